Source: an optimization exercise on an open RTL-to-GDS flow (aim: small area). Production flows keep margins and buffers that such runs may drop. Where RTL was checked, it was by simulation tests only, not by an equivalence proof against the original. Runs are listed by start time; runs that overlapped did not see each other's results, and the first one shown may already differ from the original design. The series may have gaps, and a smaller design here may also do less where the tests do not look. No functional check of the RTL was part of run 3. Power is estimated from default activity; no workload was simulated.

==> flow/constraint.sdc <==
create_clock -name core_clock -period 10.0 [get_ports {clk}]
set_input_delay 2.0000 -clock core_clock [delete_from_list [all_inputs] [get_ports {clk}]]
set_output_delay 2.0000 -clock core_clock [all_outputs]
set_load 0.01 [all_outputs]
==> flow/config.mk <==
export PLATFORM = sky130hd
export DESIGN_NAME = sdm_cic_decim
export DESIGN_NICKNAME = sdm_cic_decim
export VERILOG_FILES = /design/flow/design.v
export SDC_FILE = /design/flow/constraint.sdc
export NUM_CORES = 4
export LEC_CHECK = 0
export CAP_MARGIN = 20
export CORE_MARGIN = 2
export CORE_UTILIZATION = 40
export SLEW_MARGIN = 20
==> flow/run.sh <==
#!/bin/bash
# synth_recipe.tcl (not shown) runs the flow's synth.tcl, then flattens the netlist and writes it again
# the make line also repeats each setting of config.mk as NAME=value (left out here)
make -C /OpenROAD-flow-scripts/flow DESIGN_CONFIG=/design/flow/config.mk WORK_HOME=/design/flow/orfs CLKGATE_MAP_FILE= SYNTH_SCRIPT=/design/flow/synth_recipe.tcl finish
==> flow/design.v <==
module sdm_cic_decim #(
    parameter int unsigned CH         = 4,
    parameter int unsigned ORDER      = 4,
    parameter int unsigned DECIM_LOG2 = 6,
    parameter int unsigned OUT_W      = 16
) (
    input  logic                  clk,
    input  logic                  rst,
    input  logic                  sync_clr,
    input  logic                  valid_in,
    input  logic [CH-1:0]         din,
    output logic                  dout_valid,
    input  logic                  dout_ready,
    output logic [CH*OUT_W-1:0]   dout,
    output logic                  overrun
);
    localparam int unsigned ACC_W  = ORDER * DECIM_LOG2 + 1;
    localparam int unsigned INT_W  = ACC_W + 1;
    localparam int unsigned SHIFT  = ACC_W - OUT_W;
    localparam int unsigned WARM_W = $clog2(ORDER + 1);
    localparam logic [DECIM_LOG2-1:0]   CNT_LAST  = '1;
    localparam logic [WARM_W-1:0]       WARM_DONE = WARM_W'(ORDER);
    localparam logic [INT_W-1:0]        SAMP_POS  = INT_W'(1);
    localparam logic [INT_W-1:0]        SAMP_NEG  = '1;
    localparam logic signed [INT_W-1:0] SAT_MAX   = INT_W'((64'd1 << (OUT_W - 1)) - 64'd1);
    localparam logic signed [INT_W-1:0] SAT_MIN   = ~SAT_MAX;
    logic [INT_W-1:0]      r_int [CH][ORDER];
    logic [INT_W-1:0]      r_cmb [CH][ORDER+1];
    logic [INT_W-1:0]      r_dly [CH][ORDER];
    logic [ORDER:0]        r_cv;
    logic [ORDER:0]        r_ct;
    logic [DECIM_LOG2-1:0] r_dcnt;
    logic [WARM_W-1:0]     r_warm;
    logic                  w_cap;
    logic signed [INT_W-1:0] w_sh;
    logic [CH*OUT_W-1:0]   w_res;
    assign w_cap = valid_in && (r_dcnt == CNT_LAST);
    always_ff @(posedge clk or posedge rst) begin
        if (rst) begin
            r_dcnt <= '0;
            for (int unsigned c = 0; c < CH; c++)
                for (int unsigned k = 0; k < ORDER; k++)
                    r_int[c][k] <= '0;
        end else if (sync_clr) begin
            r_dcnt <= '0;
            for (int unsigned c = 0; c < CH; c++)
                for (int unsigned k = 0; k < ORDER; k++)
                    r_int[c][k] <= '0;
        end else if (valid_in) begin
            r_dcnt <= r_dcnt + 1'b1;
            for (int unsigned c = 0; c < CH; c++) begin
                r_int[c][0] <= r_int[c][0] + (din[c] ? SAMP_POS : SAMP_NEG);
                for (int unsigned k = 1; k < ORDER; k++)
                    r_int[c][k] <= r_int[c][k] + r_int[c][k-1];
            end
        end
    end
    always_ff @(posedge clk or posedge rst) begin
        if (rst) begin
            r_cv   <= '0;
            r_ct   <= '0;
            r_warm <= '0;
            for (int unsigned c = 0; c < CH; c++) begin
                for (int unsigned j = 0; j <= ORDER; j++) r_cmb[c][j] <= '0;
                for (int unsigned j = 0; j < ORDER; j++)  r_dly[c][j] <= '0;
            end
        end else if (sync_clr) begin
            r_cv   <= '0;
            r_ct   <= '0;
            r_warm <= '0;
            for (int unsigned c = 0; c < CH; c++) begin
                for (int unsigned j = 0; j <= ORDER; j++) r_cmb[c][j] <= '0;
                for (int unsigned j = 0; j < ORDER; j++)  r_dly[c][j] <= '0;
            end
        end else begin
            r_cv[0] <= w_cap;
            r_ct[0] <= w_cap && (r_warm == WARM_DONE);
            if (w_cap) begin
                if (r_warm != WARM_DONE) r_warm <= r_warm + 1'b1;
                for (int unsigned c = 0; c < CH; c++)
                    r_cmb[c][0] <= r_int[c][ORDER-1];
            end
            for (int unsigned j = 1; j <= ORDER; j++) begin
                r_cv[j] <= r_cv[j-1];
                r_ct[j] <= r_ct[j-1];
                if (r_cv[j-1]) begin
                    for (int unsigned c = 0; c < CH; c++) begin
                        r_cmb[c][j]   <= r_cmb[c][j-1] - r_dly[c][j-1];
                        r_dly[c][j-1] <= r_cmb[c][j-1];
                    end
                end
            end
        end
    end
    always_comb begin
        w_res = '0;
        w_sh  = '0;
        for (int unsigned c = 0; c < CH; c++) begin
            w_sh = $signed(r_cmb[c][ORDER]) >>> SHIFT;
            if (w_sh > SAT_MAX)
                w_res[c*OUT_W +: OUT_W] = OUT_W'(SAT_MAX);
            else if (w_sh < SAT_MIN)
                w_res[c*OUT_W +: OUT_W] = OUT_W'(SAT_MIN);
            else
                w_res[c*OUT_W +: OUT_W] = OUT_W'(w_sh);
        end
    end
    always_ff @(posedge clk or posedge rst) begin
        if (rst) begin
            dout_valid <= 1'b0;
            dout       <= '0;
            overrun    <= 1'b0;
        end else if (sync_clr) begin
            dout_valid <= 1'b0;
            dout       <= '0;
            overrun    <= 1'b0;
        end else if (r_cv[ORDER] && r_ct[ORDER]) begin
            dout       <= w_res;
            dout_valid <= 1'b1;
            if (dout_valid && !dout_ready) overrun <= 1'b1;
        end else if (dout_ready) begin
            dout_valid <= 1'b0;
        end
    end
endmodule
==> results of run 1 <==
-- worst min path at each step --
| stage | from | endpoint | cells after the start |
|---|---|---|---|
| 4_1_cts | r_ct[1] | r_ct[2] | 1 |
| 3_3_place_gp | r_ct[1] | r_ct[2] | 1 |
| 5_1_grt | r_ct[1] | r_ct[2] | 1 |
| 3_5_place_dp | r_ct[1] | r_ct[2] | 1 |
| 6_report | r_ct[1] | r_ct[2] | 1 |
| 2_1_floorplan | r_ct[0] | r_ct[1] | 1 |
-- logic make-up (layout without fill, tap and decap cells) --
| family | count (synthesis) | in the layout | synth area share |
|---|---|---|---|
| AO/OA/AOI/OAI | 2462 | 2462 | 0.1715 |
| XOR/XNOR | 617 | 617 | 0.05972 |
| adder cells (fa/ha/maj) | 823 | 823 | 0.1161 |
| buffers and inverters | 995 | 1057 | 0.04128 |
| flip-flops | 1401 | 1401 | 0.3875 |
| multiplexers | 693 | 693 | 0.07673 |
| AND/OR/NAND/NOR | 3018 | 3018 | 0.1472 |
-- cell usage in the layout (no fill, tap or decap), drive strengths merged, types with 40 or more instances in the layout --
cell	netlist	routed
nand2b	110	110
nor2b	110	110
inv	627	635
dfrtp	1401	1401
a21oi	776	776
nand3	144	144
nor2	1279	1279
a31oi	96	96
clkinv	3	40
buf	54	67
o21bai	83	83
and3	70	70
a21o	300	300
mux2i	688	688
clkbuf	311	216
nand4	53	53
or3	65	65
nand2	858	858
clkdlybuf4s50	0	72
nor3	167	167
o31ai	43	43
o21a	90	90
xnor2	374	374
xor2	243	243
a211oi	117	117
a22o	48	48
ha	795	795
o21ai	577	577
-- Yosys cell counts, drive strengths merged, types with 12 or more instances --
master / n / area, sq um
dfrtp: 1401 / 35060
nor2: 1279 / 4801
nand2: 858 / 3221
ha: 795 / 9947
a21oi: 776 / 3891
mux2i: 688 / 6887
inv: 627 / 2354
o21ai: 577 / 2892
xnor2: 374 / 3276
clkbuf: 311 / 1167
a21o: 300 / 2252
xor2: 243 / 2128
nor3: 167 / 840.8
nand3: 144 / 720.7
a211oi: 117 / 883.4
nand2b: 110 / 695.7
nor2b: 110 / 688.2
a31oi: 96 / 600.6
o21a: 90 / 675.7
o21bai: 83 / 623.1
and3: 70 / 437.9
or3: 65 / 406.6
buf: 54 / 202.7
nand4: 53 / 331.6
a22o: 48 / 420.4
o31ai: 43 / 332.8
and2: 35 / 219.0
nand3b: 35 / 262.8
o211ai: 29 / 217.7
fa: 28 / 560.5
a21boi: 26 / 195.2
a211o: 25 / 219.0
a31o: 21 / 183.9
or2: 21 / 131.4
a32o: 20 / 200.2
a41oi: 20 / 175.2
o22ai: 19 / 118.9
a221o: 18 / 180.2
a311oi: 18 / 157.7
a2111oi: 17 / 163.9
nor3b: 16 / 120.1
and4: 15 / 131.4
nor4: 14 / 87.58
o31a: 14 / 122.6
o221ai: 12 / 105.1
-- layout make-up --
class | count | area share
repair buffers | 139 | 0.01406
inverters | 630 | 0.02373
multi-input cells | 7613 | 0.5180
clock inverters | 72 | 0.01092
clock buffers | 216 | 0.04486
flip-flops and latches | 1401 | 0.3510
well taps | 2992 | 0.03746
-- per-layer routing --
layer | vias up | wire (um) | global-route usage
li1 | 35080 | - | -
met1 | 31730 | 102800 | 0.2519
met2 | 769 | 84400 | 0.2654
met3 | 234 | 5206 | 0.02005
met4 | 0 | 3677 | 0.03976
met5 | - | 0 | 0
-- per-stage QoR --
stage | utilization | cell area (sq um) | instances | power (mW)
floorplan | - | 90490 | 10010 | 7.691
global placement | 0.4195 | 94340 | 12770 | 8.074
detailed placement | 0.4195 | 94340 | 12770 | 8.118
CTS | 0.4443 | 99920 | 13060 | 14.37
global route | 0.4443 | 99930 | 13060 | 14.88
finish | 0.4443 | 99930 | 13060 | 14.17
-- where the power goes --
group          leakage (nW)  internal [mW]  switching (mW)
Sequential             19.4           5.85           0.221
Clock                  2.73           3.69            2.45
Combinational          23.5          0.792            1.16
Total                  45.6           10.3            3.84
-- state kept, by name (all words and copies together) (netlist names) --
name and flops:
r_dly 416, r_cmb 484, dout 64, r_cv 5
overrun 1, r_dcnt 6, r_ct 5, dout_valid 1
r_warm 3, r_int 416
-- worst reg2reg max path, delay by kind of cell, from the launching register on --
kind                       cells  cell delay, ps
DFF                            1             480
AOI/OAI and AO/OA              6            1680
adders and majority gates      2             610
buffers and inverters          1              60
and+or+nand+nor                4             970
==> key figures, run 1 <==
Clock network
  – Clock latency at the later pin of the worst-skew pair: 810 ps
  – Post-CTS resize count: 0
  – Hold_buf cts: 0
  – Clock root buffer: clkbuf_16
  – Num CTS Buffers: 158
  – CTS Sinks: 1401
  – H-tree levels: 4
  – CTS Buffer Depth: 3
  – Setup bufs post-CTS: 0
  – Reg clk slew, reported paths: 60 ps
  – CTS tree: built

Finish
  – Ratio of cells with drive above 1 in the final layout: 0.04021
  – N_diodes: 0
  – # nets final: 10780
  – Fillers: 21470
  – Area Growth Syn to Fin: 10.44%
  – Register area: 0.03507 sq mm
  – Area occupied by multi-input gates: 0.05176 sq mm

Worst setup path
  – Crit path max fanout: 26
  – Worst setup EP type: flip-flop
  – Reg2reg path depth: 13
  – Req. time, crit path: 10660 ps
  – Worst-path cell with the longest stage delay: a2111oi_1
  – Critical Path Max Stage Delay: 570 ps
  – Setup crit start kind: input pin
  – Crit path from: din[2]
  – WP buf/inv: 3
  – Crit Path Class: in2reg
  – Crit path DAT: 5700 ps
  – Top Family by Delay on Critical Path: compound AO/OA/AOI/OAI gates
  – Critical-path cell list: clkdlybuf4s50_1 -> inv_1 -> buf_4 -> fa_1 -> a21oi_1 -> o21ai_1 -> a2111oi_1 -> or3_1 -> a41oi_1 -> a221o_1 -> a41oi_1 -> a21oi_1 -> xnor2_1 -> o21ai_1
  – Reg2reg setup slack: 6080 ps
  – R2R Path End: r_int[9][22]
  – Critical Path Sink: r_int[8][24]
  – Crit path depth: 14
  – RR Startpoint: r_int[8][0]

Outcome
  – Outcome: finished clean

Place
  – Placement Setup Slack: 4146 ps
  – Post-DP HPWL: 138600 um
  – Port Buffer Count: 74
  – Final Wtd Congestion: 0.8511

STA
  – Worst Tran Pin Value: 1052 ps
  – Final hold slack: 464.1 ps
  – Final period util: 0.5038
  – Worst Setup Slack, final: 4962 ps
  – Final critical-path required period: 5038 ps
  – RSZ-0062 raised after global routing: no
  – Fmax: 198.5 MHz
  – Final Hold Fails: 0
  – Final setup vio count: 0
  – Max-slew violation count: 0
  – Fin Clk Skew: 27.76 ps
  – Fin Setup TNS: 0 ps
  – Slew headroom: 0.2984

Pwr
  – LEAKAGE: 45.64 nW
  – VDD IR-drop max: 150.9 uV
  – Pwr dens: 141.8 mW/mm^2

Detailed routing
  – Initial drt markers: 3927
  – Post-Route WL: 196100 um
  – First-pass DRT Iterations: 5
  – Via count: 67810
  – Residual DRC count: 0
  – Via density per instance: 5.191
  – Post-route ant nets: 0
  – Wire length per cell: 15.01 um

Global route
  – GRT Total Usage: 0.1704
  – Initial antenna violation count: 0
  – Largest net degree at the start of global routing: 210
  – Global-route wire length before repair: 337400 um
  – GR Overflow Total: 0
  – Number of global-route vias before repair: 66320

Floorplanning
  – Starting Density: 0.4023
  – Die Height: 479.6 um
  – I/O Pins: 75
  – Die X-Extent: 479.6 um
  – Die ar.: 0.2300 sq mm
  – Core area: 0.2249 sq mm
  – Core Rows: 174

Synth
  – Syn avg cell area: 9.040 sq um
  – Sequential fraction of the synthesis area: 0.3875
  – Post-synth EDFFs: 0
  – Post-synthesis cell area: 0.09048 sq mm
  – YS warnings: 4
  – Flops & latches, synth: 1401
  – Primary FF master, synth: dfrtp_1
  – Post-synthesis async set-or-reset flop share: 1.000
  – Cells after synthesis: 10010
  – Distinct cells, synth: 95

Worst hold path
  – Worst Hold Class: reg2reg

Job
  – Max Cap Violations: 0
==> run 2, diff against run 1 <==
==> flow/design.v (replaced) <==
module sdm_cic_decim #(
    parameter int unsigned CH         = 4,
    parameter int unsigned ORDER      = 4,
    parameter int unsigned DECIM_LOG2 = 6,
    parameter int unsigned OUT_W      = 16
) (
    input  logic                  clk,
    input  logic                  rst,
    input  logic                  sync_clr,
    input  logic                  valid_in,
    input  logic [CH-1:0]         din,
    output logic                  dout_valid,
    input  logic                  dout_ready,
    output logic [CH*OUT_W-1:0]   dout,
    output logic                  overrun
);
    function automatic logic [15:0] w0f(input logic [5:0] r);
        case (r)
            6'd0: w0f = 16'd39711;
            6'd1: w0f = 16'd37820;
            6'd2: w0f = 16'd35990;
            6'd3: w0f = 16'd34220;
            6'd4: w0f = 16'd32509;
            6'd5: w0f = 16'd30856;
            6'd6: w0f = 16'd29260;
            6'd7: w0f = 16'd27720;
            6'd8: w0f = 16'd26235;
            6'd9: w0f = 16'd24804;
            6'd10: w0f = 16'd23426;
            6'd11: w0f = 16'd22100;
            6'd12: w0f = 16'd20825;
            6'd13: w0f = 16'd19600;
            6'd14: w0f = 16'd18424;
            6'd15: w0f = 16'd17296;
            6'd16: w0f = 16'd16215;
            6'd17: w0f = 16'd15180;
            6'd18: w0f = 16'd14190;
            6'd19: w0f = 16'd13244;
            6'd20: w0f = 16'd12341;
            6'd21: w0f = 16'd11480;
            6'd22: w0f = 16'd10660;
            6'd23: w0f = 16'd9880;
            6'd24: w0f = 16'd9139;
            6'd25: w0f = 16'd8436;
            6'd26: w0f = 16'd7770;
            6'd27: w0f = 16'd7140;
            6'd28: w0f = 16'd6545;
            6'd29: w0f = 16'd5984;
            6'd30: w0f = 16'd5456;
            6'd31: w0f = 16'd4960;
            6'd32: w0f = 16'd4495;
            6'd33: w0f = 16'd4060;
            6'd34: w0f = 16'd3654;
            6'd35: w0f = 16'd3276;
            6'd36: w0f = 16'd2925;
            6'd37: w0f = 16'd2600;
            6'd38: w0f = 16'd2300;
            6'd39: w0f = 16'd2024;
            6'd40: w0f = 16'd1771;
            6'd41: w0f = 16'd1540;
            6'd42: w0f = 16'd1330;
            6'd43: w0f = 16'd1140;
            6'd44: w0f = 16'd969;
            6'd45: w0f = 16'd816;
            6'd46: w0f = 16'd680;
            6'd47: w0f = 16'd560;
            6'd48: w0f = 16'd455;
            6'd49: w0f = 16'd364;
            6'd50: w0f = 16'd286;
            6'd51: w0f = 16'd220;
            6'd52: w0f = 16'd165;
            6'd53: w0f = 16'd120;
            6'd54: w0f = 16'd84;
            6'd55: w0f = 16'd56;
            6'd56: w0f = 16'd35;
            6'd57: w0f = 16'd20;
            6'd58: w0f = 16'd10;
            6'd59: w0f = 16'd4;
            6'd60: w0f = 16'd1;
            6'd61: w0f = 16'd0;
            6'd62: w0f = 16'd0;
            6'd63: w0f = 16'd0;
            default: w0f = '0;
        endcase
    endfunction
    function automatic logic [17:0] w1f(input logic [5:0] r);
        case (r)
            6'd0: w1f = 18'd174531;
            6'd1: w1f = 18'd174220;
            6'd2: w1f = 18'd173790;
            6'd3: w1f = 18'd173244;
            6'd4: w1f = 18'd172585;
            6'd5: w1f = 18'd171816;
            6'd6: w1f = 18'd170940;
            6'd7: w1f = 18'd169960;
            6'd8: w1f = 18'd168879;
            6'd9: w1f = 18'd167700;
            6'd10: w1f = 18'd166426;
            6'd11: w1f = 18'd165060;
            6'd12: w1f = 18'd163605;
            6'd13: w1f = 18'd162064;
            6'd14: w1f = 18'd160440;
            6'd15: w1f = 18'd158736;
            6'd16: w1f = 18'd156955;
            6'd17: w1f = 18'd155100;
            6'd18: w1f = 18'd153174;
            6'd19: w1f = 18'd151180;
            6'd20: w1f = 18'd149121;
            6'd21: w1f = 18'd147000;
            6'd22: w1f = 18'd144820;
            6'd23: w1f = 18'd142584;
            6'd24: w1f = 18'd140295;
            6'd25: w1f = 18'd137956;
            6'd26: w1f = 18'd135570;
            6'd27: w1f = 18'd133140;
            6'd28: w1f = 18'd130669;
            6'd29: w1f = 18'd128160;
            6'd30: w1f = 18'd125616;
            6'd31: w1f = 18'd123040;
            6'd32: w1f = 18'd120435;
            6'd33: w1f = 18'd117804;
            6'd34: w1f = 18'd115150;
            6'd35: w1f = 18'd112476;
            6'd36: w1f = 18'd109785;
            6'd37: w1f = 18'd107080;
            6'd38: w1f = 18'd104364;
            6'd39: w1f = 18'd101640;
            6'd40: w1f = 18'd98911;
            6'd41: w1f = 18'd96180;
            6'd42: w1f = 18'd93450;
            6'd43: w1f = 18'd90724;
            6'd44: w1f = 18'd88005;
            6'd45: w1f = 18'd85296;
            6'd46: w1f = 18'd82600;
            6'd47: w1f = 18'd79920;
            6'd48: w1f = 18'd77259;
            6'd49: w1f = 18'd74620;
            6'd50: w1f = 18'd72006;
            6'd51: w1f = 18'd69420;
            6'd52: w1f = 18'd66865;
            6'd53: w1f = 18'd64344;
            6'd54: w1f = 18'd61860;
            6'd55: w1f = 18'd59416;
            6'd56: w1f = 18'd57015;
            6'd57: w1f = 18'd54660;
            6'd58: w1f = 18'd52354;
            6'd59: w1f = 18'd50100;
            6'd60: w1f = 18'd47901;
            6'd61: w1f = 18'd45760;
            6'd62: w1f = 18'd43680;
            6'd63: w1f = 18'd41664;
            default: w1f = '0;
        endcase
    endfunction
    function automatic logic [17:0] w2f(input logic [5:0] r);
        case (r)
            6'd0: w2f = 18'd47901;
            6'd1: w2f = 18'd50100;
            6'd2: w2f = 18'd52354;
            6'd3: w2f = 18'd54660;
            6'd4: w2f = 18'd57015;
            6'd5: w2f = 18'd59416;
            6'd6: w2f = 18'd61860;
            6'd7: w2f = 18'd64344;
            6'd8: w2f = 18'd66865;
            6'd9: w2f = 18'd69420;
            6'd10: w2f = 18'd72006;
            6'd11: w2f = 18'd74620;
            6'd12: w2f = 18'd77259;
            6'd13: w2f = 18'd79920;
            6'd14: w2f = 18'd82600;
            6'd15: w2f = 18'd85296;
            6'd16: w2f = 18'd88005;
            6'd17: w2f = 18'd90724;
            6'd18: w2f = 18'd93450;
            6'd19: w2f = 18'd96180;
            6'd20: w2f = 18'd98911;
            6'd21: w2f = 18'd101640;
            6'd22: w2f = 18'd104364;
            6'd23: w2f = 18'd107080;
            6'd24: w2f = 18'd109785;
            6'd25: w2f = 18'd112476;
            6'd26: w2f = 18'd115150;
            6'd27: w2f = 18'd117804;
            6'd28: w2f = 18'd120435;
            6'd29: w2f = 18'd123040;
            6'd30: w2f = 18'd125616;
            6'd31: w2f = 18'd128160;
            6'd32: w2f = 18'd130669;
            6'd33: w2f = 18'd133140;
            6'd34: w2f = 18'd135570;
            6'd35: w2f = 18'd137956;
            6'd36: w2f = 18'd140295;
            6'd37: w2f = 18'd142584;
            6'd38: w2f = 18'd144820;
            6'd39: w2f = 18'd147000;
            6'd40: w2f = 18'd149121;
            6'd41: w2f = 18'd151180;
            6'd42: w2f = 18'd153174;
            6'd43: w2f = 18'd155100;
            6'd44: w2f = 18'd156955;
            6'd45: w2f = 18'd158736;
            6'd46: w2f = 18'd160440;
            6'd47: w2f = 18'd162064;
            6'd48: w2f = 18'd163605;
            6'd49: w2f = 18'd165060;
            6'd50: w2f = 18'd166426;
            6'd51: w2f = 18'd167700;
            6'd52: w2f = 18'd168879;
            6'd53: w2f = 18'd169960;
            6'd54: w2f = 18'd170940;
            6'd55: w2f = 18'd171816;
            6'd56: w2f = 18'd172585;
            6'd57: w2f = 18'd173244;
            6'd58: w2f = 18'd173790;
            6'd59: w2f = 18'd174220;
            6'd60: w2f = 18'd174531;
            6'd61: w2f = 18'd174720;
            6'd62: w2f = 18'd174784;
            6'd63: w2f = 18'd174720;
            default: w2f = '0;
        endcase
    endfunction
    function automatic logic [15:0] w3f(input logic [5:0] r);
        case (r)
            6'd0: w3f = 16'd1;
            6'd1: w3f = 16'd4;
            6'd2: w3f = 16'd10;
            6'd3: w3f = 16'd20;
            6'd4: w3f = 16'd35;
            6'd5: w3f = 16'd56;
            6'd6: w3f = 16'd84;
            6'd7: w3f = 16'd120;
            6'd8: w3f = 16'd165;
            6'd9: w3f = 16'd220;
            6'd10: w3f = 16'd286;
            6'd11: w3f = 16'd364;
            6'd12: w3f = 16'd455;
            6'd13: w3f = 16'd560;
            6'd14: w3f = 16'd680;
            6'd15: w3f = 16'd816;
            6'd16: w3f = 16'd969;
            6'd17: w3f = 16'd1140;
            6'd18: w3f = 16'd1330;
            6'd19: w3f = 16'd1540;
            6'd20: w3f = 16'd1771;
            6'd21: w3f = 16'd2024;
            6'd22: w3f = 16'd2300;
            6'd23: w3f = 16'd2600;
            6'd24: w3f = 16'd2925;
            6'd25: w3f = 16'd3276;
            6'd26: w3f = 16'd3654;
            6'd27: w3f = 16'd4060;
            6'd28: w3f = 16'd4495;
            6'd29: w3f = 16'd4960;
            6'd30: w3f = 16'd5456;
            6'd31: w3f = 16'd5984;
            6'd32: w3f = 16'd6545;
            6'd33: w3f = 16'd7140;
            6'd34: w3f = 16'd7770;
            6'd35: w3f = 16'd8436;
            6'd36: w3f = 16'd9139;
            6'd37: w3f = 16'd9880;
            6'd38: w3f = 16'd10660;
            6'd39: w3f = 16'd11480;
            6'd40: w3f = 16'd12341;
            6'd41: w3f = 16'd13244;
            6'd42: w3f = 16'd14190;
            6'd43: w3f = 16'd15180;
            6'd44: w3f = 16'd16215;
            6'd45: w3f = 16'd17296;
            6'd46: w3f = 16'd18424;
            6'd47: w3f = 16'd19600;
            6'd48: w3f = 16'd20825;
            6'd49: w3f = 16'd22100;
            6'd50: w3f = 16'd23426;
            6'd51: w3f = 16'd24804;
            6'd52: w3f = 16'd26235;
            6'd53: w3f = 16'd27720;
            6'd54: w3f = 16'd29260;
            6'd55: w3f = 16'd30856;
            6'd56: w3f = 16'd32509;
            6'd57: w3f = 16'd34220;
            6'd58: w3f = 16'd35990;
            6'd59: w3f = 16'd37820;
            6'd60: w3f = 16'd39711;
            6'd61: w3f = 16'd41664;
            6'd62: w3f = 16'd43680;
            6'd63: w3f = 16'd45760;
            default: w3f = '0;
        endcase
    endfunction
    logic          r_vq;
    logic [CH-1:0] r_dq;
    logic [5:0]    r_rc;     
    logic [2:0]    r_warm;
    logic [2:0]    r_lat;    
    logic          r_res;
    logic [CH-1:0] r_fl;     
    logic w_cap, w_pre, w_shf;
    assign w_cap = r_vq && (r_rc == 6'd0);
    assign w_pre = w_cap || (r_lat != 3'd0 && r_lat != 3'd4);
    assign w_shf = (r_lat == 3'd4);
    always_ff @(posedge clk or posedge rst) begin
        if (rst) r_vq <= 1'b0;
        else     r_vq <= valid_in && !sync_clr;
    end
    always_ff @(posedge clk) begin
        r_dq <= din;
        if (w_cap) r_res <= (r_warm == 3'd4);
        if (r_vq && r_rc == 6'd32) r_fl <= r_dq;
    end
    always_ff @(posedge clk or posedge rst) begin
        if (rst) begin
            r_rc       <= 6'd1;
            r_warm     <= '0;
            r_lat      <= '0;
            dout_valid <= 1'b0;
            overrun    <= 1'b0;
        end else if (sync_clr) begin
            r_rc       <= 6'd1;
            r_warm     <= '0;
            r_lat      <= '0;
            dout_valid <= 1'b0;
            overrun    <= 1'b0;
        end else begin
            if (r_vq) r_rc <= r_rc + 1'b1;
            if (w_cap) begin
                r_lat <= 3'd1;
                if (r_warm != 3'd4) r_warm <= r_warm + 1'b1;
            end else if (w_shf) begin
                r_lat <= 3'd0;
            end else if (r_lat != 3'd0) begin
                r_lat <= r_lat + 1'b1;
            end
            if (w_shf && r_res) begin
                dout_valid <= 1'b1;
                if (dout_valid && !dout_ready) overrun <= 1'b1;
            end else if (dout_ready) begin
                dout_valid <= 1'b0;
            end
        end
    end
    logic [15:0] w0, w3;
    logic [17:0] w1, w2;
    logic [17:0] v1, v2, v3;
    assign w0 = w0f(r_rc);
    assign w1 = w1f(r_rc);
    assign w2 = w2f(r_rc);
    assign w3 = w3f(r_rc);
    assign v1 = w_pre ? 18'(w0) : w1;
    assign v2 = w_pre ? w1 : w2;
    assign v3 = w_pre ? w2 : 18'(w3);
    for (genvar c = 0; c < CH; c++) begin : g_ch
        logic [23:0] s0, s1, s2;
        logic [19:0] s3;
        logic [5:0]  p;
        logic        b, sat;
        assign b   = r_vq && r_dq[c];
        assign sat = r_fl[c] && (s0[23:8] == 16'd0);
        always_ff @(posedge clk) begin
            s0 <= (w_shf ? s1 : s0) + ((b && !w_pre) ? 24'(w0) : 24'd0);
            s1 <= (w_shf ? s2 : s1) + (b ? 24'(v1) : 24'd0);
            s2 <= (w_shf ? 24'(s3) : s2) + (b ? 24'(v2) : 24'd0);
            s3 <= (w_shf ? 20'(p) : s3) + (b ? 20'(v3) : 20'd0);
            p  <= w_pre ? p + (b ? 6'(w3[4:0]) : 6'd0) : 6'd0;
            if (w_shf) dout[c*OUT_W +: OUT_W] <= {!s0[23] && !sat, s0[22:8] | {15{sat}}};
        end
    end
endmodule
==> key figures, run 2 <==
Worst setup path
  – Crit path DAT: 7470 ps (+1770 ps)
  – Worst-path cell with the longest stage delay: nand2b_2
  – Critical Path Max Stage Delay: 810 ps (+240 ps)
  – Crit path max fanout: 31 (+19%)
  – Worst setup EP type: flip-flop
  – Crit path top cell by count: buf_4
  – Req. time, crit path: 10530 ps (-130 ps)
  – Critical-path cell list: inv_1 -> ha_1 -> buf_4 -> nor2b_1 -> nand2_1 -> nor3_4 -> nand2b_2 -> buf_4 -> nand2_1 -> a21boi_1 -> buf_4 -> nor2_1 -> inv_1 -> fa_1 -> and2b_1 -> o31ai_2 -> a21oi_1 -> a41oi_1 -> a31oi_1 -> a41oi_1 -> a21o_1 -> or3_1 -> a21oi_1
  – Setup crit start kind: flip-flop
  – Crit Path Class: reg2reg

Place
  – Post-DP HPWL: 83460 um (-40%)
  – Final Wtd Congestion: 1.059 (+24%)
  – Post-place instance area: 0.03761 sq mm (-60%)
  – Placement Setup Slack: 3066 ps (-1080 ps)
  – Port Buffer Count: 74 (unchanged)
  – Placed cells: 5802 (-55%)

Pwr
  – LEAKAGE: 18.07 nW (-60%)
  – Clock power share: 0.223 (-0.211)
  – Sw Pwr: 3.835 mW (-0.10%)
  – Seq pwr share: 0.332 (-0.096)
  – Logic pwr share: 0.445 (+0.307)
  – Switching Share: 0.4098 (+0.1388)
  – VDD IR-drop max: 170.2 uV (+13%)
  – Pwr dens: 237.1 mW/mm^2 (+67%)
  – Overall Power: 9.358 mW (-34%)
  – Internal Power: 5.523 mW (-47%)

Synth
  – Cells after synthesis: 4702 (-53%)
  – Synth top area cells: dfxtp_1, ha_1, nand2_1, nor2_1, edfxtp_1
  – Distinct cells, synth: 89 (-6.3%)
  – Area leader, netlist: dfxtp_1
  – Syn avg cell area: 7.571 sq um (-16%)
  – Synth top cells by count: nand2_1, nor2_1, dfxtp_1
  – Primary FF master, synth: dfxtp_1
  – Top cell type's share of synthesized area: 0.2227 (-0.1648)
  – Flops & latches, synth: 480 (-66%)
  – Post-synthesis async set-or-reset flop share: 0.03125 (-0.9688)
  – Post-synth EDFFs: 69 (+69)
  – Post-synthesis cell area: 0.03560 sq mm (-61%)
  – Sequential fraction of the synthesis area: 0.2915 (-0.09598)
  – Most common cell in the synthesized netlist: nand2_1
  – YS warnings: 1 (-3)

STA
  – Slew headroom: 0.1823 (-0.1160)
  – Final critical-path required period: 6942 ps (+1904 ps)
  – Final period util: 0.6942 (+0.1904)
  – Final Hold Fails: 0 (unchanged)
  – RSZ-0062 raised after global routing: no
  – Fmax: 144.1 MHz (-27%)
  – Final setup vio count: 0 (unchanged)
  – Fin Clk Skew: 55.62 ps (+27.86 ps)
  – Worst Setup Slack, final: 3058 ps (-1904 ps)
  – Fin Setup TNS: 0 ps (unchanged)
  – Final hold slack: 504.9 ps (+40.83 ps)
  – Worst Tran Pin Value: 1218 ps (+165.8 ps)
  – Max-slew violation count: 0 (unchanged)

Finish
  – N_diodes: 0 (unchanged)
  – # nets final: 5053 (-53%)
  – Register area: 0.01039 sq mm (-70%)
  – Ratio of cells with drive above 1 in the final layout: 0.05777 (+0.01755)
  – Most frequent cells in the layout: nand2_1, nor2_1, dfxtp_1
  – Finished Core Util: 0.4473 (+0.002973)
  – Largest regs: g_ch.s0: 96 flops, g_ch.s1: 96 flops, g_ch.s2: 96 flops
  – Fillers: 8794 (-59%)
  – Post-route cell area: 0.03947 sq mm (-61%)
  – Area occupied by multi-input gates: 0.02402 sq mm (-54%)
  – Area Growth Syn to Fin: 10.87%
  – Non-filler cells in the finished layout: 5908 (-55%)
  – Most common cell after layout, fill and taps aside: nand2_1

Clock network
  – Num CTS Buffers: 57 (-64%)
  – CTS Sinks: 480 (-66%)
  – CTS Buffer Depth: 3 (unchanged)
  – Clock latency at the later pin of the worst-skew pair: 660 ps (-150 ps)
  – CTS tree: built
  – Clock root buffer: clkbuf_16
  – Reg clk slew, reported paths: 60 ps (about the same)
  – Post-CTS resize count: 0 (unchanged)
  – H-tree levels: 2 (-2)
  – Setup bufs post-CTS: 0 (unchanged)
  – Hold_buf cts: 0 (unchanged)

Worst hold path
  – Worst Hold Class: reg2reg

Detailed routing
  – Metal1 wirelength: 51240 um (-50%)
  – Top Layer Used: met5
  – First-pass DRT Iterations: 8 (+3)
  – Post-route ant nets: 0 (unchanged)
  – Met3 WL: 9403 um (+81%)
  – Metal2 WL: 49120 um (-42%)
  – Via count: 32910 (-51%)
  – Residual DRC count: 0 (unchanged)
  – Post-Route WL: 117300 um (-40%)
  – Initial drt markers: 3245 (-17%)
  – Via density per instance: 5.571 (+7.3%)
  – Wire length per cell: 19.85 um (+32%)

Global route
  – Global-route wire length before repair: 179200 um (-47%)
  – Largest net degree at the start of global routing: 155 (-26%)
  – Initial antenna violation count: 5 (+5)
  – GRT Total Usage: 0.2516 (+0.08113)
  – Number of global-route vias before repair: 30800 (-54%)
  – GR Overflow Total: 0 (unchanged)

Job
  – Max Cap Violations: 0 (unchanged)

Floorplanning
  – Starting Density: 0.4034 (+0.001099)
  – Core Rows: 109 (-37%)
  – Die Height: 302.3 um (-37%)
  – Core area: 0.08824 sq mm (-61%)
  – Die ar.: 0.09140 sq mm (-60%)
  – Die X-Extent: 302.3 um (-37%)
  – I/O Pins: 75 (unchanged)

Outcome
  – Outcome: finished clean
## run 2: changes by cell type in the layout (fill, tap and decap cells not counted), moves of 396 or more
| cell | change |
|---|---|
| ha_1 | -467 |
| dfrtp_1 | -1387 |
| dfxtp_1 | +396 |
| nor2_1 | -691 |
| a21oi_1 | -467 |
| mux2i_1 | -627 |
| inv_1 | -485 |
## run 2: power by group through the flow
| stage | Combinational, mW | Sequential [mW] | Clock (mW) |
|---|---|---|---|
| floorplan | 3.06 | 2.98 | 0 |
| global placement | 4.05 | 3.12 | 0 |
| detailed placement | 4.08 | 3.14 | 0 |
| CTS | 4.11 | 3.11 | 2.13 |
| global route | 4.61 | 3.20 | 2.21 |
| finish | 4.16 | 3.11 | 2.08 |
## run 2: cell type report
class / instances / area share
Tap cell: 1165 / 0.03693
Clock buffer: 84 / 0.04130
Multi-Input combinational cell: 3884 / 0.6086
Inverter: 139 / 0.01341
Sequential cell: 480 / 0.2631
Timing Repair Buffer: 134 / 0.03081
Clock inverter: 22 / 0.005769
## run 2: final timing paths
path / from / to / slack (ps) / cells past startpoint
setup / recovery: r_rc[0] / g_ch[0].s2[22] / 3060 / 23
hold / removal: g_ch[3].s2[21] / g_ch[3].s2[21] / 500 / 2
setup reg to reg: r_rc[0] / g_ch[0].s2[22] / 3060 / 23
hold reg to reg: g_ch[3].s2[21] / g_ch[3].s2[21] / 500 / 2
max in group asynchronous: rst / r_rc[2] / 7820 / 2
min in group asynchronous: rst / r_lat[1] / 1700 / 2
## run 2: kinds of logic after synthesis
group           synth area share
xor+xnor                 0.08217
mux                      0.02017
buf+inv                  0.03701
simple gates              0.2610
fa+ha+maj                 0.1265
compound gates            0.1817
flops                     0.2915
## run 2: critical path, delay by kind of cell, from the launching register on
| family | cells | cell delay [ps] |
|---|---|---|
| flip-flops | 1 | 490 |
| buffers and inverters | 5 | 1490 |
| AO/OA/AOI/OAI | 8 | 1630 |
| adder cells (fa/ha/maj) | 2 | 630 |
| AND/OR/NAND/NOR | 8 | 2550 |
## run 2: per-layer routing
| metal | up-vias | global-route usage |
|---|---|---|
| met5 | - | 0.009834 |
| met4 | 4 | 0.1372 |
| met3 | 333 | 0.05107 |
| met2 | 1260 | 0.3850 |
| met1 | 15070 | 0.3309 |
| li1 | 16250 | - |
==> run 3, diff against run 2 <==
--- a/flow/design.v
+++ b/flow/design.v
@@ -290,6 +290,14 @@
             default: w3f = '0;
         endcase
     endfunction
+    function automatic logic [23:0] add24(input logic [23:0] a, input logic [23:0] b);
+        logic c;
+        c = 1'b0;
+        for (int i = 0; i < 24; i++) begin
+            add24[i] = a[i] ^ b[i] ^ c;
+            c = (a[i] & b[i]) | (c & (a[i] ^ b[i]));
+        end
+    endfunction
     logic          r_vq;
     logic [CH-1:0] r_dq;
     logic [5:0]    r_rc;     
@@ -359,10 +367,10 @@
         assign b   = r_vq && r_dq[c];
         assign sat = r_fl[c] && (s0[23:8] == 16'd0);
         always_ff @(posedge clk) begin
-            s0 <= (w_shf ? s1 : s0) + ((b && !w_pre) ? 24'(w0) : 24'd0);
-            s1 <= (w_shf ? s2 : s1) + (b ? 24'(v1) : 24'd0);
-            s2 <= (w_shf ? 24'(s3) : s2) + (b ? 24'(v2) : 24'd0);
-            s3 <= (w_shf ? 20'(p) : s3) + (b ? 20'(v3) : 20'd0);
+            s0 <= add24(w_shf ? s1 : s0, (b && !w_pre) ? 24'(w0) : 24'd0);
+            s1 <= add24(w_shf ? s2 : s1, b ? 24'(v1) : 24'd0);
+            s2 <= add24(w_shf ? 24'(s3) : s2, b ? 24'(v2) : 24'd0);
+            s3 <= 20'(add24(24'(w_shf ? 20'(p) : s3), b ? 24'(v3) : 24'd0));
             p  <= w_pre ? p + (b ? 6'(w3[4:0]) : 6'd0) : 6'd0;
             if (w_shf) dout[c*OUT_W +: OUT_W] <= {!s0[23] && !sat, s0[22:8] | {15{sat}}};
         end
==> key figures, run 3 <==
Worst setup path
  – Top Family by Delay on Critical Path: adder cells
  – Crit path max fanout: 23 (-26%)
  – Worst setup EP type: flip-flop
  – WP buf/inv: 7 (+2)
  – Crit Path Class: reg2reg
  – Crit path top cell by count: fa_1
  – Crit path DAT: 10140 ps (+2670 ps)
  – Worst-path cell with the longest stage delay: fa_1
  – Setup crit start kind: flip-flop
  – Critical Path Max Stage Delay: 480 ps (-330 ps)
  – Req. time, crit path: 10470 ps (-60 ps)

Worst hold path
  – Worst Hold Class: reg2reg

Detailed routing
  – Via count: 22940 (-30%)
  – Wire length per cell: 22.40 um (+13%)
  – Initial drt markers: 2300 (-29%)
  – Post-route ant nets: 0 (unchanged)
  – Post-Route WL: 94380 um (-20%)
  – Top Layer Used: met4
  – Via density per instance: 5.446 (-2.2%)
  – Residual DRC count: 0 (unchanged)
  – First-pass DRT Iterations: 6 (-2)
  – Metal2 WL: 41080 um (-16%)
  – Metal1 wirelength: 41270 um (-19%)
  – Met3 WL: 7368 um (-22%)

Job
  – Max Cap Violations: 0 (unchanged)

Finish
  – Finished Core Util: 0.4638 (+0.01648)
  – Most common cell after layout, fill and taps aside: nand2_1
  – Most frequent cells in the layout: nand2_1, dfxtp_1, inv_1
  – Largest regs: g_ch.s0: 96 flops, g_ch.s1: 96 flops, g_ch.s2: 96 flops
  – Fillers: 6971 (-21%)
  – Ratio of cells with drive above 1 in the final layout: 0.1279 (+0.07011)
  – # nets final: 3622 (-28%)
  – Area Growth Syn to Fin: 14.36%

Synth
  – Cells after synthesis: 3120 (-34%)
  – Post-synthesis cell area: 0.02969 sq mm (-17%)
  – Distinct cells, synth: 96 (+7.9%)
  – Flops & latches, synth: 480 (unchanged)
  – Sequential fraction of the synthesis area: 0.3495 (+0.05803)
  – Post-synth EDFFs: 69 (unchanged)
  – Synth top cells by count: nand2_1, dfxtp_1, inv_1
  – YS warnings: 1 (unchanged)
  – Most common cell in the synthesized netlist: nand2_1
  – Top cell type's share of synthesized area: 0.2670 (+0.04434)
  – Primary FF master, synth: dfxtp_1
  – Synth top area cells: dfxtp_1, fa_1, nand2_1, edfxtp_1, mux2i_1
  – Post-synthesis async set-or-reset flop share: 0.03125 (unchanged)
  – Syn avg cell area: 9.516 sq um (+26%)
  – Area leader, netlist: dfxtp_1

Floorplanning
  – Core area: 0.07321 sq mm (-17%)
  – I/O Pins: 75 (unchanged)
  – Die ar.: 0.07642 sq mm (-16%)
  – Die X-Extent: 276.4 um (-8.6%)
  – Starting Density: 0.4055 (+0.002102)
  – Die Height: 276.4 um (-8.6%)
  – Core Rows: 99 (-9.2%)

Clock network
  – Num CTS Buffers: 50 (-12%)
  – CTS Sinks: 480 (unchanged)
  – CTS tree: built
  – Hold_buf cts: 0 (unchanged)
  – H-tree levels: 2 (unchanged)
  – Clock root buffer: clkbuf_16
  – Clock latency at the later pin of the worst-skew pair: 600 ps (-60 ps)
  – Reg clk slew, reported paths: 60 ps (about the same)
  – CTS Buffer Depth: 3 (unchanged)

Global route
  – GRT Total Usage: 0.2447 (-0.006859)
  – GR Overflow Total: 0 (unchanged)
  – Initial antenna violation count: 1 (-4)
  – Number of global-route vias before repair: 22720 (-26%)
  – Global-route wire length before repair: 142500 um (-21%)
  – Largest net degree at the start of global routing: 124 (-20%)

Pwr
  – Sw Pwr: 2.828 mW (-26%)
  – Pwr dens: 226.0 mW/mm^2 (-4.7%)
  – VDD IR-drop max: 142.0 uV (-17%)
  – LEAKAGE: 14.41 nW (-20%)
  – Switching Share: 0.3686 (-0.04119)
  – Seq pwr share: 0.413 (+0.081)
  – Logic pwr share: 0.335 (-0.110)
  – Internal Power: 4.844 mW (-12%)
  – Clock power share: 0.252 (+0.029)
  – Overall Power: 7.673 mW (-18%)

STA
  – Final period util: 0.9670 (+0.2729)
  – RSZ-0062 raised after global routing: no
  – Final Hold Fails: 0 (unchanged)
  – Slew headroom: 0.1974 (+0.01503)
  – Final critical-path required period: 9670 ps (+2729 ps)
  – Worst Tran Pin Value: 1196 ps (-22.47 ps)
  – Fmax: 103.4 MHz (-28%)
  – Final setup vio count: 0 (unchanged)
  – Fin Clk Skew: 21.72 ps (-33.90 ps)
  – Max-slew violation count: 0 (unchanged)

Place
  – Post-DP HPWL: 69870 um (-16%)
  – Port Buffer Count: 74 (unchanged)
  – Final Wtd Congestion: 0.9803 (-7.4%)

Outcome
  – Outcome: finished clean
[run 3: changes by cell type in the layout (fill, tap and decap cells not counted), moves of 196 or more]
cell	before	now
a21oi_1	306	83
fa_1	20	233
ha_1	328	132
nand2_1	965	589
nor2_1	581	155
xnor2_1	229	29
[run 3: kinds of logic (layout without fill, tap and decap cells)]
kind of cell,after synthesis,after routing,share of synthesized area
other cells,0,1,0
compound gates,379,379,0.08796
flops,480,480,0.3495
fa+ha+maj,402,402,0.2372
mux,210,210,0.07405
simple gates,1127,1127,0.1718
xor+xnor,44,44,0.01298
buf+inv,478,611,0.06650
[run 3: routing by layer]
layer  up-vias  global-route usage
met5         -                   0
met4         0              0.1026
met3       241             0.04546
met2       893              0.3801
met1     11330              0.3349
li1      10480                   -
[run 3: power groups by stage]
stage / Clock [mW] / Combinational, mW / Sequential [mW]
after floorplan: 0 / 1.77 / 2.99
after global placement: 0 / 2.41 / 3.19
after detailed placement: 0 / 2.54 / 3.19
after CTS: 1.97 / 2.55 / 3.16
after global routing: 2.05 / 2.94 / 3.23
final: 1.93 / 2.57 / 3.17
[run 3: final timing paths]
check                                       to            from  slack, ps  depth (start not counted)
worst max-delay path            g_ch[3].s1[22]         r_rc[2]        330                         32
worst min register to register  g_ch[2].s3[19]  g_ch[2].s3[19]        470                          2
worst min-delay path            g_ch[2].s3[19]  g_ch[2].s3[19]        470                          2
min in group asynchronous             r_lat[2]             rst       1780                          2
max in group asynchronous              r_rc[2]             rst       7780                          2
worst max register to register  g_ch[3].s1[22]         r_rc[2]        330                         32
[run 3: what timing repair did]
action | in CTS | in global routing
pin swaps | 0 | 2
setup endpoints to repair | 10 | 39
setup buffers | 0 | 0
gates resized for setup | 10 | 43
[run 3: layout make-up]
cell class              instances  area (sq um)  area share
diodes                          1         2.502  0.00007370
clock buffers                  73          1491     0.04393
clock inverters                21         216.5    0.006375
inverters                     281          1071     0.03154
multi-input cells            2162         17510      0.5158
flip-flops and latches        480         10390      0.3059
well taps                     959          1200     0.03534
repair buffers                236          2073     0.06106
[run 3: through the flow]
stage          cell area [sq um]  setup TNS, ps  worst slack, ps  hold slack (ps)  cells
6_report                   33950              0            329.5            471.4   4213
3_5_place_dp               32070         -367.7           -90.28            467.2   4118
4_1_cts                    33810              0            13.40            475.7   4212
2_1_floorplan              29720              0            15.08            422.9   3120
5_1_grt                    33950              0            10.65            485.5   4212
3_3_place_gp               32060         -355.3           -88.40            463.0   4118
[run 3: worst min-delay path, cell delays in order, from the launching register on]
cell and delay, ps:
dfxtp_1 310, nand2_1 70, xnor2_1 50
==> run 4, diff against run 3 <==
--- a/flow/design.v
+++ b/flow/design.v
@@ -295,53 +295,37 @@
         c = 1'b0;
         for (int i = 0; i < 24; i++) begin
             add24[i] = a[i] ^ b[i] ^ c;
-            c = (a[i] & b[i]) | (c & (a[i] ^ b[i]));
+            c = (a[i] & b[i]) | (a[i] & c) | (b[i] & c);
         end
     endfunction
-    logic          r_vq;
-    logic [CH-1:0] r_dq;
-    logic [5:0]    r_rc;     
-    logic [2:0]    r_warm;
-    logic [2:0]    r_lat;    
-    logic          r_res;
-    logic [CH-1:0] r_fl;     
-    logic w_cap, w_pre, w_shf;
-    assign w_cap = r_vq && (r_rc == 6'd0);
-    assign w_pre = w_cap || (r_lat != 3'd0 && r_lat != 3'd4);
-    assign w_shf = (r_lat == 3'd4);
-    always_ff @(posedge clk or posedge rst) begin
-        if (rst) r_vq <= 1'b0;
-        else     r_vq <= valid_in && !sync_clr;
-    end
-    always_ff @(posedge clk) begin
-        r_dq <= din;
-        if (w_cap) r_res <= (r_warm == 3'd4);
-        if (r_vq && r_rc == 6'd32) r_fl <= r_dq;
-    end
+    localparam int unsigned LAT = 5;
+    logic [LAT-1:0] r_vd;             
+    logic [CH-1:0]  r_dd [LAT];       
+    logic [5:0]     r_rc;             
+    logic [2:0]     r_warm;
+    logic [CH-1:0]  r_fl;             
+    logic          w_cap;
+    logic [CH-1:0] w_b;
+    assign w_cap = r_vd[LAT-1] && (r_rc == 6'd0);
+    assign w_b   = r_vd[LAT-1] ? r_dd[LAT-1] : '0;
     always_ff @(posedge clk or posedge rst) begin
         if (rst) begin
+            r_vd       <= '0;
             r_rc       <= 6'd1;
             r_warm     <= '0;
-            r_lat      <= '0;
             dout_valid <= 1'b0;
             overrun    <= 1'b0;
         end else if (sync_clr) begin
+            r_vd       <= '0;
             r_rc       <= 6'd1;
             r_warm     <= '0;
-            r_lat      <= '0;
             dout_valid <= 1'b0;
             overrun    <= 1'b0;
         end else begin
-            if (r_vq) r_rc <= r_rc + 1'b1;
-            if (w_cap) begin
-                r_lat <= 3'd1;
-                if (r_warm != 3'd4) r_warm <= r_warm + 1'b1;
-            end else if (w_shf) begin
-                r_lat <= 3'd0;
-            end else if (r_lat != 3'd0) begin
-                r_lat <= r_lat + 1'b1;
-            end
-            if (w_shf && r_res) begin
+            r_vd <= {r_vd[LAT-2:0], valid_in};
+            if (r_vd[LAT-1]) r_rc <= r_rc + 1'b1;
+            if (w_cap && r_warm != 3'd4) r_warm <= r_warm + 1'b1;
+            if (w_cap && r_warm == 3'd4) begin
                 dout_valid <= 1'b1;
                 if (dout_valid && !dout_ready) overrun <= 1'b1;
             end else if (dout_ready) begin
@@ -349,30 +333,28 @@
             end
         end
     end
+    always_ff @(posedge clk) begin
+        r_dd[0] <= din;
+        for (int i = 1; i < LAT; i++) r_dd[i] <= r_dd[i-1];
+        if (r_vd[LAT-1] && r_rc == 6'd32) r_fl <= r_dd[LAT-1];
+    end
     logic [15:0] w0, w3;
     logic [17:0] w1, w2;
-    logic [17:0] v1, v2, v3;
     assign w0 = w0f(r_rc);
     assign w1 = w1f(r_rc);
     assign w2 = w2f(r_rc);
     assign w3 = w3f(r_rc);
-    assign v1 = w_pre ? 18'(w0) : w1;
-    assign v2 = w_pre ? w1 : w2;
-    assign v3 = w_pre ? w2 : 18'(w3);
     for (genvar c = 0; c < CH; c++) begin : g_ch
         logic [23:0] s0, s1, s2;
         logic [19:0] s3;
-        logic [5:0]  p;
-        logic        b, sat;
-        assign b   = r_vq && r_dq[c];
+        logic        sat;
         assign sat = r_fl[c] && (s0[23:8] == 16'd0);
         always_ff @(posedge clk) begin
-            s0 <= add24(w_shf ? s1 : s0, (b && !w_pre) ? 24'(w0) : 24'd0);
-            s1 <= add24(w_shf ? s2 : s1, b ? 24'(v1) : 24'd0);
-            s2 <= add24(w_shf ? 24'(s3) : s2, b ? 24'(v2) : 24'd0);
-            s3 <= 20'(add24(24'(w_shf ? 20'(p) : s3), b ? 24'(v3) : 24'd0));
-            p  <= w_pre ? p + (b ? 6'(w3[4:0]) : 6'd0) : 6'd0;
-            if (w_shf) dout[c*OUT_W +: OUT_W] <= {!s0[23] && !sat, s0[22:8] | {15{sat}}};
+            s0 <= add24(w_cap ? s1 : s0, w_b[c] ? 24'(w0) : 24'd0);
+            s1 <= add24(w_cap ? s2 : s1, w_b[c] ? 24'(w1) : 24'd0);
+            s2 <= add24(w_cap ? 24'(s3) : s2, w_b[c] ? 24'(w2) : 24'd0);
+            s3 <= 20'(add24(w_cap ? 24'd0 : 24'(s3), w_b[c] ? 24'(w3) : 24'd0));
+            if (w_cap) dout[c*OUT_W +: OUT_W] <= {!s0[23] && !sat, s0[22:8] | {15{sat}}};
         end
     end
 endmodule
--- a/flow/config.mk
+++ b/flow/config.mk
@@ -5,7 +5,9 @@
 export SDC_FILE = /design/flow/constraint.sdc
 export NUM_CORES = 4
 export LEC_CHECK = 0
-export CAP_MARGIN = 20
+export ABC_AREA = 1
+export CAP_MARGIN = 0
 export CORE_MARGIN = 2
 export CORE_UTILIZATION = 40
-export SLEW_MARGIN = 20
+export CTS_BUF_LIST = sky130_fd_sc_hd__clkbuf_4 sky130_fd_sc_hd__clkbuf_8
+export SLEW_MARGIN = 0
==> key figures, run 4 <==
Floorplanning
  – Die Height: 258.3 um (-6.5%)
  – Die ar.: 0.06674 sq mm (-13%)
  – I/O Pins: 75 (unchanged)
  – Die X-Extent: 258.3 um (-6.5%)
  – Starting Density: 0.4028 (-0.002708)
  – Core Rows: 93 (-6.1%)
  – Core area: 0.06423 sq mm (-12%)

Synth
  – Post-synthesis xor/xnor area fraction: 0.005416 (-0.007565)
  – Dominant combinational cell family by area after synthesis: adder cells
  – YS warnings: 2 (+1)
  – Mux cell area share after synthesis: 0 (-0.07405)
  – Sequential fraction of the synthesis area: 0.3946 (+0.04513)
  – Simple-Gate Fraction of Synth Area: 0.2172 (+0.04539)
  – Post-synthesis cell area: 0.02587 sq mm (-13%)
  – Syn avg cell area: 8.613 sq um (-9.5%)
  – Most common cell in the synthesized netlist: nand2_1
  – Cells after synthesis: 3004 (-3.7%)
  – Top cell type's share of synthesized area: 0.3002 (+0.03317)
  – Distinct cells, synth: 33 (-66%)
  – Synth top area cells: dfxtp_1, fa_1, nand2_1, edfxtp_1, ha_1
  – Primary FF master, synth: dfxtp_1
  – Post-synthesis async set-or-reset flop share: 0.03390 (+0.002648)
  – Adder-Cell Fraction of Synth Area: 0.2561 (+0.01890)
  – Area leader, netlist: dfxtp_1
  – Flops & latches, synth: 472 (-1.7%)
  – Post-synth EDFFs: 68 (-1.4%)
  – Compound-Gate Fraction of Synth Area: 0.06243 (-0.02553)
  – Synth top cells by count: nand2_1, dfxtp_1, nor2_1

Clock network
  – Reg clk slew, reported paths: 60 ps (about the same)
  – CTS tree: built
  – Clock latency at the later pin of the worst-skew pair: 680 ps (+80 ps)
  – H-tree levels: 3 (+1)
  – Num CTS Buffers: 79 (+58%)
  – Clock root buffer: clkbuf_8
  – CTS Sinks: 472 (-1.7%)
  – Hold_buf cts: 0 (unchanged)
  – CTS Buffer Depth: 3 (unchanged)

Worst setup path
  – Worst-path cell with the longest stage delay: dfstp_2
  – Crit Path Class: reg2reg
  – Reg2reg setup slack: 290 ps (-40 ps)
  – Crit path top cell by count: fa_2
  – WP buf/inv: 5 (-2)
  – Crit path DAT: 10250 ps (+110 ps)
  – Setup crit start kind: flip-flop
  – Crit path max fanout: 15 (-35%)
  – Req. time, crit path: 10550 ps (+80 ps)
  – Top Family by Delay on Critical Path: adder cells
  – Crit path from: r_rc[0]
  – Critical Path Max Stage Delay: 570 ps (+90 ps)
  – RR Startpoint: r_rc[0]
  – Worst setup EP type: flip-flop

Place
  – Placed cells: 3924 (-4.7%)
  – Post-DP HPWL: 63300 um (-9.4%)
  – Final Wtd Congestion: 0.9320 (-4.9%)
  – Port Buffer Count: 74 (unchanged)

Finish
  – Most common cell after layout, fill and taps aside: nand2_1
  – Non-filler cells in the finished layout: 4081 (-3.1%)
  – Area Growth Syn to Fin: 18.19%
  – Fillers: 6113 (-12%)
  – Largest regs: g_ch.s0: 96 flops, g_ch.s1: 96 flops, g_ch.s2: 96 flops
  – # nets final: 3545 (-2.1%)
  – Ratio of cells with drive above 1 in the final layout: 0.1513 (+0.02344)
  – Most frequent cells in the layout: nand2_1, dfxtp_1, nor2_1

Global route
  – GRT Total Usage: 0.2603 (+0.01555)
  – Largest net degree at the start of global routing: 226 (+82%)
  – Initial antenna violation count: 4 (+3)
  – Global-route wire length before repair: 130500 um (-8.4%)
  – GR Overflow Total: 0 (unchanged)
  – Number of global-route vias before repair: 21600 (-4.9%)

Detailed routing
  – First-pass DRT Iterations: 7 (+1)
  – Via count: 20970 (-8.6%)
  – Initial drt markers: 1851 (-20%)
  – Post-Route WL: 85610 um (-9.3%)
  – Via density per instance: 5.138 (-5.6%)
  – Wire length per cell: 20.98 um (-6.4%)
  – Residual DRC count: 0 (unchanged)
  – Post-route ant nets: 0 (unchanged)

STA
  – Max-slew violation count: 0 (unchanged)
  – Fin Clk Skew: 30.75 ps (+9.032 ps)
  – Final hold slack: 324.7 ps (-146.7 ps)
  – Worst Tran Pin Value: 1222 ps (+26.30 ps)
  – Final critical-path required period: 9707 ps (+36.27 ps)
  – Slew headroom: 0.1817 (-0.01572)
  – Fmax: 103.0 MHz (-0.37%)
  – RSZ-0062 raised after global routing: no
  – Final setup vio count: 0 (unchanged)
  – Final period util: 0.9707 (+0.003627)
  – Final Hold Fails: 0 (unchanged)

Pwr
  – Pwr dens: 183.5 mW/mm^2 (-19%)
  – LEAKAGE: 14.49 nW (+0.53%)
  – VDD IR-drop max: 92.24 uV (-35%)

Worst hold path
  – Worst Hold Class: reg2reg
  – Hold wc startpoint: r_dd[1][0]

Job
  – Max Cap Violations: 0 (unchanged)

Outcome
  – Outcome: finished clean
-- run 4: layer usage --
metal,track usage,share of wire,vias up
met5,0,0,-
met4,0.1224,0.049,0
met3,0.03912,0.061,172
met2,0.4032,0.44,712
met1,0.3595,0.45,10310
li1,-,-,9778
-- run 4: repair_timing --
action                     in CTS  in global routing
hold endpoints to repair        0                  0
setup buffers                   6                  1
gates cloned                    1                  2
gates resized for setup        28                 43
pin swaps                       8                 35
setup endpoints to repair      27                 35
-- run 4: kinds of logic (layout without fill, tap and decap cells) --
| kind of cell | Yosys count | after routing |
|---|---|---|
| and+or+nand+nor | 1419 | 1420 |
| xor gates and xnor gates | 16 | 16 |
| other | 0 | 1 |
| DFF | 472 | 472 |
| AOI/OAI and AO/OA | 316 | 316 |
| buffers and inverters | 405 | 625 |
| adders and majority gates | 376 | 376 |
-- run 4: final timing paths --
path	end	depth (start not counted)
max	g_ch[3].s1[23]	34
min	r_dd[2][0]	0
max reg2reg	g_ch[3].s1[23]	34
min reg2reg	r_dd[2][0]	0
max in group asynchronous	r_rc[1]	2
min in group asynchronous	dout_valid	2
-- run 4: power by group --
part | internal, mW | switching (mW)
clock network | 1.07 | 0.814
logic | 0.403 | 0.661
registers | 2.46 | 0.208
total | 3.93 | 1.68
-- run 4: cell type report --
class / instances / area [sq um] / area share
clock buffer: 131 / 1628 / 0.05323
inverter: 259 / 987.2 / 0.03228
antenna: 1 / 2.502 / 0.00008183
timing repair buffer: 220 / 2019 / 0.06603
clock inverter: 15 / 147.6 / 0.004828
sequential: 472 / 10210 / 0.3339
tap: 855 / 1070 / 0.03498
multi-input combinational: 2128 / 14520 / 0.4746
-- run 4: through the flow --
stage | power, mW | worst slack (ps) | TNS (ps) | utilization | cell area [sq um]
floorplan | 3.392 | -18.96 | -18.96 | - | 26230
global placement | 3.671 | -176.1 | -1248 | 0.4432 | 28470
detailed placement | 3.753 | -288.1 | -3436 | 0.4432 | 28470
CTS | 5.660 | 3.455 | 0 | 0.4733 | 30400
global route | 6.000 | 3.912 | 0 | 0.4761 | 30580
finish | 5.612 | 293.3 | 0 | 0.4761 | 30580
==> run 5, diff against run 4 <==
--- a/flow/config.mk
+++ b/flow/config.mk
@@ -9,5 +9,6 @@
 export CAP_MARGIN = 0
 export CORE_MARGIN = 2
 export CORE_UTILIZATION = 40
-export CTS_BUF_LIST = sky130_fd_sc_hd__clkbuf_4 sky130_fd_sc_hd__clkbuf_8
+export CTS_CLUSTER_DIAMETER = 100
+export CTS_CLUSTER_SIZE = 30
 export SLEW_MARGIN = 0
==> key figures, run 5 <==
Outcome
  – Outcome: finished clean

Clock network
  – CTS Sinks: 472 (unchanged)
  – H-tree levels: 1 (-2)
  – Clock root buffer: clkbuf_16
  – Num CTS Buffers: 21 (-73%)
  – CTS Buffer Depth: 3 (unchanged)
  – Reg clk slew, reported paths: 120 ps (+60 ps)
  – Clock latency at the later pin of the worst-skew pair: 600 ps (-80 ps)
  – Hold_buf cts: 0 (unchanged)
  – CTS tree: built

Synth
  – Synth top area cells: dfxtp_1, fa_1, nand2_1, edfxtp_1, ha_1
  – Primary FF master, synth: dfxtp_1
  – Most common cell in the synthesized netlist: nand2_1
  – Flops & latches, synth: 472 (unchanged)
  – Area leader, netlist: dfxtp_1
  – YS warnings: 2 (unchanged)
  – Cells after synthesis: 3004 (unchanged)
  – Post-synthesis async set-or-reset flop share: 0.03390 (unchanged)
  – Sequential fraction of the synthesis area: 0.3946 (unchanged)
  – Top cell type's share of synthesized area: 0.3002 (unchanged)
  – Post-synth EDFFs: 68 (unchanged)
  – Synth top cells by count: nand2_1, dfxtp_1, nor2_1
  – Distinct cells, synth: 33 (unchanged)
  – Syn avg cell area: 8.613 sq um (unchanged)
  – Post-synthesis cell area: 0.02587 sq mm (unchanged)

Worst setup path
  – Req. time, crit path: 10480 ps (-70 ps)
  – Reg2reg setup slack: 260 ps (-30 ps)
  – Crit path max fanout: 15 (unchanged)
  – Crit Path Class: reg2reg
  – Worst setup EP type: flip-flop
  – Setup crit start kind: flip-flop
  – Critical Path Max Stage Delay: 570 ps (about the same)
  – Crit path top cell by count: fa_2
  – Worst-path cell with the longest stage delay: dfstp_2
  – Reg2reg path depth: 34 (unchanged)
  – Crit path DAT: 10220 ps (-30 ps)

STA
  – Final setup vio count: 0 (unchanged)
  – Max-slew violation count: 0 (unchanged)
  – Fin Setup TNS: 0 ps (unchanged)
  – Final hold slack: 338.0 ps (+13.30 ps)
  – Final critical-path required period: 9736 ps (+29.17 ps)
  – Fin Clk Skew: 64.90 ps (+34.15 ps)
  – Final period util: 0.9736 (+0.002917)
  – Slew headroom: 0.2111 (+0.02949)
  – Worst Tran Pin Value: 1178 ps (-44.04 ps)
  – Fmax: 102.7 MHz (-0.30%)
  – Final Hold Fails: 0 (unchanged)

Worst hold path
  – Hold Path Depth: 0 (unchanged)
  – Worst Hold Class: reg2reg

Detailed routing
  – First-pass DRT Iterations: 6 (-1)
  – Initial drt markers: 1673 (-9.6%)
  – Wire length per cell: 21.10 um (+0.57%)
  – Post-Route WL: 83670 um (-2.3%)
  – Post-route ant nets: 0 (unchanged)
  – Residual DRC count: 0 (unchanged)
  – Via count: 20530 (-2.1%)
  – Via density per instance: 5.176 (+0.74%)

Floorplanning
  – Die X-Extent: 258.3 um (unchanged)
  – Die ar.: 0.06674 sq mm (unchanged)
  – Starting Density: 0.4028 (unchanged)
  – Core Rows: 93 (unchanged)
  – I/O Pins: 75 (unchanged)
  – Die Height: 258.3 um (unchanged)
  – Core area: 0.06423 sq mm (unchanged)

Finish
  – N_diodes: 0 (-1)
  – Post-route cell area: 0.02938 sq mm (-3.9%)
  – Most common cell after layout, fill and taps aside: nand2_1
  – Most frequent cells in the layout: nand2_1, dfxtp_1, nor2_1
  – Finished Core Util: 0.4575 (-0.01864)
  – Area Growth Syn to Fin: 13.56%
  – Largest regs: g_ch.s0: 96 flops, g_ch.s1: 96 flops, g_ch.s2: 96 flops
  – Fillers: 6232 (+1.9%)
  – # nets final: 3482 (-1.8%)
  – Ratio of cells with drive above 1 in the final layout: 0.1160 (-0.03528)

Global route
  – GR Overflow Total: 0 (unchanged)
  – Global-route wire length before repair: 127700 um (-2.1%)
  – Initial antenna violation count: 2 (-2)
  – Number of global-route vias before repair: 20950 (-3.0%)
  – GRT Total Usage: 0.2530 (-0.007296)
  – Largest net degree at the start of global routing: 226 (unchanged)

Job
  – Max Cap Violations: 0 (unchanged)

Pwr
  – Pwr dens: 162.6 mW/mm^2 (-11%)
  – VDD IR-drop max: 172.4 uV (+87%)
  – LEAKAGE: 13.83 nW (-4.5%)
  – Overall Power: 4.779 mW (-15%)

Place
  – Post-place instance area: 0.02847 sq mm (unchanged)
  – Post-DP HPWL: 63300 um (unchanged)
  – Final Wtd Congestion: 0.9320 (unchanged)
  – Port Buffer Count: 74 (unchanged)
run 5: worst max-delay path: cells and delay by family (launching register included):
family | cells | cell delay [ps]
xor+xnor | 1 | 120
simple gates | 5 | 390
fa+ha+maj | 23 | 8000
buf+inv | 5 | 560
flops | 1 | 570
run 5: worst paths after layout:
| check | end | startpoint |
|---|---|---|
| max | g_ch[3].s1[23] | r_rc[0] |
| min | r_dd[2][2] | r_dd[1][2] |
| min in group asynchronous | dout_valid | rst |
| max in group asynchronous | r_vd[0] | rst |
| min reg2reg | r_dd[2][2] | r_dd[1][2] |
| max reg2reg | g_ch[3].s1[23] | r_rc[0] |
run 5: metrics by stage:
step | instances | setup WS (ps)
2_1_floorplan | 3004 | -18.96
6_report | 3966 | 264.1
3_3_place_gp | 3924 | -176.1
3_5_place_dp | 3924 | -288.1
4_1_cts | 3963 | -23.25
5_1_grt | 3966 | -3.785
run 5: what timing repair did:
action | 4_1_cts | 5_1_grt
gates resized for setup | 16 | 49
cloned | 0 | 2
pin swaps | 5 | 24
setup endpoints to repair | 27 | 31
setup buffers | 2 | 1
run 5: cells by family after synthesis:
kind of cell	Yosys count	share of synthesized area
simple gates	1419	0.2172
flops	472	0.3946
buf+inv	405	0.06422
fa+ha+maj	376	0.2561
compound gates	316	0.06243
xor+xnor	16	0.005416
run 5: layout make-up:
type	instances	area, sq um	share of cell area
Tap cell	855	1070	0.03641
Clock buffer	32	566.8	0.01929
Clock inverter	5	93.84	0.003194
Inverter	259	987.2	0.03360
Timing Repair Buffer	216	1969	0.06702
Multi-Input combinational cell	2127	14490	0.4930
Sequential cell	472	10210	0.3475
run 5: power by group:
group	internal (mW)	switching, mW
sequential	2.45	0.207
combinational	0.399	0.655
clock	0.417	0.646
total	3.27	1.51
run 5: per-layer routing:
| metal | wire, um | global-route usage |
|---|---|---|
| met4 | 3684 | 0.1023 |
| met2 | 37600 | 0.4019 |
| met5 | 0 | 0 |
| met3 | 4709 | 0.02709 |
| met1 | 37680 | 0.3545 |
==> run 6, diff against run 5 <==
--- a/flow/config.mk
+++ b/flow/config.mk
@@ -8,7 +8,8 @@
 export ABC_AREA = 1
 export CAP_MARGIN = 0
 export CORE_MARGIN = 2
-export CORE_UTILIZATION = 40
+export CORE_UTILIZATION = 65
 export CTS_CLUSTER_DIAMETER = 100
 export CTS_CLUSTER_SIZE = 30
+export PLACE_DENSITY = 0.75
 export SLEW_MARGIN = 0
==> key figures, run 6 <==
Outcome
  – Outcome: finished clean

Job
  – Max Cap Violations: 0 (unchanged)

Global route
  – M1 GR Usage: 0.5215 (+0.1669)
  – Global-route wire length before repair: 130500 um (+2.2%)
  – GRT met2 Usage: 0.6702 (+0.2683)
  – Initial antenna violation count: 2 (unchanged)
  – GRT Total Usage: 0.4207 (+0.1677)
  – Number of global-route vias before repair: 22680 (+8.3%)
  – Largest net degree at the start of global routing: 236 (+4.4%)
  – Busiest layer in global routing: met2
  – GR Overflow Total: 0 (unchanged)
  – Met3 Usage GRT: 0.09508 (+0.06799)

Synth
  – Post-synth EDFFs: 68 (unchanged)
  – Top cell type's share of synthesized area: 0.3002 (unchanged)
  – Distinct cells, synth: 33 (unchanged)
  – Post-synthesis cell area: 0.02587 sq mm (unchanged)
  – Sequential fraction of the synthesis area: 0.3946 (unchanged)
  – Flops & latches, synth: 472 (unchanged)
  – Post-synthesis async set-or-reset flop share: 0.03390 (unchanged)
  – Cells after synthesis: 3004 (unchanged)
  – YS warnings: 2 (unchanged)
  – Most common cell in the synthesized netlist: nand2_1
  – Compound-Gate Fraction of Synth Area: 0.06243 (unchanged)
  – Primary FF master, synth: dfxtp_1
  – Mux cell area share after synthesis: 0 (unchanged)
  – Post-synthesis xor/xnor area fraction: 0.005416 (unchanged)
  – Synth top area cells: dfxtp_1, fa_1, nand2_1, edfxtp_1, ha_1
  – Adder-Cell Fraction of Synth Area: 0.2561 (unchanged)
  – Area leader, netlist: dfxtp_1
  – Simple-Gate Fraction of Synth Area: 0.2172 (unchanged)
  – Synth top cells by count: nand2_1, dfxtp_1, nor2_1
  – Syn avg cell area: 8.613 sq um (unchanged)
  – Dominant combinational cell family by area after synthesis: adder cells

Worst setup path
  – R2R Path End: g_ch[2].s2[23]
  – Crit Path Class: reg2reg
  – Setup crit start kind: flip-flop
  – Crit path max fanout: 4 (-11)
  – Critical Path Max Stage Delay: 590 ps (+20 ps)
  – Req. time, crit path: 10490 ps (about the same)
  – RR Startpoint: r_rc[0]
  – Reg2reg setup slack: 140 ps (-120 ps)
  – Worst-path cell with the longest stage delay: dfstp_2
  – Top Family by Delay on Critical Path: adder cells
  – Reg2reg path depth: 32 (-5.9%)
  – WP buf/inv: 3 (-2)
  – Crit path top cell by count: fa_2
  – Crit path DAT: 10350 ps (+130 ps)
  – Worst setup EP type: flip-flop

Detailed routing
  – Post-Route WL: 86610 um (+3.5%)
  – Via density per instance: 6.127 (+18%)
  – Initial drt markers: 2911 (+74%)
  – Post-route ant nets: 0 (unchanged)
  – First-pass DRT Iterations: 9 (+3)
  – Via count: 22180 (+8.0%)
  – Wire length per cell: 23.93 um (+13%)
  – Residual DRC count: 0 (unchanged)

STA
  – Final hold slack: 333.5 ps (-4.462 ps)
  – Final period util: 0.9857 (+0.01207)
  – Final Hold Fails: 0 (unchanged)
  – Final setup vio count: 0 (unchanged)
  – Slew headroom: 0.2298 (+0.01867)
  – Worst Tran Pin Value: 1148 ps (-30.51 ps)
  – Fmax: 101.5 MHz (-1.2%)
  – Max-slew violation count: 0 (unchanged)
  – Fin Clk Skew: 44.19 ps (-20.71 ps)
  – Final critical-path required period: 9857 ps (+120.7 ps)
  – Fin Setup TNS: 0 ps (unchanged)

Clock network
  – Num CTS Buffers: 20 (-4.8%)
  – CTS Buffer Depth: 3 (unchanged)
  – Reg clk slew, reported paths: 110 ps (about the same)
  – CTS tree: built
  – Clock root buffer: clkbuf_16
  – Clock latency at the later pin of the worst-skew pair: 570 ps (-30 ps)
  – CTS Sinks: 472 (unchanged)
  – H-tree levels: 1 (unchanged)

Pwr
  – Clock power share: 0.210 (-0.012)
  – Sw Pwr: 1.597 mW (+5.9%)
  – VDD IR-drop max: 139.4 uV (-19%)
  – Pwr dens: 170.0 mW/mm^2 (+4.6%)
  – LEAKAGE: 13.69 nW (-1.0%)
  – Internal Power: 3.291 mW (+0.65%)
  – Switching Share: 0.3268 (+0.01110)
  – Seq pwr share: 0.552 (-0.005)
  – Overall Power: 4.889 mW (+2.3%)
  – Logic pwr share: 0.238 (+0.017)

Floorplanning
  – I/O Pins: 75 (unchanged)
  – Die X-Extent: 203.5 um (-21%)
  – Core Rows: 73 (-22%)
  – Core area: 0.03955 sq mm (-38%)
  – Die ar.: 0.04142 sq mm (-38%)
  – Starting Density: 0.6542 (+0.2514)
  – Die Height: 203.5 um (-21%)

Finish
  – Finished Core Util: 0.7270 (+0.2696)
  – Ratio of cells with drive above 1 in the final layout: 0.1138 (-0.002234)
  – Area occupied by multi-input gates: 0.01453 sq mm (+0.33%)
  – Most common cell after layout, fill and taps aside: nand2_1
  – Fillers: 2583 (-59%)
  – Register area: 0.01021 sq mm (unchanged)
  – Most frequent cells in the layout: nand2_1, dfxtp_1, nor2_1
  – Area Growth Syn to Fin: 11.13%
  – # nets final: 3466 (-0.46%)
  – Largest regs: g_ch.s0: 96 flops, g_ch.s1: 96 flops, g_ch.s2: 96 flops

Worst hold path
  – Hold Path Depth: 0 (unchanged)
  – Hold endpoint: r_dd[3][3]
  – Worst Hold Class: reg2reg
  – Hold wc startpoint: r_dd[2][3]

Place
  – Final Wtd Congestion: 1.103 (+18%)
  – Post-DP HPWL: 62490 um (-1.3%)
  – Port Buffer Count: 74 (unchanged)
==> run 6: cell counts after synthesis <==
No cell type changed its count.
==> run 6: through the flow <==
step                      cell area [sq um]  setup slack [ps]  std cells
after floorplan                       26230            -18.96       3004
after global placement                27770            -88.11       3567
after detailed placement              27770            -282.9       3567
after CTS                             28550             1.385       3608
after global routing                  28750            -27.16       3618
final                                 28750             143.4       3620
==> run 6: worst max-delay path by stage <==
stage / start / endpoint / slack, ps / cells past startpoint
5_1_grt: r_rc[0] / g_ch[2].s2[23] / -30 / 32
2_1_floorplan: r_rc[0] / g_ch[1].s1[23] / -20 / 35
4_1_cts: r_rc[1] / g_ch[3].s2[23] / 1 / 31
6_report: r_rc[0] / g_ch[2].s2[23] / 140 / 32
3_3_place_gp: r_rc[1] / g_ch[3].s2[23] / -90 / 31
3_5_place_dp: r_rc[1] / g_ch[1].s0[23] / -280 / 32
==> run 6: final cells by class <==
cell class	count	area share
Multi-Input combinational cell	2130	0.5054
Sequential cell	472	0.3552
Timing Repair Buffer	197	0.05992
Inverter	259	0.03446
Tap cell	525	0.02284
Clock buffer	32	0.02045
Clock inverter	2	0.001349
Timing Repair inverter	1	0.0002176
Antenna cell	2	0.0001741
==> run 6: cells by family (layout without fill, tap and decap cells) <==
family | count (synthesis) | count (layout)
flip-flops | 472 | 472
other | 0 | 2
XOR/XNOR | 16 | 16
adder cells (fa/ha/maj) | 376 | 376
AO/OA/AOI/OAI | 316 | 316
AND/OR/NAND/NOR | 1419 | 1422
buffers and inverters | 405 | 491
==> run 6: what timing repair did <==
item	4_1_cts	5_1_grt
gates cloned	2	2
setup endpoints to repair	28	31
hold buffers	0	0
setup buffers	5	8
pin swaps	14	50
gates resized for setup	38	45
==> run 6: layer usage <==
layer / routed length (um) / part of all wire
met4: 6497 / 0.075
met5: 68 / 0.00079
met2: 39660 / 0.46
met3: 9364 / 0.11
met1: 31030 / 0.36
==> run 6: power by group through the flow <==
stage | Sequential (mW) | Clock [mW] | Combinational [mW]
2_1_floorplan | 2.64 | 0 | 0.753
3_3_place_gp | 2.69 | 0 | 0.946
3_5_place_dp | 2.72 | 0 | 1.09
5_1_grt | 2.73 | 1.09 | 1.33
6_report | 2.70 | 1.03 | 1.16
4_1_cts | 2.68 | 1.02 | 1.12
==> run 6: worst register-to-register path: cells and delay by family (launching register included) <==
| family | cells | cell delay [ps] |
|---|---|---|
| buffers and inverters | 3 | 330 |
| XOR/XNOR | 1 | 160 |
| AO/OA/AOI/OAI | 1 | 90 |
| adder cells (fa/ha/maj) | 24 | 8350 |
| AND/OR/NAND/NOR | 3 | 290 |
| flip-flops | 1 | 590 |
==> run 7, diff against run 6 <==
==> flow/design.v (replaced) <==
module sdm_cic_decim #(
    parameter int unsigned CH         = 4,
    parameter int unsigned ORDER      = 4,
    parameter int unsigned DECIM_LOG2 = 6,
    parameter int unsigned OUT_W      = 16
) (
    input  logic                  clk,
    input  logic                  rst,
    input  logic                  sync_clr,
    input  logic                  valid_in,
    input  logic [CH-1:0]         din,
    output logic                  dout_valid,
    input  logic                  dout_ready,
    output logic [CH*OUT_W-1:0]   dout,
    output logic                  overrun
);
    function automatic logic [23:0] add24(input logic [23:0] a, input logic [23:0] b);
        logic c;
        c = 1'b0;
        for (int i = 0; i < 24; i++) begin
            add24[i] = a[i] ^ b[i] ^ c;
            c = (a[i] & b[i]) | (a[i] & c) | (b[i] & c);
        end
    endfunction
    localparam int unsigned LAT = 5;
    logic [LAT-1:0] r_vd;             
    logic [CH-1:0]  r_dd [LAT];       
    logic [5:0]     r_rc;             
    logic [2:0]     r_warm;
    logic [CH-1:0]  r_fl;             
    logic          w_cap;
    logic [CH-1:0] w_b;
    assign w_cap = r_vd[LAT-1] && (r_rc == 6'd0);
    assign w_b   = r_vd[LAT-1] ? r_dd[LAT-1] : '0;
    always_ff @(posedge clk or posedge rst) begin
        if (rst) begin
            r_vd       <= '0;
            r_rc       <= 6'd1;
            r_warm     <= '0;
            dout_valid <= 1'b0;
            overrun    <= 1'b0;
        end else if (sync_clr) begin
            r_vd       <= '0;
            r_rc       <= 6'd1;
            r_warm     <= '0;
            dout_valid <= 1'b0;
            overrun    <= 1'b0;
        end else begin
            r_vd <= {r_vd[LAT-2:0], valid_in};
            if (r_vd[LAT-1]) r_rc <= r_rc + 1'b1;
            if (w_cap && r_warm != 3'd4) r_warm <= r_warm + 1'b1;
            if (w_cap && r_warm == 3'd4) begin
                dout_valid <= 1'b1;
                if (dout_valid && !dout_ready) overrun <= 1'b1;
            end else if (dout_ready) begin
                dout_valid <= 1'b0;
            end
        end
    end
    always_ff @(posedge clk) begin
        r_dd[0] <= din;
        for (int i = 1; i < LAT; i++) r_dd[i] <= r_dd[i-1];
        if (r_vd[LAT-1] && r_rc == 6'd32) r_fl <= r_dd[LAT-1];
    end
    logic [15:0] w0, w3;
    logic [17:0] w1, w2;
    logic [5:0]  r;
    logic [67:0] w_rom;
    assign r = r_rc;
    logic [596:0] rom_n;
    assign rom_n[557] = ~rom_n[547] & ~r[4];
    assign rom_n[573] = rom_n[567] & rom_n[547];
    assign w_rom[51] = ~rom_n[573] & ~r[5];
    assign rom_n[574] = w_rom[51] & ~rom_n[557];
    assign w_rom[0] = ~r[0] & ~r[1];
    assign rom_n[575] = w_rom[0] & ~r[2];
    assign rom_n[576] = ~rom_n[575] & r[3];
    assign rom_n[577] = ~rom_n[576] & ~r[4];
    assign rom_n[578] = ~w_rom[0] & r[2];
    assign rom_n[579] = ~rom_n[578] & ~r[3];
    assign rom_n[580] = ~rom_n[579] & r[4];
    assign rom_n[581] = ~rom_n[580] & r[5];
    assign rom_n[582] = rom_n[581] & ~rom_n[577];
    assign w_rom[49] = ~rom_n[582] & ~rom_n[574];
    assign rom_n[583] = ~rom_n[579] & ~rom_n[547];
    assign rom_n[584] = ~rom_n[583] & r[4];
    assign rom_n[585] = ~r[0] & r[2];
    assign rom_n[586] = ~r[0] & r[1];
    assign rom_n[587] = ~rom_n[586] & ~rom_n[585];
    assign rom_n[588] = r[1] & ~r[2];
    assign rom_n[589] = rom_n[588] & r[0];
    assign rom_n[590] = r[0] & ~r[1];
    assign rom_n[591] = ~rom_n[590] & ~rom_n[589];
    assign rom_n[592] = rom_n[591] & rom_n[587];
    assign rom_n[593] = ~rom_n[592] & r[3];
    assign rom_n[594] = r[0] & r[1];
    assign rom_n[595] = ~rom_n[594] & ~r[2];
    assign rom_n[596] = rom_n[595] & ~r[3];
    assign rom_n[0] = ~rom_n[596] & ~r[4];
    assign rom_n[1] = rom_n[0] & ~rom_n[593];
    assign rom_n[2] = ~rom_n[1] & ~rom_n[584];
    assign rom_n[3] = ~rom_n[2] & r[5];
    assign rom_n[4] = ~rom_n[547] & ~r[5];
    assign rom_n[5] = rom_n[4] & ~rom_n[584];
    assign w_rom[48] = ~rom_n[5] & ~rom_n[3];
    assign rom_n[6] = r[0] & r[2];
    assign rom_n[7] = rom_n[6] & r[1];
    assign rom_n[8] = ~w_rom[0] & ~r[2];
    assign rom_n[9] = ~rom_n[8] & r[3];
    assign rom_n[10] = rom_n[9] & ~rom_n[7];
    assign rom_n[11] = ~r[1] & r[2];
    assign rom_n[12] = ~rom_n[11] & ~r[3];
    assign rom_n[13] = rom_n[12] & ~rom_n[589];
    assign rom_n[14] = ~rom_n[13] & ~rom_n[10];
    assign rom_n[15] = ~rom_n[14] & ~r[4];
    assign rom_n[16] = ~r[1] & ~r[2];
    assign rom_n[17] = ~rom_n[16] & ~rom_n[578];
    assign rom_n[18] = ~rom_n[17] & ~r[3];
    assign rom_n[19] = ~rom_n[547] & r[4];
    assign rom_n[20] = rom_n[19] & ~rom_n[18];
    assign rom_n[21] = ~rom_n[20] & ~rom_n[15];
    assign rom_n[22] = ~rom_n[21] & r[5];
    assign rom_n[23] = ~rom_n[583] & ~r[4];
    assign rom_n[24] = ~rom_n[8] & r[4];
    assign rom_n[26] = rom_n[25] & w_rom[0];
    assign rom_n[27] = ~rom_n[26] & rom_n[24];
    assign rom_n[28] = ~rom_n[27] & ~r[5];
    assign rom_n[29] = rom_n[28] & ~rom_n[23];
    assign w_rom[47] = ~rom_n[29] & ~rom_n[22];
    assign rom_n[30] = rom_n[578] & ~r[3];
    assign rom_n[31] = ~rom_n[30] & ~r[4];
    assign rom_n[32] = rom_n[31] & ~rom_n[10];
    assign rom_n[33] = rom_n[585] & ~r[1];
    assign rom_n[34] = rom_n[586] & ~r[2];
    assign w_rom[1] = rom_n[34] | rom_n[33];
    assign rom_n[35] = ~w_rom[1] & ~rom_n[590];
    assign rom_n[36] = ~rom_n[35] & r[3];
    assign rom_n[37] = ~rom_n[594] & ~r[3];
    assign rom_n[38] = rom_n[37] & ~w_rom[0];
    assign rom_n[39] = ~rom_n[38] & r[4];
    assign rom_n[40] = rom_n[39] & ~rom_n[36];
    assign rom_n[41] = ~rom_n[40] & ~rom_n[32];
    assign rom_n[42] = ~rom_n[41] & ~r[5];
    assign rom_n[43] = ~rom_n[594] & ~w_rom[0];
    assign rom_n[44] = ~rom_n[43] & ~r[2];
    assign rom_n[45] = rom_n[586] & r[2];
    assign rom_n[46] = ~rom_n[45] & ~rom_n[44];
    assign rom_n[47] = rom_n[46] & ~r[3];
    assign w_rom[35] = ~r[0] & ~r[2];
    assign rom_n[48] = ~w_rom[35] & ~rom_n[6];
    assign rom_n[49] = rom_n[48] & ~r[1];
    assign rom_n[50] = ~rom_n[49] & ~rom_n[7];
    assign rom_n[51] = rom_n[50] & r[3];
    assign rom_n[52] = ~rom_n[51] & ~rom_n[47];
    assign rom_n[53] = rom_n[52] & ~r[4];
    assign rom_n[54] = r[3] & ~r[1];
    assign rom_n[55] = rom_n[16] & r[0];
    assign rom_n[56] = ~rom_n[55] & ~r[3];
    assign rom_n[57] = rom_n[56] & rom_n[43];
    assign rom_n[58] = ~rom_n[57] & ~rom_n[54];
    assign rom_n[59] = ~rom_n[58] & r[4];
    assign rom_n[60] = ~rom_n[59] & r[5];
    assign rom_n[61] = rom_n[60] & ~rom_n[53];
    assign w_rom[46] = ~rom_n[61] & ~rom_n[42];
    assign rom_n[62] = rom_n[46] & r[3];
    assign rom_n[63] = ~rom_n[585] & r[1];
    assign rom_n[64] = ~rom_n[63] & ~rom_n[33];
    assign rom_n[65] = rom_n[64] & ~r[3];
    assign rom_n[66] = ~rom_n[65] & ~r[4];
    assign rom_n[67] = rom_n[66] & ~rom_n[62];
    assign rom_n[68] = ~rom_n[547] & r[0];
    assign rom_n[69] = r[3] & ~r[0];
    assign rom_n[70] = ~rom_n[69] & r[4];
    assign rom_n[71] = ~rom_n[70] & ~rom_n[19];
    assign rom_n[72] = ~rom_n[71] & ~rom_n[68];
    assign rom_n[73] = ~rom_n[72] & ~r[5];
    assign rom_n[74] = rom_n[73] & ~rom_n[67];
    assign rom_n[75] = ~rom_n[48] & ~rom_n[16];
    assign rom_n[76] = ~rom_n[75] & r[3];
    assign rom_n[77] = rom_n[50] & ~r[3];
    assign rom_n[78] = ~rom_n[77] & ~rom_n[76];
    assign rom_n[79] = ~rom_n[78] & ~r[4];
    assign rom_n[80] = rom_n[56] & ~rom_n[585];
    assign rom_n[81] = ~rom_n[80] & rom_n[70];
    assign rom_n[82] = ~rom_n[81] & r[5];
    assign rom_n[83] = rom_n[82] & ~rom_n[79];
    assign w_rom[45] = rom_n[83] | rom_n[74];
    assign rom_n[84] = rom_n[6] & ~r[1];
    assign rom_n[85] = ~rom_n[84] & ~rom_n[34];
    assign rom_n[86] = rom_n[85] & ~r[3];
    assign rom_n[87] = ~rom_n[86] & ~r[4];
    assign rom_n[88] = rom_n[87] & ~rom_n[36];
    assign rom_n[89] = rom_n[595] & r[3];
    assign rom_n[90] = ~rom_n[89] & r[4];
    assign rom_n[91] = rom_n[8] & ~rom_n[594];
    assign rom_n[92] = ~rom_n[91] & ~rom_n[578];
    assign rom_n[93] = rom_n[92] & ~r[3];
    assign rom_n[94] = ~rom_n[93] & rom_n[90];
    assign rom_n[95] = ~rom_n[94] & r[5];
    assign rom_n[96] = rom_n[95] & ~rom_n[88];
    assign rom_n[97] = ~rom_n[11] & rom_n[567];
    assign rom_n[98] = rom_n[97] & rom_n[576];
    assign rom_n[99] = ~rom_n[98] & ~r[5];
    assign rom_n[100] = ~rom_n[43] & r[3];
    assign rom_n[101] = rom_n[89] & ~w_rom[0];
    assign rom_n[102] = ~rom_n[101] & ~rom_n[100];
    assign rom_n[103] = ~rom_n[102] & ~w_rom[35];
    assign rom_n[104] = ~rom_n[16] & ~rom_n[585];
    assign rom_n[105] = rom_n[104] & ~r[3];
    assign rom_n[106] = ~rom_n[105] & ~r[4];
    assign rom_n[107] = rom_n[106] & ~rom_n[103];
    assign rom_n[108] = ~rom_n[107] & rom_n[99];
    assign w_rom[44] = rom_n[108] | rom_n[96];
    assign rom_n[109] = ~rom_n[591] & ~r[3];
    assign rom_n[110] = ~rom_n[91] & r[3];
    assign rom_n[111] = ~rom_n[110] & r[4];
    assign rom_n[112] = rom_n[111] & ~rom_n[109];
    assign rom_n[113] = ~rom_n[78] & ~rom_n[34];
    assign rom_n[114] = ~rom_n[113] & ~r[4];
    assign rom_n[115] = ~rom_n[114] & ~rom_n[112];
    assign rom_n[116] = ~rom_n[115] & r[5];
    assign rom_n[117] = ~rom_n[104] & r[3];
    assign rom_n[118] = rom_n[117] & ~w_rom[35];
    assign rom_n[119] = ~rom_n[118] & r[3];
    assign rom_n[120] = rom_n[12] & ~rom_n[588];
    assign rom_n[121] = ~rom_n[120] & ~rom_n[119];
    assign rom_n[122] = ~rom_n[121] & r[4];
    assign rom_n[123] = rom_n[54] & ~r[2];
    assign rom_n[124] = ~rom_n[123] & ~rom_n[25];
    assign rom_n[125] = rom_n[587] & ~r[4];
    assign rom_n[126] = rom_n[125] & rom_n[124];
    assign rom_n[127] = ~rom_n[126] & ~rom_n[122];
    assign rom_n[128] = ~rom_n[127] & ~r[5];
    assign w_rom[43] = ~rom_n[128] & ~rom_n[116];
    assign rom_n[129] = ~rom_n[7] & ~r[3];
    assign rom_n[130] = ~w_rom[35] & ~rom_n[578];
    assign rom_n[131] = rom_n[130] & r[3];
    assign rom_n[132] = ~rom_n[131] & r[4];
    assign rom_n[133] = rom_n[132] & ~rom_n[129];
    assign rom_n[134] = ~r[3] & r[1];
    assign rom_n[135] = ~rom_n[134] & ~r[4];
    assign rom_n[136] = rom_n[135] & ~rom_n[36];
    assign rom_n[137] = ~rom_n[136] & r[5];
    assign rom_n[138] = rom_n[137] & ~rom_n[133];
    assign rom_n[139] = rom_n[18] & ~rom_n[8];
    assign rom_n[140] = ~rom_n[54] & ~r[4];
    assign rom_n[141] = rom_n[140] & ~rom_n[139];
    assign rom_n[142] = ~r[0] & r[4];
    assign rom_n[143] = rom_n[142] & ~rom_n[588];
    assign rom_n[144] = ~rom_n[143] & ~rom_n[70];
    assign rom_n[145] = ~rom_n[104] & rom_n[12];
    assign rom_n[146] = ~rom_n[145] & ~rom_n[144];
    assign rom_n[147] = ~rom_n[146] & ~r[5];
    assign rom_n[148] = rom_n[147] & ~rom_n[141];
    assign w_rom[42] = rom_n[148] | rom_n[138];
    assign rom_n[149] = ~rom_n[48] & rom_n[37];
    assign rom_n[150] = ~rom_n[149] & ~rom_n[110];
    assign rom_n[151] = ~rom_n[150] & r[4];
    assign rom_n[152] = rom_n[578] & r[3];
    assign rom_n[153] = ~rom_n[152] & rom_n[151];
    assign rom_n[154] = ~rom_n[586] & r[2];
    assign rom_n[155] = ~rom_n[154] & rom_n[110];
    assign rom_n[156] = ~rom_n[12] & ~r[4];
    assign rom_n[157] = rom_n[156] & ~rom_n[155];
    assign rom_n[158] = ~rom_n[157] & ~r[5];
    assign rom_n[159] = rom_n[158] & ~rom_n[153];
    assign rom_n[160] = ~rom_n[45] & ~rom_n[575];
    assign rom_n[161] = ~rom_n[33] & r[3];
    assign rom_n[162] = ~rom_n[161] & r[4];
    assign rom_n[163] = rom_n[162] & rom_n[160];
    assign rom_n[164] = ~rom_n[587] & ~r[3];
    assign rom_n[165] = ~rom_n[164] & ~r[4];
    assign rom_n[166] = rom_n[165] & ~rom_n[118];
    assign rom_n[167] = ~rom_n[166] & r[5];
    assign rom_n[168] = rom_n[167] & ~rom_n[163];
    assign w_rom[41] = rom_n[168] | rom_n[159];
    assign rom_n[169] = ~rom_n[149] & ~r[4];
    assign rom_n[170] = rom_n[169] & ~rom_n[92];
    assign rom_n[171] = rom_n[37] & ~rom_n[585];
    assign rom_n[172] = ~rom_n[142] & ~rom_n[19];
    assign rom_n[173] = ~rom_n[172] & ~rom_n[171];
    assign rom_n[174] = ~rom_n[173] & r[5];
    assign rom_n[175] = rom_n[174] & ~rom_n[170];
    assign rom_n[176] = rom_n[129] & ~rom_n[91];
    assign rom_n[177] = ~rom_n[49] & r[3];
    assign rom_n[178] = ~rom_n[177] & ~rom_n[176];
    assign rom_n[179] = ~rom_n[178] & r[4];
    assign rom_n[181] = ~rom_n[180] & ~rom_n[547];
    assign rom_n[182] = rom_n[181] & rom_n[594];
    assign rom_n[183] = w_rom[35] & ~r[3];
    assign rom_n[184] = ~rom_n[183] & ~r[4];
    assign rom_n[185] = rom_n[184] & ~rom_n[182];
    assign rom_n[186] = ~rom_n[185] & ~r[5];
    assign rom_n[187] = rom_n[186] & ~rom_n[179];
    assign w_rom[40] = rom_n[187] | rom_n[175];
    assign rom_n[188] = ~rom_n[590] & ~r[2];
    assign rom_n[189] = ~rom_n[188] & rom_n[580];
    assign rom_n[190] = rom_n[160] & r[3];
    assign rom_n[191] = ~rom_n[190] & rom_n[0];
    assign rom_n[192] = ~rom_n[191] & ~rom_n[189];
    assign rom_n[193] = ~rom_n[192] & ~r[5];
    assign rom_n[194] = rom_n[48] & ~r[3];
    assign rom_n[195] = ~rom_n[194] & r[4];
    assign rom_n[196] = rom_n[195] & ~rom_n[155];
    assign rom_n[197] = rom_n[547] & r[1];
    assign rom_n[198] = r[3] & r[0];
    assign rom_n[199] = ~rom_n[198] & ~r[4];
    assign rom_n[200] = rom_n[199] & ~rom_n[197];
    assign rom_n[201] = rom_n[200] & ~rom_n[145];
    assign rom_n[202] = ~rom_n[201] & r[5];
    assign rom_n[203] = rom_n[202] & ~rom_n[196];
    assign w_rom[39] = rom_n[203] | rom_n[193];
    assign rom_n[204] = ~rom_n[182] & ~rom_n[586];
    assign rom_n[205] = rom_n[204] & ~rom_n[18];
    assign rom_n[206] = ~rom_n[205] & r[4];
    assign rom_n[207] = ~rom_n[6] & r[1];
    assign rom_n[208] = ~rom_n[575] & ~r[3];
    assign rom_n[209] = rom_n[208] & ~rom_n[207];
    assign rom_n[210] = ~rom_n[575] & ~r[4];
    assign rom_n[211] = rom_n[210] & ~rom_n[182];
    assign rom_n[212] = rom_n[211] & ~rom_n[209];
    assign rom_n[213] = ~rom_n[212] & ~rom_n[206];
    assign rom_n[214] = r[5] & ~r[0];
    assign rom_n[215] = rom_n[214] & ~rom_n[213];
    assign rom_n[216] = ~rom_n[214] & rom_n[213];
    assign w_rom[38] = ~rom_n[216] & ~rom_n[215];
    assign rom_n[217] = ~rom_n[164] & rom_n[162];
    assign rom_n[218] = ~rom_n[181] & w_rom[0];
    assign rom_n[219] = ~rom_n[218] & rom_n[199];
    assign w_rom[37] = rom_n[219] | rom_n[217];
    assign rom_n[220] = ~rom_n[6] & ~rom_n[586];
    assign rom_n[221] = ~rom_n[220] & r[3];
    assign rom_n[222] = w_rom[0] & ~r[3];
    assign rom_n[223] = ~rom_n[222] & ~rom_n[6];
    assign w_rom[36] = rom_n[223] & ~rom_n[221];
    assign rom_n[225] = rom_n[183] & ~r[1];
    assign rom_n[226] = rom_n[225] & rom_n[224];
    assign w_rom[33] = ~rom_n[226] & r[5];
    assign rom_n[227] = ~r[3] & ~r[4];
    assign rom_n[228] = rom_n[227] & ~rom_n[226];
    assign w_rom[32] = ~rom_n[228] & ~w_rom[33];
    assign rom_n[230] = rom_n[229] & ~rom_n[225];
    assign rom_n[231] = rom_n[180] & r[4];
    assign rom_n[232] = r[3] & ~r[4];
    assign rom_n[233] = ~rom_n[232] & ~r[5];
    assign rom_n[234] = rom_n[233] & ~rom_n[231];
    assign rom_n[235] = ~rom_n[234] & ~rom_n[226];
    assign w_rom[31] = ~(rom_n[235] & ~rom_n[230]);
    assign rom_n[236] = ~rom_n[124] & r[4];
    assign rom_n[237] = ~rom_n[197] & ~r[4];
    assign rom_n[238] = rom_n[237] & ~rom_n[208];
    assign rom_n[239] = ~rom_n[238] & ~rom_n[236];
    assign rom_n[240] = ~rom_n[239] & ~r[5];
    assign rom_n[241] = ~rom_n[232] & r[5];
    assign rom_n[242] = rom_n[241] & ~rom_n[225];
    assign w_rom[30] = ~rom_n[242] & ~rom_n[240];
    assign rom_n[243] = rom_n[208] & r[4];
    assign rom_n[244] = ~r[2] & ~r[4];
    assign rom_n[245] = rom_n[244] & ~rom_n[222];
    assign rom_n[246] = ~rom_n[245] & ~rom_n[243];
    assign rom_n[247] = ~rom_n[246] & r[5];
    assign rom_n[248] = ~rom_n[130] & ~rom_n[69];
    assign rom_n[249] = ~rom_n[16] & r[3];
    assign rom_n[250] = rom_n[249] & ~rom_n[578];
    assign rom_n[251] = ~rom_n[250] & ~rom_n[248];
    assign rom_n[252] = rom_n[237] & ~rom_n[91];
    assign rom_n[253] = rom_n[252] & ~rom_n[251];
    assign rom_n[254] = rom_n[12] & ~rom_n[585];
    assign rom_n[255] = rom_n[254] & ~w_rom[0];
    assign rom_n[256] = rom_n[161] & ~rom_n[588];
    assign rom_n[257] = ~rom_n[256] & ~rom_n[255];
    assign rom_n[258] = ~rom_n[257] & r[4];
    assign rom_n[259] = ~rom_n[258] & ~r[5];
    assign rom_n[260] = rom_n[259] & ~rom_n[253];
    assign w_rom[29] = ~rom_n[260] & ~rom_n[247];
    assign rom_n[261] = rom_n[52] & rom_n[567];
    assign rom_n[262] = ~rom_n[590] & ~r[3];
    assign rom_n[263] = ~rom_n[262] & rom_n[85];
    assign rom_n[264] = ~rom_n[85] & ~r[3];
    assign rom_n[266] = rom_n[265] & ~rom_n[264];
    assign rom_n[267] = rom_n[266] & ~rom_n[263];
    assign rom_n[268] = ~rom_n[183] & ~r[1];
    assign rom_n[269] = ~rom_n[268] & rom_n[224];
    assign rom_n[270] = r[5] & ~r[3];
    assign rom_n[271] = rom_n[270] & rom_n[24];
    assign rom_n[272] = ~rom_n[271] & ~rom_n[269];
    assign rom_n[273] = rom_n[272] & ~rom_n[267];
    assign w_rom[28] = ~(rom_n[273] & ~rom_n[261]);
    assign rom_n[274] = ~rom_n[11] & ~rom_n[590];
    assign rom_n[275] = rom_n[274] & ~rom_n[69];
    assign rom_n[276] = ~rom_n[275] & rom_n[19];
    assign rom_n[277] = ~rom_n[276] & r[5];
    assign rom_n[278] = rom_n[587] & ~r[3];
    assign rom_n[279] = ~rom_n[278] & rom_n[199];
    assign rom_n[280] = ~rom_n[279] & rom_n[277];
    assign rom_n[281] = rom_n[75] & ~r[3];
    assign rom_n[282] = ~rom_n[281] & ~rom_n[222];
    assign rom_n[283] = rom_n[282] & ~rom_n[62];
    assign rom_n[284] = ~rom_n[283] & ~r[4];
    assign rom_n[285] = ~rom_n[86] & r[4];
    assign rom_n[286] = rom_n[285] & ~rom_n[62];
    assign rom_n[287] = ~rom_n[286] & ~rom_n[284];
    assign rom_n[288] = ~rom_n[287] & ~r[5];
    assign w_rom[27] = rom_n[288] | rom_n[280];
    assign rom_n[289] = rom_n[8] & ~r[3];
    assign rom_n[290] = ~rom_n[289] & rom_n[237];
    assign rom_n[291] = ~rom_n[164] & rom_n[111];
    assign rom_n[292] = ~rom_n[291] & ~rom_n[290];
    assign rom_n[293] = ~rom_n[292] & r[5];
    assign rom_n[294] = ~rom_n[123] & ~rom_n[100];
    assign rom_n[295] = ~rom_n[77] & r[4];
    assign rom_n[296] = rom_n[295] & rom_n[294];
    assign rom_n[297] = ~rom_n[207] & ~rom_n[84];
    assign rom_n[298] = ~rom_n[297] & r[3];
    assign rom_n[299] = ~rom_n[298] & ~rom_n[18];
    assign rom_n[300] = ~rom_n[299] & ~r[4];
    assign rom_n[301] = ~rom_n[300] & ~r[5];
    assign rom_n[302] = rom_n[301] & ~rom_n[296];
    assign w_rom[26] = rom_n[302] | rom_n[293];
    assign rom_n[303] = ~rom_n[43] & rom_n[12];
    assign rom_n[304] = ~rom_n[123] & ~rom_n[69];
    assign rom_n[305] = ~rom_n[304] & ~rom_n[218];
    assign rom_n[306] = ~rom_n[305] & ~r[4];
    assign rom_n[307] = rom_n[306] & ~rom_n[303];
    assign rom_n[308] = ~rom_n[262] & r[4];
    assign rom_n[309] = rom_n[308] & rom_n[130];
    assign rom_n[310] = ~rom_n[309] & ~rom_n[307];
    assign rom_n[311] = ~rom_n[310] & r[5];
    assign rom_n[312] = rom_n[285] & ~rom_n[118];
    assign rom_n[313] = rom_n[297] & ~r[3];
    assign rom_n[314] = ~w_rom[0] & r[3];
    assign rom_n[315] = rom_n[314] & rom_n[48];
    assign rom_n[316] = ~rom_n[315] & ~r[4];
    assign rom_n[317] = rom_n[316] & ~rom_n[313];
    assign rom_n[318] = ~rom_n[317] & ~rom_n[312];
    assign rom_n[319] = ~rom_n[318] & ~r[5];
    assign w_rom[25] = ~rom_n[319] & ~rom_n[311];
    assign rom_n[320] = rom_n[134] & ~r[0];
    assign rom_n[321] = rom_n[249] & ~rom_n[43];
    assign rom_n[322] = ~rom_n[321] & ~rom_n[320];
    assign rom_n[323] = ~rom_n[322] & ~r[4];
    assign rom_n[324] = rom_n[162] & ~rom_n[91];
    assign rom_n[325] = ~rom_n[324] & r[5];
    assign rom_n[326] = rom_n[325] & ~rom_n[323];
    assign rom_n[327] = ~r[0] & ~r[4];
    assign rom_n[328] = rom_n[327] & rom_n[588];
    assign rom_n[329] = ~rom_n[328] & ~rom_n[156];
    assign rom_n[330] = ~rom_n[329] & ~rom_n[100];
    assign rom_n[331] = ~rom_n[330] & ~rom_n[295];
    assign rom_n[332] = ~rom_n[101] & ~r[5];
    assign rom_n[333] = rom_n[332] & ~rom_n[331];
    assign w_rom[24] = ~rom_n[333] & ~rom_n[326];
    assign rom_n[334] = rom_n[220] & r[3];
    assign rom_n[335] = ~rom_n[334] & ~rom_n[47];
    assign rom_n[336] = rom_n[54] & w_rom[35];
    assign rom_n[337] = ~rom_n[336] & ~rom_n[335];
    assign rom_n[338] = ~rom_n[337] & rom_n[567];
    assign rom_n[339] = ~rom_n[289] & ~rom_n[585];
    assign rom_n[340] = ~rom_n[339] & rom_n[265];
    assign rom_n[341] = ~rom_n[34] & ~rom_n[11];
    assign rom_n[342] = rom_n[341] & ~rom_n[6];
    assign rom_n[343] = ~rom_n[342] & rom_n[232];
    assign rom_n[344] = ~w_rom[35] & rom_n[37];
    assign rom_n[345] = ~rom_n[576] & r[4];
    assign rom_n[346] = rom_n[345] & ~rom_n[344];
    assign rom_n[347] = rom_n[297] & rom_n[227];
    assign rom_n[348] = ~rom_n[347] & r[5];
    assign rom_n[349] = rom_n[348] & ~rom_n[346];
    assign rom_n[350] = rom_n[349] & ~rom_n[343];
    assign rom_n[351] = ~rom_n[350] & ~rom_n[340];
    assign w_rom[23] = ~(rom_n[351] & ~rom_n[338]);
    assign rom_n[352] = ~rom_n[250] & ~r[4];
    assign rom_n[353] = rom_n[352] & ~rom_n[182];
    assign rom_n[354] = rom_n[297] & ~rom_n[198];
    assign rom_n[355] = ~rom_n[354] & rom_n[90];
    assign rom_n[356] = ~rom_n[355] & ~rom_n[353];
    assign rom_n[357] = ~rom_n[356] & ~r[5];
    assign rom_n[358] = ~rom_n[588] & r[3];
    assign rom_n[359] = ~rom_n[320] & ~r[4];
    assign rom_n[360] = rom_n[359] & ~rom_n[358];
    assign rom_n[361] = rom_n[360] & rom_n[50];
    assign rom_n[362] = rom_n[587] & r[3];
    assign rom_n[363] = ~rom_n[362] & rom_n[308];
    assign rom_n[364] = ~rom_n[363] & r[5];
    assign rom_n[365] = rom_n[364] & ~rom_n[361];
    assign w_rom[22] = ~rom_n[365] & ~rom_n[357];
    assign rom_n[366] = ~rom_n[44] & ~rom_n[578];
    assign rom_n[367] = rom_n[199] & ~rom_n[54];
    assign rom_n[368] = rom_n[367] & ~rom_n[366];
    assign rom_n[369] = ~rom_n[368] & ~rom_n[236];
    assign rom_n[370] = ~rom_n[369] & r[5];
    assign rom_n[371] = rom_n[282] & rom_n[90];
    assign rom_n[372] = w_rom[1] & r[3];
    assign rom_n[373] = ~rom_n[80] & ~r[4];
    assign rom_n[374] = rom_n[373] & ~rom_n[372];
    assign rom_n[375] = ~rom_n[374] & ~rom_n[371];
    assign rom_n[376] = ~rom_n[375] & ~r[5];
    assign w_rom[21] = rom_n[376] | rom_n[370];
    assign rom_n[377] = rom_n[212] & ~rom_n[6];
    assign rom_n[378] = rom_n[596] & r[4];
    assign rom_n[379] = ~rom_n[378] & ~rom_n[580];
    assign rom_n[380] = ~rom_n[379] & ~rom_n[117];
    assign rom_n[381] = ~rom_n[380] & ~rom_n[377];
    assign rom_n[382] = ~rom_n[381] & rom_n[214];
    assign rom_n[383] = rom_n[381] & ~rom_n[214];
    assign w_rom[20] = rom_n[383] | rom_n[382];
    assign w_rom[50] = rom_n[581] | rom_n[573];
    assign rom_n[384] = rom_n[180] & ~rom_n[586];
    assign rom_n[385] = ~rom_n[384] & ~rom_n[547];
    assign rom_n[386] = ~rom_n[385] & rom_n[327];
    assign rom_n[387] = rom_n[385] & ~rom_n[327];
    assign w_rom[19] = rom_n[387] | rom_n[386];
    assign w_rom[18] = ~rom_n[281] & ~rom_n[9];
    assign rom_n[388] = rom_n[152] & ~r[4];
    assign rom_n[389] = ~rom_n[388] & ~rom_n[345];
    assign w_rom[14] = ~rom_n[389] & r[5];
    assign rom_n[390] = rom_n[161] & rom_n[24];
    assign rom_n[391] = ~rom_n[595] & ~r[3];
    assign rom_n[392] = rom_n[232] & ~rom_n[578];
    assign rom_n[393] = ~rom_n[392] & ~rom_n[391];
    assign rom_n[394] = rom_n[393] & ~rom_n[390];
    assign w_rom[13] = ~rom_n[394] & r[5];
    assign rom_n[395] = ~rom_n[13] & r[4];
    assign rom_n[396] = rom_n[395] & ~rom_n[100];
    assign rom_n[397] = ~rom_n[392] & rom_n[0];
    assign rom_n[398] = ~rom_n[397] & r[5];
    assign rom_n[399] = rom_n[398] & ~rom_n[396];
    assign w_rom[12] = rom_n[399] | rom_n[573];
    assign rom_n[400] = ~rom_n[281] & ~rom_n[69];
    assign rom_n[401] = ~rom_n[400] & rom_n[229];
    assign rom_n[402] = rom_n[181] & rom_n[97];
    assign rom_n[403] = ~rom_n[321] & ~rom_n[13];
    assign rom_n[404] = ~rom_n[403] & rom_n[224];
    assign rom_n[405] = ~rom_n[404] & ~rom_n[402];
    assign w_rom[11] = ~(rom_n[405] & ~rom_n[401]);
    assign rom_n[406] = rom_n[25] & r[1];
    assign rom_n[407] = ~rom_n[406] & rom_n[208];
    assign rom_n[408] = rom_n[407] & r[4];
    assign rom_n[409] = ~rom_n[408] & rom_n[99];
    assign rom_n[410] = ~rom_n[409] & ~rom_n[277];
    assign rom_n[411] = rom_n[249] & rom_n[591];
    assign rom_n[412] = ~rom_n[411] & ~rom_n[281];
    assign rom_n[413] = ~rom_n[412] & rom_n[224];
    assign w_rom[10] = rom_n[413] | rom_n[410];
    assign rom_n[414] = rom_n[56] & ~rom_n[586];
    assign rom_n[415] = ~rom_n[414] & ~rom_n[119];
    assign rom_n[416] = ~rom_n[415] & r[4];
    assign rom_n[417] = ~rom_n[416] & ~rom_n[388];
    assign rom_n[418] = ~rom_n[417] & ~r[5];
    assign rom_n[419] = ~rom_n[593] & ~r[4];
    assign rom_n[420] = rom_n[419] & rom_n[35];
    assign rom_n[421] = rom_n[37] & ~rom_n[24];
    assign rom_n[422] = ~rom_n[421] & rom_n[291];
    assign rom_n[423] = ~rom_n[422] & r[5];
    assign rom_n[424] = rom_n[423] & ~rom_n[420];
    assign w_rom[9] = rom_n[424] | rom_n[418];
    assign rom_n[425] = ~rom_n[183] & rom_n[132];
    assign rom_n[426] = ~rom_n[104] & ~r[3];
    assign rom_n[427] = ~rom_n[426] & rom_n[419];
    assign rom_n[428] = ~rom_n[427] & ~rom_n[425];
    assign rom_n[429] = ~rom_n[428] & r[5];
    assign rom_n[430] = rom_n[232] & ~rom_n[64];
    assign rom_n[431] = ~rom_n[430] & ~r[5];
    assign rom_n[432] = rom_n[431] & ~rom_n[151];
    assign w_rom[8] = ~rom_n[432] & ~rom_n[429];
    assign rom_n[433] = rom_n[162] & ~rom_n[63];
    assign rom_n[434] = rom_n[358] & ~w_rom[0];
    assign rom_n[435] = ~rom_n[25] & ~r[4];
    assign rom_n[436] = rom_n[435] & ~rom_n[384];
    assign rom_n[437] = rom_n[436] & ~rom_n[434];
    assign rom_n[438] = ~rom_n[437] & r[5];
    assign rom_n[439] = rom_n[438] & ~rom_n[433];
    assign rom_n[440] = rom_n[37] & ~rom_n[8];
    assign rom_n[441] = ~rom_n[440] & rom_n[132];
    assign rom_n[442] = ~rom_n[117] & ~r[4];
    assign rom_n[443] = ~rom_n[442] & ~r[5];
    assign rom_n[444] = rom_n[443] & ~rom_n[441];
    assign w_rom[7] = rom_n[444] | rom_n[439];
    assign rom_n[445] = rom_n[204] & ~rom_n[48];
    assign rom_n[446] = ~rom_n[445] & rom_n[195];
    assign rom_n[447] = rom_n[249] & ~rom_n[6];
    assign rom_n[448] = ~rom_n[447] & ~r[4];
    assign rom_n[449] = rom_n[448] & ~rom_n[255];
    assign rom_n[450] = ~rom_n[449] & r[5];
    assign rom_n[451] = rom_n[450] & ~rom_n[446];
    assign rom_n[452] = ~rom_n[63] & ~r[3];
    assign rom_n[453] = ~rom_n[452] & rom_n[162];
    assign w_rom[66] = rom_n[265] & ~rom_n[180];
    assign rom_n[454] = ~w_rom[66] & ~rom_n[567];
    assign rom_n[455] = rom_n[135] & ~rom_n[131];
    assign rom_n[456] = ~rom_n[455] & ~rom_n[454];
    assign rom_n[457] = rom_n[456] & ~rom_n[453];
    assign w_rom[6] = rom_n[457] | rom_n[451];
    assign rom_n[458] = rom_n[46] & r[4];
    assign rom_n[459] = ~rom_n[154] & ~r[3];
    assign rom_n[460] = ~rom_n[459] & ~r[4];
    assign rom_n[461] = ~rom_n[460] & ~rom_n[236];
    assign rom_n[462] = rom_n[461] & ~rom_n[458];
    assign rom_n[463] = rom_n[366] & r[3];
    assign rom_n[464] = ~rom_n[463] & ~r[5];
    assign rom_n[465] = rom_n[464] & ~rom_n[462];
    assign rom_n[466] = rom_n[306] & ~rom_n[194];
    assign rom_n[467] = rom_n[342] & r[3];
    assign rom_n[468] = ~rom_n[467] & ~rom_n[379];
    assign rom_n[469] = ~rom_n[468] & r[5];
    assign rom_n[470] = rom_n[469] & ~rom_n[466];
    assign w_rom[5] = rom_n[470] | rom_n[465];
    assign rom_n[471] = ~r[5] & ~r[0];
    assign rom_n[472] = rom_n[56] & ~rom_n[45];
    assign rom_n[473] = ~rom_n[472] & ~rom_n[358];
    assign rom_n[474] = ~rom_n[473] & ~r[4];
    assign rom_n[475] = ~rom_n[134] & ~rom_n[30];
    assign rom_n[476] = ~rom_n[434] & r[4];
    assign rom_n[477] = rom_n[476] & rom_n[475];
    assign rom_n[478] = ~rom_n[477] & ~rom_n[474];
    assign rom_n[479] = ~rom_n[478] & rom_n[471];
    assign rom_n[480] = rom_n[478] & ~rom_n[471];
    assign w_rom[4] = ~rom_n[480] & ~rom_n[479];
    assign rom_n[481] = ~rom_n[289] & ~rom_n[221];
    assign rom_n[482] = ~rom_n[481] & rom_n[327];
    assign rom_n[483] = rom_n[481] & ~rom_n[327];
    assign w_rom[3] = rom_n[483] | rom_n[482];
    assign w_rom[2] = rom_n[282] & ~rom_n[152];
    assign w_rom[65] = ~rom_n[454] & ~rom_n[249];
    assign rom_n[484] = ~rom_n[249] & rom_n[580];
    assign rom_n[485] = ~rom_n[452] & rom_n[352];
    assign rom_n[486] = ~rom_n[485] & ~r[5];
    assign rom_n[487] = rom_n[486] & ~rom_n[484];
    assign w_rom[64] = rom_n[487] | rom_n[226];
    assign rom_n[488] = rom_n[85] & ~r[4];
    assign rom_n[489] = rom_n[488] & rom_n[282];
    assign rom_n[490] = ~rom_n[250] & r[4];
    assign rom_n[491] = rom_n[490] & ~rom_n[65];
    assign rom_n[492] = ~rom_n[491] & ~r[5];
    assign rom_n[493] = rom_n[492] & ~rom_n[489];
    assign rom_n[494] = rom_n[227] & r[5];
    assign rom_n[495] = rom_n[494] & ~rom_n[592];
    assign w_rom[63] = rom_n[495] | rom_n[493];
    assign rom_n[496] = ~rom_n[440] & rom_n[557];
    assign rom_n[497] = ~rom_n[496] & r[5];
    assign rom_n[498] = ~rom_n[102] & ~rom_n[44];
    assign rom_n[499] = ~rom_n[498] & rom_n[66];
    assign rom_n[500] = rom_n[294] & rom_n[195];
    assign rom_n[501] = ~rom_n[500] & ~r[5];
    assign rom_n[502] = rom_n[501] & ~rom_n[499];
    assign w_rom[62] = ~rom_n[502] & ~rom_n[497];
    assign rom_n[503] = ~rom_n[358] & ~rom_n[47];
    assign rom_n[504] = ~rom_n[503] & rom_n[224];
    assign rom_n[505] = ~rom_n[254] & ~rom_n[119];
    assign rom_n[506] = ~rom_n[505] & r[4];
    assign rom_n[507] = ~rom_n[274] & r[3];
    assign rom_n[508] = ~rom_n[507] & rom_n[106];
    assign rom_n[509] = ~rom_n[508] & ~rom_n[506];
    assign rom_n[510] = ~rom_n[509] & ~r[5];
    assign w_rom[61] = rom_n[510] | rom_n[504];
    assign rom_n[511] = ~rom_n[459] & rom_n[111];
    assign rom_n[512] = ~rom_n[384] & ~r[4];
    assign rom_n[513] = rom_n[512] & ~rom_n[411];
    assign rom_n[514] = ~rom_n[513] & ~rom_n[511];
    assign rom_n[515] = ~rom_n[514] & ~r[5];
    assign rom_n[516] = ~rom_n[341] & r[3];
    assign rom_n[517] = ~rom_n[516] & ~rom_n[313];
    assign rom_n[518] = ~rom_n[517] & ~r[4];
    assign rom_n[519] = ~rom_n[378] & r[5];
    assign rom_n[520] = rom_n[519] & ~rom_n[518];
    assign w_rom[60] = ~rom_n[520] & ~rom_n[515];
    assign rom_n[521] = rom_n[93] & r[4];
    assign rom_n[522] = rom_n[199] & ~rom_n[26];
    assign rom_n[523] = rom_n[522] & rom_n[85];
    assign rom_n[524] = ~rom_n[523] & ~rom_n[521];
    assign rom_n[525] = ~rom_n[524] & r[5];
    assign rom_n[526] = rom_n[391] & ~w_rom[0];
    assign rom_n[527] = ~rom_n[334] & r[4];
    assign rom_n[528] = rom_n[527] & ~rom_n[526];
    assign rom_n[529] = rom_n[314] & ~rom_n[589];
    assign rom_n[530] = ~rom_n[529] & ~r[4];
    assign rom_n[531] = rom_n[530] & ~rom_n[407];
    assign rom_n[532] = ~rom_n[531] & ~r[5];
    assign rom_n[533] = rom_n[532] & ~rom_n[528];
    assign w_rom[59] = rom_n[533] | rom_n[525];
    assign rom_n[534] = rom_n[92] & r[3];
    assign rom_n[535] = ~rom_n[534] & ~rom_n[289];
    assign rom_n[536] = ~rom_n[535] & r[5];
    assign rom_n[537] = rom_n[25] & ~rom_n[590];
    assign rom_n[538] = ~rom_n[537] & ~rom_n[536];
    assign rom_n[539] = ~rom_n[538] & ~r[4];
    assign rom_n[540] = rom_n[229] & ~w_rom[1];
    assign rom_n[541] = rom_n[540] & rom_n[129];
    assign rom_n[542] = rom_n[265] & rom_n[76];
    assign rom_n[543] = ~rom_n[314] & ~rom_n[171];
    assign rom_n[544] = ~rom_n[543] & rom_n[567];
    assign rom_n[545] = ~rom_n[544] & ~rom_n[542];
    assign rom_n[546] = rom_n[545] & ~rom_n[541];
    assign w_rom[58] = ~(rom_n[546] & ~rom_n[539]);
    assign rom_n[548] = ~rom_n[251] & ~r[4];
    assign rom_n[549] = ~rom_n[339] & rom_n[262];
    assign rom_n[550] = ~rom_n[362] & r[4];
    assign rom_n[551] = rom_n[550] & ~rom_n[549];
    assign rom_n[552] = ~rom_n[551] & ~r[5];
    assign rom_n[553] = rom_n[552] & ~rom_n[548];
    assign rom_n[554] = ~rom_n[336] & r[4];
    assign rom_n[555] = rom_n[554] & ~rom_n[209];
    assign rom_n[556] = rom_n[435] & ~rom_n[177];
    assign rom_n[558] = ~rom_n[556] & r[5];
    assign rom_n[559] = rom_n[558] & ~rom_n[555];
    assign w_rom[57] = rom_n[559] | rom_n[553];
    assign rom_n[560] = ~rom_n[414] & rom_n[304];
    assign rom_n[561] = ~rom_n[560] & rom_n[567];
    assign rom_n[562] = rom_n[123] & r[0];
    assign rom_n[563] = ~rom_n[562] & rom_n[475];
    assign rom_n[564] = ~rom_n[563] & rom_n[229];
    assign rom_n[565] = ~rom_n[564] & ~rom_n[561];
    assign rom_n[566] = rom_n[265] & ~rom_n[101];
    assign rom_n[568] = rom_n[566] & ~rom_n[526];
    assign rom_n[569] = rom_n[442] & r[5];
    assign rom_n[570] = rom_n[569] & ~rom_n[472];
    assign rom_n[571] = ~rom_n[570] & ~rom_n[568];
    assign w_rom[56] = ~(rom_n[571] & rom_n[565]);
    assign rom_n[572] = ~rom_n[198] & ~rom_n[143];
    assign w_rom[55] = rom_n[572] & ~rom_n[328];
    assign w_rom[54] = ~rom_n[69] & ~rom_n[6];
    assign w_rom[15] = rom_n[229] & rom_n[576];
    assign w_rom[67] = rom_n[265] & rom_n[180];
    assign rom_n[547] = r[3] & r[2];
    assign rom_n[567] = ~r[5] & r[4];
    assign rom_n[25] = ~r[3] & r[2];
    assign rom_n[180] = ~r[3] & ~r[2];
    assign rom_n[224] = r[5] & ~r[4];
    assign rom_n[229] = r[5] & r[4];
    assign rom_n[265] = ~r[5] & ~r[4];
    assign w_rom[53] = w_rom[35];
    assign w_rom[52] = w_rom[0];
    assign w_rom[34] = w_rom[0];
    assign w_rom[17] = w_rom[1];
    assign w_rom[16] = w_rom[0];
    assign {w0, w1, w2, w3} = w_rom;
    for (genvar c = 0; c < CH; c++) begin : g_ch
        logic [23:0] s0, s1, s2;
        logic [19:0] s3;
        logic        sat;
        assign sat = r_fl[c] && (s0[23:8] == 16'd0);
        always_ff @(posedge clk) begin
            s0 <= add24(w_cap ? s1 : s0, w_b[c] ? 24'(w0) : 24'd0);
            s1 <= add24(w_cap ? s2 : s1, w_b[c] ? 24'(w1) : 24'd0);
            s2 <= add24(w_cap ? 24'(s3) : s2, w_b[c] ? 24'(w2) : 24'd0);
            s3 <= 20'(add24(w_cap ? 24'd0 : 24'(s3), w_b[c] ? 24'(w3) : 24'd0));
            if (w_cap) dout[c*OUT_W +: OUT_W] <= {!s0[23] && !sat, s0[22:8] | {15{sat}}};
        end
    end
endmodule
--- a/flow/config.mk
+++ b/flow/config.mk
@@ -8,8 +8,7 @@
 export ABC_AREA = 1
 export CAP_MARGIN = 0
 export CORE_MARGIN = 2
-export CORE_UTILIZATION = 65
+export CORE_UTILIZATION = 55
 export CTS_CLUSTER_DIAMETER = 100
 export CTS_CLUSTER_SIZE = 30
-export PLACE_DENSITY = 0.75
 export SLEW_MARGIN = 0
==> key figures, run 7 <==
Clock network
  – H-tree levels: 1 (unchanged)
  – Reg clk slew, reported paths: 110 ps (about the same)
  – Post-CTS resize count: 0 (-100%)
  – Num CTS Buffers: 20 (unchanged)
  – Hold_buf cts: 0 (unchanged)
  – Clock latency at the later pin of the worst-skew pair: 590 ps (+20 ps)
  – CTS Buffer Depth: 3 (unchanged)
  – Clock root buffer: clkbuf_16
  – CTS tree: built
  – CTS Sinks: 472 (unchanged)
  – Setup bufs post-CTS: 0 (-5)

Synth
  – Synth top cells by count: nand2_1, dfxtp_1, nor2_1
  – Post-synth EDFFs: 68 (unchanged)
  – Distinct cells, synth: 44 (+33%)
  – Top cell type's share of synthesized area: 0.3043 (+0.004061)
  – Post-synthesis xor/xnor area fraction: 0.006175 (+0.0007594)
  – Post-synthesis cell area: 0.02553 sq mm (-1.3%)
  – Most common cell in the synthesized netlist: nand2_1
  – Sequential fraction of the synthesis area: 0.4000 (+0.005338)
  – Synth top area cells: dfxtp_1, fa_1, nand2_1, edfxtp_1, ha_1
  – Dominant combinational cell family by area after synthesis: adder cells
  – Post-synthesis async set-or-reset flop share: 0.03390 (unchanged)
  – Primary FF master, synth: dfxtp_1
  – Flops & latches, synth: 472 (unchanged)
  – Cells after synthesis: 2899 (-3.5%)
  – YS warnings: 2 (unchanged)
  – Compound-Gate Fraction of Synth Area: 0.06827 (+0.005843)
  – Area leader, netlist: dfxtp_1
  – Adder-Cell Fraction of Synth Area: 0.2566 (+0.0005235)
  – Mux cell area share after synthesis: 0.002352 (+0.002352)
  – Simple-Gate Fraction of Synth Area: 0.1932 (-0.02402)
  – Syn avg cell area: 8.806 sq um (+2.2%)

Worst hold path
  – Worst Hold Class: reg2reg
  – Hold endpoint: r_dd[1][3]
  – Hold Path Depth: 0 (unchanged)
  – Hold wc startpoint: r_dd[0][3]

Place
  – Port Buffer Count: 74 (unchanged)
  – Final Wtd Congestion: 1.034 (-6.3%)
  – Post-place instance area: 0.02699 sq mm (-2.8%)
  – Post-DP HPWL: 61060 um (-2.3%)
  – Placement Setup Slack: 102.8 ps (+385.8 ps)

Detailed routing
  – Via density per instance: 5.575 (-9.0%)
  – First-pass DRT Iterations: 5 (-4)
  – Residual DRC count: 0 (unchanged)
  – Initial drt markers: 2090 (-28%)
  – Via count: 19840 (-11%)
  – Post-route ant nets: 0 (unchanged)
  – Post-Route WL: 80240 um (-7.4%)
  – Wire length per cell: 22.54 um (-5.8%)

Pwr
  – LEAKAGE: 13.62 nW (-0.52%)
  – VDD IR-drop max: 181.5 uV (+30%)
  – Pwr dens: 177.2 mW/mm^2 (+4.2%)
  – Overall Power: 4.896 mW (+0.15%)

Finish
  – Most common cell after layout, fill and taps aside: nand2_1
  – Fillers: 3955 (+53%)
  – Register area: 0.01021 sq mm (unchanged)
  – Most frequent cells in the layout: nand2_1, dfxtp_1, nor2_1
  – # nets final: 3324 (-4.1%)
  – Area occupied by multi-input gates: 0.01349 sq mm (-7.2%)
  – Largest regs: g_ch.s0: 96 flops, g_ch.s1: 96 flops, g_ch.s2: 96 flops
  – Post-route cell area: 0.02764 sq mm (-3.9%)
  – Ratio of cells with drive above 1 in the final layout: 0.04904 (-0.06477)
  – Area Growth Syn to Fin: 8.258%

Worst setup path
  – Reg2reg setup slack: 250 ps (+100 ps)
  – Setup crit start kind: flip-flop
  – Worst-path cell with the longest stage delay: dfstp_2
  – Worst setup EP type: flip-flop
  – Reg2reg path depth: 32 (unchanged)
  – Critical Path Max Stage Delay: 570 ps (-20 ps)
  – Crit path max fanout: 11 (+7)
  – Crit path DAT: 10210 ps (-140 ps)
  – R2R Path End: g_ch[1].s1[23]
  – RR Startpoint: r_rc[0]
  – Crit path top cell by count: fa_1
  – Crit Path Class: reg2reg
  – Req. time, crit path: 10460 ps (-30 ps)

Job
  – Max Cap Violations: 2 (+2)

Floorplanning
  – I/O Pins: 75 (unchanged)
  – Die Height: 219.4 um (+7.8%)
  – Die ar.: 0.04816 sq mm (+16%)
  – Starting Density: 0.5601 (-0.09409)
  – Die X-Extent: 219.4 um (+7.8%)
  – Core area: 0.04558 sq mm (+15%)
  – Core Rows: 78 (+6.8%)

Global route
  – GRT Total Usage: 0.3426 (-0.07811)
  – Global-route wire length before repair: 120800 um (-7.4%)
  – Number of global-route vias before repair: 20050 (-12%)
  – GR Overflow Total: 0 (unchanged)
  – Initial antenna violation count: 3 (+1)
  – Largest net degree at the start of global routing: 109 (-54%)

STA
  – Slew headroom: -0.04531 (-0.2751)
  – Final Hold Fails: 0 (unchanged)
  – Worst Setup Slack, final: 248.3 ps (+104.9 ps)
  – RSZ-0062 raised after global routing: no
  – Fmax: 102.5 MHz (+1.1%)
  – Fin Setup TNS: 0 ps (unchanged)
  – Final period util: 0.9752 (-0.01049)
  – Final critical-path required period: 9752 ps (-104.9 ps)
  – Worst Tran Pin Value: 1565 ps (+417.1 ps)
  – Final setup vio count: 0 (unchanged)
  – Max-slew violation count: 9 (+9)
  – Fin Clk Skew: 37.86 ps (-6.330 ps)

Outcome
  – Violated checks: max-capacitance violations, max-slew violations
  – Outcome: finished with violations
run 7: cell type report:
cell class	instances	share of cell area
Clock buffer	30	0.01947
Tap cell	600	0.02716
Antenna cell	2	0.0001811
Multi-Input combinational cell	1978	0.4880
Inverter	319	0.04369
Clock inverter	4	0.002218
Sequential cell	472	0.3695
Timing Repair Buffer	154	0.04980
run 7: cells by family (layout without fill, tap and decap cells):
logic type | count (synthesis) | after routing
xor+xnor | 18 | 18
compound gates | 339 | 339
fa+ha+maj | 370 | 370
buf+inv | 449 | 507
simple gates | 1245 | 1245
flops | 472 | 472
other cells | 0 | 2
mux | 6 | 6
run 7: worst max-delay path by stage:
| stage | end | cells after the start | startpoint | slack [ps] |
|---|---|---|---|---|
| floorplan | g_ch[0].s0[23] | 36 | r_rc[0] | 4 |
| global placement | g_ch[0].s0[23] | 31 | r_rc[0] | 170 |
| detailed placement | g_ch[0].s1[23] | 28 | r_rc[1] | 100 |
| CTS | g_ch[0].s1[23] | 28 | r_rc[1] | 70 |
| global route | g_ch[1].s1[23] | 32 | r_rc[0] | 6 |
| finish | g_ch[1].s1[23] | 32 | r_rc[0] | 250 |
run 7: metrics by stage:
| step | hold slack (ps) | util | std cells |
|---|---|---|---|
| after detailed placement | 312.1 | 0.5923 | 3523 |
| after global routing | 339.5 | 0.6063 | 3557 |
| after global placement | 311.1 | 0.5923 | 3523 |
| final | 335.7 | 0.6064 | 3559 |
| after CTS | 337.3 | 0.6054 | 3557 |
| after floorplan | 309.6 | - | 2899 |
run 7: critical path: cells and delay by family (launching register included):
| family | cells | cell delay, ps |
|---|---|---|
| XOR/XNOR | 1 | 120 |
| buffers and inverters | 6 | 630 |
| flip-flops | 1 | 570 |
| AND/OR/NAND/NOR | 1 | 140 |
| adder cells (fa/ha/maj) | 24 | 8180 |
run 7: per-layer routing:
metal | wire, um | GRT usage | vias to the layer above
met5 | 13 | 0 | -
met4 | 5812 | 0.2088 | 2
met3 | 6612 | 0.05502 | 246
met2 | 37460 | 0.5610 | 884
met1 | 30330 | 0.4268 | 9621
li1 | - | - | 9089
run 7: where the power goes:
part           switching, mW  internal (mW)
sequential             0.231           2.49
clock                  0.623          0.394
combinational          0.752          0.410
total                   1.61           3.29
==> run 8, diff against run 7 <==
==> flow/flow/run.sh (new file) <==
#!/bin/bash
# Layout flow: the standard flow (standard.sh), run in three parts so that
#  - floorplan skips its wire-load-model timing repair (REMOVE_ABC_BUFFERS=1);
#    the placement, CTS and global-route repairs still close timing on the
#    placed design, without the floorplan's pessimistic upsizing;
#  - the port buffers are the platform's smallest buffer, buf_1.
# Synthesis is the standard one, unchanged. Each part logs to its own file here.
set -euo pipefail
bash standard.sh synth > synth.log 2>&1
REMOVE_ABC_BUFFERS=1 bash standard.sh floorplan > floorplan.log 2>&1
BUFFER_PORTS_ARGS="-buffer_cell sky130_fd_sc_hd__buf_1" bash standard.sh finish > finish.log 2>&1
==> flow/standard.sh (new file) <==
#!/bin/bash
# synth_recipe.tcl (not shown) runs the flow's synth.tcl, then flattens the netlist and writes it again
# the make line also repeats each setting of config.mk as NAME=value (left out here)
make -C /OpenROAD-flow-scripts/flow DESIGN_CONFIG=/design/flow/config.mk WORK_HOME=/design/flow/orfs CLKGATE_MAP_FILE= SYNTH_SCRIPT=/design/flow/synth_recipe.tcl "${@:-finish}"
removed: flow/run.sh
==> key figures, run 8 <==
Place
  – Post-DP HPWL: 54420 um (-11%)
  – Placement Setup Slack: 9.545 ps (-93.26 ps)
  – Port Buffer Count: 74 (unchanged)
  – Post-place instance area: 0.02640 sq mm (-2.2%)
  – Final Wtd Congestion: 1.038 (+0.41%)

STA
  – Max-slew violation count: 0 (-9)
  – Final Hold Fails: 0 (unchanged)
  – Worst Tran Pin Value: 972.0 ps (-592.6 ps)
  – Fmax: 103.3 MHz (+0.78%)
  – Final setup vio count: 0 (unchanged)
  – Final period util: 0.9676 (-0.007518)
  – Slew headroom: 0.3520 (+0.3973)
  – Final critical-path required period: 9676 ps (-75.18 ps)
  – Fin Clk Skew: 36.53 ps (-1.332 ps)
  – Worst Setup Slack, final: 323.5 ps (+75.18 ps)

Floorplanning
  – I/O Pins: 75 (unchanged)
  – Die X-Extent: 219.4 um (unchanged)
  – Core area: 0.04558 sq mm (unchanged)
  – Core Rows: 78 (unchanged)
  – Die ar.: 0.04816 sq mm (unchanged)
  – Die Height: 219.4 um (unchanged)
  – Starting Density: 0.5601 (unchanged)

Detailed routing
  – Via density per instance: 5.423 (-2.7%)
  – Post-route ant nets: 0 (unchanged)
  – Wire length per cell: 20.20 um (-10%)
  – Initial drt markers: 1890 (-9.6%)
  – Residual DRC count: 0 (unchanged)
  – Via count: 19220 (-3.1%)
  – First-pass DRT Iterations: 8 (+3)
  – Post-Route WL: 71580 um (-11%)

Global route
  – GR Overflow Total: 0 (unchanged)
  – Number of global-route vias before repair: 19150 (-4.5%)
  – Global-route wire length before repair: 110000 um (-9.0%)
  – GRT Total Usage: 0.3043 (-0.03828)
  – Initial antenna violation count: 1 (-2)
  – Largest net degree at the start of global routing: 200 (+83%)

Synth
  – Synth top cells by count: nand2_1, dfxtp_1, nor2_1
  – Distinct cells, synth: 44 (unchanged)
  – YS warnings: 2 (unchanged)
  – Syn avg cell area: 8.806 sq um (unchanged)
  – Cells after synthesis: 2899 (unchanged)
  – Top cell type's share of synthesized area: 0.3043 (unchanged)
  – Sequential fraction of the synthesis area: 0.4000 (unchanged)
  – Flops & latches, synth: 472 (unchanged)
  – Most common cell in the synthesized netlist: nand2_1
  – Primary FF master, synth: dfxtp_1
  – Post-synthesis async set-or-reset flop share: 0.03390 (unchanged)
  – Post-synthesis cell area: 0.02553 sq mm (unchanged)
  – Post-synth EDFFs: 68 (unchanged)
  – Synth top area cells: dfxtp_1, fa_1, nand2_1, edfxtp_1, ha_1
  – Area leader, netlist: dfxtp_1

Worst setup path
  – Crit Path Class: reg2reg
  – Critical Path Max Stage Delay: 550 ps (-20 ps)
  – Reg2reg setup slack: 320 ps (+80 ps)
  – Crit path top cell by count: fa_1
  – Crit path DAT: 10160 ps (-50 ps)
  – Crit path max fanout: 7 (-4)
  – Setup crit start kind: flip-flop
  – R2R Path End: g_ch[0].s0[23]
  – Req. time, crit path: 10480 ps (+20 ps)
  – Worst-path cell with the longest stage delay: dfstp_2
  – Reg2reg path depth: 31 (-3.1%)
  – RR Startpoint: r_rc[0]
  – Worst setup EP type: flip-flop

Clock network
  – CTS Buffer Depth: 3 (unchanged)
  – CTS Sinks: 472 (unchanged)
  – CTS tree: built
  – H-tree levels: 1 (unchanged)
  – Num CTS Buffers: 21 (+5.0%)
  – Reg clk slew, reported paths: 110 ps (about the same)
  – Setup bufs post-CTS: 0 (unchanged)
  – Clock latency at the later pin of the worst-skew pair: 590 ps (about the same)
  – Clock root buffer: clkbuf_16

Pwr
  – Overall Power: 4.851 mW (-0.92%)
  – LEAKAGE: 13.38 nW (-1.8%)
  – Pwr dens: 179.0 mW/mm^2 (+1.0%)
  – VDD IR-drop max: 204.4 uV (+13%)

Worst hold path
  – Worst Hold Class: reg2reg
  – Hold endpoint: r_dd[2][0]
  – Hold Path Depth: 0 (unchanged)
  – Hold wc startpoint: r_dd[1][0]

Finish
  – Ratio of cells with drive above 1 in the final layout: 0.04416 (-0.004879)
  – Largest regs: g_ch.s0: 96 flops, g_ch.s1: 96 flops, g_ch.s2: 96 flops
  – Most common cell after layout, fill and taps aside: nand2_1
  – # nets final: 3311 (-0.39%)
  – Area Growth Syn to Fin: 6.160%
  – N_diodes: 0 (-2)
  – Finished Core Util: 0.5947 (-0.01175)
  – Post-route cell area: 0.02710 sq mm (-1.9%)
  – Most frequent cells in the layout: nand2_1, dfxtp_1, nor2_1

Outcome
  – Outcome: finished clean

Job
  – Max Cap Violations: 0 (-2)
run 8: cell counts after synthesis:
No cell type changed its count.
run 8: how the worst max path moves through the flow:
| stage | end | depth (start not counted) | start | slack, ps |
|---|---|---|---|---|
| after floorplan | g_ch[0].s0[23] | 33 | r_rc[3] | -5900 |
| after global placement | g_ch[0].s0[23] | 32 | r_rc[0] | 90 |
| after detailed placement | g_ch[0].s0[23] | 30 | r_rc[0] | 10 |
| after CTS | g_ch[0].s0[23] | 30 | r_rc[0] | 40 |
| after global routing | g_ch[0].s0[23] | 33 | r_rc[3] | -10 |
| final | g_ch[0].s0[23] | 31 | r_rc[0] | 320 |
run 8: final cells by class:
type / instances / area, sq um
Tap cell: 600 / 750.7
Clock buffer: 30 / 559.3
Sequential cell: 472 / 10210
Timing Repair Buffer: 140 / 810.8
Inverter: 319 / 1205
Multi-Input combinational cell: 1978 / 13470
Clock inverter: 5 / 91.34
Fill cell: 4017 / 18470
run 8: where the power goes:
part / total (mW) / internal [mW] / switching (mW)
clock: 1.05 / 0.414 / 0.631
combinational: 1.11 / 0.398 / 0.708
sequential: 2.70 / 2.49 / 0.214
run 8: logic make-up (layout without fill, tap and decap cells):
family          Yosys count  count (layout)  synth area share
compound gates          339             339           0.06827
xor+xnor                 18              18          0.006175
fa+ha+maj               370             370            0.2566
buf+inv                 449             494           0.07342
flops                   472             472            0.4000
mux                       6               6          0.002353
simple gates           1245            1245            0.1932
run 8: per-stage QoR:
stage,TNS (ps),hold slack (ps),std cells
final,0,337.9,3544
after global routing,-9.882,347.0,3544
after global placement,0,312.4,3508
after CTS,0,341.6,3543
after detailed placement,0,313.6,3508
after floorplan,-800720,309.6,2769
run 8: critical path, delay by kind of cell (launching register included):
kind          cells  cell delay (ps)
fa+ha+maj        24             8450
flops             1              550
buf+inv           5              400
xor+xnor          1              120
simple gates      1               80
run 8: what timing repair did:
| action | CTS | global route |
|---|---|---|
| cloned | 0 | 1 |
| hold endpoints to repair | 0 | 0 |
| hold buffers | 0 | 0 |
| endpoints found under the setup margin | 1 | 15 |
| resized for setup | 1 | 6 |
run 8: metal layers:
layer,global-route usage,share of wire,vias up
li1,-,-,9053
met1,0.4173,0.42,9354
met2,0.4805,0.46,664
met3,0.04726,0.073,149
met4,0.1320,0.050,0
met5,0,0,-
==> run 9, diff against run 8 <==
==> flow/design.v (replaced) <==
module sdm_cic_decim #(
    parameter int unsigned CH         = 4,
    parameter int unsigned ORDER      = 4,
    parameter int unsigned DECIM_LOG2 = 6,
    parameter int unsigned OUT_W      = 16
) (
    input  logic                  clk,
    input  logic                  rst,
    input  logic                  sync_clr,
    input  logic                  valid_in,
    input  logic [CH-1:0]         din,
    output logic                  dout_valid,
    input  logic                  dout_ready,
    output logic [CH*OUT_W-1:0]   dout,
    output logic                  overrun
);
    function automatic logic [23:0] add24(input logic [23:0] a, input logic [23:0] b);
        logic c;
        c = 1'b0;
        for (int i = 0; i < 24; i++) begin
            add24[i] = a[i] ^ b[i] ^ c;
            c = (a[i] & b[i]) | (a[i] & c) | (b[i] & c);
        end
    endfunction
    localparam int unsigned LAT = 5;
    logic [LAT-1:0] r_vd;             
    logic [CH-1:0]  r_dd [LAT];       
    logic [5:0]     r_rc;             
    logic [2:0]     r_warm;
    logic          w_cap;
    logic [CH-1:0] w_b;
    assign w_cap = r_vd[LAT-1] && (r_rc == 6'd0);
    assign w_b   = r_vd[LAT-1] ? r_dd[LAT-1] : '0;
    always_ff @(posedge clk or posedge rst) begin
        if (rst) begin
            r_vd       <= '0;
            r_rc       <= 6'd1;
            r_warm     <= '0;
            dout_valid <= 1'b0;
            overrun    <= 1'b0;
        end else if (sync_clr) begin
            r_vd       <= '0;
            r_rc       <= 6'd1;
            r_warm     <= '0;
            dout_valid <= 1'b0;
            overrun    <= 1'b0;
        end else begin
            r_vd <= {r_vd[LAT-2:0], valid_in};
            if (r_vd[LAT-1]) r_rc <= r_rc + 1'b1;
            if (w_cap && r_warm != 3'd4) r_warm <= r_warm + 1'b1;
            if (w_cap && r_warm == 3'd4) begin
                dout_valid <= 1'b1;
                if (dout_valid && !dout_ready) overrun <= 1'b1;
            end else if (dout_ready) begin
                dout_valid <= 1'b0;
            end
        end
    end
    always_ff @(posedge clk) begin
        r_dd[0] <= din;
        for (int i = 1; i < LAT; i++) r_dd[i] <= r_dd[i-1];
    end
    logic [15:0] w0, w3;
    logic [17:0] w1, w2;
    logic [5:0]  r;
    logic [67:0] w_rom;
    assign r = r_rc;
    logic [587:0] rom_n;
    assign w_rom[0] = ~r[0] & ~r[1];
    assign rom_n[556] = r[0] & r[1];
    assign rom_n[562] = ~rom_n[556] & ~w_rom[0];
    assign rom_n[563] = r[0] & r[2];
    assign rom_n[564] = ~rom_n[563] & ~r[3];
    assign rom_n[565] = rom_n[564] & ~rom_n[562];
    assign rom_n[567] = ~rom_n[566] & r[4];
    assign rom_n[568] = rom_n[567] & ~rom_n[565];
    assign rom_n[569] = ~rom_n[568] & r[5];
    assign rom_n[570] = ~r[1] & ~r[2];
    assign rom_n[571] = rom_n[570] & ~r[0];
    assign rom_n[572] = ~rom_n[571] & r[3];
    assign rom_n[573] = ~rom_n[572] & ~r[4];
    assign rom_n[574] = ~rom_n[573] & rom_n[569];
    assign rom_n[576] = ~rom_n[575] & ~r[4];
    assign rom_n[578] = rom_n[577] & rom_n[575];
    assign w_rom[51] = ~rom_n[578] & ~r[5];
    assign rom_n[579] = w_rom[51] & ~rom_n[576];
    assign w_rom[49] = ~rom_n[579] & ~rom_n[574];
    assign rom_n[580] = r[1] & r[2];
    assign rom_n[581] = rom_n[580] & r[0];
    assign rom_n[582] = ~rom_n[581] & rom_n[572];
    assign rom_n[583] = rom_n[566] & ~rom_n[556];
    assign rom_n[584] = ~rom_n[583] & ~rom_n[582];
    assign rom_n[586] = rom_n[585] & ~rom_n[584];
    assign rom_n[0] = ~w_rom[0] & r[2];
    assign rom_n[1] = rom_n[0] & ~r[3];
    assign rom_n[2] = ~rom_n[1] & ~rom_n[587];
    assign rom_n[3] = rom_n[2] & r[5];
    assign rom_n[4] = ~rom_n[2] & ~r[5];
    assign rom_n[5] = ~rom_n[4] & ~rom_n[576];
    assign rom_n[6] = rom_n[5] & ~rom_n[3];
    assign w_rom[48] = rom_n[6] | rom_n[586];
    assign rom_n[7] = r[0] & ~r[2];
    assign rom_n[8] = r[1] & ~r[2];
    assign rom_n[9] = ~rom_n[8] & ~rom_n[7];
    assign rom_n[10] = rom_n[9] & r[3];
    assign rom_n[11] = ~rom_n[0] & ~rom_n[556];
    assign w_rom[1] = rom_n[11] & ~rom_n[570];
    assign rom_n[12] = ~w_rom[1] & ~rom_n[7];
    assign rom_n[13] = rom_n[12] & ~r[3];
    assign rom_n[14] = ~rom_n[13] & ~rom_n[10];
    assign rom_n[15] = ~rom_n[14] & rom_n[577];
    assign rom_n[16] = rom_n[10] & ~rom_n[556];
    assign rom_n[17] = rom_n[8] & r[0];
    assign rom_n[18] = ~r[1] & r[2];
    assign rom_n[19] = ~rom_n[18] & ~rom_n[17];
    assign rom_n[20] = rom_n[19] & ~r[3];
    assign rom_n[21] = ~rom_n[20] & ~r[4];
    assign rom_n[22] = rom_n[21] & ~rom_n[16];
    assign rom_n[23] = ~rom_n[570] & ~r[3];
    assign rom_n[24] = rom_n[23] & ~rom_n[0];
    assign rom_n[25] = ~rom_n[587] & r[4];
    assign rom_n[26] = rom_n[25] & ~rom_n[24];
    assign rom_n[27] = ~rom_n[26] & r[5];
    assign rom_n[28] = rom_n[27] & ~rom_n[22];
    assign rom_n[29] = ~rom_n[4] & ~rom_n[577];
    assign rom_n[30] = rom_n[29] & ~rom_n[28];
    assign w_rom[47] = rom_n[30] | rom_n[15];
    assign rom_n[31] = ~rom_n[562] & ~r[2];
    assign rom_n[32] = ~r[0] & r[2];
    assign rom_n[33] = rom_n[32] & r[1];
    assign rom_n[34] = ~rom_n[33] & ~rom_n[31];
    assign rom_n[35] = ~rom_n[34] & ~r[3];
    assign rom_n[36] = r[0] & ~r[1];
    assign rom_n[37] = ~rom_n[36] & ~r[2];
    assign rom_n[38] = rom_n[0] & ~rom_n[556];
    assign rom_n[39] = ~rom_n[38] & r[3];
    assign rom_n[40] = rom_n[39] & ~rom_n[37];
    assign rom_n[41] = ~rom_n[40] & ~rom_n[35];
    assign rom_n[42] = ~rom_n[41] & rom_n[585];
    assign rom_n[43] = ~rom_n[556] & ~r[3];
    assign rom_n[44] = rom_n[43] & ~w_rom[0];
    assign rom_n[45] = ~rom_n[31] & r[3];
    assign rom_n[46] = rom_n[45] & ~rom_n[580];
    assign rom_n[47] = ~rom_n[46] & ~rom_n[44];
    assign rom_n[48] = ~rom_n[47] & rom_n[577];
    assign rom_n[50] = ~rom_n[16] & ~rom_n[1];
    assign rom_n[51] = ~rom_n[50] & rom_n[49];
    assign rom_n[53] = ~rom_n[564] & ~r[1];
    assign rom_n[54] = ~r[3] & r[1];
    assign rom_n[55] = rom_n[54] & ~r[0];
    assign rom_n[56] = ~rom_n[55] & ~rom_n[53];
    assign rom_n[57] = ~rom_n[56] & rom_n[52];
    assign rom_n[58] = ~rom_n[57] & ~rom_n[51];
    assign rom_n[59] = rom_n[58] & ~rom_n[48];
    assign w_rom[46] = ~(rom_n[59] & ~rom_n[42]);
    assign rom_n[60] = r[3] & r[0];
    assign rom_n[61] = ~rom_n[60] & r[4];
    assign w_rom[35] = ~r[0] & ~r[2];
    assign rom_n[62] = ~rom_n[8] & rom_n[564];
    assign rom_n[63] = rom_n[62] & ~w_rom[35];
    assign rom_n[64] = ~rom_n[63] & rom_n[61];
    assign rom_n[65] = w_rom[35] & ~r[3];
    assign rom_n[66] = ~rom_n[8] & ~r[3];
    assign rom_n[67] = rom_n[66] & ~rom_n[38];
    assign rom_n[68] = ~rom_n[67] & rom_n[23];
    assign rom_n[69] = ~rom_n[68] & ~rom_n[65];
    assign rom_n[70] = ~rom_n[563] & r[3];
    assign rom_n[71] = ~r[0] & r[1];
    assign rom_n[72] = rom_n[71] & ~r[2];
    assign rom_n[73] = ~rom_n[72] & rom_n[70];
    assign rom_n[74] = ~rom_n[73] & ~r[4];
    assign rom_n[75] = rom_n[74] & rom_n[69];
    assign rom_n[76] = ~rom_n[75] & ~rom_n[64];
    assign rom_n[77] = ~rom_n[76] & r[5];
    assign rom_n[78] = ~rom_n[38] & ~rom_n[570];
    assign rom_n[79] = ~rom_n[78] & ~r[3];
    assign rom_n[80] = rom_n[45] & ~rom_n[33];
    assign rom_n[81] = ~rom_n[80] & ~rom_n[79];
    assign rom_n[82] = ~rom_n[81] & rom_n[49];
    assign rom_n[83] = ~w_rom[35] & ~rom_n[563];
    assign rom_n[84] = ~rom_n[83] & r[3];
    assign rom_n[85] = ~r[3] & ~r[0];
    assign rom_n[86] = ~rom_n[85] & rom_n[577];
    assign rom_n[87] = rom_n[86] & ~rom_n[84];
    assign rom_n[88] = ~rom_n[87] & ~rom_n[82];
    assign w_rom[45] = ~(rom_n[88] & ~rom_n[77]);
    assign rom_n[89] = rom_n[563] & ~r[1];
    assign rom_n[90] = ~rom_n[72] & ~r[3];
    assign rom_n[91] = rom_n[90] & ~rom_n[89];
    assign rom_n[92] = ~rom_n[91] & ~r[4];
    assign rom_n[93] = rom_n[92] & ~rom_n[46];
    assign rom_n[94] = r[3] & r[4];
    assign rom_n[95] = rom_n[94] & ~rom_n[11];
    assign rom_n[96] = ~rom_n[95] & ~rom_n[25];
    assign rom_n[97] = ~rom_n[96] & ~rom_n[565];
    assign rom_n[98] = ~rom_n[97] & r[5];
    assign rom_n[99] = rom_n[98] & ~rom_n[93];
    assign rom_n[100] = ~rom_n[18] & rom_n[572];
    assign rom_n[101] = ~rom_n[100] & rom_n[577];
    assign rom_n[102] = ~w_rom[35] & rom_n[39];
    assign rom_n[103] = ~rom_n[32] & rom_n[23];
    assign rom_n[104] = ~rom_n[103] & ~rom_n[102];
    assign rom_n[105] = ~rom_n[104] & rom_n[49];
    assign rom_n[106] = ~rom_n[105] & ~rom_n[101];
    assign w_rom[44] = ~(rom_n[106] & ~rom_n[99]);
    assign rom_n[107] = ~rom_n[31] & ~rom_n[0];
    assign rom_n[108] = ~rom_n[107] & ~rom_n[581];
    assign rom_n[109] = rom_n[108] & ~r[3];
    assign rom_n[110] = ~rom_n[109] & ~rom_n[73];
    assign rom_n[111] = ~rom_n[110] & rom_n[585];
    assign rom_n[112] = rom_n[562] & ~r[2];
    assign rom_n[113] = rom_n[112] & r[3];
    assign rom_n[115] = rom_n[114] & rom_n[556];
    assign rom_n[116] = ~rom_n[115] & rom_n[52];
    assign rom_n[117] = rom_n[116] & ~rom_n[85];
    assign rom_n[118] = rom_n[117] & ~rom_n[113];
    assign rom_n[119] = r[3] & ~r[1];
    assign rom_n[120] = rom_n[119] & ~r[2];
    assign rom_n[121] = r[3] & ~r[0];
    assign rom_n[122] = ~rom_n[121] & ~rom_n[120];
    assign rom_n[123] = ~rom_n[114] & ~rom_n[55];
    assign rom_n[124] = rom_n[123] & rom_n[122];
    assign rom_n[125] = ~rom_n[124] & rom_n[49];
    assign rom_n[126] = rom_n[8] & r[3];
    assign rom_n[127] = ~rom_n[126] & ~rom_n[84];
    assign rom_n[128] = ~rom_n[18] & ~r[3];
    assign rom_n[129] = rom_n[128] & ~rom_n[8];
    assign rom_n[130] = ~rom_n[129] & rom_n[577];
    assign rom_n[131] = rom_n[130] & rom_n[127];
    assign rom_n[132] = ~rom_n[131] & ~rom_n[125];
    assign rom_n[133] = rom_n[132] & ~rom_n[118];
    assign w_rom[43] = ~(rom_n[133] & ~rom_n[111]);
    assign rom_n[134] = ~rom_n[119] & ~rom_n[13];
    assign rom_n[135] = ~rom_n[134] & rom_n[49];
    assign rom_n[136] = ~rom_n[54] & ~rom_n[46];
    assign rom_n[137] = ~rom_n[136] & rom_n[585];
    assign rom_n[138] = rom_n[580] & r[3];
    assign rom_n[139] = ~rom_n[138] & ~rom_n[84];
    assign rom_n[140] = rom_n[139] & rom_n[116];
    assign rom_n[141] = ~rom_n[119] & ~rom_n[575];
    assign rom_n[142] = rom_n[54] & ~rom_n[32];
    assign rom_n[143] = ~rom_n[142] & rom_n[577];
    assign rom_n[144] = rom_n[143] & rom_n[141];
    assign rom_n[145] = rom_n[144] & rom_n[19];
    assign rom_n[146] = ~rom_n[145] & ~rom_n[140];
    assign rom_n[147] = rom_n[146] & ~rom_n[137];
    assign w_rom[42] = ~(rom_n[147] & ~rom_n[135]);
    assign rom_n[148] = ~rom_n[113] & r[4];
    assign rom_n[149] = rom_n[83] & ~r[3];
    assign rom_n[150] = ~rom_n[149] & ~rom_n[115];
    assign rom_n[151] = rom_n[150] & rom_n[148];
    assign rom_n[152] = rom_n[0] & r[3];
    assign rom_n[153] = ~rom_n[152] & rom_n[151];
    assign rom_n[154] = ~rom_n[34] & r[3];
    assign rom_n[155] = ~rom_n[128] & ~r[4];
    assign rom_n[156] = rom_n[155] & ~rom_n[154];
    assign rom_n[157] = ~rom_n[156] & ~r[5];
    assign rom_n[158] = rom_n[157] & ~rom_n[153];
    assign rom_n[159] = rom_n[85] & ~rom_n[570];
    assign rom_n[160] = rom_n[70] & ~rom_n[8];
    assign rom_n[161] = rom_n[160] & ~w_rom[35];
    assign rom_n[162] = ~rom_n[161] & ~rom_n[159];
    assign rom_n[163] = ~rom_n[162] & rom_n[585];
    assign rom_n[164] = ~w_rom[0] & r[3];
    assign rom_n[165] = ~rom_n[164] & ~rom_n[587];
    assign rom_n[166] = rom_n[43] & ~rom_n[8];
    assign rom_n[167] = ~rom_n[166] & rom_n[165];
    assign rom_n[168] = ~rom_n[71] & ~r[3];
    assign rom_n[169] = rom_n[168] & ~rom_n[37];
    assign rom_n[170] = ~rom_n[169] & rom_n[52];
    assign rom_n[171] = rom_n[170] & ~rom_n[167];
    assign rom_n[172] = ~rom_n[171] & ~rom_n[163];
    assign w_rom[41] = ~(rom_n[172] & ~rom_n[158]);
    assign rom_n[173] = rom_n[83] & r[3];
    assign rom_n[174] = rom_n[173] & r[1];
    assign rom_n[175] = ~rom_n[174] & ~rom_n[84];
    assign rom_n[176] = ~rom_n[112] & ~r[3];
    assign rom_n[177] = rom_n[176] & ~rom_n[581];
    assign rom_n[178] = ~rom_n[177] & rom_n[577];
    assign rom_n[179] = rom_n[178] & rom_n[175];
    assign rom_n[180] = ~rom_n[36] & ~r[3];
    assign rom_n[181] = ~rom_n[180] & ~rom_n[114];
    assign rom_n[182] = ~rom_n[181] & ~rom_n[580];
    assign rom_n[183] = ~rom_n[562] & r[3];
    assign rom_n[184] = rom_n[183] & ~rom_n[563];
    assign rom_n[185] = ~rom_n[184] & ~rom_n[182];
    assign rom_n[186] = ~rom_n[185] & rom_n[585];
    assign rom_n[187] = rom_n[563] & r[3];
    assign rom_n[188] = rom_n[43] & ~rom_n[32];
    assign rom_n[189] = ~rom_n[188] & ~rom_n[187];
    assign rom_n[190] = ~rom_n[189] & rom_n[52];
    assign rom_n[191] = ~rom_n[575] & ~rom_n[566];
    assign rom_n[192] = rom_n[191] & rom_n[556];
    assign rom_n[193] = ~rom_n[192] & ~rom_n[65];
    assign rom_n[194] = ~rom_n[193] & rom_n[49];
    assign rom_n[195] = ~rom_n[194] & ~rom_n[190];
    assign rom_n[196] = rom_n[195] & ~rom_n[186];
    assign w_rom[40] = ~(rom_n[196] & ~rom_n[179]);
    assign rom_n[197] = ~rom_n[37] & rom_n[568];
    assign rom_n[198] = ~rom_n[71] & rom_n[70];
    assign rom_n[199] = rom_n[198] & ~w_rom[35];
    assign rom_n[200] = ~rom_n[60] & ~r[4];
    assign rom_n[201] = rom_n[200] & ~rom_n[72];
    assign rom_n[202] = rom_n[201] & ~rom_n[583];
    assign rom_n[203] = rom_n[202] & ~rom_n[199];
    assign rom_n[204] = ~rom_n[203] & ~rom_n[197];
    assign rom_n[205] = ~rom_n[204] & ~r[5];
    assign rom_n[206] = ~rom_n[149] & r[4];
    assign rom_n[207] = rom_n[206] & ~rom_n[154];
    assign rom_n[208] = ~rom_n[33] & ~rom_n[570];
    assign rom_n[209] = ~rom_n[208] & ~rom_n[587];
    assign rom_n[210] = ~rom_n[209] & rom_n[200];
    assign rom_n[211] = ~rom_n[210] & r[5];
    assign rom_n[212] = rom_n[211] & ~rom_n[207];
    assign w_rom[39] = rom_n[212] | rom_n[205];
    assign rom_n[213] = ~rom_n[570] & rom_n[564];
    assign rom_n[214] = ~rom_n[213] & rom_n[141];
    assign rom_n[215] = ~rom_n[214] & ~rom_n[71];
    assign rom_n[216] = ~rom_n[215] & r[4];
    assign rom_n[217] = rom_n[54] & ~rom_n[563];
    assign rom_n[218] = ~rom_n[217] & ~rom_n[45];
    assign rom_n[219] = ~rom_n[218] & ~r[4];
    assign rom_n[220] = ~rom_n[219] & ~rom_n[216];
    assign rom_n[221] = r[5] & ~r[0];
    assign rom_n[222] = rom_n[221] & ~rom_n[220];
    assign rom_n[223] = ~rom_n[221] & rom_n[220];
    assign w_rom[38] = ~rom_n[223] & ~rom_n[222];
    assign rom_n[224] = ~rom_n[164] & rom_n[25];
    assign rom_n[225] = rom_n[224] & ~rom_n[159];
    assign rom_n[226] = ~rom_n[191] & w_rom[0];
    assign rom_n[227] = ~rom_n[226] & rom_n[200];
    assign w_rom[37] = rom_n[227] | rom_n[225];
    assign rom_n[228] = ~rom_n[168] & ~rom_n[164];
    assign w_rom[36] = rom_n[228] | rom_n[7];
    assign rom_n[229] = rom_n[85] & rom_n[570];
    assign rom_n[230] = rom_n[229] & rom_n[585];
    assign rom_n[231] = ~r[3] & ~r[4];
    assign rom_n[232] = ~rom_n[231] & ~r[5];
    assign w_rom[32] = rom_n[232] | rom_n[230];
    assign rom_n[233] = rom_n[52] & ~r[3];
    assign rom_n[234] = rom_n[233] & rom_n[571];
    assign rom_n[235] = ~rom_n[229] & rom_n[585];
    assign rom_n[236] = rom_n[232] & ~rom_n[567];
    assign rom_n[237] = ~rom_n[236] & ~rom_n[235];
    assign w_rom[31] = rom_n[237] & ~rom_n[234];
    assign rom_n[238] = ~rom_n[570] & r[3];
    assign rom_n[239] = ~rom_n[238] & rom_n[567];
    assign rom_n[240] = ~rom_n[138] & ~r[4];
    assign rom_n[241] = ~rom_n[571] & ~r[3];
    assign rom_n[242] = ~rom_n[241] & rom_n[240];
    assign rom_n[243] = ~rom_n[242] & ~rom_n[239];
    assign rom_n[244] = ~rom_n[243] & ~r[5];
    assign rom_n[245] = ~rom_n[241] & ~rom_n[94];
    assign rom_n[246] = ~rom_n[245] & r[5];
    assign w_rom[30] = ~rom_n[246] & ~rom_n[244];
    assign rom_n[247] = ~rom_n[19] & r[3];
    assign rom_n[248] = ~rom_n[247] & ~rom_n[13];
    assign rom_n[249] = ~rom_n[248] & rom_n[49];
    assign rom_n[250] = rom_n[43] & rom_n[9];
    assign rom_n[251] = ~rom_n[250] & r[4];
    assign rom_n[252] = rom_n[238] & ~rom_n[0];
    assign rom_n[253] = ~rom_n[252] & ~r[5];
    assign rom_n[254] = rom_n[253] & rom_n[251];
    assign rom_n[255] = ~rom_n[241] & rom_n[52];
    assign rom_n[256] = ~rom_n[587] & rom_n[585];
    assign rom_n[257] = rom_n[256] & rom_n[9];
    assign rom_n[258] = ~rom_n[257] & ~rom_n[255];
    assign rom_n[259] = rom_n[258] & ~rom_n[254];
    assign w_rom[29] = ~(rom_n[259] & ~rom_n[249]);
    assign rom_n[260] = ~rom_n[41] & rom_n[577];
    assign rom_n[261] = rom_n[84] & rom_n[562];
    assign rom_n[262] = rom_n[180] & ~rom_n[72];
    assign rom_n[263] = ~rom_n[262] & ~rom_n[261];
    assign rom_n[264] = ~rom_n[263] & rom_n[49];
    assign rom_n[265] = rom_n[233] & rom_n[9];
    assign rom_n[266] = ~rom_n[36] & ~rom_n[18];
    assign rom_n[267] = ~rom_n[119] & rom_n[585];
    assign rom_n[268] = rom_n[267] & rom_n[266];
    assign rom_n[269] = ~rom_n[268] & ~rom_n[265];
    assign rom_n[270] = rom_n[269] & ~rom_n[264];
    assign w_rom[28] = ~(rom_n[270] & ~rom_n[260]);
    assign rom_n[271] = ~rom_n[91] & r[4];
    assign rom_n[272] = rom_n[271] & ~rom_n[80];
    assign rom_n[273] = rom_n[114] & ~rom_n[71];
    assign rom_n[274] = ~rom_n[273] & ~rom_n[65];
    assign rom_n[275] = rom_n[274] & ~rom_n[80];
    assign rom_n[276] = ~rom_n[275] & ~r[4];
    assign rom_n[277] = ~rom_n[276] & ~rom_n[272];
    assign rom_n[278] = ~rom_n[277] & ~r[5];
    assign rom_n[279] = rom_n[266] & ~rom_n[121];
    assign rom_n[280] = ~rom_n[575] & r[4];
    assign rom_n[281] = rom_n[280] & ~rom_n[279];
    assign rom_n[282] = ~rom_n[159] & ~rom_n[121];
    assign rom_n[283] = ~rom_n[282] & ~r[4];
    assign rom_n[284] = ~rom_n[283] & r[5];
    assign rom_n[285] = rom_n[284] & ~rom_n[281];
    assign w_rom[27] = rom_n[285] | rom_n[278];
    assign rom_n[286] = ~rom_n[183] & ~rom_n[120];
    assign rom_n[287] = rom_n[286] & rom_n[69];
    assign rom_n[288] = ~rom_n[287] & rom_n[577];
    assign rom_n[289] = rom_n[566] & ~w_rom[0];
    assign rom_n[290] = ~rom_n[289] & rom_n[240];
    assign rom_n[291] = rom_n[280] & ~rom_n[183];
    assign rom_n[292] = rom_n[291] & ~rom_n[159];
    assign rom_n[293] = ~rom_n[292] & ~rom_n[290];
    assign rom_n[294] = ~rom_n[293] & r[5];
    assign rom_n[295] = rom_n[49] & ~rom_n[38];
    assign rom_n[296] = rom_n[295] & ~rom_n[214];
    assign rom_n[297] = ~rom_n[296] & ~rom_n[294];
    assign w_rom[26] = ~(rom_n[297] & ~rom_n[288]);
    assign rom_n[298] = rom_n[271] & ~rom_n[161];
    assign rom_n[299] = rom_n[164] & rom_n[83];
    assign rom_n[300] = ~rom_n[299] & ~r[4];
    assign rom_n[301] = rom_n[300] & ~rom_n[67];
    assign rom_n[302] = ~rom_n[301] & ~r[5];
    assign rom_n[303] = rom_n[302] & ~rom_n[298];
    assign rom_n[304] = rom_n[181] & rom_n[139];
    assign rom_n[305] = ~rom_n[304] & rom_n[52];
    assign rom_n[306] = rom_n[128] & ~rom_n[562];
    assign rom_n[307] = rom_n[70] & rom_n[19];
    assign rom_n[308] = ~rom_n[307] & ~rom_n[306];
    assign rom_n[309] = ~rom_n[308] & rom_n[585];
    assign rom_n[310] = ~rom_n[309] & ~rom_n[305];
    assign w_rom[25] = ~(rom_n[310] & ~rom_n[303]);
    assign rom_n[311] = rom_n[183] & ~rom_n[570];
    assign rom_n[312] = ~rom_n[311] & ~rom_n[55];
    assign rom_n[313] = ~rom_n[312] & rom_n[585];
    assign rom_n[314] = rom_n[148] & rom_n[69];
    assign rom_n[315] = ~rom_n[314] & ~r[5];
    assign rom_n[316] = ~rom_n[112] & r[5];
    assign rom_n[317] = rom_n[316] & rom_n[224];
    assign rom_n[318] = ~rom_n[317] & ~rom_n[315];
    assign rom_n[319] = rom_n[128] & ~rom_n[72];
    assign rom_n[320] = ~rom_n[319] & rom_n[49];
    assign rom_n[321] = rom_n[320] & ~rom_n[39];
    assign rom_n[322] = ~rom_n[321] & ~rom_n[318];
    assign w_rom[24] = rom_n[322] | rom_n[313];
    assign rom_n[323] = ~rom_n[299] & ~rom_n[120];
    assign rom_n[324] = rom_n[323] & ~rom_n[68];
    assign rom_n[325] = rom_n[324] & ~r[4];
    assign rom_n[326] = ~rom_n[142] & ~rom_n[571];
    assign rom_n[327] = ~rom_n[326] & r[4];
    assign rom_n[328] = ~rom_n[327] & r[5];
    assign rom_n[329] = rom_n[328] & ~rom_n[325];
    assign rom_n[330] = ~rom_n[289] & ~rom_n[32];
    assign rom_n[331] = ~rom_n[330] & rom_n[49];
    assign rom_n[332] = rom_n[139] & ~rom_n[35];
    assign rom_n[333] = ~rom_n[332] & rom_n[577];
    assign rom_n[334] = ~rom_n[333] & ~rom_n[331];
    assign w_rom[23] = ~(rom_n[334] & ~rom_n[329]);
    assign rom_n[335] = ~rom_n[252] & ~r[4];
    assign rom_n[336] = rom_n[335] & ~rom_n[115];
    assign rom_n[337] = ~rom_n[95] & ~r[5];
    assign rom_n[338] = rom_n[337] & ~rom_n[68];
    assign rom_n[339] = rom_n[338] & ~rom_n[336];
    assign rom_n[340] = ~rom_n[120] & ~rom_n[60];
    assign rom_n[341] = ~rom_n[180] & rom_n[52];
    assign rom_n[342] = rom_n[341] & rom_n[340];
    assign rom_n[343] = ~rom_n[31] & ~r[3];
    assign rom_n[344] = rom_n[343] & ~rom_n[89];
    assign rom_n[345] = rom_n[141] & rom_n[585];
    assign rom_n[346] = rom_n[345] & ~rom_n[344];
    assign rom_n[347] = ~rom_n[346] & ~rom_n[342];
    assign w_rom[22] = ~(rom_n[347] & ~rom_n[339]);
    assign rom_n[348] = ~w_rom[1] & r[3];
    assign rom_n[349] = ~rom_n[348] & ~rom_n[63];
    assign rom_n[350] = ~rom_n[349] & ~r[4];
    assign rom_n[351] = rom_n[274] & ~rom_n[96];
    assign rom_n[352] = ~rom_n[351] & ~r[5];
    assign rom_n[353] = rom_n[352] & ~rom_n[350];
    assign rom_n[354] = rom_n[231] & ~rom_n[107];
    assign rom_n[355] = r[3] & ~r[4];
    assign rom_n[356] = rom_n[355] & rom_n[33];
    assign rom_n[357] = ~rom_n[239] & r[5];
    assign rom_n[358] = rom_n[357] & ~rom_n[356];
    assign rom_n[359] = rom_n[358] & ~rom_n[354];
    assign w_rom[21] = ~rom_n[359] & ~rom_n[353];
    assign rom_n[360] = rom_n[219] & ~rom_n[187];
    assign rom_n[361] = ~w_rom[35] & rom_n[23];
    assign rom_n[362] = rom_n[361] & ~rom_n[0];
    assign rom_n[363] = ~rom_n[160] & r[4];
    assign rom_n[364] = rom_n[363] & ~rom_n[362];
    assign rom_n[365] = ~rom_n[364] & ~rom_n[360];
    assign rom_n[366] = ~rom_n[365] & ~r[5];
    assign rom_n[367] = rom_n[291] & ~rom_n[169];
    assign rom_n[368] = ~rom_n[367] & r[5];
    assign rom_n[369] = ~rom_n[368] & ~rom_n[366];
    assign rom_n[370] = ~rom_n[120] & rom_n[585];
    assign rom_n[371] = rom_n[370] & ~rom_n[565];
    assign w_rom[20] = rom_n[371] | rom_n[369];
    assign w_rom[50] = rom_n[578] | rom_n[569];
    assign rom_n[372] = ~r[0] & r[4];
    assign rom_n[373] = ~rom_n[83] & ~rom_n[66];
    assign rom_n[374] = ~rom_n[373] & ~rom_n[149];
    assign rom_n[375] = ~rom_n[374] & rom_n[372];
    assign rom_n[376] = rom_n[374] & ~rom_n[372];
    assign w_rom[19] = rom_n[376] | rom_n[375];
    assign rom_n[377] = ~rom_n[83] & rom_n[23];
    assign w_rom[18] = ~rom_n[377] & ~rom_n[10];
    assign rom_n[378] = rom_n[152] & rom_n[585];
    assign rom_n[379] = rom_n[52] & ~rom_n[572];
    assign w_rom[14] = rom_n[379] | rom_n[378];
    assign rom_n[380] = rom_n[94] & rom_n[12];
    assign rom_n[381] = ~rom_n[380] & ~rom_n[361];
    assign rom_n[382] = ~rom_n[381] & r[5];
    assign rom_n[383] = ~rom_n[0] & rom_n[585];
    assign rom_n[384] = rom_n[383] & r[3];
    assign w_rom[13] = rom_n[384] | rom_n[382];
    assign rom_n[385] = ~rom_n[183] & ~rom_n[20];
    assign rom_n[386] = ~rom_n[385] & rom_n[52];
    assign rom_n[387] = rom_n[383] & ~rom_n[361];
    assign rom_n[388] = ~rom_n[387] & ~rom_n[578];
    assign w_rom[12] = ~(rom_n[388] & ~rom_n[386]);
    assign rom_n[389] = ~rom_n[18] & rom_n[577];
    assign rom_n[390] = rom_n[389] & rom_n[191];
    assign rom_n[391] = ~rom_n[311] & rom_n[21];
    assign rom_n[392] = ~rom_n[121] & r[4];
    assign rom_n[393] = rom_n[392] & ~rom_n[377];
    assign rom_n[394] = ~rom_n[393] & r[5];
    assign rom_n[395] = rom_n[394] & ~rom_n[391];
    assign w_rom[11] = rom_n[395] | rom_n[390];
    assign rom_n[396] = rom_n[241] & ~rom_n[580];
    assign rom_n[397] = ~rom_n[396] & ~rom_n[100];
    assign rom_n[398] = ~rom_n[397] & rom_n[577];
    assign rom_n[399] = rom_n[238] & ~r[0];
    assign rom_n[400] = ~rom_n[377] & ~rom_n[138];
    assign rom_n[401] = rom_n[400] & ~rom_n[399];
    assign rom_n[402] = ~rom_n[401] & ~r[4];
    assign rom_n[403] = ~rom_n[402] & ~rom_n[281];
    assign rom_n[404] = ~rom_n[403] & r[5];
    assign w_rom[10] = rom_n[404] | rom_n[398];
    assign rom_n[405] = rom_n[176] & ~rom_n[32];
    assign rom_n[406] = ~rom_n[405] & rom_n[148];
    assign rom_n[407] = ~rom_n[112] & ~rom_n[18];
    assign rom_n[408] = rom_n[407] & ~rom_n[582];
    assign rom_n[409] = ~rom_n[408] & ~r[4];
    assign rom_n[410] = ~rom_n[409] & ~rom_n[406];
    assign rom_n[411] = ~rom_n[410] & r[5];
    assign rom_n[412] = rom_n[152] & rom_n[49];
    assign rom_n[413] = ~rom_n[181] & ~rom_n[71];
    assign rom_n[414] = ~rom_n[413] & rom_n[127];
    assign rom_n[415] = ~rom_n[414] & rom_n[577];
    assign rom_n[416] = ~rom_n[415] & ~rom_n[412];
    assign w_rom[9] = ~(rom_n[416] & ~rom_n[411]);
    assign rom_n[417] = rom_n[355] & rom_n[78];
    assign rom_n[418] = ~rom_n[417] & ~rom_n[151];
    assign rom_n[419] = ~rom_n[418] & ~r[5];
    assign rom_n[420] = ~rom_n[62] & ~rom_n[582];
    assign rom_n[421] = ~rom_n[420] & rom_n[585];
    assign rom_n[422] = ~rom_n[199] & ~rom_n[65];
    assign rom_n[423] = ~rom_n[422] & rom_n[52];
    assign rom_n[424] = ~rom_n[423] & ~rom_n[421];
    assign w_rom[8] = ~(rom_n[424] & ~rom_n[419]);
    assign rom_n[425] = rom_n[251] & ~rom_n[199];
    assign rom_n[426] = ~rom_n[160] & ~r[4];
    assign rom_n[427] = ~rom_n[426] & ~r[5];
    assign rom_n[428] = rom_n[427] & ~rom_n[425];
    assign rom_n[429] = rom_n[165] & ~rom_n[142];
    assign rom_n[430] = ~rom_n[429] & rom_n[52];
    assign rom_n[431] = rom_n[164] & ~rom_n[8];
    assign rom_n[432] = ~rom_n[431] & ~rom_n[90];
    assign rom_n[433] = ~rom_n[432] & rom_n[585];
    assign rom_n[434] = ~rom_n[433] & ~rom_n[430];
    assign w_rom[7] = ~(rom_n[434] & ~rom_n[428]);
    assign w_rom[66] = rom_n[49] & ~rom_n[566];
    assign rom_n[435] = ~rom_n[199] & ~rom_n[54];
    assign rom_n[436] = ~rom_n[435] & w_rom[66];
    assign rom_n[437] = rom_n[116] & ~rom_n[72];
    assign rom_n[438] = rom_n[437] & ~rom_n[173];
    assign rom_n[439] = ~rom_n[250] & rom_n[585];
    assign rom_n[440] = ~rom_n[141] & ~rom_n[32];
    assign rom_n[441] = ~rom_n[440] & rom_n[439];
    assign rom_n[442] = ~rom_n[167] & rom_n[577];
    assign rom_n[443] = ~rom_n[442] & ~rom_n[441];
    assign rom_n[444] = rom_n[443] & ~rom_n[438];
    assign w_rom[6] = ~(rom_n[444] & ~rom_n[436]);
    assign rom_n[445] = ~rom_n[362] & rom_n[323];
    assign rom_n[446] = ~rom_n[445] & rom_n[52];
    assign rom_n[447] = rom_n[84] & ~rom_n[8];
    assign rom_n[448] = ~rom_n[447] & ~rom_n[343];
    assign rom_n[449] = ~rom_n[448] & rom_n[577];
    assign rom_n[450] = ~rom_n[449] & ~rom_n[446];
    assign rom_n[451] = ~rom_n[307] & ~rom_n[149];
    assign rom_n[452] = ~rom_n[451] & rom_n[585];
    assign rom_n[453] = rom_n[45] & ~rom_n[0];
    assign rom_n[454] = ~rom_n[55] & ~rom_n[566];
    assign rom_n[455] = rom_n[454] & rom_n[49];
    assign rom_n[456] = rom_n[455] & ~rom_n[453];
    assign rom_n[457] = ~rom_n[456] & ~rom_n[452];
    assign w_rom[5] = ~(rom_n[457] & rom_n[450]);
    assign rom_n[458] = rom_n[361] & ~w_rom[0];
    assign rom_n[459] = ~rom_n[113] & rom_n[49];
    assign rom_n[460] = rom_n[459] & ~rom_n[458];
    assign rom_n[461] = rom_n[460] & ~rom_n[563];
    assign rom_n[462] = ~rom_n[461] & rom_n[49];
    assign rom_n[463] = ~rom_n[181] & ~rom_n[33];
    assign rom_n[464] = ~rom_n[463] & rom_n[141];
    assign rom_n[465] = ~rom_n[464] & rom_n[585];
    assign rom_n[466] = ~rom_n[174] & ~rom_n[44];
    assign rom_n[467] = ~rom_n[466] & rom_n[389];
    assign rom_n[468] = ~rom_n[54] & ~rom_n[1];
    assign rom_n[469] = ~rom_n[431] & rom_n[52];
    assign rom_n[470] = rom_n[469] & rom_n[468];
    assign rom_n[471] = ~rom_n[470] & ~rom_n[467];
    assign rom_n[472] = rom_n[471] & ~rom_n[465];
    assign w_rom[4] = ~(rom_n[472] & ~rom_n[462]);
    assign rom_n[473] = ~rom_n[187] & ~w_rom[0];
    assign rom_n[474] = rom_n[473] & ~rom_n[149];
    assign rom_n[475] = ~rom_n[474] & rom_n[372];
    assign rom_n[476] = rom_n[474] & ~rom_n[372];
    assign w_rom[3] = rom_n[476] | rom_n[475];
    assign w_rom[2] = rom_n[274] & ~rom_n[152];
    assign rom_n[477] = ~w_rom[66] & ~rom_n[577];
    assign w_rom[65] = ~rom_n[477] & ~rom_n[238];
    assign rom_n[478] = ~rom_n[238] & rom_n[568];
    assign rom_n[479] = rom_n[335] & ~rom_n[166];
    assign rom_n[480] = ~rom_n[479] & ~r[5];
    assign rom_n[481] = rom_n[480] & ~rom_n[478];
    assign w_rom[64] = rom_n[481] | rom_n[230];
    assign rom_n[482] = ~rom_n[252] & ~rom_n[79];
    assign rom_n[483] = ~rom_n[482] & rom_n[577];
    assign rom_n[484] = rom_n[274] & ~rom_n[261];
    assign rom_n[485] = ~rom_n[484] & rom_n[49];
    assign rom_n[486] = rom_n[585] & ~rom_n[581];
    assign rom_n[487] = rom_n[486] & rom_n[241];
    assign rom_n[488] = ~rom_n[487] & ~rom_n[485];
    assign w_rom[63] = ~(rom_n[488] & ~rom_n[483]);
    assign rom_n[489] = rom_n[355] & rom_n[108];
    assign rom_n[490] = rom_n[286] & rom_n[206];
    assign rom_n[491] = rom_n[231] & rom_n[78];
    assign rom_n[492] = ~rom_n[491] & ~rom_n[490];
    assign rom_n[493] = rom_n[492] & ~rom_n[489];
    assign rom_n[494] = ~rom_n[493] & ~r[5];
    assign rom_n[495] = rom_n[439] & ~rom_n[575];
    assign w_rom[62] = rom_n[495] | rom_n[494];
    assign rom_n[496] = ~rom_n[126] & rom_n[585];
    assign rom_n[497] = rom_n[496] & ~rom_n[35];
    assign rom_n[498] = rom_n[128] & ~rom_n[32];
    assign rom_n[499] = ~rom_n[498] & rom_n[127];
    assign rom_n[500] = ~rom_n[499] & rom_n[577];
    assign rom_n[501] = rom_n[119] & ~w_rom[35];
    assign rom_n[502] = ~rom_n[501] & rom_n[49];
    assign rom_n[503] = rom_n[502] & ~rom_n[103];
    assign rom_n[504] = ~rom_n[503] & ~rom_n[500];
    assign w_rom[61] = ~(rom_n[504] & ~rom_n[497]);
    assign rom_n[505] = ~rom_n[138] & rom_n[585];
    assign rom_n[506] = rom_n[505] & rom_n[324];
    assign rom_n[507] = rom_n[52] & rom_n[583];
    assign rom_n[508] = rom_n[340] & rom_n[123];
    assign rom_n[509] = ~rom_n[508] & rom_n[240];
    assign rom_n[510] = rom_n[454] & rom_n[291];
    assign rom_n[511] = ~rom_n[510] & ~r[5];
    assign rom_n[512] = rom_n[511] & ~rom_n[509];
    assign rom_n[513] = ~rom_n[512] & ~rom_n[507];
    assign w_rom[60] = ~(rom_n[513] & ~rom_n[506]);
    assign rom_n[514] = rom_n[164] & ~rom_n[17];
    assign rom_n[515] = ~rom_n[514] & ~rom_n[396];
    assign rom_n[516] = ~rom_n[515] & rom_n[49];
    assign rom_n[517] = ~rom_n[458] & ~rom_n[198];
    assign rom_n[518] = ~rom_n[517] & rom_n[577];
    assign rom_n[519] = rom_n[52] & rom_n[565];
    assign rom_n[520] = rom_n[121] & ~rom_n[8];
    assign rom_n[521] = ~rom_n[520] & ~rom_n[319];
    assign rom_n[522] = ~rom_n[521] & rom_n[585];
    assign rom_n[523] = ~rom_n[522] & ~rom_n[519];
    assign rom_n[524] = rom_n[523] & ~rom_n[518];
    assign w_rom[59] = ~(rom_n[524] & ~rom_n[516]);
    assign rom_n[525] = ~rom_n[289] & ~rom_n[184];
    assign rom_n[526] = ~rom_n[525] & rom_n[585];
    assign rom_n[527] = rom_n[233] & ~rom_n[581];
    assign rom_n[528] = rom_n[527] & ~w_rom[1];
    assign rom_n[529] = ~rom_n[188] & ~rom_n[164];
    assign rom_n[530] = ~rom_n[529] & rom_n[577];
    assign rom_n[531] = rom_n[73] & rom_n[49];
    assign rom_n[532] = ~rom_n[36] & r[2];
    assign rom_n[533] = rom_n[532] & rom_n[231];
    assign rom_n[534] = ~rom_n[533] & ~rom_n[531];
    assign rom_n[535] = rom_n[534] & ~rom_n[530];
    assign rom_n[536] = rom_n[535] & ~rom_n[528];
    assign w_rom[58] = ~(rom_n[536] & ~rom_n[526]);
    assign rom_n[537] = rom_n[175] & ~rom_n[114];
    assign rom_n[538] = ~rom_n[537] & rom_n[585];
    assign rom_n[539] = rom_n[340] & ~rom_n[213];
    assign rom_n[540] = ~rom_n[539] & r[4];
    assign rom_n[541] = rom_n[355] & ~rom_n[208];
    assign rom_n[542] = rom_n[231] & ~rom_n[71];
    assign rom_n[543] = rom_n[542] & rom_n[83];
    assign rom_n[544] = ~rom_n[543] & ~rom_n[541];
    assign rom_n[545] = rom_n[544] & ~rom_n[540];
    assign rom_n[546] = ~rom_n[545] & ~r[5];
    assign rom_n[547] = ~rom_n[169] & ~r[3];
    assign rom_n[548] = ~rom_n[547] & rom_n[379];
    assign rom_n[549] = ~rom_n[548] & ~rom_n[546];
    assign w_rom[57] = ~(rom_n[549] & ~rom_n[538]);
    assign rom_n[550] = ~rom_n[413] & rom_n[122];
    assign rom_n[551] = ~rom_n[550] & rom_n[577];
    assign rom_n[552] = ~rom_n[551] & ~rom_n[460];
    assign rom_n[553] = rom_n[120] & r[0];
    assign rom_n[554] = ~rom_n[553] & rom_n[468];
    assign rom_n[555] = ~rom_n[554] & rom_n[52];
    assign rom_n[557] = rom_n[426] & r[5];
    assign rom_n[558] = rom_n[557] & ~rom_n[463];
    assign rom_n[559] = ~rom_n[558] & ~rom_n[555];
    assign w_rom[56] = ~(rom_n[559] & rom_n[552]);
    assign rom_n[560] = ~rom_n[8] & ~r[0];
    assign rom_n[561] = ~rom_n[560] & rom_n[61];
    assign w_rom[55] = rom_n[561] | rom_n[201];
    assign w_rom[54] = ~rom_n[121] & ~rom_n[563];
    assign w_rom[15] = rom_n[52] & rom_n[572];
    assign w_rom[33] = rom_n[235] | rom_n[52];
    assign w_rom[67] = rom_n[49] & rom_n[566];
    assign rom_n[566] = ~r[3] & ~r[2];
    assign rom_n[575] = r[3] & r[2];
    assign rom_n[577] = ~r[5] & r[4];
    assign rom_n[585] = r[5] & ~r[4];
    assign rom_n[587] = r[3] & ~r[2];
    assign rom_n[49] = ~r[5] & ~r[4];
    assign rom_n[52] = r[5] & r[4];
    assign rom_n[114] = ~r[3] & r[2];
    assign w_rom[53] = w_rom[35];
    assign w_rom[52] = w_rom[0];
    assign w_rom[34] = w_rom[0];
    assign w_rom[17] = w_rom[1];
    assign w_rom[16] = w_rom[0];
    assign {w0, w1, w2, w3} = w_rom;
    for (genvar c = 0; c < CH; c++) begin : g_ch
        logic [23:0] s0, s1, s2;
        logic [19:0] s3;
        logic        sat;
        assign sat = s1[23] && (s0[23:8] == 16'd0);
        always_ff @(posedge clk) begin
            s0 <= add24(w_cap ? s1 : s0, w_b[c] ? 24'(w0) : 24'd0);
            s1 <= add24(w_cap ? s2 : s1, w_b[c] ? 24'(w1) : 24'd0);
            s2 <= add24(w_cap ? 24'(s3) : s2, w_b[c] ? 24'(w2) : 24'd0);
            s3 <= 20'(add24(w_cap ? 24'd0 : 24'(s3), w_b[c] ? 24'(w3) : 24'd0));
            if (w_cap) dout[c*OUT_W +: OUT_W] <= {!s0[23] && !sat, s0[22:8] | {15{sat}}};
        end
    end
endmodule
--- a/flow/config.mk
+++ b/flow/config.mk
@@ -6,9 +6,9 @@
 export NUM_CORES = 4
 export LEC_CHECK = 0
 export ABC_AREA = 1
-export CAP_MARGIN = 0
+export CAP_MARGIN = 10
 export CORE_MARGIN = 2
 export CORE_UTILIZATION = 55
 export CTS_CLUSTER_DIAMETER = 100
 export CTS_CLUSTER_SIZE = 30
-export SLEW_MARGIN = 0
+export SLEW_MARGIN = 10
==> key figures, run 9 <==
Worst hold path
  – Hold wc startpoint: r_dd[3][0]
  – Worst Hold Class: reg2reg
  – Hold Path Depth: 0 (unchanged)

Detailed routing
  – Residual DRC count: 0 (unchanged)
  – Post-Route WL: 74510 um (+4.1%)
  – Met3 WL: 5428 um (+3.7%)
  – Via count: 19200 (-0.11%)
  – Metal1 wirelength: 31520 um (+4.4%)
  – Post-route ant nets: 0 (unchanged)
  – Top Layer Used: met4
  – Initial drt markers: 1653 (-13%)
  – First-pass DRT Iterations: 8 (unchanged)
  – Via density per instance: 5.464 (+0.74%)
  – Metal2 WL: 34890 um (+7.0%)
  – Wire length per cell: 21.20 um (+5.0%)

Synth
  – YS warnings: 2 (unchanged)
  – Post-synth EDFFs: 64 (-5.9%)
  – Post-synthesis cell area: 0.02523 sq mm (-1.2%)
  – Distinct cells, synth: 42 (-4.5%)
  – Post-synthesis async set-or-reset flop share: 0.03419 (+0.0002897)
  – Flops & latches, synth: 468 (-0.85%)
  – Synth top area cells: dfxtp_1, fa_1, nand2_1, edfxtp_1, ha_1
  – Synth top cells by count: nand2_1, dfxtp_1, inv_1
  – Most common cell in the synthesized netlist: nand2_1
  – Primary FF master, synth: dfxtp_1
  – Cells after synthesis: 2841 (-2.0%)
  – Sequential fraction of the synthesis area: 0.4000 (about the same)
  – Area leader, netlist: dfxtp_1
  – Syn avg cell area: 8.880 sq um (+0.83%)
  – Top cell type's share of synthesized area: 0.3079 (+0.003652)

STA
  – Final critical-path required period: 9700 ps (+23.14 ps)
  – RSZ-0062 raised after global routing: no
  – Max-slew violation count: 0 (unchanged)
  – Final period util: 0.9700 (+0.002314)
  – Final Hold Fails: 0 (unchanged)
  – Slew headroom: 0.1077 (-0.2443)
  – Worst Tran Pin Value: 1327 ps (+355.2 ps)
  – Fmax: 103.1 MHz (-0.24%)
  – Fin Clk Skew: 37.82 ps (+1.286 ps)
  – Final setup vio count: 0 (unchanged)

Floorplanning
  – Core area: 0.04528 sq mm (-0.64%)
  – Die Height: 218.2 um (-0.58%)
  – Die ar.: 0.04760 sq mm (-1.2%)
  – Starting Density: 0.5571 (-0.003065)
  – Core Rows: 78 (unchanged)
  – I/O Pins: 75 (unchanged)
  – Die X-Extent: 218.2 um (-0.58%)

Clock network
  – CTS Buffer Depth: 3 (unchanged)
  – Num CTS Buffers: 20 (-4.8%)
  – CTS Sinks: 468 (-0.85%)
  – Setup bufs post-CTS: 0 (unchanged)
  – Clock root buffer: clkbuf_16
  – CTS tree: built
  – Clock latency at the later pin of the worst-skew pair: 580 ps (about the same)
  – Reg clk slew, reported paths: 110 ps (about the same)
  – H-tree levels: 1 (unchanged)

Finish
  – Most common cell after layout, fill and taps aside: nand2_1
  – # nets final: 3279 (-0.97%)
  – Largest regs: g_ch.s0: 96 flops, g_ch.s1: 96 flops, g_ch.s2: 96 flops
  – Area Growth Syn to Fin: 7.306%
  – Non-filler cells in the finished layout: 3514 (-0.85%)
  – Fillers: 3935 (-2.0%)
  – Most frequent cells in the layout: nand2_1, dfxtp_1, inv_1
  – Ratio of cells with drive above 1 in the final layout: 0.05769 (+0.01353)

Global route
  – Initial antenna violation count: 0 (-1)
  – GRT Total Usage: 0.3202 (+0.01591)
  – Largest net degree at the start of global routing: 214 (+7.0%)
  – Number of global-route vias before repair: 19430 (+1.5%)
  – GR Overflow Total: 0 (unchanged)
  – Global-route wire length before repair: 114500 um (+4.1%)

Worst setup path
  – Crit path max fanout: 5 (-2)
  – Reg2reg setup slack: 300 ps (-20 ps)
  – Setup crit start kind: flip-flop
  – Worst setup EP type: flip-flop
  – Worst-path cell with the longest stage delay: dfstp_2
  – Req. time, crit path: 10450 ps (-30 ps)
  – Crit Path Class: reg2reg
  – Crit path from: r_rc[0]
  – RR Startpoint: r_rc[0]
  – Critical Path Max Stage Delay: 550 ps (about the same)
  – Crit path DAT: 10150 ps (about the same)
  – Crit path top cell by count: fa_1
  – Reg2reg path depth: 33 (+6.5%)

Pwr
  – VDD IR-drop max: 196.7 uV (-3.8%)
  – Pwr dens: 171.0 mW/mm^2 (-4.5%)
  – Overall Power: 4.628 mW (-4.6%)
  – LEAKAGE: 13.56 nW (+1.3%)

Place
  – Final Wtd Congestion: 1.039 (+0.12%)
  – Post-DP HPWL: 56990 um (+4.7%)
  – Placed cells: 3481 (-0.77%)
  – Port Buffer Count: 74 (unchanged)

Outcome
  – Outcome: finished clean

Job
  – Max Cap Violations: 0 (unchanged)
## run 9: repair_timing
| item | in CTS | in global routing |
|---|---|---|
| gates cloned | 0 | 0 |
| pin swaps | 0 | 0 |
| endpoints found under the hold margin | 0 | 0 |
| gates resized for setup | 3 | 14 |
| hold buffers | 0 | 0 |
| setup endpoints to repair | 4 | 15 |
## run 9: power by group
group	internal, mW	leakage [nW]	switching [mW]
Clock	0.410	0.295	0.608
Combinational	0.360	9.26	0.654
Sequential	2.41	4.01	0.186
Total	3.18	13.6	1.45
## run 9: worst max-delay path, delay by kind of cell, from the launching register on
kind | cells | cell delay [ps]
compound gates | 1 | 50
buf+inv | 5 | 390
simple gates | 2 | 170
xor+xnor | 1 | 130
fa+ha+maj | 24 | 8300
flops | 1 | 550
## run 9: through the flow
| stage | hold WS, ps | instance area (sq um) | worst slack (ps) | utilization | setup TNS [ps] |
|---|---|---|---|---|---|
| 6_report | 325.2 | 27070 | 300.4 | 0.5978 | 0 |
| 5_1_grt | 341.5 | 27060 | 11.94 | 0.5977 | 0 |
| 3_5_place_dp | 312.1 | 26400 | -63.30 | 0.5831 | -137.5 |
| 4_1_cts | 330.5 | 27030 | 11.25 | 0.5968 | 0 |
| 3_3_place_gp | 310.6 | 26400 | 3.150 | 0.5831 | 0 |
| 2_1_floorplan | 309.6 | 24660 | -9015 | - | -1759490 |
## run 9: cell families (layout without fill, tap and decap cells)
family / Yosys count / in the layout / share of synthesized area
and+or+nand+nor: 1104 / 1104 / 0.1745
buffers and inverters: 480 / 551 / 0.07544
xor gates and xnor gates: 18 / 18 / 0.006249
DFF: 468 / 468 / 0.4000
other: 0 / 2 / 0
muxes: 9 / 9 / 0.003571
AOI/OAI and AO/OA: 395 / 395 / 0.08169
adders and majority gates: 367 / 367 / 0.2585
## run 9: cell type report
class	count	area, sq um	share of cell area
multi-input combinational	1893	13280	0.4905
sequential	468	10090	0.3728
inverter	357	1348	0.04978
timing repair buffer	163	982.2	0.03628
tap	600	750.7	0.02773
clock buffer	29	565.5	0.02089
clock inverter	2	50.05	0.001849
antenna	2	5.005	0.0001849
## run 9: routing by layer
layer  global-route usage  vias to the layer above
met3              0.05929                      139
met4              0.09841                        0
met1               0.4407                     9430
met2               0.5170                      662
li1                     -                     8968
met5                    0                        -
## run 9: path summary, 6_finish.rpt
path | endpoint
max | g_ch[0].s0[23]
min | r_dd[4][0]
max in group asynchronous | r_rc[3]
min reg2reg | r_dd[4][0]
min in group asynchronous | r_warm[0]
max reg2reg | g_ch[0].s0[23]
==> run 10, diff against run 9 <==
--- a/flow/config.mk
+++ b/flow/config.mk
@@ -10,5 +10,5 @@
 export CORE_MARGIN = 2
 export CORE_UTILIZATION = 55
 export CTS_CLUSTER_DIAMETER = 100
-export CTS_CLUSTER_SIZE = 30
+export CTS_CLUSTER_SIZE = 25
 export SLEW_MARGIN = 10
==> key figures, run 10 <==
Clock network
  – CTS Sinks: 468 (unchanged)
  – Clock latency at the later pin of the worst-skew pair: 610 ps (+30 ps)
  – CTS tree: built
  – Reg clk slew, reported paths: 100 ps (about the same)
  – CTS Buffer Depth: 3 (unchanged)
  – Setup bufs post-CTS: 0 (unchanged)
  – Hold_buf cts: 0 (unchanged)
  – Clock root buffer: clkbuf_16
  – H-tree levels: 1 (unchanged)
  – Num CTS Buffers: 23 (+15%)

Pwr
  – Overall Power: 4.681 mW (+1.1%)
  – Pwr dens: 172.5 mW/mm^2 (+0.91%)
  – VDD IR-drop max: 164.5 uV (-16%)
  – LEAKAGE: 13.59 nW (+0.24%)

Job
  – Max Cap Violations: 0 (unchanged)

Place
  – Post-DP HPWL: 56990 um (unchanged)
  – Post-place instance area: 0.02640 sq mm (unchanged)
  – Final Wtd Congestion: 1.039 (unchanged)
  – Port Buffer Count: 74 (unchanged)

STA
  – Final setup vio count: 0 (unchanged)
  – Final period util: 0.9682 (-0.001727)
  – RSZ-0062 raised after global routing: no
  – Worst Tran Pin Value: 1222 ps (-105.0 ps)
  – Slew headroom: 0.1790 (+0.07131)
  – Fmax: 103.3 MHz (+0.18%)
  – Max-slew violation count: 0 (unchanged)
  – Fin Clk Skew: 30.86 ps (-6.962 ps)
  – Fin Setup TNS: 0 ps (unchanged)
  – Final critical-path required period: 9682 ps (-17.27 ps)
  – Final Hold Fails: 0 (unchanged)

Synth
  – Top cell type's share of synthesized area: 0.3079 (unchanged)
  – Cells after synthesis: 2841 (unchanged)
  – Post-synthesis xor/xnor area fraction: 0.006249 (unchanged)
  – Synth top area cells: dfxtp_1, fa_1, nand2_1, edfxtp_1, ha_1
  – Most common cell in the synthesized netlist: nand2_1
  – Distinct cells, synth: 42 (unchanged)
  – YS warnings: 2 (unchanged)
  – Dominant combinational cell family by area after synthesis: adder cells
  – Sequential fraction of the synthesis area: 0.4000 (unchanged)
  – Compound-Gate Fraction of Synth Area: 0.08169 (unchanged)
  – Flops & latches, synth: 468 (unchanged)
  – Post-synth EDFFs: 64 (unchanged)
  – Area leader, netlist: dfxtp_1
  – Post-synthesis async set-or-reset flop share: 0.03419 (unchanged)
  – Syn avg cell area: 8.880 sq um (unchanged)
  – Post-synthesis cell area: 0.02523 sq mm (unchanged)
  – Primary FF master, synth: dfxtp_1
  – Adder-Cell Fraction of Synth Area: 0.2585 (unchanged)
  – Simple-Gate Fraction of Synth Area: 0.1745 (unchanged)
  – Mux cell area share after synthesis: 0.003571 (unchanged)
  – Synth top cells by count: nand2_1, dfxtp_1, inv_1

Outcome
  – Outcome: finished clean

Detailed routing
  – Initial drt markers: 1656 (+0.18%)
  – First-pass DRT Iterations: 5 (-3)
  – Residual DRC count: 0 (unchanged)
  – Wire length per cell: 21.26 um (+0.29%)
  – Post-Route WL: 74830 um (+0.43%)
  – Post-route ant nets: 0 (unchanged)
  – Via density per instance: 5.458 (about the same)
  – Via count: 19210 (+0.047%)

Global route
  – GR Overflow Total: 0 (unchanged)
  – GRT Total Usage: 0.3221 (+0.001851)
  – Initial antenna violation count: 1 (+1)
  – Largest net degree at the start of global routing: 214 (unchanged)
  – Global-route wire length before repair: 114300 um (-0.19%)
  – Number of global-route vias before repair: 19410 (-0.11%)

Floorplanning
  – Core Rows: 78 (unchanged)
  – Die Height: 218.2 um (unchanged)
  – Die X-Extent: 218.2 um (unchanged)
  – Starting Density: 0.5571 (unchanged)
  – Core area: 0.04528 sq mm (unchanged)
  – Die ar.: 0.04760 sq mm (unchanged)
  – I/O Pins: 75 (unchanged)

Worst setup path
  – Crit path DAT: 10180 ps (+30 ps)
  – Req. time, crit path: 10500 ps (+50 ps)
  – Critical Path Max Stage Delay: 540 ps (about the same)
  – Setup crit start kind: flip-flop
  – Worst-path cell with the longest stage delay: dfstp_2
  – Crit path max fanout: 5 (unchanged)
  – Crit path top cell by count: fa_1
  – Worst setup EP type: flip-flop
  – Crit Path Class: reg2reg

Finish
  – Finished Core Util: 0.5992 (+0.001382)
  – Ratio of cells with drive above 1 in the final layout: 0.05828 (+0.0005867)
  – Most frequent cells in the layout: nand2_1, dfxtp_1, inv_1
  – Area Growth Syn to Fin: 7.554%
  – Largest regs: g_ch.s0: 96 flops, g_ch.s1: 96 flops, g_ch.s2: 96 flops
  – Area occupied by multi-input gates: 0.01328 sq mm (about the same)
  – # nets final: 3283 (+0.12%)
  – Fillers: 3930 (-0.13%)
  – Register area: 0.01009 sq mm (unchanged)
  – Post-route cell area: 0.02713 sq mm (+0.23%)
  – Most common cell after layout, fill and taps aside: nand2_1

Worst hold path
  – Worst Hold Class: reg2reg
==> run 10: area by class of cell <==
cell class	count	share of cell area
clock inverter	3	0.002444
tap	600	0.02767
sequential	468	0.3719
clock buffer	32	0.02246
antenna	2	0.0001845
inverter	357	0.04967
timing repair buffer	164	0.03638
multi-input combinational	1893	0.4893
==> run 10: path summary, 6_finish.rpt <==
path / from / endpoint / slack (ps) / cells past startpoint
worst max-delay path: r_rc[0] / g_ch[0].s0[23] / 320 / 33
worst min-delay path: r_dd[2][2] / r_dd[3][2] / 330 / 0
min in group asynchronous: rst / r_vd[0] / 1450 / 2
max in group asynchronous: rst / dout_valid / 8150 / 2
worst max register to register: r_rc[0] / g_ch[0].s0[23] / 320 / 33
worst min register to register: r_dd[2][2] / r_dd[3][2] / 330 / 0
==> run 10: cells by family after synthesis <==
logic type / after synthesis
simple gates: 1104
buf+inv: 480
flops: 468
compound gates: 395
fa+ha+maj: 367
xor+xnor: 18
mux: 9
==> run 10: what timing repair did <==
item / CTS / global route
setup endpoints to repair: 4 / 15
endpoints found under the hold margin: 0 / 0
gates resized for setup: 2 / 14
==> run 10: metrics by stage <==
step | hold slack, ps | worst slack (ps) | instances
2_1_floorplan | 309.6 | -9015 | 2718
3_3_place_gp | 310.6 | 3.150 | 3481
3_5_place_dp | 312.1 | -63.30 | 3481
4_1_cts | 334.6 | 18.52 | 3516
5_1_grt | 335.1 | 34.42 | 3517
6_report | 330.3 | 317.7 | 3519
==> run 10: report_power, final <==
group | internal (mW) | switching [mW] | total [mW]
combinational | 0.360 | 0.653 | 1.01
sequential | 2.41 | 0.188 | 2.60
clock | 0.440 | 0.629 | 1.07
total | 3.21 | 1.47 | 4.68
==> run 10: per-layer routing <==
layer | GRT usage | share of wire | up-vias
li1 | - | - | 8976
met1 | 0.4312 | 0.41 | 9405
met2 | 0.5094 | 0.46 | 673
met3 | 0.07585 | 0.085 | 152
met4 | 0.1245 | 0.044 | 2
met5 | 0 | 0.00015 | -
==> run 10: critical path: cells and delay by family, from the launching register on <==
| family | cells | cell delay (ps) |
|---|---|---|
| simple gates | 2 | 170 |
| compound gates | 1 | 50 |
| xor+xnor | 1 | 130 |
| flops | 1 | 540 |
| fa+ha+maj | 24 | 8300 |
| buf+inv | 5 | 380 |
==> run 11, diff against run 10 <==
--- a/flow/config.mk
+++ b/flow/config.mk
@@ -8,7 +8,7 @@
 export ABC_AREA = 1
 export CAP_MARGIN = 10
 export CORE_MARGIN = 2
-export CORE_UTILIZATION = 55
+export CORE_UTILIZATION = 65
 export CTS_CLUSTER_DIAMETER = 100
 export CTS_CLUSTER_SIZE = 25
 export SLEW_MARGIN = 10
==> key figures, run 11 <==
Floorplanning
  – Core area: 0.03847 sq mm (-15%)
  – Die Height: 201.0 um (-7.9%)
  – Die ar.: 0.04040 sq mm (-15%)
  – I/O Pins: 75 (unchanged)
  – Starting Density: 0.6558 (+0.09872)
  – Die X-Extent: 201.0 um (-7.9%)
  – Core Rows: 72 (-7.7%)

Synth
  – Synth top cells by count: nand2_1, dfxtp_1, inv_1
  – Post-synthesis cell area: 0.02523 sq mm (unchanged)
  – Distinct cells, synth: 42 (unchanged)
  – Sequential fraction of the synthesis area: 0.4000 (unchanged)
  – Post-synthesis async set-or-reset flop share: 0.03419 (unchanged)
  – Area leader, netlist: dfxtp_1
  – Synth top area cells: dfxtp_1, fa_1, nand2_1, edfxtp_1, ha_1
  – Post-synth EDFFs: 64 (unchanged)
  – Most common cell in the synthesized netlist: nand2_1
  – Top cell type's share of synthesized area: 0.3079 (unchanged)
  – Primary FF master, synth: dfxtp_1
  – Flops & latches, synth: 468 (unchanged)
  – YS warnings: 2 (unchanged)
  – Cells after synthesis: 2841 (unchanged)
  – Syn avg cell area: 8.880 sq um (unchanged)

Worst setup path
  – Worst setup EP type: flip-flop
  – Crit path max fanout: 32 (+27)
  – Setup crit start kind: flip-flop
  – Crit Path Class: reg2reg
  – Worst-path cell with the longest stage delay: dfstp_2
  – Critical Path Max Stage Delay: 550 ps (about the same)
  – Crit path DAT: 10190 ps (about the same)
  – Req. time, crit path: 10460 ps (-40 ps)
  – Crit path top cell by count: fa_1

Detailed routing
  – First-pass DRT Iterations: 9 (+4)
  – Initial drt markers: 2023 (+22%)
  – Residual DRC count: 0 (unchanged)
  – Post-Route WL: 72400 um (-3.2%)
  – Post-route ant nets: 0 (unchanged)
  – Wire length per cell: 21.20 um (-0.30%)
  – Via density per instance: 5.736 (+5.1%)
  – Via count: 19590 (+2.0%)

Global route
  – Number of global-route vias before repair: 19890 (+2.5%)
  – Largest net degree at the start of global routing: 227 (+6.1%)
  – GR Overflow Total: 0 (unchanged)
  – GRT Total Usage: 0.3621 (+0.04004)
  – Initial antenna violation count: 1 (unchanged)
  – Global-route wire length before repair: 111700 um (-2.2%)

Worst hold path
  – Worst Hold Class: reg2reg

Finish
  – # nets final: 3264 (-0.58%)
  – Finished Core Util: 0.6986 (+0.09941)
  – Post-route cell area: 0.02687 sq mm (-0.96%)
  – Area Growth Syn to Fin: 6.522%
  – N_diodes: 0 (-2)
  – Non-filler cells in the finished layout: 3415 (-3.0%)
  – Largest regs: g_ch.s0: 96 flops, g_ch.s1: 96 flops, g_ch.s2: 96 flops
  – Most frequent cells in the layout: nand2_1, dfxtp_1, inv_1
  – Most common cell after layout, fill and taps aside: nand2_1
  – Ratio of cells with drive above 1 in the final layout: 0.05316 (-0.005121)

Clock network
  – Reg clk slew, reported paths: 100 ps (about the same)
  – Clock latency at the later pin of the worst-skew pair: 590 ps (-20 ps)
  – Num CTS Buffers: 22 (-4.3%)
  – Hold_buf cts: 0 (unchanged)
  – CTS Buffer Depth: 3 (unchanged)
  – CTS tree: built
  – H-tree levels: 1 (unchanged)
  – CTS Sinks: 468 (unchanged)
  – Clock root buffer: clkbuf_16

Place
  – Port Buffer Count: 74 (unchanged)
  – Placed cells: 3380 (-2.9%)
  – Placement Setup Slack: -64.36 ps (-1.064 ps)
  – Post-place instance area: 0.02616 sq mm (-0.93%)
  – Final Wtd Congestion: 1.022 (-1.6%)
  – Post-DP HPWL: 54780 um (-3.9%)

STA
  – Worst Setup Slack, final: 273.7 ps (-43.93 ps)
  – Worst Tran Pin Value: 1338 ps (+115.9 ps)
  – Max-slew violation count: 0 (unchanged)
  – Final Hold Fails: 0 (unchanged)
  – Final setup vio count: 0 (unchanged)
  – Slew headroom: 0.1003 (-0.07863)
  – Fmax: 102.8 MHz (-0.45%)
  – Fin Clk Skew: 33.85 ps (+2.997 ps)
  – Final period util: 0.9726 (+0.004393)
  – Fin Setup TNS: 0 ps (unchanged)
  – Final hold slack: 336.6 ps (+6.257 ps)
  – Final critical-path required period: 9726 ps (+43.93 ps)

Pwr
  – Overall Power: 4.685 mW (about the same)
  – VDD IR-drop max: 207.4 uV (+26%)
  – Pwr dens: 174.4 mW/mm^2 (+1.1%)
  – LEAKAGE: 13.50 nW (-0.67%)

Job
  – Max Cap Violations: 0 (unchanged)

Outcome
  – Outcome: finished clean
run 11: final cells by class:
cell class / count / area (sq um)
Clock buffer: 30 / 580.6
Clock inverter: 3 / 51.30
Fill cell: 2791 / 11590
Inverter: 357 / 1348
Multi-Input combinational cell: 1893 / 13280
Sequential cell: 468 / 10090
Tap cell: 518 / 648.1
Timing Repair Buffer: 146 / 870.8
run 11: path summary, 6_finish.rpt:
path	from	end	slack [ps]	cells past startpoint
worst min register to register	r_dd[3][0]	r_dd[4][0]	340	0
max in group asynchronous	rst	r_rc[2]	8070	2
min in group asynchronous	rst	r_vd[4]	1470	2
worst max-delay path	r_rc[0]	g_ch[2].s1[23]	270	34
worst min-delay path	r_dd[3][0]	r_dd[4][0]	340	0
worst max register to register	r_rc[0]	g_ch[2].s1[23]	270	34
run 11: critical path: cells and delay by family, from the launching register on:
family          cells  cell delay, ps
xor+xnor            1             120
simple gates        2             170
compound gates      1              90
flops               1             550
fa+ha+maj          24            8020
buf+inv             6             630
run 11: repair_timing:
item,4_1_cts,5_1_grt
resized for setup,3,23
pin swaps,1,2
endpoints found under the setup margin,3,19
setup buffers,1,1
run 11: per-layer routing:
| metal | up-vias | wire length [um] | GRT usage |
|---|---|---|---|
| met1 | 9519 | 28310 | 0.4800 |
| li1 | 8931 | - | - |
| met3 | 179 | 6992 | 0.08490 |
| met2 | 960 | 33680 | 0.5781 |
| met4 | 0 | 3409 | 0.1487 |
| met5 | - | 0 | 0 |
run 11: logic make-up (layout without fill, tap and decap cells):
logic type               Yosys count  after routing  share of synthesized area
XOR/XNOR                          18             18                   0.006249
adder cells (fa/ha/maj)          367            367                     0.2585
multiplexers                       9              9                   0.003571
buffers and inverters            480            536                    0.07544
AO/OA/AOI/OAI                    395            395                    0.08169
AND/OR/NAND/NOR                 1104           1104                     0.1745
flip-flops                       468            468                     0.4000
run 11: power breakdown:
part | switching [mW] | leakage (nW) | internal [mW] | total, mW
registers | 0.191 | 4.01 | 2.41 | 2.60
clock network | 0.601 | 0.305 | 0.438 | 1.04
logic | 0.682 | 9.19 | 0.363 | 1.05
==> run 12, diff against run 11 <==
--- a/flow/config.mk
+++ b/flow/config.mk
@@ -9,6 +9,7 @@
 export CAP_MARGIN = 10
 export CORE_MARGIN = 2
 export CORE_UTILIZATION = 65
-export CTS_CLUSTER_DIAMETER = 100
-export CTS_CLUSTER_SIZE = 25
+export CTS_BUF_LIST = sky130_fd_sc_hd__clkbuf_8
+export CTS_CLUSTER_DIAMETER = 60
+export CTS_CLUSTER_SIZE = 16
 export SLEW_MARGIN = 10
==> key figures, run 12 <==
Floorplanning
  – Die Height: 201.0 um (unchanged)
  – Core Rows: 72 (unchanged)
  – Die X-Extent: 201.0 um (unchanged)
  – I/O Pins: 75 (unchanged)
  – Die ar.: 0.04040 sq mm (unchanged)
  – Core area: 0.03847 sq mm (unchanged)
  – Starting Density: 0.6558 (unchanged)

Worst setup path
  – Crit Path Class: reg2reg
  – Crit path max fanout: 32 (unchanged)
  – Worst setup EP type: flip-flop
  – Req. time, crit path: 10550 ps (+90 ps)
  – Critical Path Max Stage Delay: 540 ps (about the same)
  – Setup crit start kind: flip-flop
  – Crit path top cell by count: fa_1
  – Worst-path cell with the longest stage delay: dfstp_2
  – Crit path DAT: 10260 ps (+70 ps)

Finish
  – Most frequent cells in the layout: nand2_1, dfxtp_1, inv_1
  – Non-filler cells in the finished layout: 3446 (+0.91%)
  – Ratio of cells with drive above 1 in the final layout: 0.06113 (+0.007975)
  – Largest regs: g_ch.s0: 96 flops, g_ch.s1: 96 flops, g_ch.s2: 96 flops
  – N_diodes: 0 (unchanged)
  – Most common cell after layout, fill and taps aside: nand2_1
  – Post-route cell area: 0.02699 sq mm (+0.44%)
  – # nets final: 3279 (+0.46%)
  – Area Growth Syn to Fin: 6.993%

Clock network
  – CTS Sinks: 468 (unchanged)
  – H-tree levels: 2 (+1)
  – Clock latency at the later pin of the worst-skew pair: 660 ps (+70 ps)
  – Reg clk slew, reported paths: 100 ps (about the same)
  – CTS Buffer Depth: 3 (unchanged)
  – Clock root buffer: clkbuf_8
  – Hold_buf cts: 0 (unchanged)
  – Num CTS Buffers: 38 (+73%)
  – CTS tree: built

Detailed routing
  – Residual DRC count: 0 (unchanged)
  – Via count: 19800 (+1.1%)
  – First-pass DRT Iterations: 6 (-3)
  – Via density per instance: 5.746 (+0.18%)
  – Post-route ant nets: 0 (unchanged)
  – Post-Route WL: 72890 um (+0.68%)
  – Wire length per cell: 21.15 um (-0.23%)
  – Initial drt markers: 2235 (+10%)

Synth
  – Synth top cells by count: nand2_1, dfxtp_1, inv_1
  – Distinct cells, synth: 42 (unchanged)
  – Syn avg cell area: 8.880 sq um (unchanged)
  – Synth top area cells: dfxtp_1, fa_1, nand2_1, edfxtp_1, ha_1
  – Flops & latches, synth: 468 (unchanged)
  – YS warnings: 2 (unchanged)
  – Cells after synthesis: 2841 (unchanged)
  – Primary FF master, synth: dfxtp_1
  – Post-synthesis async set-or-reset flop share: 0.03419 (unchanged)
  – Top cell type's share of synthesized area: 0.3079 (unchanged)
  – Area leader, netlist: dfxtp_1
  – Post-synth EDFFs: 64 (unchanged)
  – Most common cell in the synthesized netlist: nand2_1
  – Post-synthesis cell area: 0.02523 sq mm (unchanged)
  – Sequential fraction of the synthesis area: 0.4000 (unchanged)

STA
  – Worst Setup Slack, final: 287.3 ps (+13.60 ps)
  – RSZ-0062 raised after global routing: no
  – Final setup vio count: 0 (unchanged)
  – Final period util: 0.9713 (-0.001360)
  – Final critical-path required period: 9713 ps (-13.60 ps)
  – Worst Tran Pin Value: 1241 ps (-96.86 ps)
  – Slew headroom: 0.1655 (+0.06513)
  – Final hold slack: 333.6 ps (-2.958 ps)
  – Fmax: 103.0 MHz (+0.14%)
  – Fin Clk Skew: 42.15 ps (+8.296 ps)
  – Final Hold Fails: 0 (unchanged)
  – Max-slew violation count: 0 (unchanged)

Worst hold path
  – Worst Hold Class: reg2reg

Pwr
  – LEAKAGE: 13.63 nW (+0.93%)
  – Pwr dens: 176.8 mW/mm^2 (+1.4%)
  – VDD IR-drop max: 160.2 uV (-23%)
  – Overall Power: 4.772 mW (+1.8%)

Global route
  – Number of global-route vias before repair: 20120 (+1.1%)
  – Initial antenna violation count: 1 (unchanged)
  – GRT Total Usage: 0.3665 (+0.004406)
  – Largest net degree at the start of global routing: 227 (unchanged)
  – GR Overflow Total: 0 (unchanged)
  – Global-route wire length before repair: 112500 um (+0.71%)

Job
  – Max Cap Violations: 0 (unchanged)

Place
  – Post-DP HPWL: 54780 um (unchanged)
  – Placed cells: 3380 (unchanged)
  – Placement Setup Slack: -64.36 ps (unchanged)
  – Post-place instance area: 0.02616 sq mm (unchanged)
  – Port Buffer Count: 74 (unchanged)
  – Final Wtd Congestion: 1.022 (unchanged)

Outcome
  – Outcome: finished clean
-- run 12: cell count changes in the layout (fill, tap and decap cells not counted), moves of 2 or more --
cell,previous run,this run
fa_1,241,244
inv_1,343,353
clkbuf_16,22,0
inv_6,0,2
fa_2,16,13
clkbuf_1,8,0
clkinv_2,1,3
clkbuf_8,0,44
-- run 12: report_power, final --
part	switching [mW]	internal [mW]	total, mW
registers	0.191	2.41	2.60
logic	0.680	0.362	1.04
clock network	0.663	0.465	1.13
total	1.53	3.24	4.77
-- run 12: per-stage QoR --
stage / TNS (ps) / util
after floorplan: -1759490 / -
after global placement: 0 / 0.6800
after detailed placement: -87.98 / 0.6800
after CTS: 0 / 0.7006
after global routing: 0 / 0.7017
final: 0 / 0.7017
-- run 12: layer usage --
layer  vias up  part of all wire  global-route usage
met4         2             0.049              0.1638
met3       221              0.10             0.09188
li1       8970                 -                   -
met5         -           0.00012                   0
met2      1005              0.46              0.5760
met1      9604              0.39              0.4844
-- run 12: cells by family (layout without fill, tap and decap cells) --
logic type | Yosys count | in the layout | share of synthesized area
DFF | 468 | 468 | 0.4000
and+or+nand+nor | 1104 | 1104 | 0.1745
adders and majority gates | 367 | 367 | 0.2585
AOI/OAI and AO/OA | 395 | 395 | 0.08169
buffers and inverters | 480 | 567 | 0.07544
muxes | 9 | 9 | 0.003571
xor gates and xnor gates | 18 | 18 | 0.006249
-- run 12: what timing repair did --
action / in CTS / in global routing
endpoints found under the setup margin: 3 / 15
pin swaps: 1 / 1
gates resized for setup: 3 / 17
setup buffers: 1 / 0
gates cloned: 0 / 0
-- run 12: final cells by class --
class,count,area [sq um]
multi-input combinational,1893,13280
fill,2780,11480
sequential,468,10090
inverter,357,1348
timing repair buffer,145,854.6
tap,518,648.1
clock buffer,44,605.6
clock inverter,21,168.9
-- run 12: critical path, delay by kind of cell (launching register included) --
family	cells	cell delay [ps]
buffers and inverters	6	630
flip-flops	1	540
XOR/XNOR	1	120
AO/OA/AOI/OAI	1	100
AND/OR/NAND/NOR	2	180
adder cells (fa/ha/maj)	24	8020
-- run 12: path summary, 6_finish.rpt --
kind                             from             end  cells after the start  slack, ps
max                           r_rc[0]  g_ch[2].s1[23]                     34        290
min                        r_dd[2][3]      r_dd[3][3]                      0        330
max reg2reg                   r_rc[0]  g_ch[2].s1[23]                     34        290
min reg2reg                r_dd[2][3]      r_dd[3][3]                      0        330
max in group asynchronous         rst         r_rc[5]                      2       8140
min in group asynchronous         rst       r_warm[0]                      2       1420

## re-timing with driven ports
The flow's constraints put no driver on any port. The routed layouts listed below were extracted and timed again, unchanged, in two steps.
Step 1: set_driving_cell puts a clkbuf_16 on clk and a buf_2 on each other input, an assumption about the parent block.
Step 2 adds t to the input delays and takes it off the output delays; t is the mean of the earliest and latest rising clock arrival at the registers after step 1. Input paths then give back, and output paths get back, about the clock's delay inside the block.
Slacks: no drivers / after step 1 / after step 2; pairs: no drivers / after step 1.
run | t (ns) | setup WS [ns] | latest minus earliest clock arrival (ns) | worst register clock-pin slew, ns
run 1 | 0.888 | 4.962 / 4.998 / 4.110 | 0.035 / 0.034 | 0.06 / 0.06
run 2 | 0.700 | 3.058 / 3.058 / 3.058 | 0.055 / 0.056 | 0.06 / 0.06
run 3 | 0.645 | 0.330 / 0.330 / 0.330 | 0.023 / 0.023 | 0.07 / 0.07
run 4 | 0.716 | 0.293 / 0.293 / 0.293 | 0.033 / 0.032 | 0.07 / 0.07
run 5 | 0.623 | 0.264 / 0.264 / 0.264 | 0.065 / 0.064 | 0.12 / 0.12
run 6 | 0.609 | 0.143 / 0.143 / 0.143 | 0.045 / 0.045 | 0.12 / 0.12
run 7 | 0.627 | 0.248 / 0.248 / 0.248 | 0.038 / 0.038 | 0.12 / 0.12
run 8 | 0.624 | 0.324 / 0.324 / 0.324 | 0.037 / 0.038 | 0.12 / 0.12
run 9 | 0.617 | 0.300 / 0.300 / 0.300 | 0.039 / 0.039 | 0.13 / 0.13
run 10 | 0.653 | 0.318 / 0.318 / 0.318 | 0.032 / 0.031 | 0.11 / 0.11
run 11 | 0.628 | 0.274 / 0.274 / 0.274 | 0.035 / 0.034 | 0.11 / 0.11
run 12 | 0.690 | 0.287 / 0.287 / 0.287 | 0.042 / 0.043 | 0.11 / 0.11
The setup slack of run 1, which loses most, moves by +0.036 ns with the drivers and by -0.852 ns with both steps.
